From an optimization exercise on the open Yosys and OpenROAD flow, aimed at small area, a short achievable clock period and few clock cycles; shortcuts taken in it are not production practice. At most, simulation tests tie the RTL to the original design; equivalence was not proved. Order is by start time. A run may have started before the one above it ended, and the first run may already hold edits. Not every run is shown, and edits may drop behaviour that the tests do not exercise. For runs 2 to 5, 9, 10, 14 to 17, 27 and 31, only the layout was checked, not whether the RTL still works. The clock cells of runs 27, 28 and 30 come from the design's own scripts or RTL, not from TritonCTS. No driver is modelled on the clock port, so clock power and skew are understated where the tree is cut down; a real chip needs a root buffer or a tree. Power figures rest on the tool's default switching activity, not on a simulated workload.

==> design.v <==
package sched_pkg;
    typedef enum logic [3:0] {
        OP_ADD  = 4'h0,
        OP_SUB  = 4'h1,
        OP_AND  = 4'h2,
        OP_XOR  = 4'h3,
        OP_ADDI = 4'h8,
        OP_LUI  = 4'h9                               
    } opcode_e;
    typedef struct packed {
        opcode_e                           opcode;
        logic [$clog2(8)-1:0]    rd;
        logic [$clog2(8)-1:0]    rs1;
        logic [$clog2(8)-1:0]    rs2;
        logic [2:0]                        spare;   
    } insn_reg_t;
    typedef struct packed {
        opcode_e                           opcode;
        logic [$clog2(8)-1:0]    rd;
        logic [$clog2(8)-1:0]    rs1;
        logic [5:0]                        imm;
    } insn_imm_t;
    typedef union packed {
        insn_reg_t r;
        insn_imm_t i;
    } insn_u;
    typedef struct packed {
        opcode_e                           opcode;
        logic [$clog2(8)-1:0]    rd;
        logic [$clog2(8)-1:0]    rs1;
        logic [$clog2(8)-1:0]    rs2;     
        logic [16-1:0]          imm;     
        logic                              is_imm;
        logic [8-1:0]           seq;
    } entry_t;
    typedef struct packed {
        logic [8-1:0]           seq;
        logic [$clog2(8)-1:0]    rd;
        logic [16-1:0]          value;
    } result_t;
endpackage
`timescale 1ns/1ps
module sched_top (
    input  logic               clk,
    input  logic               rst,
    input  logic               in_req,
    input  logic [15:0]        in_insn,
    input  logic               out_ack,
    output logic               in_ack,
    output logic               out_req,
    output logic [26:0]        out_result
);
    logic [15:0] rf [8];
    logic        full;              
    logic        acc;               
    logic        ex_v;              
    logic [15:0] p_q, g_q;          
    logic        cin_q;
    logic [2:0]  rd_q;
    logic [3:0]  op;
    logic [15:0] a, b, imm, p_d, g_d;
    logic        cin_d;
    logic [16:0] c;
    logic [15:0] sum;
    assign acc = in_req && !in_ack && (!full || (out_req && out_ack));
    always_comb begin
        op  = in_insn[15:12];
        a   = rf[in_insn[8:6]];
        b   = rf[in_insn[5:3]];
        imm = {10'd0, in_insn[5:0]};
        p_d   = '0;
        g_d   = '0;
        cin_d = 1'b0;
        case (op)
            4'h0: begin p_d = a ^ b;   g_d = a & b;  end
            4'h1: begin p_d = ~(a ^ b); g_d = a & ~b; cin_d = 1'b1; end
            4'h2: p_d = a & b;
            4'h3: p_d = a ^ b;
            4'h8: begin p_d = a ^ imm; g_d = a & imm; end
            4'h9: p_d = {in_insn[5:0], 10'd0};
            default: ;
        endcase
        c[0] = cin_q;
        for (int i = 0; i < 16; i++) c[i+1] = g_q[i] | (p_q[i] & c[i]);
        sum = p_q ^ c[15:0];
    end
    always_ff @(posedge clk) begin
        p_q   <= p_d;
        g_q   <= g_d;
        cin_q <= cin_d;
        rd_q  <= in_insn[11:9];
    end
    always_ff @(posedge clk) begin
        for (int r = 0; r < 8; r++) begin
            if (rst || (ex_v && rd_q == 3'(r))) rf[r] <= rst ? 16'd0 : sum;
        end
    end
    always_ff @(posedge clk) begin
        if (rst) begin
            in_ack            <= 1'b0;
            ex_v              <= 1'b0;
            full              <= 1'b0;
            out_req           <= 1'b0;
            out_result[26:19] <= 8'hff;             
        end else begin
            ex_v <= acc;
            if (acc)                    in_ack <= 1'b1;
            else if (in_ack && !in_req) in_ack <= 1'b0;
            if (ex_v) begin
                full              <= 1'b1;
                out_req           <= !out_ack;
                out_result[26:19] <= out_result[26:19] + 8'd1;
            end else if (out_req && out_ack) begin
                full    <= 1'b0;
                out_req <= 1'b0;
            end else if (full && !out_req && !out_ack) begin
                out_req <= 1'b1;
            end
        end
    end
    always_ff @(posedge clk) begin
        if (ex_v) out_result[18:0] <= {rd_q, sum};
    end
endmodule
==> run.sh <==
#!/bin/bash
# synth_recipe.tcl (not shown) runs the flow's synth.tcl, then flattens the netlist and writes it again
# the make line also repeats each setting of config.mk as NAME=value (left out here)
make -C /OpenROAD-flow-scripts/flow DESIGN_CONFIG=/design/flow/config.mk WORK_HOME=/design/flow/orfs CLKGATE_MAP_FILE= SYNTH_SCRIPT=/design/flow/synth_recipe.tcl finish
==> config.mk <==
export PLATFORM = sky130hd
export DESIGN_NAME = sched_top
export DESIGN_NICKNAME = sched_top
export VERILOG_FILES = /design/flow/design.v
export SDC_FILE = /design/flow/constraint.sdc
export NUM_CORES = 4
export LEC_CHECK = 0
export CAP_MARGIN = 20
export CORE_MARGIN = 2
export CORE_UTILIZATION = 40
export SLEW_MARGIN = 20
==> constraint.sdc <==
create_clock -name core_clock -period 7.0 [get_ports {clk}]
set_input_delay 1.4000 -clock core_clock [delete_from_list [all_inputs] [get_ports {clk}]]
set_output_delay 1.4000 -clock core_clock [all_outputs]
set_load 0.01 [all_outputs]
==> results of run 1 <==
-- power by group --
group | internal [mW] | switching [mW] | total [mW]
logic | 0.176 | 0.247 | 0.423
clock network | 0.474 | 0.474 | 0.948
registers | 1.35 | 0.0531 | 1.40
total | 2.00 | 0.774 | 2.77
-- per-stage QoR --
stage	setup TNS, ns	setup slack (ns)	util	std cells
4_1_cts	0	0.0399	0.460	1158
3_3_place_gp	-4.62	-0.295	0.433	1125
2_1_floorplan	0	0.000348	-	791
5_1_grt	0	0.0378	0.461	1158
3_5_place_dp	-5.51	-0.340	0.434	1126
6_report	0	0.208	0.462	1159
-- cell families (layout without fill, tap and decap cells) --
family                     count (synthesis)  after routing  share of synthesized area
AOI/OAI and AO/OA                        199            199                      0.156
xor gates and xnor gates                   7              7                    0.00630
adders and majority gates                 53             53                     0.0681
buffers and inverters                     63            106                     0.0359
DFF                                      194            194                      0.550
muxes                                     54             54                     0.0643
other                                      0              1                          0
and+or+nand+nor                          221            221                      0.119
-- layer usage --
layer / GRT usage / share of wire / routed length, µm
met4: 0.0504 / 0.012 / 337
met3: 0.0377 / 0.069 / 1880
met5: 0 / 0 / 0
met1: 0.311 / 0.47 / 12800
met2: 0.337 / 0.45 / 12300
-- registers in the layout, indices dropped and copies added (netlist names) --
name / flops
cin_q: 1
out_result: 27
rd_q: 3
full: 1
out_req: 1
p_q: 16
rf: 128
ex_v: 1
in_ack: 1
g_q: 15
-- area by class of cell --
cell class / count / area, µm² / share of cell area
Inverter: 14 / 53.8 / 0.00484
Timing Repair Buffer: 60 / 558 / 0.0502
Sequential cell: 194 / 5360 / 0.481
Tap cell: 324 / 405 / 0.0364
Antenna cell: 1 / 2.50 / 0.000225
Clock inverter: 15 / 148 / 0.0133
Clock buffer: 17 / 425 / 0.0382
Multi-Input combinational cell: 534 / 4180 / 0.375
-- cell usage in the layout (no fill, tap or decap), types with 7 or more instances in the layout --
cell / n
edfxtp_1: 147
nor2_1: 59
dfxtp_1: 46
clkdlybuf4s50_1: 44
mux2i_1: 40
ha_1: 39
nand2_1: 37
nor2b_1: 36
nand2b_1: 32
a21oi_1: 27
a22o_1: 24
a221oi_1: 20
a22oi_1: 20
o21ai_0: 19
clkbuf_16: 17
inv_1: 13
nand3_1: 13
or2_4: 11
o211ai_1: 11
buf_4: 11
mux2_2: 8
a211oi_1: 8
ha_2: 8
a21o_1: 7
o221ai_1: 7
-- worst max-delay path by stage --
stage / end / cells past startpoint
after global placement: rf[1][15] / 32
after global routing: rf[0][15] / 32
final: rf[0][15] / 32
after detailed placement: rf[1][15] / 32
after CTS: rf[0][15] / 32
after floorplan: rf[0][15] / 32
-- timing repair --
item | CTS | global route
resized for setup | 14 | 5
pin swaps | 4 | 3
endpoints found under the setup margin | 26 | 16
hold buffers | 0 | 0
gates cloned | 0 | 0
==> notes.md, run 1 <==
status complete, no violations; Seq/Total Area, Yosys 0.550; top post-synthesis cells by count edfxtp_1, nor2_1, ha_1, dfxtp_1, mux2i_1; Cell variety after synth 63; crit start category register; worst reg-to-reg setup slack 0.21 ns; fin. max-slew vios 0; Yosys Warn Count 2; number of synthesized flops with an enable pin 147; Inserted Clock Buffers 17; CTS Buffer Depth 2; critical path class reg -> reg; clock root buffer clkbuf_16; Worst-path clk slew 0.08 ns; Synthesized Nets 864; # setup viols final 0; Detailed Route Iter0 Violations around 800; end of the worst hold path ex_v; part of the cycle the worst path needs 0.970; cell area after synthesis between 0.009 and 0.01 mm²; first-pass GRT wire length 41000 µm; Slew HR 0.256; initial antenna violation count 0; minimum clock period 6.79 ns; WL/cell ~24 µm; Via-to-Cell Ratio 5.85; post-CTS setup buffer count 0; Antenna Nets Post-Route 0; # H-tree levels 4; Hold Path Class reg -> reg; post-synth top area share 0.453; most common cell in the synthesized netlist edfxtp_1; I/O Buffers 48; CP max-delay cell dfxtp_2; DRC Markers 0; total track usage 0.215; Crit Path Max Fanout 8; Core Box Area 0.0241 mm²; Row Count 57; Die Width 160 µm; CTS tree done; Avg Cell Area, Syn 12.3 µm²; ys flop type edfxtp_1; fmax 147 MHz; vias in the first global route 6517; hold_sp in_ack; CP most frequent cell or2_4; layout cell share with drive strength beyond 1 0.132; Worst path max stage delay roughly 0.32 ns; Min Hold Slack 0.467 ns; Synth-to-Final Area Change 14.3%; GRT overflow 0; power density over the cells 249 mW/mm²; Final Hold Viols 0; filler instances 2204; Max VDD drop 0.000168 V; FF-to-FF End rf[0][15]; total number of vias between 6000 and 7000; post-synthesis register bit count 194; MaxCap Viol Count 0; area of the die 0.0256 mm²; IO Count 49; Leak Pwr around 4.2 nW; DPL Wire Length 18000 µm; total power 2.77 mW; gpl congestion 0.862; RSZ-0062 raised after global routing no; crit path DAT approximately 7 ns; Crit Reg-Reg Startpoint p_q[0]; Initial Utilization 0.404; total placed instance area 0.0105 mm²; Worst Setup SP p_q[0]; buffers and inverters on the worst path 0; synth top area cells edfxtp_1, dfxtp_1, ha_1, mux2i_1, nor2b_1; FF-to-FF path depth 32; Worst Clk Skew between 0.01 and 0.015 ns; post-route cell area 0.0111 mm²; clock latency on the worst-skew pair 0.44 ns; Cells after Synth 791; CP required 7.27 ns; Die H about 160 µm; final net count a little under 900; fraction of registers with async set/reset 0; worst hold stages 1; Worst-Margin Slew 1.11 ns; Clock Sinks 194; largest net degree at the start of global routing 47; Total Wirelength 27300 µm; CP delay by family, top simple AND/OR/NAND/NOR gates; Critical Path Sink Type register; drt pass-1 iters 5; area leader, netlist edfxtp_1
Testbench counts, summed over its fixed seeds: cycles 6,400.
==> inputs of run 2 (changes only) <==
--- a/design.v
+++ b/design.v
@@ -62,4 +62,6 @@
     logic        cin_d;
     logic [16:0] c;
+    logic [15:0] pg_g [5];
+    logic [15:0] pg_p [5];
     logic [15:0] sum;
     assign acc = in_req && !in_ack && (!full || (out_req && out_ack));
@@ -81,6 +83,18 @@
             default: ;
         endcase
-        c[0] = cin_q;
-        for (int i = 0; i < 16; i++) c[i+1] = g_q[i] | (p_q[i] & c[i]);
+        g_d[0] = g_d[0] | (p_d[0] & cin_d);   
+        pg_g[0] = g_q;
+        pg_p[0] = p_q;
+        for (int l = 1; l <= 4; l++) begin
+            pg_g[l] = pg_g[l-1];
+            pg_p[l] = pg_p[l-1];
+            for (int i = 0; i < 16; i++) begin
+                if (((i >> (l - 1)) & 1) == 1) begin
+                    pg_g[l][i] = pg_g[l-1][i] | (pg_p[l-1][i] & pg_g[l-1][((i >> (l - 1)) << (l - 1)) - 1]);
+                    pg_p[l][i] = pg_p[l-1][i] & pg_p[l-1][((i >> (l - 1)) << (l - 1)) - 1];
+                end
+            end
+        end
+        c   = {pg_g[4], cin_q};
         sum = p_q ^ c[15:0];
     end
==> run 2 against run 1 <==
  * Still clean
  * Non-clock buffer count unchanged
  * Critical path depth down 20
  * Sequential share of layout area down 0.64 points
  * Combinational power up 22%
  * Critical path type is now in -> reg
==> notes.md, run 2 <==
clock network power share 0.320 (-0.022); Row Count 57 (unchanged); Crit Reg-Reg Startpoint ex_v; hold buffer count at CTS 0 (unchanged); top post-synthesis cells by count edfxtp_1, nor2_1, nand2_1, dfxtp_1, ha_1; sequential share of power 0.503 (-0.002); end of the worst hold path ex_v; Worst path max stage delay 0.49 ns (+0.17 ns); minimum clock period 4.24 ns (-2.55 ns); largest net degree at the start of global routing 41 (-13%); Switching Fraction 0.284 (+0.00495); post-synthesis register bit count 194 (unchanged); # H-tree levels 4 (unchanged); fmax 236 MHz (+60%); filler instances 2217 (+0.59%); Critical Path Sink Type register; area of the die 0.0263 mm² (+2.6%); initial antenna violation count 1 (+1); Die H 162 µm (+1.3%); critical path class in -> reg; Synth-to-Final Area Change 12.8%; met3 Usage GRT 0.0363 (-0.00140); CP required 7.30 ns (+0.03 ns); MaxCap Viol Count 0 (unchanged); number of synthesized flops with an enable pin 147 (unchanged); Total Wirelength 25500 µm (-6.6%); crit path DAT 4.54 ns (-2.52 ns); Min Hold Slack 0.457 ns (-0.00984 ns); Core Box Area 0.0245 mm² (+1.5%); worst hold stages 1 (unchanged); DRC Markers 0 (unchanged); # setup viols final 0 (unchanged); busiest grt layer met2; power density over the cells 257 mW/mm² (+3.2%); vias in the first global route 6509 (-0.12%); biggest regs rf x128, out_result x27, p_q x16; DPL Wire Length 17400 µm (-3.1%); post-synth top area share 0.442 (-0.0119); Worst-Margin Slew 1.02 ns (-0.0924 ns); register with the most flip-flops rf; Detailed Route Iter0 Violations 613 (-23%); I/O Buffers 48 (unchanged); status complete, no violations; hold_sp in_ack; fraction of registers with async set/reset 0 (unchanged); GRT met2 Usage 0.303 (-0.0342); ys flop type edfxtp_1; CTS Buffer Depth 2 (unchanged); total number of vias 6844 (+1.0%); clock root buffer clkbuf_16; Yosys Warn Count 4 (+2); first-pass GRT wire length 39200 µm (-4.5%); max FFs per register 128 (unchanged); worst reg-to-reg setup slack 4.22 ns (+4.01 ns); Leak Pwr 4.27 nW (+2.3%); ant diodes 0 (-1); CTS tree done; Initial Utilization 0.409 (+0.00480); total track usage 0.198 (-0.0170); post-CTS setup buffer count 0 (unchanged); Via-to-Cell Ratio 5.71 (-2.3%); most common cell after layout, fill and taps aside edfxtp_1; Avg Cell Area, Syn 12.0 µm² (-2.5%); Synthesized Nets 895 (+3.6%); Worst-path clk slew 0.07 ns (about the same); P_sw 824 µW (+6.4%); Crit Path Max Fanout 36 (+28); RSZ-0062 raised after global routing no; Max VDD drop 0.000193 V (+15%); final net count 924 (+3.4%); GRT overflow 0 (unchanged); worst-path cell chain clkdlybuf4s50_1 > buf_4 > inv_1 > a2111oi_0 > a311oi_1 > or3_1 > ha_1 > xnor2_1 > nand2_1 > o21ai_0 > a22oi_1 > o2bb2ai_1; fin. max-slew vios 0 (unchanged); routing usage on met1 0.286 (-0.0252); part of the cycle the worst path needs 0.606 (-0.364); Combinational Power Share 0.177 (+0.024); IO Count 49 (unchanged); Clock Sinks 194 (unchanged); gpl congestion 0.832 (-3.5%); synth top area cells edfxtp_1, dfxtp_1, ha_1, mux4_2, mux2i_1; CTS resizes 0 (-14); layout cell share with drive strength beyond 1 0.124 (-0.00832); cell area after synthesis 0.0100 mm² (+2.7%); FF-to-FF path depth 4 (-88%); commonest non-fill, non-tap cells in the layout edfxtp_1, nor2_1, nand2_1, dfxtp_1, clkdlybuf4s50_1; clock latency on the worst-skew pair 0.44 ns (about the same); Antenna Nets Post-Route 0 (unchanged); WL/cell 21.3 µm (-9.6%); cell internal pwr 2.07 mW (+3.8%); drt pass-1 iters 5 (unchanged); Slew HR 0.322 (+0.0656); Final Hold Viols 0 (unchanged); area leader, netlist edfxtp_1; Cell variety after synth 74 (+17%); FF-to-FF End rf[3][0]; CP max-delay cell a2111oi_0; Worst Clk Skew 0.0110 ns (-0.00154 ns); Seq/Total Area, Yosys 0.536 (-0.0144); Die Width 162 µm (+1.3%); Cells after Synth 833 (+5.3%); most common cell in the synthesized netlist edfxtp_1; Inserted Clock Buffers 17 (unchanged); crit start category primary input; setup_tns 0 ns (unchanged); Hold Path Class reg -> reg
## run 2: changes by cell type after synthesis, moves of 14 or more
cell | before | now
nand2b_1 | 32 | 18
nor2b_1 | 38 | 22
o21ai_0 | 19 | 36
nand2_1 | 37 | 63
mux4_2 | 6 | 20
a221oi_1 | 20 | 6
a21oi_1 | 27 | 41
xnor2_1 | 2 | 19
## run 2: area by class of cell
| cell class | count | area (µm²) | area share |
|---|---|---|---|
| tap | 324 | 405 | 0.0360 |
| inverter | 26 | 97.6 | 0.00866 |
| clock inverter | 14 | 125 | 0.0111 |
| clock buffer | 17 | 425 | 0.0377 |
| multi-input combinational | 563 | 4310 | 0.382 |
| sequential | 194 | 5360 | 0.475 |
| timing repair buffer | 60 | 561 | 0.0497 |
## run 2: per-layer routing
layer	wire length, µm	up-vias	share of wire
met5	0	-	0
met1	11700	3365	0.46
met2	11700	239	0.46
met3	1650	29	0.065
met4	422	0	0.017
li1	-	3211	-
## run 2: logic make-up (layout without fill, tap and decap cells)
| group | after synthesis | in the layout | share of synthesized area |
|---|---|---|---|
| flops | 194 | 194 | 0.536 |
| compound gates | 207 | 207 | 0.154 |
| buf+inv | 76 | 117 | 0.0343 |
| fa+ha+maj | 42 | 42 | 0.0526 |
| xor+xnor | 26 | 26 | 0.0228 |
| simple gates | 221 | 221 | 0.106 |
| mux | 67 | 67 | 0.0944 |
## run 2: how the worst max path moves through the flow
stage                          start  endpoint  slack, ns  cells past startpoint
after detailed placement  in_insn[8]   p_q[11]       2.35                     12
final                     in_insn[8]   p_q[11]       2.76                     12
after CTS                 in_insn[8]   p_q[11]       2.82                     12
after global routing      in_insn[5]    g_q[0]       2.58                     13
after global placement    in_insn[8]   p_q[11]       2.38                     12
after floorplan           in_insn[3]    g_q[0]       3.24                     13
## run 2: power groups by stage
stage          Clock [mW]  Combinational (mW)  Sequential (mW)
2_1_floorplan           0               0.362             1.46
3_3_place_gp            0               0.505             1.48
3_5_place_dp            0               0.509             1.48
4_1_cts             0.940               0.512             1.45
5_1_grt             0.986               0.567             1.47
6_report            0.927               0.514             1.46
## run 2: metrics by stage
stage | instance area, µm² | setup WS (ns) | utilization | total power, mW | instances
finish | 11300 | 2.76 | 0.461 | 2.90 | 1198
global route | 11300 | 2.58 | 0.461 | 3.02 | 1198
CTS | 11300 | 2.82 | 0.461 | 2.91 | 1198
detailed placement | 10700 | 2.35 | 0.438 | 1.99 | 1167
global placement | 10700 | 2.38 | 0.438 | 1.98 | 1167
floorplan | 10000 | 3.24 | - | 1.82 | 833
## run 2: worst max-delay path, delay by kind of cell
kind                     cells  cell delay (ns)
AO/OA/AOI/OAI                5             0.91
adder cells (fa/ha/maj)      1             0.33
buffers and inverters        3             1.30
XOR/XNOR                     1             0.13
AND/OR/NAND/NOR              2             0.46
==> inputs of run 3 (changes only) <==
--- a/config.mk
+++ b/config.mk
@@ -6,6 +6,8 @@
 export NUM_CORES = 4
 export LEC_CHECK = 0
+export ABC_CLOCK_PERIOD_IN_PS = 2500
 export CAP_MARGIN = 20
 export CORE_MARGIN = 2
 export CORE_UTILIZATION = 40
+export SETUP_SLACK_MARGIN = 4.4
 export SLEW_MARGIN = 20
==> run 3 against run 2 <==
  * Synthesized cell count did not move
  * Via count rose by 15%
  * Clock skew rose by 0.0024 ns
  * Count of clock-buffer cells in the layout rose by 1
  * Hold slack got worse by 0.014 ns
  * Die area did not move
  * Critical path depth did not move
  * Highest routed layer unchanged
  * Sequential power barely moved
  * Total power rose by 12%
  * Global-route usage rose by 3.6 points
  * Still clean on timing, DRC and antenna
==> notes.md, run 3 <==
CP required 7.34 ns (+0.04 ns); buffers and inverters on the worst path 2 (-1); filler instances 1895 (-15%); first-pass GRT wire length 45900 µm (+17%); Synth-to-Final Area Change 38.7%; initial antenna violation count 0 (-1); ant diodes 0 (unchanged); setup_tns 0 ns (unchanged); CTS tree done; part of the cycle the worst path needs 0.457 (-0.149); GRT overflow 0 (unchanged); Row Count 57 (unchanged); post-synth top area share 0.442 (unchanged); clock latency on the worst-skew pair 0.44 ns (about the same); Synthesized Nets 895 (unchanged); critical path class in -> reg; power density over the cells 234 mW/mm² (-9.1%); register with the most flip-flops rf; Die H 162 µm (unchanged); cell area after synthesis 0.0100 mm² (unchanged); Max VDD drop 0.000172 V (-11%); WL/cell 23.7 µm (+11%); status complete, no violations; top post-synthesis cells by count edfxtp_1, nor2_1, nand2_1, dfxtp_1, ha_1; # setup viols final 0 (unchanged); Final Hold Viols 0 (unchanged); CTS Buffer Depth 2 (unchanged); CP max-delay cell o32a_1; Clock Sinks 194 (unchanged); most common cell after layout, fill and taps aside edfxtp_1; post-synthesis register bit count 194 (unchanged); met3 Usage GRT 0.0373 (+0.00102); number of synthesized flops with an enable pin 147 (unchanged); total track usage 0.234 (+0.0364); Die Width 162 µm (unchanged); worst-path cell chain buf_16 > buf_12 > and2b_2 > a22oi_2 > nor2_1 > o32a_1 > ha_1 > nor2b_4 > a211o_1 > a31oi_1 > nor2_1 > o21a_1; CP most frequent cell nor2_1; GRT met2 Usage 0.387 (+0.0838); vias in the first global route 7576 (+16%); CP delay by family, top compound AO/OA/AOI/OAI gates; area of the die 0.0263 mm² (unchanged); crit start category primary input; MaxCap Viol Count 0 (unchanged); most common cell in the synthesized netlist edfxtp_1; Via-to-Cell Ratio 5.94 (+4.0%); Worst-path clk slew 0.08 ns (about the same); total power 3.24 mW (+12%); clock root buffer clkbuf_16; Total Wirelength 31200 µm (+22%); fraction of registers with async set/reset 0 (unchanged); gpl congestion 0.866 (+4.1%); Worst path max stage delay 0.29 ns (-0.20 ns); area leader, netlist edfxtp_1; Crit Path Max Fanout 4 (-89%); Antenna Nets Post-Route 0 (unchanged); final net count 1044 (+13%); biggest regs rf x128, out_result x27, p_q x16; Cell variety after synth 74 (unchanged); Initial Utilization 0.409 (unchanged); fin. max-slew vios 0 (unchanged); routing usage on met1 0.309 (+0.0238); drt pass-1 iters 6 (+1); fmax 313 MHz (+33%); minimum clock period 3.20 ns (-1.04 ns); DPL Wire Length 17600 µm (+1.0%); layout cell share with drive strength beyond 1 0.370 (+0.246); # H-tree levels 4 (unchanged); RSZ-0062 raised after global routing yes; synth top area cells edfxtp_1, dfxtp_1, ha_1, mux4_2, mux2i_1; commonest non-fill, non-tap cells in the layout edfxtp_1, buf_4, nor2_1, dfxtp_1, nand2_1; Critical Path Sink Type register; Worst-Margin Slew 0.841 ns (-0.176 ns); max FFs per register 128 (unchanged); Slew HR 0.438 (+0.117); crit path DAT 3.54 ns (-1.00 ns); busiest grt layer met2; I/O Buffers 48 (unchanged); Seq/Total Area, Yosys 0.536 (unchanged); Hold Path Class reg -> reg; Inserted Clock Buffers 17 (unchanged); Avg Cell Area, Syn 12.0 µm² (unchanged); Leak Pwr 5.31 nW (+24%); Yosys Warn Count 4 (unchanged); Detailed Route Iter0 Violations 776 (+27%); Core Box Area 0.0245 mm² (unchanged); DRC Markers 0 (unchanged); ys flop type edfxtp_1; Cells after Synth 833 (unchanged); IO Count 49 (unchanged); total number of vias 7839 (+15%); Worst Clk Skew 0.0134 ns (+0.00238 ns); largest net degree at the start of global routing 33 (-20%)
-- run 3: cell counts after synthesis --
No cell type changed its count.
-- run 3: metal layers --
metal / routed length [µm] / share of wire
met1: 13000 / 0.42
met2: 14900 / 0.48
met3: 2110 / 0.068
met4: 1260 / 0.040
met5: 0 / 0
-- run 3: worst register-to-register path, delay by kind of cell, from the launching register on --
family,cells,cell delay [ns]
XOR/XNOR,1,0.13
AND/OR/NAND/NOR,3,0.66
adder cells (fa/ha/maj),1,0.28
flip-flops,1,0.38
AO/OA/AOI/OAI,5,0.76
-- run 3: layout make-up --
type                    count  area (µm²)  share of cell area
inverters                  26         138             0.00992
well taps                 324         405              0.0292
multi-input cells         564        5300               0.382
flip-flops and latches    194        5360               0.386
repair inverters            1        7.51            0.000541
clock buffers              18         429              0.0309
clock inverters            14         168              0.0121
repair buffers            178        2060               0.149
-- run 3: what timing repair did --
action / CTS / global route
hold endpoints to repair: 0 / 0
setup endpoints to repair: 189 / 95
resized for setup: 259 / 68
cloned: 10 / 1
hold buffers: 0 / 0
setup buffers: 89 / 20
pin swaps: 85 / 53
-- run 3: worst paths after layout --
kind / startpoint / endpoint / slack [ns] / cells past startpoint
max: in_insn[3] / g_q[0] / 3.80 / 12
min: in_ack / ex_v / 0.44 / 1
max reg2reg: rf[2][11] / p_q[11] / 4.67 / 10
min reg2reg: in_ack / ex_v / 0.44 / 1
-- run 3: logic make-up after synthesis --
family          count (synthesis)  synth area share
simple gates                  221             0.106
compound gates                207             0.154
buf+inv                        76            0.0343
xor+xnor                       26            0.0228
mux                            67            0.0944
flops                         194             0.536
fa+ha+maj                      42            0.0526
-- run 3: through the flow --
step	cells	utilization	cell area (µm²)	hold slack (ns)	worst slack [ns]
after CTS	1298	0.547	13400	0.451	3.86
after floorplan	833	-	10300	0.479	3.57
final	1319	0.567	13900	0.443	3.80
after global placement	1167	0.443	10800	0.436	2.44
after global routing	1319	0.567	13900	0.468	3.74
after detailed placement	1167	0.443	10800	0.442	2.39
-- run 3: power breakdown --
group          switching, mW  leakage [nW]  internal (mW)
combinational          0.391          3.14          0.381
sequential            0.0805          1.88           1.38
clock                  0.468         0.290          0.539
==> inputs of run 4 (changes only) <==
--- a/design.v
+++ b/design.v
@@ -52,10 +52,12 @@
 );
     logic [15:0] rf [8];
+    logic [15:0] insn_q;            
+    logic        s1_v;              
+    logic        s2_v;              
     logic        full;              
     logic        acc;               
-    logic        ex_v;              
+    logic        mv;                
     logic [15:0] p_q, g_q;          
     logic        cin_q;
-    logic [2:0]  rd_q;
     logic [3:0]  op;
     logic [15:0] a, b, imm, p_d, g_d;
@@ -65,20 +67,21 @@
     logic [15:0] pg_p [5];
     logic [15:0] sum;
-    assign acc = in_req && !in_ack && (!full || (out_req && out_ack));
+    assign acc = in_req && !in_ack && !s1_v;
+    assign mv  = s1_v && !s2_v && (!full || (out_req && out_ack));
     always_comb begin
-        op  = in_insn[15:12];
-        a   = rf[in_insn[8:6]];
-        b   = rf[in_insn[5:3]];
-        imm = {10'd0, in_insn[5:0]};
+        op  = insn_q[15:12];
+        a   = rf[insn_q[8:6]];
+        b   = rf[insn_q[5:3]];
+        imm = {10'd0, insn_q[5:0]};
         p_d   = '0;
         g_d   = '0;
         cin_d = 1'b0;
         case (op)
-            4'h0: begin p_d = a ^ b;   g_d = a & b;  end
+            4'h0: begin p_d = a ^ b;    g_d = a & b;  end
             4'h1: begin p_d = ~(a ^ b); g_d = a & ~b; cin_d = 1'b1; end
             4'h2: p_d = a & b;
             4'h3: p_d = a ^ b;
-            4'h8: begin p_d = a ^ imm; g_d = a & imm; end
-            4'h9: p_d = {in_insn[5:0], 10'd0};
+            4'h8: begin p_d = a ^ imm;  g_d = a & imm; end
+            4'h9: p_d = {insn_q[5:0], 10'd0};
             default: ;
         endcase
@@ -100,12 +103,14 @@
     end
     always_ff @(posedge clk) begin
+        if (!s1_v) insn_q <= in_insn;
+    end
+    always_ff @(posedge clk) begin
         p_q   <= p_d;
         g_q   <= g_d;
         cin_q <= cin_d;
-        rd_q  <= in_insn[11:9];
     end
     always_ff @(posedge clk) begin
         for (int r = 0; r < 8; r++) begin
-            if (rst || (ex_v && rd_q == 3'(r))) rf[r] <= rst ? 16'd0 : sum;
+            if (rst || (s2_v && out_result[18:16] == 3'(r))) rf[r] <= rst ? 16'd0 : sum;
         end
     end
@@ -113,13 +118,16 @@
         if (rst) begin
             in_ack            <= 1'b0;
-            ex_v              <= 1'b0;
+            s1_v              <= 1'b0;
+            s2_v              <= 1'b0;
             full              <= 1'b0;
             out_req           <= 1'b0;
             out_result[26:19] <= 8'hff;             
         end else begin
-            ex_v <= acc;
             if (acc)                    in_ack <= 1'b1;
             else if (in_ack && !in_req) in_ack <= 1'b0;
-            if (ex_v) begin
+            if (acc)     s1_v <= 1'b1;
+            else if (mv) s1_v <= 1'b0;
+            s2_v <= mv;
+            if (s2_v) begin
                 full              <= 1'b1;
                 out_req           <= !out_ack;
@@ -134,5 +142,6 @@
     end
     always_ff @(posedge clk) begin
-        if (ex_v) out_result[18:0] <= {rd_q, sum};
+        if (mv)   out_result[18:16] <= insn_q[11:9];
+        if (s2_v) out_result[15:0]  <= sum;
     end
 endmodule
--- a/config.mk
+++ b/config.mk
@@ -6,8 +6,6 @@
 export NUM_CORES = 4
 export LEC_CHECK = 0
-export ABC_CLOCK_PERIOD_IN_PS = 2500
 export CAP_MARGIN = 20
 export CORE_MARGIN = 2
 export CORE_UTILIZATION = 40
-export SETUP_SLACK_MARGIN = 4.4
 export SLEW_MARGIN = 20
==> run 4 against run 3 <==
  * Critical path type is now reg -> reg
  * Utilization decreased by 11 points
  * Largest cell class unchanged
  * Count of clock-buffer cells in the layout increased by 9
  * Highest routed layer unchanged
  * Final cell count decreased by 5.5%
==> notes.md, run 4 <==
Seq/Total Area, Yosys 0.547 (+0.0114); FF-to-FF End p_q[12]; fin. max-slew vios 0 (unchanged); Row Count 59 (+3.5%); CTS resizes 0 (-100%); total placed instance area 0.0113 mm² (+4.3%); Cells after Synth 857 (+2.9%); ys flop type edfxtp_1; critical path class reg -> reg; Avg Cell Area, Syn 12.4 µm² (+3.0%); GRT overflow 0 (unchanged); IO Count 49 (unchanged); top post-synthesis cells by count edfxtp_1, nor2_1, nand2_1, a21oi_1, dfxtp_1; area leader, netlist edfxtp_1; Via-to-Cell Ratio 5.75 (-3.2%); Synth-to-Final Area Change 13.4%; Max VDD drop 0.000232 V (+35%); Die Width 167 µm (+2.9%); Final Hold Viols 0 (unchanged); fraction of registers with async set/reset 0 (unchanged); synth top area cells edfxtp_1, dfxtp_1, ha_1, mux2i_1, nor2_1; CP most frequent cell a21oi_1; Worst Clk Skew 0.0167 ns (+0.00330 ns); status complete, no violations; first-pass GRT wire length 42500 µm (-7.5%); CP required 7.37 ns (+0.03 ns); power density over the cells 288 mW/mm² (+23%); Slew HR 0.232 (-0.206); Die H 167 µm (+2.9%); register with the most flip-flops rf; Synthesized Nets 919 (+2.7%); Total Wirelength 28200 µm (-9.7%); ant diodes 0 (unchanged); MaxCap Viol Count 0 (unchanged); Critical Path Sink Type register; post-CTS setup buffer count 0 (-100%); Yosys Warn Count 4 (unchanged); # H-tree levels 1 (-3); layout cell share with drive strength beyond 1 0.116 (-0.254); RSZ-0062 raised after global routing no; Detailed Route Iter0 Violations 821 (+5.8%); filler instances 2343 (+24%); drt pass-1 iters 6 (unchanged); Crit Path Max Fanout 20 (+16); fmax 282 MHz (-9.9%); number of synthesized flops with an enable pin 163 (+11%); worst-path cell chain buf_4 > mux2i_1 > o2bb2ai_1 > a21oi_1 > a21boi_0 > a21oi_1 > ha_1 > xnor2_1 > nand2_1 > o21ai_0 > a22oi_1 > o22ai_1; Worst Setup SP insn_q[6]; gpl congestion 0.880 (+1.6%); biggest regs rf x128, out_result x27; FF-to-FF path depth 12 (+2); post-route cell area 0.0120 mm² (-13%); I/O Buffers 48 (unchanged); Inserted Clock Buffers 23 (+6); most common cell in the synthesized netlist edfxtp_1; post-synthesis register bit count 208 (+7.2%); commonest non-fill, non-tap cells in the layout edfxtp_1, nor2_1, nand2_1, clkdlybuf4s50_1, a21oi_1; WL/cell 22.6 µm (-4.5%); Antenna Nets Post-Route 0 (unchanged); most common cell after layout, fill and taps aside edfxtp_1; CP max-delay cell edfxtp_1; CTS tree done; crit path DAT 3.92 ns (+0.38 ns); dpl ws 3.43 ns (+1.04 ns); Worst-Margin Slew 1.15 ns (+0.311 ns); # setup viols final 0 (unchanged); DRC Markers 0 (unchanged); total number of vias 7171 (-8.5%); Leak Pwr 4.59 nW (-14%); Hold Path Class reg -> reg; vias in the first global route 6989 (-7.7%); Worst path max stage delay 0.82 ns (+0.53 ns); post-synth top area share 0.462 (+0.0205); Initial Utilization 0.406 (-0.00213); area of the die 0.0278 mm² (+5.8%); setup_tns 0 ns (unchanged); Cell variety after synth 84 (+14%); Crit Reg-Reg Startpoint insn_q[6]; worst reg-to-reg setup slack 3.45 ns (-1.22 ns); initial antenna violation count 0 (unchanged); final net count 958 (-8.2%); part of the cycle the worst path needs 0.507 (+0.0499); setup ws final 3.45 ns (-0.350 ns); largest net degree at the start of global routing 45 (+36%); clock root buffer clkbuf_16; Core Box Area 0.0261 mm² (+6.5%); minimum clock period 3.55 ns (+0.350 ns); hold buffer count at CTS 0 (unchanged); Clock Sinks 208 (+7.2%); total track usage 0.198 (-0.0355); DPL Wire Length 19000 µm (+7.8%); cell area after synthesis 0.0106 mm² (+6.0%); max FFs per register 128 (unchanged); worst hold stages 0 (-1); Worst-path clk slew 0.06 ns (-0.02 ns); CTS Buffer Depth 3 (+1); Min Hold Slack 0.425 ns (-0.0181 ns); crit start category register; clock latency on the worst-skew pair 0.52 ns (+0.08 ns); crit path to p_q[12]
==> run 4: changes by cell type after synthesis, sizes merged, moves of 6 or more <==
| cell | change |
|---|---|
| a22oi | +6 |
| edfxtp | +16 |
| inv | +9 |
| nand2 | -11 |
| o21ai | -7 |
==> run 4: where the power goes <==
| part | switching (mW) | leakage [nW] | total [mW] | internal (mW) |
|---|---|---|---|---|
| Sequential | 0.106 | 2.03 | 1.62 | 1.52 |
| Combinational | 0.387 | 2.21 | 0.681 | 0.293 |
| Clock | 0.486 | 0.349 | 1.16 | 0.673 |
==> run 4: metrics by stage <==
stage,util,power [mW],cells
after floorplan,-,2.09,857
after global placement,0.434,2.31,1206
after detailed placement,0.434,2.31,1206
after CTS,0.461,3.47,1247
after global routing,0.461,3.61,1247
final,0.461,3.46,1247
==> run 4: layer usage <==
metal	wire length (µm)	vias to the layer above	track usage
met5	0	-	0
met4	920	0	0.0735
met3	2100	59	0.0366
met2	12700	281	0.310
met1	12400	3492	0.276
li1	-	3339	-
==> run 4: cell type report <==
type | count | area (µm²) | share of cell area
clock buffer | 27 | 591 | 0.0492
clock inverter | 14 | 113 | 0.00938
inverter | 36 | 135 | 0.0113
multi-input combinational | 564 | 4360 | 0.363
sequential | 208 | 5800 | 0.483
tap | 335 | 419 | 0.0349
timing repair buffer | 63 | 593 | 0.0494
==> run 4: how the worst min path moves through the flow <==
| stage | to | slack, ns | startpoint |
|---|---|---|---|
| final | out_result[16] | 0.42 | insn_q[9] |
| after global routing | out_result[16] | 0.43 | insn_q[9] |
| after CTS | out_result[16] | 0.43 | insn_q[9] |
| after detailed placement | out_result[16] | 0.42 | insn_q[9] |
| after global placement | out_result[17] | 0.40 | insn_q[10] |
| after floorplan | out_result[16] | 0.40 | insn_q[9] |
==> run 4: worst max-delay path, delay by kind of cell, from the launching register on <==
| kind | cells | cell delay (ns) |
|---|---|---|
| compound gates | 7 | 1.36 |
| flops | 1 | 0.82 |
| buf+inv | 1 | 0.41 |
| fa+ha+maj | 1 | 0.36 |
| mux | 1 | 0.24 |
| xor+xnor | 1 | 0.13 |
| simple gates | 1 | 0.08 |
==> run 4: logic make-up (layout without fill, tap and decap cells) <==
| family | count (synthesis) | after routing | share of synthesized area |
|---|---|---|---|
| DFF | 208 | 208 | 0.547 |
| muxes | 68 | 68 | 0.0904 |
| AOI/OAI and AO/OA | 215 | 215 | 0.151 |
| xor gates and xnor gates | 26 | 26 | 0.0215 |
| and+or+nand+nor | 213 | 213 | 0.0983 |
| adders and majority gates | 42 | 42 | 0.0496 |
| buffers and inverters | 85 | 140 | 0.0420 |
==> inputs of run 5 (changes only) <==
--- a/config.mk
+++ b/config.mk
@@ -6,6 +6,8 @@
 export NUM_CORES = 4
 export LEC_CHECK = 0
+export ABC_CLOCK_PERIOD_IN_PS = 2400
 export CAP_MARGIN = 20
 export CORE_MARGIN = 2
 export CORE_UTILIZATION = 40
+export SETUP_SLACK_MARGIN = 4.6
 export SLEW_MARGIN = 20
==> run 5 against run 4 <==
  * Utilization increased by 7.5 points
  * Flip-flop and latch count unchanged
  * Total power rose by 8.5%
  * Die area stayed put
  * Largest power group unchanged
==> notes.md, run 5 <==
vias in the first global route 7783 (+11%); # H-tree levels 1 (unchanged); commonest non-fill, non-tap cells in the layout edfxtp_1, buf_4, nor2_1, nand2_1, a21oi_1; status complete, no violations; setup_tns 0 ns (unchanged); CP required 7.38 ns (about the same); final net count 1066 (+11%); fmax 389 MHz (+38%); Clock Sinks 208 (unchanged); drt pass-1 iters 5 (-1); number of synthesized flops with an enable pin 163 (unchanged); Total Wirelength 32700 µm (+16%); cell area after synthesis 0.0106 mm² (unchanged); IO Count 49 (unchanged); total number of vias 8037 (+12%); Crit Path Max Fanout 6 (-70%); Antenna Nets Post-Route 0 (unchanged); fin cells 1355 (+8.7%); Detailed Route Iter0 Violations 1078 (+31%); Avg Cell Area, Syn 12.4 µm² (unchanged); largest net degree at the start of global routing 31 (-31%); Cell variety after synth 84 (unchanged); worst-path cell chain buf_6 > buf_16 > mux2i_1 > o2bb2ai_1 > a211oi_2 > a21boi_4 > a21oi_2 > ha_1 > mux2i_1 > nor2_1 > a21oi_1 > o22ai_1; area of the die 0.0278 mm² (unchanged); placed cells 1202 (-0.33%); Crit Reg-Reg Startpoint insn_q[6]; Via-to-Cell Ratio 5.93 (+3.1%); layout cell share with drive strength beyond 1 0.351 (+0.235); max FFs per register 128 (unchanged); Worst path max stage delay 0.38 ns (-0.44 ns); Core Box Area 0.0261 mm² (unchanged); Worst Setup SP insn_q[6]; minimum clock period 2.57 ns (-0.973 ns); ant diodes 0 (unchanged); Final Hold Viols 0 (unchanged); most common cell after layout, fill and taps aside edfxtp_1; Critical Path Sink Type register; RSZ-0062 raised after global routing yes; # setup viols final 0 (unchanged); Cells after Synth 857 (unchanged); critical path class reg -> reg; crit start category register; Seq/Total Area, Yosys 0.547 (unchanged); post-synthesis register bit count 208 (unchanged); register with the most flip-flops rf; clock latency on the worst-skew pair 0.52 ns (about the same); Die Width 167 µm (unchanged); Die H 167 µm (unchanged); GRT overflow 0 (unchanged); initial antenna violation count 1 (+1); post-synth top area share 0.462 (unchanged); fraction of registers with async set/reset 0 (unchanged); gpl congestion 0.870 (-1.2%); CP delay by family, top compound AO/OA/AOI/OAI gates; synth top area cells edfxtp_1, dfxtp_1, ha_1, mux2i_1, nor2_1; ys flop type edfxtp_1; I/O Buffers 48 (unchanged); Worst Clk Skew 0.0196 ns (+0.00294 ns); DPL Wire Length 18500 µm (-2.4%); top post-synthesis cells by count edfxtp_1, nor2_1, nand2_1, a21oi_1, dfxtp_1; buffers and inverters on the worst path 2 (+1); Hold Path Class reg -> reg; CTS tree done; Worst-path clk slew 0.07 ns (about the same); first-pass GRT wire length 47600 µm (+12%); CP most frequent cell mux2i_1; Max VDD drop 0.000176 V (-24%); hold_sp insn_q[10]; power density over the cells 269 mW/mm² (-6.6%); biggest regs rf x128, out_result x27; Worst-Margin Slew 0.972 ns (-0.180 ns); Slew HR 0.351 (+0.119); MaxCap Viol Count 0 (unchanged); clock root buffer clkbuf_16; Yosys Warn Count 4 (unchanged); Initial Utilization 0.406 (unchanged); total track usage 0.223 (+0.0247); DRC Markers 0 (unchanged); most common cell in the synthesized netlist edfxtp_1; area leader, netlist edfxtp_1; WL/cell 24.1 µm (+6.8%); Synth-to-Final Area Change 31.7%; crit path DAT 2.96 ns (-0.96 ns); Synthesized Nets 919 (unchanged); Leak Pwr 5.41 nW (+18%); Inserted Clock Buffers 23 (unchanged); fin. max-slew vios 0 (unchanged); part of the cycle the worst path needs 0.368 (-0.139); Row Count 59 (unchanged); CTS Buffer Depth 3 (unchanged); CP max-delay cell edfxtp_1; filler instances 2136 (-8.8%)
==> run 5: where the power goes <==
group          switching (mW)  leakage [nW]  internal (mW)
Clock                   0.496         0.352          0.671
Sequential              0.107          2.02           1.52
Combinational           0.494          3.04          0.472
==> run 5: worst paths after layout <==
kind                     to  slack, ns  cells after the start
min          out_result[17]       0.42                      0
max                  p_q[9]       4.43                     12
min reg2reg  out_result[17]       0.42                      0
max reg2reg          p_q[9]       4.43                     12
==> run 5: layer usage <==
layer,GRT usage,wire (µm)
met1,0.301,13300
met2,0.366,15500
met3,0.0340,2690
met4,0.0810,1190
met5,0,0
==> run 5: timing repair <==
action                                  CTS  global route
cloned                                   13             1
pin swaps                                46            48
hold endpoints to repair                  0             0
hold buffers                              0             0
setup buffers                            79            19
endpoints found under the setup margin  247            91
gates resized for setup                 254            71
==> run 5: area by class of cell <==
type	instances	area [µm²]	area share
multi-input combinational	566	5120	0.367
sequential	208	5810	0.416
tap	335	419	0.0300
timing repair inverter	1	5.00	0.000359
clock buffer	24	579	0.0415
clock inverter	17	133	0.00950
timing repair buffer	168	1730	0.124
inverter	36	160	0.0115
==> run 5: metrics by stage <==
stage               hold WS, ns   util  power, mW  setup slack [ns]  cell area (µm²)
detailed placement        0.407  0.435       2.31              3.41            11300
CTS                       0.421  0.514       3.64              4.42            13400
global placement          0.405  0.435       2.30              3.40            11300
finish                    0.418  0.536       3.76              4.43            14000
global route              0.423  0.536       3.89              4.33            14000
floorplan                 0.400      -       2.10              4.47            10700
==> run 5: cell families after synthesis <==
family | synth area share
AO/OA/AOI/OAI | 0.151
AND/OR/NAND/NOR | 0.0983
flip-flops | 0.547
buffers and inverters | 0.0420
multiplexers | 0.0904
adder cells (fa/ha/maj) | 0.0496
XOR/XNOR | 0.0215
==> inputs of run 6 (changes only) <==
--- a/design.v
+++ b/design.v
@@ -52,5 +52,10 @@
 );
     logic [15:0] rf [8];
-    logic [15:0] insn_q;            
+    logic [7:0]  rs1_q, rs2_q;      
+    logic [5:0]  imm_q;             
+    logic        lui_q;             
+    logic        sub_q, and_q, xor_q;
+    logic [2:0]  rd_q;
+    logic        rst_q;             
     logic        s1_v;              
     logic        s2_v;              
@@ -69,21 +74,26 @@
     assign acc = in_req && !in_ack && !s1_v;
     assign mv  = s1_v && !s2_v && (!full || (out_req && out_ack));
+    logic       d_def, d_reg, d_lui;
+    logic [7:0] d_rs1, d_rs2;
     always_comb begin
-        op  = insn_q[15:12];
-        a   = rf[insn_q[8:6]];
-        b   = rf[insn_q[5:3]];
-        imm = {10'd0, insn_q[5:0]};
-        p_d   = '0;
-        g_d   = '0;
-        cin_d = 1'b0;
-        case (op)
-            4'h0: begin p_d = a ^ b;    g_d = a & b;  end
-            4'h1: begin p_d = ~(a ^ b); g_d = a & ~b; cin_d = 1'b1; end
-            4'h2: p_d = a & b;
-            4'h3: p_d = a ^ b;
-            4'h8: begin p_d = a ^ imm;  g_d = a & imm; end
-            4'h9: p_d = {insn_q[5:0], 10'd0};
-            default: ;
-        endcase
+        op    = in_insn[15:12];
+        d_def = op == 4'h0 || op == 4'h1 || op == 4'h2 || op == 4'h3 || op == 4'h8 || op == 4'h9;
+        d_reg = !op[3] && d_def;
+        d_lui = op == 4'h9;
+        d_rs1 = (d_def && !d_lui) ? (8'd1 << in_insn[8:6]) : 8'd0;
+        d_rs2 = d_reg ? (8'd1 << in_insn[5:3]) : 8'd0;
+    end
+    always_comb begin
+        a = '0;
+        b = '0;
+        for (int r = 0; r < 8; r++) begin
+            a = a | (rf[r] & {16{rs1_q[r]}});
+            b = b | (rf[r] & {16{rs2_q[r]}});
+        end
+        b = b | {imm_q & {6{lui_q}}, 4'd0, imm_q & {6{!lui_q}}};
+        if (sub_q) b = ~b;
+        p_d   = and_q ? (a & b) : (a ^ b);
+        g_d   = (and_q || xor_q) ? 16'd0 : (a & b);
+        cin_d = sub_q;
         g_d[0] = g_d[0] | (p_d[0] & cin_d);   
         pg_g[0] = g_q;
@@ -103,14 +113,24 @@
     end
     always_ff @(posedge clk) begin
-        if (!s1_v) insn_q <= in_insn;
+        if (!s1_v) begin
+            rs1_q <= d_rs1;
+            rs2_q <= d_rs2;
+            imm_q <= (op == 4'h8 || d_lui) ? in_insn[5:0] : 6'd0;
+            lui_q <= d_lui;
+            sub_q <= op == 4'h1;
+            and_q <= op == 4'h2;
+            xor_q <= op == 4'h3;
+            rd_q  <= in_insn[11:9];
+        end
     end
     always_ff @(posedge clk) begin
-        p_q   <= p_d;
-        g_q   <= g_d;
-        cin_q <= cin_d;
+        p_q   <= rst ? 16'd0 : p_d;
+        g_q   <= rst ? 16'd0 : g_d;
+        cin_q <= rst ? 1'b0  : cin_d;
+        rst_q <= rst;
     end
     always_ff @(posedge clk) begin
         for (int r = 0; r < 8; r++) begin
-            if (rst || (s2_v && out_result[18:16] == 3'(r))) rf[r] <= rst ? 16'd0 : sum;
+            if (rst_q || (s2_v && out_result[18:16] == 3'(r))) rf[r] <= sum;
         end
     end
@@ -142,5 +162,5 @@
     end
     always_ff @(posedge clk) begin
-        if (mv)   out_result[18:16] <= insn_q[11:9];
+        if (mv)   out_result[18:16] <= rd_q;
         if (s2_v) out_result[15:0]  <= sum;
     end
--- a/config.mk
+++ b/config.mk
@@ -6,8 +6,8 @@
 export NUM_CORES = 4
 export LEC_CHECK = 0
-export ABC_CLOCK_PERIOD_IN_PS = 2400
+export ABC_CLOCK_PERIOD_IN_PS = 2600
 export CAP_MARGIN = 20
 export CORE_MARGIN = 2
 export CORE_UTILIZATION = 40
-export SETUP_SLACK_MARGIN = 4.6
+export SETUP_SLACK_MARGIN = 4.4
 export SLEW_MARGIN = 20
==> run 6 against run 5 <==
  * Non-clock buffer count fell by 101
  * First-iteration DRC count down 22%
  * Maximum frequency up 0.52%
  * Register-to-register slack improved by 0.04 ns
  * Final cell count down 21%
  * Hold slack better by 0.0081 ns
  * Routed wire length fell by 21%
  * Largest cell class unchanged
  * Still clean
  * Utilization shrank 4.5 points
  * Sequential power up 39%
==> notes.md, run 6 <==
Worst path max stage delay 0.40 ns (+0.02 ns); Cells after Synth 682 (-20%); xor/xnor share of the synthesized area 0.0262 (+0.00470); # setup viols final 0 (unchanged); setup_tns 0 ns (unchanged); top post-synthesis cells by count edfxtp_1, a22oi_1, dfxtp_1, nor2_1, clkbuf_1; register with the most flip-flops rf; Via-to-Cell Ratio 6.09 (+2.6%); CP required 5.60 ns (-1.78 ns); most common cell in the synthesized netlist edfxtp_1; Final Hold Viols 0 (unchanged); Critical Path Sink Type output pin; adder-cell share of the synthesized area 0.0281 (-0.0215); crit path DAT 1.16 ns (-1.80 ns); worst hold stages 0 (unchanged); commonest non-fill, non-tap cells in the layout edfxtp_1, a22oi_1, nor2_1, dfxtp_1, nand2_1; most common cell after layout, fill and taps aside edfxtp_1; Antenna Nets Post-Route 0 (unchanged); Die H 157 µm (-5.9%); gpl congestion 0.890 (+2.3%); Worst-path clk slew 0.06 ns (about the same); area leader, netlist edfxtp_1; main combinational cell family by area after synthesis compound AO/OA/AOI/OAI gates; post-synth top area share 0.565 (+0.103); cell internal pwr 3.17 mW (+19%); Core Box Area 0.0228 mm² (-13%); FF-to-FF path depth 7 (-5); Die Width 157 µm (-5.9%); # H-tree levels 1 (unchanged); Avg Cell Area, Syn 13.7 µm² (+11%); Crit Path Max Fanout 1 (-5); Slew HR 0.229 (-0.122); P_sw 1.23 mW (+12%); area of the multi-input gates 0.00298 mm² (-42%); Seq/Total Area, Yosys 0.663 (+0.116); filler instances 1912 (-10%); RSZ-0062 raised after global routing yes; drt pass-1 iters 6 (+1); ant diodes 0 (unchanged); Inserted Clock Buffers 24 (+4.3%); Worst-Margin Slew 1.16 ns (+0.184 ns); Initial Utilization 0.411 (+0.00444); fin. max-slew vios 0 (unchanged); Compound-Gate Fraction of Synth Area 0.151 (about the same); CP delay by family, top flip-flops; status complete, no violations; Cell variety after synth 52 (-38%); Leak Pwr 4.02 nW (-26%); Detailed Route Iter0 Violations 843 (-22%); Switching Fraction 0.280 (-0.0120); Row Count 55 (-6.8%); IO Count 49 (unchanged); synth top area cells edfxtp_1, dfxtp_1, a22oi_1, ha_1, xnor2_1; clock network power share 0.313 (+0.002); FF/Latch Area 0.00621 mm² (+7.0%); WL/cell 24.3 µm (+0.83%); part of the cycle the worst path needs 0.366 (-0.00190); largest net degree at the start of global routing 33 (+6.5%); hold buffer count at CTS 0 (unchanged); vias in the first global route 6535 (-16%); Clock Sinks 222 (+6.7%); biggest regs rf x128, out_result x27, p_q x16; power density over the cells 394 mW/mm² (+46%); Hold Path Class reg -> reg; buffers and inverters on the worst path 1 (-1); final net count 776 (-27%); Combinational Power Share 0.174 (-0.083); area of the die 0.0246 mm² (-11%); Worst Clk Skew 0.0143 ns (-0.00532 ns); GRT overflow 0 (unchanged); critical path depth 1 (-11); Synth-to-Final Area Change 19.3%; initial antenna violation count 0 (-1); CTS Buffer Depth 3 (unchanged); MaxCap Viol Count 0 (unchanged); I/O Buffers 48 (unchanged); CP max-delay cell edfxtp_1; minimum clock period 2.56 ns (-0.0133 ns); critical path class reg -> out; Min Hold Slack 0.426 ns (+0.00805 ns); crit start category register; clock latency on the worst-skew pair 0.52 ns (about the same); Total Wirelength 25900 µm (-21%); CTS tree done; sequential share of power 0.512 (+0.080); mux cell area share after synthesis 0.0182 (-0.0722); ys flop type edfxtp_1; total number of vias 6490 (-19%); fmax 391 MHz (+0.52%); clock root buffer clkbuf_16; number of synthesized flops with an enable pin 176 (+8.0%); post-synthesis simple-gate area fraction 0.0901 (-0.00818); DPL Wire Length 15100 µm (-18%); Max VDD drop 0.000221 V (+26%); layout cell share with drive strength beyond 1 0.117 (-0.234); cell area after synthesis 0.00936 mm² (-12%); first-pass GRT wire length 38400 µm (-19%); fraction of registers with async set/reset 0 (unchanged); worst-path cell chain clkdlybuf4s15_1; Synthesized Nets 723 (-21%); post-synthesis register bit count 222 (+6.7%); Yosys Warn Count 4 (unchanged); DRC Markers 0 (unchanged); total track usage 0.211 (-0.0123); max FFs per register 128 (unchanged)
## run 6: changes by cell type after synthesis, moves of 15 or more
cell / previous run / this run
a22oi_1: 20 / 100
a21oi_1: 46 / 8
nor2_1: 71 / 45
nand2_1: 53 / 28
o21ai_0: 28 / 4
ha_1: 42 / 21
inv_1: 34 / 13
nand4_1: 2 / 22
mux2i_1: 36 / 17
nor2b_1: 22 / 4
and2_1: 8 / 23
## run 6: layout make-up
cell class                      count  share of cell area
Clock buffer                       32              0.0584
Multi-Input combinational cell    405               0.266
Tap cell                          313              0.0351
Clock inverter                     12              0.0190
Sequential cell                   222               0.556
Inverter                           15             0.00504
Timing Repair Buffer               67              0.0598
## run 6: final timing paths
path	startpoint	end	slack, ns
worst max register to register	rs2_q[5]	p_q[4]	4.47
worst min register to register	rd_q[0]	out_result[16]	0.43
worst min-delay path	rd_q[0]	out_result[16]	0.43
worst max-delay path	out_result[0]	out_result[0]	4.44
## run 6: stage by stage
step / cell area (µm²) / utilization / instances / setup WS (ns) / power [mW]
final: 11200 / 0.490 / 1066 / 4.44 / 4.40
after global placement: 10100 / 0.443 / 1006 / 4.14 / 2.96
after detailed placement: 10100 / 0.444 / 1007 / 4.13 / 3.01
after global routing: 11200 / 0.490 / 1066 / 4.36 / 4.60
after CTS: 11000 / 0.482 / 1054 / 4.15 / 4.39
after floorplan: 9360 / - / 682 / 4.80 / 2.70
## run 6: what timing repair did
| action | 4_1_cts | 5_1_grt |
|---|---|---|
| endpoints found under the setup margin | 45 | 64 |
| setup buffers | 3 | 10 |
| resized for setup | 39 | 24 |
| gates cloned | 0 | 0 |
## run 6: logic make-up after synthesis
kind of cell / count (synthesis)
AO/OA/AOI/OAI: 173
XOR/XNOR: 28
adder cells (fa/ha/maj): 21
buffers and inverters: 55
flip-flops: 222
multiplexers: 17
AND/OR/NAND/NOR: 166
## run 6: power by group through the flow
stage / Clock, mW / Sequential [mW] / Combinational, mW
finish: 1.38 / 2.26 / 0.768
global route: 1.46 / 2.29 / 0.852
CTS: 1.40 / 2.25 / 0.732
detailed placement: 0 / 2.28 / 0.733
global placement: 0 / 2.26 / 0.699
floorplan: 0 / 2.15 / 0.554
## run 6: routing by layer
layer / GRT usage / vias to the layer above / routed length [µm]
met5: 0 / - / 0
met4: 0.0896 / 0 / 1050
met3: 0.0548 / 90 / 2620
met2: 0.328 / 409 / 11700
met1: 0.280 / 3169 / 10500
li1: - / 2822 / -
Testbench counts for the RTL of run 6, summed over its fixed seeds: cycles 6,408.
==> inputs of run 7 (changes only) <==
--- a/config.mk
+++ b/config.mk
@@ -6,8 +6,8 @@
 export NUM_CORES = 4
 export LEC_CHECK = 0
-export ABC_CLOCK_PERIOD_IN_PS = 2600
+export ABC_CLOCK_PERIOD_IN_PS = 2400
 export CAP_MARGIN = 20
 export CORE_MARGIN = 2
 export CORE_UTILIZATION = 40
-export SETUP_SLACK_MARGIN = 4.4
+export SETUP_SLACK_MARGIN = 4.6
 export SLEW_MARGIN = 20
==> run 7 against run 6 <==
  * Still clean on timing, DRC and antenna
  * Non-clock buffer count up 24
  * Synthesized cell count unchanged
  * Register-to-register slack better by 0.30 ns
  * Cell area up 1.6%
  * Combinational power up 6.2%
  * Count of clock-buffer cells in the layout unchanged
  * Routed wire length up 2.2%
  * Area after synthesis unchanged
  * Maximum frequency up 3.5%
  * Sequential share of layout area down 0.82 points
  * Sequential power about the same
  * Critical path type unchanged
  * Largest power group unchanged
==> notes.md, run 7 <==
gpl congestion 0.890 (unchanged); Yosys Warn Count 4 (unchanged); fin. max-slew vios 0 (unchanged); vias in the first global route 6698 (+2.5%); FF-to-FF path depth 6 (-1); max FFs per register 128 (unchanged); commonest non-fill, non-tap cells in the layout edfxtp_1, a22oi_1, nor2_1, buf_4, dfxtp_1; cell area after synthesis 0.00936 mm² (unchanged); fin cells 1090 (+2.3%); Slew HR 0.229 (-0.000798); crit start category register; setup ws final 4.53 ns (+0.0873 ns); status complete, no violations; layout cell share with drive strength beyond 1 0.189 (+0.0723); I/O Buffers 48 (unchanged); worst hold stages 0 (unchanged); synth top area cells edfxtp_1, dfxtp_1, a22oi_1, ha_1, xnor2_1; Worst-path clk slew 0.05 ns (about the same); minimum clock period 2.47 ns (-0.0873 ns); crit path DAT 1.07 ns (-0.09 ns); # H-tree levels 1 (unchanged); Worst-Margin Slew 1.16 ns (+0.00120 ns); RSZ-0062 raised after global routing yes; fmax 404 MHz (+3.5%); power density over the cells 391 mW/mm² (-0.84%); area leader, netlist edfxtp_1; Initial Utilization 0.411 (unchanged); Avg Cell Area, Syn 13.7 µm² (unchanged); post-synth top area share 0.565 (unchanged); Cell variety after synth 52 (unchanged); Via-to-Cell Ratio 6.02 (-1.2%); drt pass-1 iters 8 (+2); Final Hold Viols 0 (unchanged); CP max-delay cell edfxtp_1; worst reg-to-reg setup slack 4.77 ns (+0.30 ns); number of synthesized flops with an enable pin 176 (unchanged); Worst path max stage delay 0.40 ns (about the same); Synth-to-Final Area Change 21.3%; dpl ws 4.13 ns (unchanged); # setup viols final 0 (unchanged); Crit Reg-Reg Startpoint c[1]; CTS Buffer Depth 3 (unchanged); Total Wirelength 26500 µm (+2.2%); most common cell in the synthesized netlist edfxtp_1; top post-synthesis cells by count edfxtp_1, a22oi_1, dfxtp_1, nor2_1, clkbuf_1; Die Width 157 µm (unchanged); worst-path cell chain buf_2; FF-to-FF End rf[5][14]; Inserted Clock Buffers 24 (unchanged); IO Count 49 (unchanged); CP delay by family, top flip-flops; post-synthesis register bit count 222 (unchanged); MaxCap Viol Count 0 (unchanged); Die H 157 µm (unchanged); filler instances 1905 (-0.37%); most common cell after layout, fill and taps aside edfxtp_1; first-pass GRT wire length 39200 µm (+2.0%); WL/cell 24.3 µm (about the same); Synthesized Nets 723 (unchanged); area of the die 0.0246 mm² (unchanged); CTS tree done; hold_sp rd_q[0]; Antenna Nets Post-Route 0 (unchanged); clock root buffer clkbuf_16; Worst Clk Skew 0.0160 ns (+0.00165 ns); Crit Path Max Fanout 2 (+1); register with the most flip-flops rf; biggest regs rf x128, out_result x27, p_q x16; fraction of registers with async set/reset 0 (unchanged); Leak Pwr 4.14 nW (+3.1%); CP required 5.60 ns (about the same); Clock Sinks 222 (unchanged); Row Count 55 (unchanged); part of the cycle the worst path needs 0.353 (-0.0125); ys flop type edfxtp_1; Max VDD drop 0.000224 V (+1.2%); largest net degree at the start of global routing 33 (unchanged); utilization after layout 0.498 (+0.00797); clock latency on the worst-skew pair 0.52 ns (about the same); end of the worst hold path out_result[16]; ant diodes 0 (unchanged); total placed instance area 0.0101 mm² (unchanged); placed cells 1007 (unchanged); final net count 800 (+3.1%); initial antenna violation count 0 (unchanged); Cells after Synth 682 (unchanged); Detailed Route Iter0 Violations 915 (+8.5%); total track usage 0.215 (+0.00424); Seq/Total Area, Yosys 0.663 (unchanged); critical path class reg -> out; Critical Path Sink Type output pin; post-route cell area 0.0114 mm² (+1.6%); Core Box Area 0.0228 mm² (unchanged); DRC Markers 0 (unchanged); buffers and inverters on the worst path 1 (unchanged); DPL Wire Length 15100 µm (unchanged); total number of vias 6559 (+1.1%); Hold Path Class reg -> reg; GRT overflow 0 (unchanged); setup_tns 0 ns (unchanged)
-- run 7: metal layers --
layer  vias to the layer above  track usage  routed length [µm]
met5                         -            0                   0
met4                         0       0.0865                 934
met3                        90       0.0556                2800
met2                       406        0.340               12100
met1                      3196        0.284               10700
li1                       2867            -                   -
-- run 7: repair_timing --
| item | 4_1_cts | 5_1_grt |
|---|---|---|
| gates resized for setup | 134 | 19 |
| gates cloned | 0 | 0 |
| setup buffers | 25 | 12 |
| endpoints found under the setup margin | 169 | 135 |
| hold buffers | 0 | 0 |
| pin swaps | 0 | 1 |
-- run 7: how the worst max path moves through the flow --
stage	end	depth (start not counted)	start	slack (ns)
floorplan	rs1_q[0]	3	in_insn[12]	4.80
CTS	out_result[17]	1	out_result[17]	4.42
global placement	c[1]	6	rst	4.14
global route	out_result[16]	1	out_result[16]	4.48
finish	out_result[16]	1	out_result[16]	4.53
detailed placement	s2_v	4	rst	4.13
-- run 7: layout make-up --
type | instances | area [µm²] | share of cell area
Tap cell | 313 | 392 | 0.0345
Sequential cell | 222 | 6220 | 0.548
Timing Repair Buffer | 91 | 783 | 0.0690
Inverter | 15 | 60.1 | 0.00529
Clock buffer | 32 | 652 | 0.0574
Clock inverter | 12 | 213 | 0.0187
Multi-Input combinational cell | 405 | 3030 | 0.267
-- run 7: kinds of logic after synthesis --
family                   count (synthesis)  synth area share
adder cells (fa/ha/maj)                 21            0.0281
AND/OR/NAND/NOR                        166            0.0901
XOR/XNOR                                28            0.0262
multiplexers                            17            0.0182
flip-flops                             222             0.663
AO/OA/AOI/OAI                          173             0.151
buffers and inverters                   55            0.0233
-- run 7: power breakdown --
part	total, mW	switching [mW]	internal [mW]	leakage, nW
clock network	1.38	0.505	0.875	0.414
registers	2.24	0.277	1.97	2.18
logic	0.816	0.468	0.348	1.55
-- run 7: stage by stage --
stage	hold slack, ns	power (mW)
finish	0.427	4.44
global route	0.441	4.64
CTS	0.428	4.40
detailed placement	0.412	3.01
global placement	0.404	2.96
floorplan	0.400	2.70
==> inputs of run 8 (changes only) <==
--- a/config.mk
+++ b/config.mk
@@ -9,5 +9,6 @@
 export CAP_MARGIN = 20
 export CORE_MARGIN = 2
-export CORE_UTILIZATION = 40
+export CORE_UTILIZATION = 65
+export CTS_BUF_LIST = sky130_fd_sc_hd__clkbuf_8
 export SETUP_SLACK_MARGIN = 4.6
 export SLEW_MARGIN = 20
==> run 8 against run 7 <==
  * Hold slack got worse by 0.0029 ns
  * Utilization grew 28 points
  * Synthesized cell count unchanged
  * Final cell count shrank 11%
  * Non-clock buffer count fell by 7
  * Die area down 38%
  * Critical path depth stayed put
  * Cell area down 3.6%
  * Routed wire length shrank 4.3%
  * Critical path type unchanged
  * Largest power group unchanged
==> notes.md, run 8 <==
number of synthesized flops with an enable pin 176 (unchanged); clock root buffer clkbuf_8; Cells after Synth 682 (unchanged); Seq/Total Area, Yosys 0.663 (unchanged); I/O Buffers 48 (unchanged); register with the most flip-flops rf; # H-tree levels 2 (+1); MaxCap Viol Count 0 (unchanged); first-pass GRT wire length 36500 µm (-7.0%); status complete, no violations; Max VDD drop 0.000234 V (+4.5%); Slew HR 0.247 (+0.0181); RSZ-0062 raised after global routing yes; FF/Latch Area 0.00622 mm² (about the same); CP max-delay cell edfxtp_1; ys flop type edfxtp_1; Critical Path Sink Type output pin; Synthesized Nets 723 (unchanged); hold buffer count at CTS 0 (unchanged); area of the die 0.0154 mm² (-38%); Worst-Margin Slew 1.13 ns (-0.0271 ns); setup_tns 0 ns (unchanged); critical path class reg -> out; Worst Clk Skew 0.0169 ns (+0.000931 ns); filler instances 829 (-56%); Row Count 43 (-22%); largest net degree at the start of global routing 33 (unchanged); most common cell after layout, fill and taps aside edfxtp_1; total number of vias 6735 (+2.7%); synth top area cells edfxtp_1, dfxtp_1, a22oi_1, ha_1, xnor2_1; GRT met2 Usage 0.501 (+0.161); crit start category register; WL/cell 26.2 µm (+7.5%); commonest non-fill, non-tap cells in the layout edfxtp_1, a22oi_1, clkbuf_8, nor2_1, dfxtp_1; cell area after synthesis 0.00936 mm² (unchanged); fraction of registers with async set/reset 0 (unchanged); Hold Path Class reg -> reg; area of the multi-input gates 0.00304 mm² (+0.16%); met3 Usage GRT 0.103 (+0.0479); Clock Sinks 222 (unchanged); Initial Utilization 0.669 (+0.258); worst-path cell chain buf_2; IO Count 49 (unchanged); buffers and inverters on the worst path 1 (unchanged); Avg Cell Area, Syn 13.7 µm² (unchanged); CP required 5.60 ns (about the same); ant diodes 0 (unchanged); total track usage 0.331 (+0.116); Crit Path Max Fanout 1 (-1); busiest grt layer met2; # setup viols final 0 (unchanged); Cell variety after synth 52 (unchanged); CTS tree done; clock latency on the worst-skew pair 0.52 ns (about the same); drt pass-1 iters 6 (-2); CTS Buffer Depth 3 (unchanged); part of the cycle the worst path needs 0.352 (-0.00114); Die Width 124 µm (-21%); Final Hold Viols 0 (unchanged); fmax 406 MHz (+0.32%); DRC Markers 0 (unchanged); Yosys Warn Count 4 (unchanged); Die H 124 µm (-21%); Total Wirelength 25400 µm (-4.3%); minimum clock period 2.46 ns (-0.00800 ns); post-synth top area share 0.565 (unchanged); Via-to-Cell Ratio 6.94 (+15%); Worst path max stage delay 0.40 ns (about the same); gpl congestion 0.867 (-2.6%); DPL Wire Length 14200 µm (-6.1%); setup ws final 4.54 ns (+0.00800 ns); power density over the cells 381 mW/mm² (-2.5%); post-synthesis register bit count 222 (unchanged); worst reg-to-reg setup slack 4.64 ns (-0.13 ns); area leader, netlist edfxtp_1; post-route cell area 0.0109 mm² (-3.6%); Inserted Clock Buffers 35 (+46%); Leak Pwr 4.07 nW (-1.7%); biggest regs rf x128, out_result x27, p_q x16; CP delay by family, top flip-flops; Min Hold Slack 0.424 ns (-0.00286 ns); layout cell share with drive strength beyond 1 0.203 (+0.0133); Synth-to-Final Area Change 16.9%; routing usage on met1 0.453 (+0.169); Core Box Area 0.0140 mm² (-39%); fin. max-slew vios 0 (unchanged); Antenna Nets Post-Route 0 (unchanged); Detailed Route Iter0 Violations 1006 (+9.9%); initial antenna violation count 0 (unchanged); top post-synthesis cells by count edfxtp_1, a22oi_1, dfxtp_1, nor2_1, clkbuf_1; GRT overflow 0 (unchanged); max FFs per register 128 (unchanged); most common cell in the synthesized netlist edfxtp_1; vias in the first global route 6404 (-4.4%); total placed instance area 0.00993 mm² (-1.8%); final net count 804 (+0.50%); Worst-path clk slew 0.06 ns (about the same); crit path DAT 1.06 ns (about the same); dpl ws 4.15 ns (+0.0178 ns)
## run 8: what timing repair did
| action | in CTS | in global routing |
|---|---|---|
| endpoints found under the setup margin | 178 | 91 |
| resized for setup | 134 | 12 |
| endpoints found under the hold margin | 0 | 0 |
| setup buffers | 24 | 8 |
## run 8: cell families after synthesis
family | synth area share
DFF | 0.663
AOI/OAI and AO/OA | 0.151
and+or+nand+nor | 0.0901
buffers and inverters | 0.0233
xor gates and xnor gates | 0.0262
adders and majority gates | 0.0281
muxes | 0.0182
## run 8: path summary, 6_finish.rpt
kind	startpoint	to	depth (start not counted)
max reg2reg	s2_v	rf[6][3]	3
max	out_result[12]	out_result[12]	1
min reg2reg	rd_q[2]	out_result[18]	0
min	rd_q[2]	out_result[18]	0
## run 8: through the flow
stage               power, mW  utilization  cells
CTS                      4.11        0.772    962
global route             4.33        0.782    970
finish                   4.17        0.782    970
detailed placement       2.98        0.710    874
floorplan                2.70            -    682
global placement         2.94        0.710    874
## run 8: final cells by class
cell class	instances	area share
timing repair buffer	84	0.0599
tap	180	0.0206
clock buffer	46	0.0579
multi-input combinational	405	0.278
inverter	15	0.00549
clock inverter	18	0.00995
sequential	222	0.569
## run 8: report_power, final
part           internal [mW]  switching [mW]  leakage [nW]  total, mW
registers               1.97           0.275          2.18       2.24
clock network          0.628           0.500         0.404       1.13
logic                  0.335           0.466          1.49      0.802
## run 8: metal layers
| metal | vias up | wire length (µm) |
|---|---|---|
| met2 | 578 | 11100 |
| met3 | 102 | 3680 |
| met4 | 0 | 1140 |
| met1 | 3184 | 9480 |
| met5 | - | 0 |
| li1 | 2871 | - |
==> inputs of run 9 (changes only) <==
--- a/design.v
+++ b/design.v
@@ -57,23 +57,19 @@
     logic        sub_q, and_q, xor_q;
     logic [2:0]  rd_q;
+    logic        s1_v;              
     logic        rst_q;             
-    logic        s1_v;              
-    logic        s2_v;              
     logic        full;              
     logic        acc;               
-    logic        mv;                
-    logic [15:0] p_q, g_q;          
-    logic        cin_q;
+    logic        fire;              
     logic [3:0]  op;
-    logic [15:0] a, b, imm, p_d, g_d;
-    logic        cin_d;
+    logic        d_def, d_reg, d_lui;
+    logic [7:0]  d_rs1, d_rs2;
+    logic [15:0] a, b, p, g;
     logic [16:0] c;
     logic [15:0] pg_g [5];
     logic [15:0] pg_p [5];
     logic [15:0] sum;
-    assign acc = in_req && !in_ack && !s1_v;
-    assign mv  = s1_v && !s2_v && (!full || (out_req && out_ack));
-    logic       d_def, d_reg, d_lui;
-    logic [7:0] d_rs1, d_rs2;
+    assign acc  = in_req && !in_ack && !s1_v;
+    assign fire = s1_v && (!full || (out_req && out_ack));
     always_comb begin
         op    = in_insn[15:12];
@@ -83,4 +79,26 @@
         d_rs1 = (d_def && !d_lui) ? (8'd1 << in_insn[8:6]) : 8'd0;
         d_rs2 = d_reg ? (8'd1 << in_insn[5:3]) : 8'd0;
+    end
+    always_ff @(posedge clk) begin
+        if (rst) begin
+            rs1_q <= '0;
+            rs2_q <= '0;
+            imm_q <= '0;
+            lui_q <= 1'b0;
+            sub_q <= 1'b0;
+            and_q <= 1'b0;
+            xor_q <= 1'b0;
+        end else if (!s1_v) begin
+            rs1_q <= d_rs1;
+            rs2_q <= d_rs2;
+            imm_q <= (op == 4'h8 || d_lui) ? in_insn[5:0] : 6'd0;
+            lui_q <= d_lui;
+            sub_q <= op == 4'h1;
+            and_q <= op == 4'h2;
+            xor_q <= op == 4'h3;
+        end
+    end
+    always_ff @(posedge clk) begin
+        if (!s1_v) rd_q <= in_insn[11:9];
     end
     always_comb begin
@@ -93,10 +111,9 @@
         b = b | {imm_q & {6{lui_q}}, 4'd0, imm_q & {6{!lui_q}}};
         if (sub_q) b = ~b;
-        p_d   = and_q ? (a & b) : (a ^ b);
-        g_d   = (and_q || xor_q) ? 16'd0 : (a & b);
-        cin_d = sub_q;
-        g_d[0] = g_d[0] | (p_d[0] & cin_d);   
-        pg_g[0] = g_q;
-        pg_p[0] = p_q;
+        p = and_q ? (a & b) : (a ^ b);
+        g = (and_q || xor_q) ? 16'd0 : (a & b);
+        g[0] = g[0] | (p[0] & sub_q);       
+        pg_g[0] = g;
+        pg_p[0] = p;
         for (int l = 1; l <= 4; l++) begin
             pg_g[l] = pg_g[l-1];
@@ -109,48 +126,27 @@
             end
         end
-        c   = {pg_g[4], cin_q};
-        sum = p_q ^ c[15:0];
+        c   = {pg_g[4], sub_q};
+        sum = p ^ c[15:0];
     end
     always_ff @(posedge clk) begin
-        if (!s1_v) begin
-            rs1_q <= d_rs1;
-            rs2_q <= d_rs2;
-            imm_q <= (op == 4'h8 || d_lui) ? in_insn[5:0] : 6'd0;
-            lui_q <= d_lui;
-            sub_q <= op == 4'h1;
-            and_q <= op == 4'h2;
-            xor_q <= op == 4'h3;
-            rd_q  <= in_insn[11:9];
-        end
-    end
-    always_ff @(posedge clk) begin
-        p_q   <= rst ? 16'd0 : p_d;
-        g_q   <= rst ? 16'd0 : g_d;
-        cin_q <= rst ? 1'b0  : cin_d;
         rst_q <= rst;
-    end
-    always_ff @(posedge clk) begin
         for (int r = 0; r < 8; r++) begin
-            if (rst_q || (s2_v && out_result[18:16] == 3'(r))) rf[r] <= sum;
+            if (rst_q || (fire && rd_q == 3'(r))) rf[r] <= sum;
         end
     end
     always_ff @(posedge clk) begin
         if (rst) begin
-            in_ack            <= 1'b0;
-            s1_v              <= 1'b0;
-            s2_v              <= 1'b0;
-            full              <= 1'b0;
-            out_req           <= 1'b0;
-            out_result[26:19] <= 8'hff;             
+            in_ack  <= 1'b0;
+            s1_v    <= 1'b0;
+            full    <= 1'b0;
+            out_req <= 1'b0;
         end else begin
             if (acc)                    in_ack <= 1'b1;
             else if (in_ack && !in_req) in_ack <= 1'b0;
-            if (acc)     s1_v <= 1'b1;
-            else if (mv) s1_v <= 1'b0;
-            s2_v <= mv;
-            if (s2_v) begin
-                full              <= 1'b1;
-                out_req           <= !out_ack;
-                out_result[26:19] <= out_result[26:19] + 8'd1;
+            if (acc)       s1_v <= 1'b1;
+            else if (fire) s1_v <= 1'b0;
+            if (fire) begin
+                full    <= 1'b1;
+                out_req <= !out_ack;
             end else if (out_req && out_ack) begin
                 full    <= 1'b0;
@@ -162,6 +158,7 @@
     end
     always_ff @(posedge clk) begin
-        if (mv)   out_result[18:16] <= rd_q;
-        if (s2_v) out_result[15:0]  <= sum;
+        if (rst)       out_result[26:19] <= 8'hff;  
+        else if (fire) out_result[26:19] <= out_result[26:19] + 8'd1;
+        if (fire)      out_result[18:0]  <= {rd_q, sum};
     end
 endmodule
--- a/config.mk
+++ b/config.mk
@@ -9,6 +9,5 @@
 export CAP_MARGIN = 20
 export CORE_MARGIN = 2
-export CORE_UTILIZATION = 65
-export CTS_BUF_LIST = sky130_fd_sc_hd__clkbuf_8
+export CORE_UTILIZATION = 40
 export SETUP_SLACK_MARGIN = 4.6
 export SLEW_MARGIN = 20
==> run 9 against run 8 <==
  * Area after synthesis decreased by 8.4%
  * Largest power group unchanged
  * Critical endpoint is now rf[5][9]
  * Largest cell class unchanged
  * First-iteration DRC count increased by 6.5%
  * Clock power decreased by 13%
  * Sequential share of layout area decreased by 6.9 points
  * Global-route usage decreased by 9.6 points
  * Sequential power decreased by 37%
  * Still clean
  * Worst setup slack got worse by 1.5 ns
==> notes.md, run 9 <==
status complete, no violations; post-synthesis register bit count 189 (-15%); crit path DAT 4.14 ns (+3.08 ns); fin. max-slew vios 0 (unchanged); DPL Wire Length 14800 µm (+4.0%); Compound-Gate Fraction of Synth Area 0.191 (+0.0399); routed wl met3 2430 µm (-34%); Synth-to-Final Area Change 24.4%; clock latency on the worst-skew pair 0.45 ns (-0.07 ns); placed cells 957 (+9.5%); Detailed Route Iter0 Violations 1071 (+6.5%); ys flop type edfxtp_1; CP max-delay cell edfxtp_1; Max VDD drop 0.000137 V (-41%); top layer reached by signal wires met4; ant diodes 0 (unchanged); setup_tns 0 ns (unchanged); RSZ-0062 raised after global routing yes; Combinational Power Share 0.113 (-0.079); Via-to-Cell Ratio 6.40 (-7.9%); largest net degree at the start of global routing 43 (+30%); MaxCap Viol Count 0 (unchanged); Seq/Total Area, Yosys 0.616 (-0.0468); Slew HR 0.410 (+0.163); final net count 790 (-1.7%); WL/cell 25.3 µm (-3.3%); clock root buffer clkbuf_16; Total Wirelength 26200 µm (+3.3%); layout cell share with drive strength beyond 1 0.261 (+0.0590); Worst-path clk slew 0.08 ns (+0.02 ns); Worst path max stage delay 0.39 ns (about the same); Worst Clk Skew 0.0160 ns (-0.000898 ns); metal2 WL 12300 µm (+11%); most common cell after layout, fill and taps aside edfxtp_1; most common cell in the synthesized netlist edfxtp_1; M1 WL 10800 µm (+13%); xor/xnor share of the synthesized area 0.0327 (+0.00648); area of the die 0.0226 mm² (+47%); cell internal pwr 2.00 mW (-32%); # setup viols final 0 (unchanged); total placed instance area 0.00948 mm² (-4.5%); Cells after Synth 675 (-1.0%); P_sw 719 µW (-42%); main combinational cell family by area after synthesis compound AO/OA/AOI/OAI gates; cell area after synthesis 0.00858 mm² (-8.4%); Die H 150 µm (+21%); fin cells 1036 (+6.8%); post-synth top area share 0.525 (-0.0395); IO Count 49 (unchanged); critical path class reg -> reg; adder-cell share of the synthesized area 0.0321 (+0.00402); Hold Path Class reg -> reg; worst reg-to-reg setup slack 3.02 ns (-1.62 ns); Switching Fraction 0.265 (-0.0329); initial antenna violation count 0 (unchanged); fraction of registers with async set/reset 0 (unchanged); Synthesized Nets 717 (-0.83%); CP required 7.16 ns (+1.56 ns); total track usage 0.235 (-0.0962); total power 2.72 mW (-35%); post-synthesis simple-gate area fraction 0.0869 (-0.00315); fmax 252 MHz (-38%); Critical Path Sink Type register; Leak Pwr 3.79 nW (-7.0%); Inserted Clock Buffers 17 (-51%); Initial Utilization 0.408 (-0.261); I/O Buffers 48 (unchanged); Die Width 150 µm (+21%); drt pass-1 iters 6 (unchanged); DRC Markers 0 (unchanged); Avg Cell Area, Syn 12.7 µm² (-7.4%); biggest regs rf x128, out_result x27; minimum clock period 3.98 ns (+1.51 ns); mux cell area share after synthesis 0.0125 (-0.00563); register with the most flip-flops rf; Crit Path Max Fanout 5 (+4); CTS Buffer Depth 2 (-1); sequential share of power 0.523 (-0.014); first-pass GRT wire length 38800 µm (+6.5%); Antenna Nets Post-Route 0 (unchanged); area leader, netlist edfxtp_1; crit start category register; worst-path cell chain a222oi_1 > o2111ai_1 > a221oi_2 > xnor2_1 > ha_1 > mux2_4 > ha_4 > a21o_1 > ha_2 > inv_2 > a222oi_1 > buf_4 > o21a_1 > or2_4 > ha_4 > a21oi_4 > xor2_2 > o21ai_2; Core Box Area 0.0210 mm² (+50%); power density over the cells 255 mW/mm² (-33%); clock network power share 0.364 (+0.094); commonest non-fill, non-tap cells in the layout edfxtp_1, a22oi_1, buf_4, buf_2, nor2_1; synth top area cells edfxtp_1, a22oi_1, dfxtp_1, ha_1, nand4_1; Cell variety after synth 58 (+12%); # H-tree levels 4 (+2); number of synthesized flops with an enable pin 150 (-15%); max FFs per register 128 (unchanged); post-route cell area 0.0107 mm² (-2.5%); Clock Sinks 189 (-15%); CTS tree done; top post-synthesis cells by count edfxtp_1, a22oi_1, clkbuf_1, dfxtp_1, nor2_1; Final Hold Viols 0 (unchanged); Row Count 53 (+23%); GRT overflow 0 (unchanged); total number of vias 6628 (-1.6%); part of the cycle the worst path needs 0.568 (+0.216); gpl congestion 0.865 (-0.22%); Worst-Margin Slew 0.861 ns (-0.269 ns); vias in the first global route 6522 (+1.8%); Yosys Warn Count 4 (unchanged)
run 9: cell types whose count changed after synthesis, moves of 7 or more:
cell      change
a221oi_2      -9
xor2_1        +9
mux2i_1      -13
nor2_1       -15
and2_1       -21
clkbuf_1     +13
dfxtp_1       -7
a21oi_1      +10
edfxtp_1     -26
a22oi_1      +11
o22ai_1       +8
run 9: cell families after synthesis:
logic type	count (synthesis)
AOI/OAI and AO/OA	216
xor gates and xnor gates	32
adders and majority gates	22
buffers and inverters	64
DFF	189
muxes	10
and+or+nand+nor	142
run 9: layout make-up:
| cell class | count | area (µm²) |
|---|---|---|
| clock inverter | 13 | 159 |
| multi-input combinational | 426 | 3470 |
| timing repair buffer | 100 | 850 |
| inverter | 14 | 52.6 |
| sequential | 189 | 5330 |
| tap | 275 | 344 |
| clock buffer | 19 | 464 |
| fill | 1747 | 10400 |
run 9: final timing paths:
path | depth (start not counted) | end | from
worst max-delay path | 18 | rf[5][9] | rf[0][0]
worst min-delay path | 2 | in_ack | in_ack
worst max register to register | 18 | rf[5][9] | rf[0][0]
worst min register to register | 2 | in_ack | in_ack
run 9: worst max-delay path: cells and delay by family (launching register included):
| kind | cells | cell delay [ns] |
|---|---|---|
| AOI/OAI and AO/OA | 8 | 1.42 |
| xor gates and xnor gates | 2 | 0.39 |
| adders and majority gates | 4 | 0.74 |
| buffers and inverters | 2 | 0.21 |
| DFF | 1 | 0.39 |
| muxes | 1 | 0.28 |
| and+or+nand+nor | 1 | 0.25 |
run 9: power groups by stage:
stage / logic (mW) / registers, mW / clock network, mW
after floorplan: 0.152 / 1.42 / 0
after global placement: 0.244 / 1.44 / 0
after detailed placement: 0.252 / 1.45 / 0
after CTS: 0.288 / 1.42 / 0.997
after global routing: 0.331 / 1.43 / 1.04
final: 0.306 / 1.42 / 0.988
run 9: repair_timing:
item / in CTS / in global routing
gates resized for setup: 172 / 16
pin swaps: 14 / 18
hold buffers: 0 / 0
setup endpoints to repair: 328 / 183
setup buffers: 32 / 10
gates cloned: 2 / 3
run 9: per-stage QoR:
stage,utilization,hold slack [ns],worst slack [ns]
floorplan,-,0.491,3.30
global placement,0.450,0.465,2.72
detailed placement,0.451,0.472,2.72
CTS,0.499,0.482,3.16
global route,0.507,0.518,2.83
finish,0.507,0.480,3.02
run 9: routing by layer:
metal / vias to the layer above / global-route usage
met5: - / 0
met4: 0 / 0.0835
met3: 73 / 0.0491
met2: 396 / 0.375
met1: 3283 / 0.317
li1: 2876 / -
==> inputs of run 10 (changes only) <==
--- a/config.mk
+++ b/config.mk
@@ -6,8 +6,8 @@
 export NUM_CORES = 4
 export LEC_CHECK = 0
-export ABC_CLOCK_PERIOD_IN_PS = 2400
+export ABC_CLOCK_PERIOD_IN_PS = 2200
 export CAP_MARGIN = 20
 export CORE_MARGIN = 2
 export CORE_UTILIZATION = 40
-export SETUP_SLACK_MARGIN = 4.6
+export SETUP_SLACK_MARGIN = 4.8
 export SLEW_MARGIN = 20
==> run 10 against run 9 <==
  * Area after synthesis did not move
  * Maximum frequency fell by 1.2%
  * Critical path depth fell by 2
  * Total power rose by 2.0%
  * Non-clock buffer count rose by 15
==> notes.md, run 10 <==
final net count 805 (+1.9%); number of synthesized flops with an enable pin 150 (unchanged); Yosys Warn Count 4 (unchanged); DPL Wire Length 15100 µm (+2.6%); Crit Path Max Fanout 17 (+12); setup_tns 0 ns (unchanged); crit path DAT 4.18 ns (+0.04 ns); clock root buffer clkbuf_16; ant diodes 0 (unchanged); Initial Utilization 0.408 (unchanged); Total Wirelength 27200 µm (+4.0%); Row Count 53 (unchanged); status complete, no violations; part of the cycle the worst path needs 0.575 (+0.00664); # setup viols final 0 (unchanged); vias in the first global route 6639 (+1.8%); Antenna Nets Post-Route 0 (unchanged); WL/cell 25.9 µm (+2.5%); clock latency on the worst-skew pair 0.44 ns (about the same); filler instances 1686 (-3.5%); synth top area cells edfxtp_1, a22oi_1, dfxtp_1, ha_1, nand4_1; dpl ws 2.65 ns (-0.0714 ns); commonest non-fill, non-tap cells in the layout edfxtp_1, a22oi_1, buf_4, nand4_1, nor2_1; initial antenna violation count 0 (unchanged); Clock Sinks 189 (unchanged); Synth-to-Final Area Change 29.6%; Cells after Synth 675 (unchanged); top post-synthesis cells by count edfxtp_1, a22oi_1, clkbuf_1, dfxtp_1, nor2_1; I/O Buffers 48 (unchanged); max FFs per register 128 (unchanged); Hold Path Class reg -> reg; Die Width 150 µm (unchanged); Leak Pwr 3.96 nW (+4.7%); most common cell after layout, fill and taps aside edfxtp_1; most common cell in the synthesized netlist edfxtp_1; critical path class reg -> reg; crit start category register; fraction of registers with async set/reset 0 (unchanged); biggest regs rf x128, out_result x27; post-synth top area share 0.525 (unchanged); Cell variety after synth 58 (unchanged); Worst Clk Skew 0.0115 ns (-0.00444 ns); Seq/Total Area, Yosys 0.616 (unchanged); setup ws final 2.98 ns (-0.0465 ns); Detailed Route Iter0 Violations 1179 (+10%); area of the die 0.0226 mm² (unchanged); RSZ-0062 raised after global routing yes; drt pass-1 iters 7 (+1); fin. max-slew vios 0 (unchanged); total power 2.77 mW (+2.0%); Critical Path Sink Type register; total number of vias 6783 (+2.3%); Die H 150 µm (unchanged); Slew HR 0.231 (-0.179); MaxCap Viol Count 0 (unchanged); Avg Cell Area, Syn 12.7 µm² (unchanged); # H-tree levels 4 (unchanged); cell area after synthesis 0.00858 mm² (unchanged); register with the most flip-flops rf; Worst-path clk slew 0.07 ns (about the same); Final Hold Viols 0 (unchanged); Worst-Margin Slew 1.12 ns (+0.260 ns); layout cell share with drive strength beyond 1 0.280 (+0.0181); gpl congestion 0.909 (+5.1%); ys flop type edfxtp_1; Max VDD drop 0.000149 V (+8.7%); largest net degree at the start of global routing 42 (-2.3%); minimum clock period 4.02 ns (+0.0465 ns); DRC Markers 0 (unchanged); post-synthesis register bit count 189 (unchanged); area leader, netlist edfxtp_1; first-pass GRT wire length 40400 µm (+4.0%); IO Count 49 (unchanged); post-route cell area 0.0111 mm² (+4.2%); power density over the cells 249 mW/mm² (-2.1%); Via-to-Cell Ratio 6.45 (+0.88%); CTS tree done; GRT overflow 0 (unchanged); CTS Buffer Depth 2 (unchanged); total placed instance area 0.00949 mm² (about the same); Inserted Clock Buffers 17 (unchanged); Synthesized Nets 717 (unchanged); CP required 7.16 ns (about the same); utilization after layout 0.529 (+0.0212); total track usage 0.245 (+0.0100); fmax 249 MHz (-1.2%); Core Box Area 0.0210 mm² (unchanged)
## run 10: cell counts after synthesis
No cell type changed its count.
## run 10: path summary, 6_finish.rpt
check	start	depth (start not counted)	slack (ns)	endpoint
setup / recovery	rs1_q[7]	16	2.98	rf[0][9]
hold / removal	out_result[23]	2	0.51	out_result[23]
setup reg to reg	rs1_q[7]	16	2.98	rf[0][9]
hold reg to reg	out_result[23]	2	0.51	out_result[23]
## run 10: report_power, final
part / total, mW / switching, mW / internal [mW]
Combinational: 0.355 / 0.189 / 0.166
Clock: 0.990 / 0.451 / 0.539
Sequential: 1.43 / 0.0753 / 1.35
## run 10: repair_timing
| action | CTS | global route |
|---|---|---|
| gates cloned | 7 | 2 |
| resized for setup | 223 | 9 |
| hold endpoints to repair | 0 | 0 |
| setup buffers | 52 | 4 |
| pin swaps | 18 | 10 |
| endpoints found under the setup margin | 353 | 204 |
| hold buffers | 0 | 0 |
## run 10: area by class of cell
type	count	area, µm²	share of cell area
Sequential cell	189	5330	0.480
Multi-Input combinational cell	426	3560	0.321
Timing Repair Buffer	115	1220	0.110
Clock buffer	17	425	0.0383
Tap cell	275	344	0.0310
Clock inverter	15	176	0.0159
Inverter	14	52.6	0.00473
## run 10: logic make-up (layout without fill, tap and decap cells)
| logic type | after synthesis | in the layout | synth area share |
|---|---|---|---|
| buffers and inverters | 64 | 161 | 0.0284 |
| DFF | 189 | 189 | 0.616 |
| muxes | 10 | 10 | 0.0125 |
| and+or+nand+nor | 142 | 142 | 0.0869 |
| xor gates and xnor gates | 32 | 35 | 0.0327 |
| AOI/OAI and AO/OA | 216 | 217 | 0.191 |
| adders and majority gates | 22 | 22 | 0.0321 |
## run 10: routing by layer
layer,up-vias,global-route usage,part of all wire
met5,-,0,0
met4,0,0.103,0.043
met1,3278,0.321,0.38
met3,119,0.0524,0.10
li1,2913,-,-
met2,473,0.394,0.47
## run 10: critical path: stages (launching register included)
cell      delay (ns)
dfxtp_1         1.02
a22oi_1         0.16
nand4_1         0.18
ha_1            0.24
mux2_4          0.28
ha_4            0.15
a21o_1          0.15
ha_2            0.17
inv_2           0.05
a222oi_1        0.08
buf_4           0.15
o21a_1          0.18
or2_4           0.26
ha_4            0.17
a21oi_4         0.13
xor2_2          0.22
o21ai_2         0.12
## run 10: stage by stage
stage          instances  hold slack (ns)
2_1_floorplan        675            0.491
5_1_grt             1051            0.520
3_5_place_dp         954            0.475
4_1_cts             1045            0.493
6_report            1051            0.508
3_3_place_gp         954            0.465
==> inputs of run 11 (changes only) <==
==> design.v: back to that of run 6 <==
--- a/config.mk
+++ b/config.mk
@@ -6,8 +6,9 @@
 export NUM_CORES = 4
 export LEC_CHECK = 0
-export ABC_CLOCK_PERIOD_IN_PS = 2200
+export ABC_CLOCK_PERIOD_IN_PS = 2300
 export CAP_MARGIN = 20
 export CORE_MARGIN = 2
-export CORE_UTILIZATION = 40
-export SETUP_SLACK_MARGIN = 4.8
+export CORE_UTILIZATION = 65
+export CTS_BUF_LIST = sky130_fd_sc_hd__clkbuf_8
+export SETUP_SLACK_MARGIN = 4.75
 export SLEW_MARGIN = 20
==> run 11 against run 10 <==
  * Still clean
  * Worst setup slack better by 1.6 ns
  * Routed wire length down 4.4%
  * Total power up 53%
  * Sequential share of layout area up 7.6 points
  * Area after synthesis up 9.1%
  * Count of clock-buffer cells in the layout up 29
  * Flip-flop and latch count up 33
  * Critical path type is now reg -> out
  * Highest routed layer unchanged
==> notes.md, run 11 <==
Seq/Total Area, Yosys 0.663 (+0.0468); Die Width 124 µm (-18%); CP max-delay cell edfxtp_1; Slew HR 0.187 (-0.0441); setup_tns 0 ns (unchanged); Yosys Warn Count 4 (unchanged); Worst path max stage delay 0.40 ns (-0.62 ns); Row Count 43 (-19%); Max VDD drop 0.000239 V (+60%); Critical Path Sink Type output pin; # setup viols final 0 (unchanged); initial antenna violation count 0 (unchanged); Initial Utilization 0.669 (+0.261); I/O Buffers 48 (unchanged); fmax 406 MHz (+63%); critical path depth 1 (-15); layout cell share with drive strength beyond 1 0.231 (-0.0486); max FFs per register 128 (unchanged); Synth-to-Final Area Change 19.7%; Cells after Synth 682 (+1.0%); Worst-path clk slew 0.06 ns (about the same); crit path DAT 1.06 ns (-3.12 ns); IO Count 49 (unchanged); FF-to-FF path depth 6 (-10); buffers and inverters on the worst path 1 (-1); Via-to-Cell Ratio 6.96 (+7.9%); Antenna Nets Post-Route 0 (unchanged); part of the cycle the worst path needs 0.352 (-0.222); ant diodes 0 (unchanged); cell area after synthesis 0.00936 mm² (+9.1%); Worst Setup SP out_result[18]; ys flop type edfxtp_1; Core Box Area 0.0140 mm² (-33%); post-synthesis register bit count 222 (+17%); Hold Path Class reg -> reg; crit path to out_result[18]; CTS Buffer Depth 3 (+1); utilization after layout 0.801 (+0.272); largest net degree at the start of global routing 33 (-21%); register with the most flip-flops rf; CP required 5.60 ns (-1.56 ns); area leader, netlist edfxtp_1; final net count 819 (+1.7%); Total Wirelength 26100 µm (-4.4%); power density over the cells 378 mW/mm² (+51%); CTS tree done; Cell variety after synth 52 (-10%); DRC Markers 0 (unchanged); Worst-Margin Slew 1.22 ns (+0.0982 ns); Inserted Clock Buffers 35 (+18); post-synth top area share 0.565 (+0.0395); vias in the first global route 6620 (-0.29%); WL/cell 26.4 µm (+2.0%); status complete, no violations; Clock Sinks 222 (+17%); fraction of registers with async set/reset 0 (unchanged); commonest non-fill, non-tap cells in the layout edfxtp_1, a22oi_1, clkbuf_8, nor2_1, buf_4; RSZ-0062 raised after global routing yes; Die H 124 µm (-18%); fin cells 985 (-6.3%); clock root buffer clkbuf_8; worst-path cell chain buf_2; DPL Wire Length 14200 µm (-6.3%); Crit Path Max Fanout 2 (-15); drt pass-1 iters 7 (unchanged); placed cells 874 (-8.4%); Min Hold Slack 0.433 ns (-0.0749 ns); biggest regs rf x128, out_result x27, p_q x16; top post-synthesis cells by count edfxtp_1, a22oi_1, dfxtp_1, nor2_1, clkbuf_1; most common cell in the synthesized netlist edfxtp_1; synth top area cells edfxtp_1, dfxtp_1, a22oi_1, ha_1, xnor2_1; # H-tree levels 2 (-2); number of synthesized flops with an enable pin 176 (+17%); area of the die 0.0154 mm² (-32%); gpl congestion 0.867 (-4.6%); Crit Reg-Reg Startpoint rs2_q[4]; fin. max-slew vios 0 (unchanged); critical path class reg -> out; Avg Cell Area, Syn 13.7 µm² (+8.0%); most common cell after layout, fill and taps aside edfxtp_1; clock latency on the worst-skew pair 0.52 ns (+0.08 ns); Leak Pwr 4.21 nW (+6.3%); MaxCap Viol Count 0 (unchanged); Synthesized Nets 723 (+0.84%); minimum clock period 2.46 ns (-1.56 ns); Detailed Route Iter0 Violations 928 (-21%); Worst Clk Skew 0.0190 ns (+0.00747 ns); Final Hold Viols 0 (unchanged); FF-to-FF End p_q[8]; worst reg-to-reg setup slack 4.75 ns (+1.77 ns); total track usage 0.344 (+0.0996); CP delay by family, top flip-flops; crit start category register; first-pass GRT wire length 37900 µm (-6.0%); total number of vias 6858 (+1.1%); GRT overflow 0 (unchanged)
run 11: area by class of cell:
| type | instances | area, µm² |
|---|---|---|
| clock inverters | 18 | 109 |
| fillers | 790 | 2790 |
| inverters | 15 | 57.6 |
| flip-flops and latches | 222 | 6220 |
| well taps | 180 | 225 |
| clock buffers | 46 | 633 |
| repair buffers | 99 | 870 |
| multi-input cells | 405 | 3080 |
run 11: worst register-to-register path, cell delays in order (launching register included):
cell and delay (ns):
edfxtp_1 1.16, a22oi_1 0.25, nand4_1 0.16, xnor2_1 0.13, ha_1 0.26, mux2i_1 0.13
nor2_1 0.05
run 11: how the worst min path moves through the flow:
stage / start / cells after the start / to / slack (ns)
global placement: rd_q[1] / 0 / out_result[17] / 0.40
global route: rd_q[0] / 0 / out_result[16] / 0.43
CTS: rd_q[2] / 0 / out_result[18] / 0.42
finish: rd_q[0] / 0 / out_result[16] / 0.43
floorplan: rd_q[0] / 0 / out_result[16] / 0.40
detailed placement: rd_q[2] / 0 / out_result[18] / 0.41
run 11: where the power goes:
part           switching (mW)  total, mW  internal, mW
logic                   0.480      0.849         0.369
clock network           0.502       1.13         0.628
registers               0.284       2.25          1.97
total                    1.27       4.23          2.96
run 11: metal layers:
metal | up-vias | wire length, µm | global-route usage | share of wire
met1 | 3307 | 9810 | 0.464 | 0.38
met2 | 543 | 11600 | 0.525 | 0.44
met4 | 0 | 1310 | 0.151 | 0.050
met5 | - | 0 | 0 | 0
li1 | 2897 | - | - | -
met3 | 111 | 3380 | 0.102 | 0.13
run 11: timing repair:
item | CTS | global route
setup endpoints to repair | 231 | 106
pin swaps | 0 | 13
cloned | 0 | 1
resized for setup | 152 | 19
setup buffers | 39 | 7
hold endpoints to repair | 0 | 0
hold buffers | 0 | 0
run 11: cell families (layout without fill, tap and decap cells):
logic type	Yosys count	count (layout)	synth area share
XOR/XNOR	28	28	0.0262
flip-flops	222	222	0.663
AND/OR/NAND/NOR	166	166	0.0901
AO/OA/AOI/OAI	173	173	0.151
multiplexers	17	17	0.0182
adder cells (fa/ha/maj)	21	21	0.0281
buffers and inverters	55	178	0.0233
run 11: stage by stage:
step	worst slack [ns]	power, mW	instance area [µm²]
floorplan	4.80	2.70	9360
global placement	4.16	2.94	9930
detailed placement	4.15	2.98	9930
CTS	4.44	4.13	11100
global route	4.49	4.39	11200
finish	4.54	4.23	11200
Testbench counts for the RTL of run 11, summed over its fixed seeds: cycles 6,408.
==> inputs of run 12 (changes only) <==
==> flow/run.sh (new file) <==
#!/bin/bash
set -euo pipefail
export CTS_ARGS="-sink_clustering_enable -repair_clock_nets -dont_use_dummy_load -buf_list sky130_fd_sc_hd__clkbuf_8"
bash standard.sh > standard.log 2>&1
==> standard.sh (new file) <==
#!/bin/bash
# synth_recipe.tcl (not shown) runs the flow's synth.tcl, then flattens the netlist and writes it again
# the make line also repeats each setting of config.mk as NAME=value (left out here)
make -C /OpenROAD-flow-scripts/flow DESIGN_CONFIG=/design/flow/config.mk WORK_HOME=/design/flow/orfs CLKGATE_MAP_FILE= SYNTH_SCRIPT=/design/flow/synth_recipe.tcl "${@:-finish}"
--- a/config.mk
+++ b/config.mk
@@ -6,9 +6,9 @@
 export NUM_CORES = 4
 export LEC_CHECK = 0
-export ABC_CLOCK_PERIOD_IN_PS = 2300
+export ABC_CLOCK_PERIOD_IN_PS = 2400
 export CAP_MARGIN = 20
 export CORE_MARGIN = 2
 export CORE_UTILIZATION = 65
 export CTS_BUF_LIST = sky130_fd_sc_hd__clkbuf_8
-export SETUP_SLACK_MARGIN = 4.75
+export SETUP_SLACK_MARGIN = 4.6
 export SLEW_MARGIN = 20
removed: run.sh
==> run 12 against run 11 <==
  * Utilization fell by 3.6 points
  * Synthesized cell count did not move
  * Hold slack got worse by 0.011 ns
  * Area after synthesis did not move
  * Critical endpoint is now out_result[16]
  * Combinational power fell by 6.2%
  * Clock power fell by 22%
  * Largest cell class unchanged
==> notes.md, run 12 <==
DPL Wire Length 14200 µm (unchanged); hold buffer count at CTS 0 (unchanged); Inserted Clock Buffers 35 (unchanged); power density over the cells 366 mW/mm² (-3.0%); Crit Path Max Fanout 2 (unchanged); Avg Cell Area, Syn 13.7 µm² (unchanged); first-pass GRT wire length 36700 µm (-3.2%); # setup viols final 0 (unchanged); Core Box Area 0.0140 mm² (unchanged); utilization after layout 0.765 (-0.0359); Via-to-Cell Ratio 7.13 (+2.4%); Row Count 43 (unchanged); Worst Clk Skew 0.0285 ns (+0.00954 ns); Leak Pwr 3.92 nW (-6.9%); crit start category register; MaxCap Viol Count 0 (unchanged); top post-synthesis cells by count edfxtp_1, a22oi_1, dfxtp_1, nor2_1, clkbuf_1; WL/cell 26.8 µm (+1.5%); synth top area cells edfxtp_1, dfxtp_1, a22oi_1, ha_1, xnor2_1; Clock Sinks 222 (unchanged); Total Wirelength 25300 µm (-3.1%); CP max-delay cell edfxtp_1; layout cell share with drive strength beyond 1 0.188 (-0.0431); clock root buffer clkbuf_8; buffers and inverters on the worst path 1 (unchanged); Detailed Route Iter0 Violations 985 (+6.1%); post-synthesis register bit count 222 (unchanged); Die H 124 µm (unchanged); critical path class reg -> out; total number of vias 6708 (-2.2%); GRT overflow 0 (unchanged); fmax 408 MHz (+0.49%); GRT met2 Usage 0.507 (-0.0179); most common cell in the synthesized netlist edfxtp_1; Final Hold Viols 0 (unchanged); minimum clock period 2.45 ns (-0.0121 ns); initial antenna violation count 0 (unchanged); part of the cycle the worst path needs 0.350 (-0.00172); biggest regs rf x128, out_result x27, p_q x16; Critical Path Sink Type output pin; Cell variety after synth 52 (unchanged); Worst-Margin Slew 1.15 ns (-0.0696 ns); Antenna Nets Post-Route 0 (unchanged); commonest non-fill, non-tap cells in the layout edfxtp_1, a22oi_1, nor2_1, dfxtp_1, clkbuf_8; ant diodes 0 (unchanged); filler instances 852 (+7.8%); Synth-to-Final Area Change 14.3%; cell area after synthesis 0.00936 mm² (unchanged); number of synthesized flops with an enable pin 176 (unchanged); most common cell after layout, fill and taps aside edfxtp_1; worst-path cell chain buf_2; largest net degree at the start of global routing 33 (unchanged); CTS tree done; vias in the first global route 6385 (-3.5%); CP required 5.60 ns (about the same); Yosys Warn Count 4 (unchanged); register with the most flip-flops rf; Worst path max stage delay 0.39 ns (about the same); post-synth top area share 0.565 (unchanged); FF-to-FF path depth 7 (+1); area of the die 0.0154 mm² (unchanged); IO Count 49 (unchanged); Cells after Synth 682 (unchanged); Seq/Total Area, Yosys 0.663 (unchanged); clock latency on the worst-skew pair 0.51 ns (about the same); RSZ-0062 raised after global routing yes; Synthesized Nets 723 (unchanged); final net count 804 (-1.8%); critical path depth 1 (unchanged); Die Width 124 µm (unchanged); Hold Path Class reg -> reg; total track usage 0.334 (-0.0108); # H-tree levels 2 (unchanged); busiest grt layer met2; fin. max-slew vios 0 (unchanged); worst reg-to-reg setup slack 4.56 ns (-0.19 ns); worst hold stages 0 (unchanged); Worst-path clk slew 0.05 ns (about the same); Initial Utilization 0.669 (unchanged); Max VDD drop 0.000227 V (-5.2%); CP delay by family, top flip-flops; crit path DAT 1.05 ns (about the same); ys flop type edfxtp_1; DRC Markers 0 (unchanged); routing usage on met1 0.462 (-0.00252); CTS Buffer Depth 3 (unchanged); max FFs per register 128 (unchanged); gpl congestion 0.867 (unchanged); drt pass-1 iters 8 (+1); area leader, netlist edfxtp_1; fraction of registers with async set/reset 0 (unchanged); Slew HR 0.233 (+0.0464); I/O Buffers 48 (unchanged); met3 Usage GRT 0.0934 (-0.00824); setup_tns 0 ns (unchanged); status complete, no violations
[run 12: cell count changes in the layout (fill, tap and decap cells not counted), sizes merged]
cell,delta
bufinv,-1
clkdlybuf4s50,+2
clkinvlp,-2
clkbuf,-11
clkinv,-7
buf,-15
inv,-8
dlymetal6s2s,-2
[run 12: where the power goes]
group	total [mW]	switching (mW)	internal, mW
Sequential	2.24	0.277	1.97
Clock	0.878	0.435	0.443
Combinational	0.796	0.460	0.336
[run 12: layout make-up]
class / count / area [µm²] / share of cell area
Clock buffer: 35 / 482 / 0.0450
Sequential cell: 222 / 6220 / 0.581
Tap cell: 180 / 225 / 0.0211
Timing Repair Buffer: 84 / 674 / 0.0630
Multi-Input combinational cell: 405 / 3040 / 0.284
Inverter: 15 / 60.1 / 0.00561
[run 12: path summary, 6_finish.rpt]
| check | startpoint | endpoint |
|---|---|---|
| worst min-delay path | rd_q[2] | out_result[18] |
| worst max register to register | rs2_q[7] | c[1] |
| worst max-delay path | out_result[16] | out_result[16] |
| worst min register to register | rd_q[2] | out_result[18] |
[run 12: per-stage QoR]
step / worst slack [ns] / instances / total power [mW] / instance area [µm²] / hold slack (ns)
after CTS: 4.40 / 933 / 3.86 / 10600 / 0.421
after floorplan: 4.80 / 682 / 2.70 / 9360 / 0.400
after global placement: 4.16 / 874 / 2.94 / 9930 / 0.404
after global routing: 4.47 / 941 / 4.08 / 10700 / 0.426
final: 4.55 / 941 / 3.92 / 10700 / 0.422
after detailed placement: 4.15 / 874 / 2.98 / 9930 / 0.411
[run 12: routing by layer]
metal | part of all wire | wire (µm) | up-vias
met3 | 0.13 | 3370 | 95
met1 | 0.38 | 9650 | 3269
met4 | 0.034 | 864 | 0
li1 | - | - | 2842
met2 | 0.45 | 11400 | 502
met5 | 0 | 0 | -
[run 12: kinds of logic (layout without fill, tap and decap cells)]
kind of cell,count (synthesis),count (layout),synth area share
DFF,222,222,0.663
xor gates and xnor gates,28,28,0.0262
AOI/OAI and AO/OA,173,173,0.151
and+or+nand+nor,166,166,0.0901
adders and majority gates,21,21,0.0281
buffers and inverters,55,134,0.0233
muxes,17,17,0.0182
[run 12: repair_timing]
action                                  4_1_cts  5_1_grt
cloned                                        0        0
endpoints found under the setup margin      170      138
gates resized for setup                     132       13
setup buffers                                24        8
==> inputs of run 13 (changes only) <==
==> run.sh (new file) <==
#!/bin/bash
# synth_recipe.tcl (not shown) runs the flow's synth.tcl, then flattens the netlist and writes it again
# the make line also repeats each setting of config.mk as NAME=value (left out here)
make -C /OpenROAD-flow-scripts/flow DESIGN_CONFIG=/design/flow/config.mk WORK_HOME=/design/flow/orfs CLKGATE_MAP_FILE= SYNTH_SCRIPT=/design/flow/synth_recipe.tcl finish
--- a/config.mk
+++ b/config.mk
@@ -11,4 +11,6 @@
 export CORE_UTILIZATION = 65
 export CTS_BUF_LIST = sky130_fd_sc_hd__clkbuf_8
+export CTS_CLUSTER_DIAMETER = 60
+export CTS_CLUSTER_SIZE = 15
 export SETUP_SLACK_MARGIN = 4.6
 export SLEW_MARGIN = 20
removed: flow/run.sh
removed: standard.sh
==> run 13 against run 12 <==
  * Die area stayed put
  * Sequential power hardly changed
  * Area after synthesis did not move
  * Largest cell class unchanged
  * Highest routed layer unchanged
==> notes.md, run 13 <==
power density over the cells 349 mW/mm² (-4.7%); biggest regs rf x128, out_result x27, p_q x16; crit path DAT 1.09 ns (+0.04 ns); status complete, no violations; Hold Path Class reg -> reg; Slew HR 0.244 (+0.0103); part of the cycle the worst path needs 0.356 (+0.00582); register with the most flip-flops rf; GRT overflow 0 (unchanged); Leak Pwr 3.93 nW (+0.36%); fin. max-slew vios 0 (unchanged); CP delay by family, top flip-flops; Clock Sinks 222 (unchanged); routed wl met3 3410 µm (+1.2%); IO Count 49 (unchanged); Worst Clk Skew 0.0304 ns (+0.00189 ns); total track usage 0.330 (-0.00307); filler instances 884 (+3.8%); Critical Path Sink Type output pin; fmax 401 MHz (-1.6%); WL/cell 26.5 µm (-1.1%); DPL Wire Length 14200 µm (unchanged); M1 WL 9530 µm (-1.2%); Max VDD drop 0.000220 V (-2.9%); utilization after layout 0.759 (-0.00572); placed cells 874 (unchanged); Worst-Margin Slew 1.13 ns (-0.0154 ns); CP required 5.60 ns (about the same); setup ws final 4.51 ns (-0.0408 ns); initial antenna violation count 0 (unchanged); Via-to-Cell Ratio 7.09 (-0.59%); vias in the first global route 6341 (-0.69%); cell area after synthesis 0.00936 mm² (unchanged); Die H 124 µm (unchanged); Total Wirelength 25100 µm (-0.51%); fin cells 947 (+0.64%); area of the die 0.0154 mm² (unchanged); DRC Markers 0 (unchanged); MaxCap Viol Count 0 (unchanged); Row Count 43 (unchanged); most common cell after layout, fill and taps aside edfxtp_1; buffers and inverters on the worst path 1 (unchanged); post-synthesis register bit count 222 (unchanged); worst-path cell chain buf_2; clock root buffer clkbuf_8; Worst path max stage delay 0.41 ns (+0.02 ns); total number of vias 6711 (+0.045%); Avg Cell Area, Syn 13.7 µm² (unchanged); synth top area cells edfxtp_1, dfxtp_1, a22oi_1, ha_1, xnor2_1; metal2 WL 11200 µm (-1.9%); final net count 796 (-1.0%); CP max-delay cell edfxtp_1; RSZ-0062 raised after global routing yes; Inserted Clock Buffers 18 (-49%); Final Hold Viols 0 (unchanged); Synthesized Nets 723 (unchanged); layout cell share with drive strength beyond 1 0.177 (-0.0106); area leader, netlist edfxtp_1; Core Box Area 0.0140 mm² (unchanged); I/O Buffers 48 (unchanged); clock latency on the worst-skew pair 0.53 ns (+0.02 ns); critical path class reg -> out; Die Width 124 µm (unchanged); Synth-to-Final Area Change 13.4%; most common cell in the synthesized netlist edfxtp_1; commonest non-fill, non-tap cells in the layout edfxtp_1, a22oi_1, nor2_1, buf_4, dfxtp_1; setup_tns 0 ns (unchanged); max FFs per register 128 (unchanged); top layer reached by signal wires met4; CTS Buffer Depth 3 (unchanged); fraction of registers with async set/reset 0 (unchanged); gpl congestion 0.867 (unchanged); Seq/Total Area, Yosys 0.663 (unchanged); post-synth top area share 0.565 (unchanged); dpl ws 4.15 ns (unchanged); # H-tree levels 1 (-1); Antenna Nets Post-Route 0 (unchanged); number of synthesized flops with an enable pin 176 (unchanged); Detailed Route Iter0 Violations 1096 (+11%); post-route cell area 0.0106 mm² (-0.75%); Cell variety after synth 52 (unchanged); CTS tree done; top post-synthesis cells by count edfxtp_1, a22oi_1, dfxtp_1, nor2_1, clkbuf_1; Cells after Synth 682 (unchanged); first-pass GRT wire length 36600 µm (-0.20%); ant diodes 0 (unchanged); largest net degree at the start of global routing 33 (unchanged); # setup viols final 0 (unchanged); total placed instance area 0.00993 mm² (unchanged); area of the multi-input gates 0.00304 mm² (about the same); minimum clock period 2.49 ns (+0.0408 ns); Yosys Warn Count 4 (unchanged); drt pass-1 iters 6 (-2); FF/Latch Area 0.00622 mm² (about the same); Worst-path clk slew 0.11 ns (+0.06 ns); crit start category register; ys flop type edfxtp_1; Initial Utilization 0.669 (unchanged); Crit Path Max Fanout 1 (-1)
-- run 13: path summary, 6_finish.rpt --
check,slack (ns),to,cells past startpoint,from
max,4.51,out_result[12],1,out_result[12]
min,0.43,out_result[18],0,rd_q[2]
max reg2reg,4.74,c[1],8,rs2_q[3]
min reg2reg,0.43,out_result[18],0,rd_q[2]
-- run 13: per-layer routing --
metal / vias up / GRT usage
met5: - / 0
met1: 3242 / 0.456
met4: 0 / 0.129
li1: 2847 / -
met3: 96 / 0.0847
met2: 526 / 0.510
-- run 13: report_power, final --
| group | total [mW] | switching (mW) | internal (mW) |
|---|---|---|---|
| Sequential | 2.23 | 0.272 | 1.96 |
| Clock | 0.669 | 0.405 | 0.264 |
| Combinational | 0.804 | 0.463 | 0.341 |
-- run 13: cells by family after synthesis --
| family | synth area share |
|---|---|
| adder cells (fa/ha/maj) | 0.0281 |
| AO/OA/AOI/OAI | 0.151 |
| buffers and inverters | 0.0233 |
| multiplexers | 0.0182 |
| XOR/XNOR | 0.0262 |
| flip-flops | 0.663 |
| AND/OR/NAND/NOR | 0.0901 |
-- run 13: final cells by class --
class / count / share of cell area
Tap cell: 180 / 0.0212
Sequential cell: 222 / 0.586
Inverter: 15 / 0.00530
Clock inverter: 12 / 0.00424
Timing Repair Buffer: 93 / 0.0716
Clock buffer: 20 / 0.0259
Multi-Input combinational cell: 405 / 0.286
-- run 13: repair_timing --
item,CTS,global route
resized for setup,133,16
setup buffers,30,11
hold buffers,0,0
setup endpoints to repair,170,138
-- run 13: stage by stage --
step                total power [mW]  hold slack [ns]
floorplan                       2.70            0.400
global placement                2.94            0.404
detailed placement              2.98            0.411
CTS                             3.65            0.429
global route                    3.87            0.437
finish                          3.71            0.430
==> inputs of run 14 (changes only) <==
--- a/design.v
+++ b/design.v
@@ -65,4 +65,5 @@
     logic [15:0] p_q, g_q;          
     logic        cin_q;
+    logic [2:0]  rd_p;              
     logic [3:0]  op;
     logic [15:0] a, b, imm, p_d, g_d;
@@ -125,12 +126,19 @@
     end
     always_ff @(posedge clk) begin
-        p_q   <= rst ? 16'd0 : p_d;
-        g_q   <= rst ? 16'd0 : g_d;
-        cin_q <= rst ? 1'b0  : cin_d;
+        if (rst) begin
+            p_q   <= 16'd0;
+            g_q   <= 16'd0;
+            cin_q <= 1'b0;
+        end else if (mv) begin
+            p_q   <= p_d;
+            g_q   <= g_d;
+            cin_q <= cin_d;
+            rd_p  <= rd_q;
+        end
         rst_q <= rst;
     end
     always_ff @(posedge clk) begin
         for (int r = 0; r < 8; r++) begin
-            if (rst_q || (s2_v && out_result[18:16] == 3'(r))) rf[r] <= sum;
+            if (rst_q || (s2_v && rd_p == 3'(r))) rf[r] <= sum;
         end
     end
@@ -142,5 +150,4 @@
             full              <= 1'b0;
             out_req           <= 1'b0;
-            out_result[26:19] <= 8'hff;             
         end else begin
             if (acc)                    in_ack <= 1'b1;
@@ -152,5 +159,4 @@
                 full              <= 1'b1;
                 out_req           <= !out_ack;
-                out_result[26:19] <= out_result[26:19] + 8'd1;
             end else if (out_req && out_ack) begin
                 full    <= 1'b0;
@@ -162,6 +168,7 @@
     end
     always_ff @(posedge clk) begin
-        if (mv)   out_result[18:16] <= rd_q;
-        if (s2_v) out_result[15:0]  <= sum;
+        if (rst) out_result[26:19] <= 8'hff;        
+        else     out_result[26:19] <= out_result[26:19] + {7'd0, s2_v};
+        out_result[18:0] <= {rd_p, sum};
     end
 endmodule
==> run 14 against run 13 <==
  * Cell area up 0.98%
  * Global-route usage decreased by 0.75 points
  * Total power down 22%
  * Die area decreased by 0.56%
  * Routed wire length down 2.5%
  * Sequential power decreased by 25%
  * Critical path depth grew 7
  * Count of clock-buffer cells in the layout rose by 1
  * Clock power increased by about 10%
  * Sequential share of layout area is 1.4 points lower
  * Clock skew down 0.012 ns
  * Largest cell class unchanged
  * Largest power group unchanged
==> notes.md, run 14 <==
status complete, no violations; Die Width 124 µm (-0.28%); final net count 803 (+0.88%); Core Box Area 0.0139 mm² (-0.38%); number of synthesized flops with an enable pin 160 (-9.1%); fin. max-slew vios 0 (unchanged); layout cell share with drive strength beyond 1 0.199 (+0.0217); Critical Path Sink Type register; Cell variety after synth 46 (-12%); synth top area cells edfxtp_1, dfxtp_1, a22oi_1, ha_1, nor2_1; ant diodes 0 (unchanged); Yosys Warn Count 4 (unchanged); Final Hold Viols 0 (unchanged); Slew HR 0.266 (+0.0228); Seq/Total Area, Yosys 0.656 (-0.00692); RSZ-0062 raised after global routing yes; post-synthesis register bit count 225 (+1.4%); IO Count 49 (unchanged); area of the die 0.0153 mm² (-0.56%); I/O Buffers 48 (unchanged); part of the cycle the worst path needs 0.344 (-0.0122); post-synth top area share 0.516 (-0.0484); register with the most flip-flops rf; first-pass GRT wire length 35900 µm (-1.9%); placed cells 879 (+0.57%); CTS tree done; commonest non-fill, non-tap cells in the layout edfxtp_1, a22oi_1, dfxtp_1, nor2_1, buf_4; total track usage 0.323 (-0.00747); Worst Clk Skew 0.0185 ns (-0.0119 ns); area leader, netlist edfxtp_1; Leak Pwr 4.01 nW (+2.0%); Via-to-Cell Ratio 6.92 (-2.3%); Crit Path Max Fanout 3 (+2); routing usage on met1 0.425 (-0.0313); CP required 7.41 ns (+1.81 ns); # setup viols final 0 (unchanged); largest net degree at the start of global routing 31 (-6.1%); Synth-to-Final Area Change 15.2%; # H-tree levels 1 (unchanged); setup_tns 0 ns (unchanged); Initial Utilization 0.668 (-0.00128); drt pass-1 iters 7 (+1); critical path class reg -> reg; MaxCap Viol Count 0 (unchanged); top post-synthesis cells by count edfxtp_1, a22oi_1, dfxtp_1, nor2_1, clkbuf_1; Synthesized Nets 734 (+1.5%); fin cells 954 (+0.74%); worst hold stages 0 (unchanged); Inserted Clock Buffers 19 (+1); biggest regs rf x128, out_result x27, p_q x16; FF-to-FF path depth 8 (unchanged); CTS Buffer Depth 3 (unchanged); busiest grt layer met2; crit path DAT 2.82 ns (+1.73 ns); GRT met2 Usage 0.514 (+0.00446); GRT overflow 0 (unchanged); Avg Cell Area, Syn 13.4 µm² (-2.0%); Worst-Margin Slew 1.10 ns (-0.0342 ns); hold buffer count at CTS 0 (unchanged); clock root buffer clkbuf_8; crit start category register; power density over the cells 268 mW/mm² (-23%); most common cell in the synthesized netlist edfxtp_1; Crit Reg-Reg Startpoint rs2_q[3]; hold_sp rd_q[2]; worst reg-to-reg setup slack 4.59 ns (-0.15 ns); WL/cell 25.7 µm (-3.2%); most common cell after layout, fill and taps aside edfxtp_1; fraction of registers with async set/reset 0 (unchanged); Die H 124 µm (-0.28%); total number of vias 6603 (-1.6%); DRC Markers 0 (unchanged); Total Wirelength 24500 µm (-2.5%); vias in the first global route 6396 (+0.87%); minimum clock period 2.41 ns (-0.0853 ns); end of the worst hold path rd_p[2]; max FFs per register 128 (unchanged); Worst-path clk slew 0.10 ns (about the same); Hold Path Class reg -> reg; FF-to-FF End g_q[0]; Clock Sinks 225 (+1.4%); cell area after synthesis 0.00931 mm² (-0.57%); DPL Wire Length 14400 µm (+1.6%); Detailed Route Iter0 Violations 955 (-13%); clock latency on the worst-skew pair 0.53 ns (about the same); Antenna Nets Post-Route 0 (unchanged); initial antenna violation count 0 (unchanged); fmax 415 MHz (+3.5%); ys flop type edfxtp_1; Row Count 43 (unchanged); Max VDD drop 0.000230 V (+4.4%); gpl congestion 0.820 (-5.4%); Cells after Synth 692 (+1.5%); met3 Usage GRT 0.0769 (-0.00778)
[run 14: changes by cell type after synthesis, moves of 3 or more]
cell      previous run  this run
and2_1              23         8
dfxtp_1             46        65
a221oi_2             9         4
or2_2                1         4
a221oi_1             6        12
xor2_1               6        11
a22o_1               0        13
clkbuf_1            29        35
a211oi_1             2        16
xnor2_1             22        18
edfxtp_1           176       160
[run 14: critical path, cell delays in order, from the launching register on]
cell and delay [ns]:
edfxtp_1 0.48, a222oi_1 0.34, o2111ai_1 0.19, a221oi_2 0.22
xnor2_1 0.18, ha_1 0.27, mux2_2 0.29, a221oi_2 0.26
nor3_1 0.07
[run 14: through the flow]
step / power [mW] / setup slack, ns / instance area, µm² / hold slack (ns) / util
after floorplan: 1.92 / 4.61 / 9330 / 0.400 / -
after detailed placement: 2.10 / 3.82 / 9870 / 0.408 / 0.708
final: 2.88 / 4.59 / 10700 / 0.422 / 0.770
after global routing: 2.97 / 4.47 / 10700 / 0.440 / 0.770
after CTS: 2.84 / 4.49 / 10500 / 0.432 / 0.750
after global placement: 2.09 / 3.88 / 9870 / 0.403 / 0.708
[run 14: power breakdown]
| part | leakage [nW] | total, mW | internal (mW) | switching, mW |
|---|---|---|---|---|
| clock | 0.223 | 0.738 | 0.317 | 0.421 |
| combinational | 1.59 | 0.463 | 0.199 | 0.264 |
| sequential | 2.20 | 1.68 | 1.57 | 0.105 |
[run 14: cell families (layout without fill, tap and decap cells)]
| group | Yosys count | after routing | synth area share |
|---|---|---|---|
| xor gates and xnor gates | 29 | 29 | 0.0273 |
| DFF | 225 | 225 | 0.656 |
| adders and majority gates | 22 | 22 | 0.0296 |
| muxes | 17 | 17 | 0.0184 |
| and+or+nand+nor | 146 | 147 | 0.0760 |
| AOI/OAI and AO/OA | 195 | 195 | 0.168 |
| buffers and inverters | 58 | 139 | 0.0247 |
[run 14: worst max-delay path by stage]
stage	slack, ns	startpoint	end
after floorplan	4.61	out_ack	g_q[10]
after global placement	3.88	out_ack	g_q[9]
after detailed placement	3.82	out_ack	g_q[10]
after CTS	4.49	out_result[22]	out_result[22]
after global routing	4.47	rs2_q[3]	p_q[4]
final	4.59	rs2_q[3]	g_q[0]
[run 14: area by class of cell]
| class | count | area [µm²] |
|---|---|---|
| Clock buffer | 21 | 289 |
| Clock inverter | 13 | 83.8 |
| Fill cell | 856 | 3210 |
| Inverter | 13 | 52.6 |
| Multi-Input combinational cell | 410 | 3090 |
| Sequential cell | 225 | 6130 |
| Tap cell | 180 | 225 |
| Timing Repair Buffer | 92 | 853 |
[run 14: layer usage]
| metal | vias up | wire length (µm) |
|---|---|---|
| met5 | - | 0 |
| met4 | 0 | 1050 |
| met3 | 111 | 2730 |
| met2 | 422 | 11500 |
| met1 | 3191 | 9260 |
| li1 | 2879 | - |
[run 14: what timing repair did]
action / 4_1_cts / 5_1_grt
setup endpoints to repair: 68 / 91
pin swaps: 6 / 12
hold endpoints to repair: 0 / 0
gates cloned: 3 / 0
resized for setup: 146 / 33
setup buffers: 25 / 13
==> inputs of run 15 (changes only) <==
==> flow/run.sh (new file) <==
#!/bin/bash
# The standard ORFS layout (standard.sh, with config.mk's settings),
# changed in two ways through ORFS's own variables:
#  - ports are buffered with buf_4 rather than the delay cell buffer_ports
#    picks by default (footprint matching then keeps that cell from being
#    resized into a plain buffer);
#  - clock tree synthesis adds no dummy loads.
set -euo pipefail
export BUFFER_PORTS_ARGS="-buffer_cell sky130_fd_sc_hd__buf_4"
export CTS_ARGS="-sink_clustering_enable -repair_clock_nets -dont_use_dummy_load -buf_list sky130_fd_sc_hd__clkbuf_8 -sink_clustering_size 15 -sink_clustering_max_diameter 60"
bash standard.sh > standard.log 2>&1
==> standard.sh (new file) <==
#!/bin/bash
# synth_recipe.tcl (not shown) runs the flow's synth.tcl, then flattens the netlist and writes it again
# the make line also repeats each setting of config.mk as NAME=value (left out here)
make -C /OpenROAD-flow-scripts/flow DESIGN_CONFIG=/design/flow/config.mk WORK_HOME=/design/flow/orfs CLKGATE_MAP_FILE= SYNTH_SCRIPT=/design/flow/synth_recipe.tcl "${@:-finish}"
removed: run.sh
==> run 15 against run 14 <==
  * Sequential power about the same
  * Utilization decreased by 2.6 points
  * Largest power group unchanged
  * Clock power down 14%
  * Critical path type unchanged
  * Final cell count down 2.9%
  * Still clean on timing, DRC and antenna
  * Hold slack better by 0.0050 ns
==> notes.md, run 15 <==
ant diodes 0 (unchanged); Worst path max stage delay 0.50 ns (+0.02 ns); Cells after Synth 692 (unchanged); Worst Clk Skew 0.0438 ns (+0.0253 ns); CP delay by family, top compound AO/OA/AOI/OAI gates; Via-to-Cell Ratio 7.06 (+1.9%); fin. max-slew vios 0 (unchanged); worst-path cell chain buf_4 > a222oi_1 > o2111ai_1 > a221oi_2 > xnor2_1 > ha_1 > mux2_2 > a221oi_2 > nor3_1; fraction of registers with async set/reset 0 (unchanged); vias in the first global route 6302 (-1.5%); clock network power share 0.231 (-0.026); part of the cycle the worst path needs 0.359 (+0.0155); Antenna Nets Post-Route 0 (unchanged); Clock Sinks 225 (unchanged); total track usage 0.315 (-0.00762); area leader, netlist edfxtp_1; Synth-to-Final Area Change 11.3%; CP max-delay cell edfxtp_1; P_sw 752 µW (-4.8%); Leak Pwr 3.83 nW (-4.5%); commonest non-fill, non-tap cells in the layout edfxtp_1, a22oi_1, buf_4, dfxtp_1, nor2_1; IO Count 49 (unchanged); fmax 397 MHz (-4.3%); first-pass GRT wire length 35500 µm (-1.3%); Hold Path Class reg -> reg; power density over the cells 266 mW/mm² (-0.90%); DPL Wire Length 14500 µm (+0.64%); gpl congestion 0.914 (+12%); post-synth top area share 0.516 (unchanged); Compound-Gate Fraction of Synth Area 0.168 (unchanged); Switching Fraction 0.273 (-0.00138); most common cell after layout, fill and taps aside edfxtp_1; Cell variety after synth 46 (unchanged); # H-tree levels 1 (unchanged); total placed instance area 0.00973 mm² (-1.4%); WL/cell 25.7 µm (+0.16%); sequential share of power 0.610 (+0.028); most common cell in the synthesized netlist edfxtp_1; crit path DAT 2.90 ns (+0.08 ns); total number of vias 6534 (-1.0%); Seq/Total Area, Yosys 0.656 (unchanged); FF/Latch Area 0.00613 mm² (about the same); CP most frequent cell a221oi_2; clock latency on the worst-skew pair 0.53 ns (about the same); Max VDD drop 0.000218 V (-4.9%); register with the most flip-flops rf; area of the multi-input gates 0.00305 mm² (-1.4%); Min Hold Slack 0.427 ns (+0.00503 ns); Yosys Warn Count 4 (unchanged); CTS Buffer Depth 3 (unchanged); CTS tree done; Avg Cell Area, Syn 13.4 µm² (unchanged); Initial Utilization 0.668 (unchanged); setup ws final 4.48 ns (-0.108 ns); MaxCap Viol Count 0 (unchanged); Die H 124 µm (unchanged); initial antenna violation count 0 (unchanged); drt pass-1 iters 6 (-1); dpl ws 4.22 ns (+0.405 ns); buffers and inverters on the worst path 1 (+1); largest net degree at the start of global routing 37 (+19%); Combinational Power Share 0.159 (-0.002); Inserted Clock Buffers 19 (unchanged); setup_tns 0 ns (unchanged); cell internal pwr 2.00 mW (-4.1%); clock root buffer clkbuf_8; CP required 7.39 ns (-0.02 ns); final net count 790 (-1.6%); Die Width 124 µm (unchanged); RSZ-0062 raised after global routing yes; Slew HR 0.269 (+0.00236); # setup viols final 0 (unchanged); mux cell area share after synthesis 0.0184 (unchanged); Synthesized Nets 734 (unchanged); number of synthesized flops with an enable pin 160 (unchanged); I/O Buffers 48 (unchanged); main combinational cell family by area after synthesis compound AO/OA/AOI/OAI gates; max FFs per register 128 (unchanged); Worst-path clk slew 0.10 ns (about the same); adder-cell share of the synthesized area 0.0296 (unchanged); crit start category register; post-route cell area 0.0104 mm² (-3.4%); xor/xnor share of the synthesized area 0.0273 (unchanged); area of the die 0.0153 mm² (unchanged); Row Count 43 (unchanged); ys flop type edfxtp_1; Total Wirelength 23800 µm (-2.8%); minimum clock period 2.52 ns (+0.108 ns); Final Hold Viols 0 (unchanged); Worst-Margin Slew 1.10 ns (-0.00354 ns); layout cell share with drive strength beyond 1 0.193 (-0.00594); Detailed Route Iter0 Violations 1100 (+15%); synth top area cells edfxtp_1, dfxtp_1, a22oi_1, ha_1, nor2_1; top post-synthesis cells by count edfxtp_1, a22oi_1, dfxtp_1, nor2_1, clkbuf_1; biggest regs rf x128, out_result x27, p_q x16; status complete, no violations; DRC Markers 0 (unchanged); GRT overflow 0 (unchanged); cell area after synthesis 0.00931 mm² (unchanged); post-synthesis simple-gate area fraction 0.0760 (unchanged); Core Box Area 0.0139 mm² (unchanged); Critical Path Sink Type register; critical path class reg -> reg; post-synthesis register bit count 225 (unchanged); filler instances 919 (+7.4%); Crit Path Max Fanout 3 (unchanged)
-- run 15: cell counts after synthesis --
No cell type changed its count.
-- run 15: cell families after synthesis --
| family | count (synthesis) |
|---|---|
| muxes | 17 |
| buffers and inverters | 58 |
| DFF | 225 |
| xor gates and xnor gates | 29 |
| adders and majority gates | 22 |
| and+or+nand+nor | 146 |
| AOI/OAI and AO/OA | 195 |
-- run 15: cell type report --
| cell class | instances | share of cell area |
|---|---|---|
| inverter | 13 | 0.00471 |
| tap | 180 | 0.0217 |
| timing repair buffer | 80 | 0.0623 |
| clock buffer | 19 | 0.0253 |
| multi-input combinational | 409 | 0.294 |
| sequential | 225 | 0.592 |
-- run 15: timing repair --
| action | 4_1_cts | 5_1_grt |
|---|---|---|
| pin swaps | 0 | 5 |
| hold buffers | 0 | 0 |
| resized for setup | 16 | 23 |
| setup buffers | 15 | 15 |
| endpoints found under the setup margin | 29 | 49 |
-- run 15: per-layer routing --
layer / track usage / wire, µm / part of all wire
met5: 0 / 0 / 0
met4: 0.114 / 1110 / 0.047
met3: 0.0833 / 2990 / 0.13
met2: 0.496 / 10600 / 0.45
met1: 0.428 / 9120 / 0.38
-- run 15: through the flow --
step                       util  instances  power, mW
after floorplan               -        692       1.92
after global placement    0.698        877       2.08
after detailed placement  0.698        877       2.09
after CTS                 0.728        911       2.72
after global routing      0.743        926       2.85
final                     0.743        926       2.75
-- run 15: path summary, 6_finish.rpt --
| path | end | slack (ns) | cells after the start | startpoint |
|---|---|---|---|---|
| setup reg to reg | g_q[0] | 4.48 | 9 | rs2_q[3] |
| setup / recovery | g_q[0] | 4.48 | 9 | rs2_q[3] |
| hold / removal | rd_p[0] | 0.43 | 0 | rd_q[0] |
| hold reg to reg | rd_p[0] | 0.43 | 0 | rd_q[0] |
-- run 15: power groups by stage --
stage | clock network (mW) | registers, mW | logic (mW)
final | 0.636 | 1.68 | 0.438
after global routing | 0.691 | 1.69 | 0.474
after CTS | 0.645 | 1.68 | 0.403
after detailed placement | 0 | 1.72 | 0.376
after global placement | 0 | 1.71 | 0.365
after floorplan | 0 | 1.65 | 0.270
==> inputs of run 16 (changes only) <==
--- a/design.v
+++ b/design.v
@@ -114,5 +114,13 @@
     end
     always_ff @(posedge clk) begin
-        if (!s1_v) begin
+        if (rst) begin
+            rs1_q <= '0;
+            rs2_q <= '0;
+            imm_q <= '0;
+            lui_q <= 1'b0;
+            sub_q <= 1'b0;
+            and_q <= 1'b0;
+            xor_q <= 1'b0;
+        end else if (!s1_v) begin
             rs1_q <= d_rs1;
             rs2_q <= d_rs2;
@@ -122,6 +130,8 @@
             and_q <= op == 4'h2;
             xor_q <= op == 4'h3;
-            rd_q  <= in_insn[11:9];
         end
+    end
+    always_ff @(posedge clk) begin
+        if (!s1_v) rd_q <= in_insn[11:9];
     end
     always_ff @(posedge clk) begin
==> run 16 against run 15 <==
  * Worst setup slack worse by 0.023 ns
  * Total power shrank 13%
  * Utilization is 1.0 points lower
  * Clock power barely moved
  * Non-clock buffer count shrank 12
==> notes.md, run 16 <==
total number of vias 6881 (+5.3%); CTS tree done; first-pass GRT wire length 38700 µm (+9.0%); DRC Markers 0 (unchanged); RSZ-0062 raised after global routing yes; part of the cycle the worst path needs 0.363 (+0.00325); critical path class reg -> reg; Crit Path Max Fanout 17 (+14); Cell variety after synth 47 (+2.2%); IO Count 49 (unchanged); fin cells 942 (+1.7%); Leak Pwr 3.70 nW (-3.4%); layout cell share with drive strength beyond 1 0.181 (-0.0119); Synth-to-Final Area Change 9.74%; # H-tree levels 1 (unchanged); crit start category register; Die H 123 µm (-0.19%); Total Wirelength 26400 µm (+11%); total placed instance area 0.00973 mm² (about the same); Clock Sinks 225 (unchanged); Core Box Area 0.0139 mm² (-0.39%); Final Hold Viols 0 (unchanged); CTS Buffer Depth 3 (unchanged); Avg Cell Area, Syn 12.7 µm² (-5.3%); Hold Path Class reg -> reg; post-synth top area share 0.434 (-0.0822); Worst-Margin Slew 1.21 ns (+0.114 ns); Die Width 123 µm (-0.19%); CP required 7.39 ns (about the same); placed cells 914 (+4.2%); most common cell after layout, fill and taps aside edfxtp_1; GRT overflow 0 (unchanged); area leader, netlist edfxtp_1; post-synthesis register bit count 225 (unchanged); # setup viols final 0 (unchanged); initial antenna violation count 0 (unchanged); WL/cell 28.0 µm (+8.7%); dpl ws 4.17 ns (-0.0514 ns); clock latency on the worst-skew pair 0.53 ns (about the same); power density over the cells 235 mW/mm² (-12%); Critical Path Sink Type register; ant diodes 0 (unchanged); synth top area cells edfxtp_1, dfxtp_1, a22oi_1, ha_1, nor2_1; Slew HR 0.192 (-0.0771); register with the most flip-flops rf; ys flop type edfxtp_1; Cells after Synth 728 (+5.2%); Worst-path clk slew 0.10 ns (about the same); max FFs per register 128 (unchanged); crit path DAT 2.93 ns (+0.03 ns); Row Count 43 (unchanged); MaxCap Viol Count 0 (unchanged); most common cell in the synthesized netlist edfxtp_1; Seq/Total Area, Yosys 0.631 (-0.0255); gpl congestion 0.903 (-1.2%); minimum clock period 2.54 ns (+0.0227 ns); fmax 394 MHz (-0.90%); Synthesized Nets 770 (+4.9%); vias in the first global route 6552 (+4.0%); total track usage 0.351 (+0.0351); Inserted Clock Buffers 19 (unchanged); final net count 806 (+2.0%); top post-synthesis cells by count edfxtp_1, a22oi_1, dfxtp_1, nor2_1, clkbuf_1; fraction of registers with async set/reset 0 (unchanged); status complete, no violations; Antenna Nets Post-Route 0 (unchanged); cell area after synthesis 0.00927 mm² (-0.39%); Max VDD drop 0.000208 V (-4.9%); setup ws final 4.46 ns (-0.0227 ns); commonest non-fill, non-tap cells in the layout edfxtp_1, a22oi_1, dfxtp_1, nor2_1, buf_4; number of synthesized flops with an enable pin 134 (-16%); Worst Clk Skew 0.0455 ns (+0.00166 ns); filler instances 945 (+2.8%); Via-to-Cell Ratio 7.30 (+3.5%); fin. max-slew vios 0 (unchanged); setup_tns 0 ns (unchanged); biggest regs rf x128, out_result x27, p_q x16; Detailed Route Iter0 Violations 1101 (+0.091%); Initial Utilization 0.668 (about the same); Yosys Warn Count 4 (unchanged); DPL Wire Length 15400 µm (+6.0%); drt pass-1 iters 6 (unchanged); Min Hold Slack 0.433 ns (+0.00570 ns); I/O Buffers 48 (unchanged); post-route cell area 0.0102 mm² (-1.8%); largest net degree at the start of global routing 56 (+51%); area of the die 0.0152 mm² (-0.38%); clock root buffer clkbuf_8
[run 16: cell types whose count changed in the layout (fill, tap and decap cells not counted), sizes merged, moves of 6 or more]
cell	before	now
and2	8	2
a32oi	1	8
edfxtp	160	134
nor2	47	58
buf	80	68
a22oi	100	116
dfxtp	65	91
[run 16: power by group]
group          leakage (nW)  total (mW)  internal (mW)  switching [mW]
sequential             2.12        1.56           1.50          0.0624
combinational          1.44       0.191         0.0716           0.120
clock                 0.137       0.639          0.244           0.395
[run 16: area by class of cell]
cell class,instances,area [µm²],area share
flip-flops and latches,225,5880,0.578
multi-input cells,439,3200,0.315
repair buffers,68,559,0.0550
clock buffers,19,262,0.0257
well taps,180,225,0.0221
inverters,11,41.3,0.00406
[run 16: final timing paths]
path | startpoint | to | slack (ns) | depth (start not counted)
hold reg to reg | rd_q[2] | rd_p[2] | 0.43 | 0
setup / recovery | rs2_q[4] | g_q[0] | 4.46 | 6
setup reg to reg | rs2_q[4] | g_q[0] | 4.46 | 6
hold / removal | rd_q[2] | rd_p[2] | 0.43 | 0
[run 16: kinds of logic (layout without fill, tap and decap cells)]
logic type | after synthesis | in the layout | synth area share
compound gates | 219 | 219 | 0.187
xor+xnor | 31 | 31 | 0.0293
fa+ha+maj | 22 | 22 | 0.0297
buf+inv | 64 | 98 | 0.0279
flops | 225 | 225 | 0.631
mux | 17 | 17 | 0.0185
simple gates | 150 | 150 | 0.0765
[run 16: what timing repair did]
item	in CTS	in global routing
gates resized for setup	21	23
pin swaps	0	1
setup buffers	3	6
setup endpoints to repair	31	38
hold buffers	0	0
[run 16: stage by stage]
stage / power [mW] / util
floorplan: 1.67 / -
detailed placement: 1.77 / 0.701
finish: 2.39 / 0.733
global placement: 1.76 / 0.701
global route: 2.46 / 0.733
CTS: 2.38 / 0.725
[run 16: per-layer routing]
metal / up-vias / wire [µm] / track usage / part of all wire
li1: 2927 / - / - / -
met1: 3349 / 9750 / 0.472 / 0.37
met2: 501 / 12000 / 0.546 / 0.46
met3: 104 / 3400 / 0.0784 / 0.13
met4: 0 / 1200 / 0.160 / 0.046
met5: - / 0 / 0 / 0
[run 16: worst max-delay path: stages (launching register included)]
cell      delay (ns)
dfxtp_1         1.14
a221oi_2        0.14
xnor2_1         0.19
ha_1            0.30
mux2_2          0.28
a221oi_1        0.27
nor3_1          0.09
==> inputs of run 17 (changes only) <==
--- a/design.v
+++ b/design.v
@@ -93,9 +93,8 @@
         end
         b = b | {imm_q & {6{lui_q}}, 4'd0, imm_q & {6{!lui_q}}};
-        if (sub_q) b = ~b;
-        p_d   = and_q ? (a & b) : (a ^ b);
-        g_d   = (and_q || xor_q) ? 16'd0 : (a & b);
+        p_d   = and_q ? (a & b) : (a ^ b ^ {16{sub_q}});
+        g_d   = sub_q ? (a & ~b) : (and_q || xor_q) ? 16'd0 : (a & b);
+        g_d[0] = sub_q ? (a[0] | ~b[0]) : (and_q || xor_q) ? 1'b0 : (a[0] & b[0]);
         cin_d = sub_q;
-        g_d[0] = g_d[0] | (p_d[0] & cin_d);   
         pg_g[0] = g_q;
         pg_p[0] = p_q;
==> run 17 against run 16 <==
  * Global-route usage down 3.1 points
  * Total power down 3.8%
  * Final cell count up 7.7%
  * Clock power up 0.8%
==> notes.md, run 17 <==
status complete, no violations; worst reg-to-reg setup slack 4.64 ns (+0.18 ns); Inserted Clock Buffers 19 (unchanged); Switching Fraction 0.236 (-0.00496); Synth-to-Final Area Change 10.5%; Total Wirelength 25900 µm (-1.8%); most common cell in the synthesized netlist edfxtp_1; gpl congestion 0.781 (-14%); fraction of registers with async set/reset 0 (unchanged); GRT overflow 0 (unchanged); Antenna Nets Post-Route 0 (unchanged); final net count 890 (+10%); drt pass-1 iters 8 (+2); number of synthesized flops with an enable pin 134 (unchanged); worst hold stages 0 (unchanged); Row Count 44 (+2.3%); FF-to-FF path depth 10 (+4); crit start category register; Worst path max stage delay 0.34 ns (-0.80 ns); layout cell share with drive strength beyond 1 0.196 (+0.0150); minimum clock period 2.38 ns (-0.154 ns); Seq/Total Area, Yosys 0.608 (-0.0221); CP required 5.60 ns (-1.79 ns); RSZ-0062 raised after global routing yes; Die Width 126 µm (+1.7%); Max VDD drop 0.000213 V (+2.5%); ys flop type edfxtp_1; commonest non-fill, non-tap cells in the layout edfxtp_1, a22oi_1, nor2_1, buf_4, dfxtp_1; synth top area cells edfxtp_1, dfxtp_1, a22oi_1, ha_1, nor2_1; Cells after Synth 798 (+9.6%); sequential share of power 0.649 (-0.004); Min Hold Slack 0.435 ns (+0.00178 ns); Via-to-Cell Ratio 7.02 (-3.9%); Initial Utilization 0.663 (-0.00434); DRC Markers 0 (unchanged); cell internal pwr 1.76 mW (-3.1%); # setup viols final 0 (unchanged); Detailed Route Iter0 Violations 1200 (+9.0%); fin. max-slew vios 0 (unchanged); register with the most flip-flops rf; Clock Sinks 225 (unchanged); most common cell after layout, fill and taps aside edfxtp_1; Cell variety after synth 53 (+13%); filler instances 984 (+4.1%); Crit Path Max Fanout 1 (-16); Final Hold Viols 0 (unchanged); Synthesized Nets 855 (+11%); initial antenna violation count 1 (+1); I/O Buffers 48 (unchanged); # H-tree levels 1 (unchanged); Die H 126 µm (+1.7%); Worst-path clk slew 0.09 ns (about the same); power density over the cells 217 mW/mm² (-7.8%); CP max-delay cell dfxtp_2; total number of vias 7124 (+3.5%); setup_tns 0 ns (unchanged); MaxCap Viol Count 0 (unchanged); Critical Path Sink Type output pin; total placed instance area 0.00999 mm² (+2.7%); WL/cell 25.5 µm (-8.8%); clock network power share 0.280 (+0.013); Avg Cell Area, Syn 12.0 µm² (-5.5%); top post-synthesis cells by count edfxtp_1, a22oi_1, nor2_1, dfxtp_1, clkbuf_1; P_sw 544 µW (-5.8%); fin cells 1015 (+7.7%); first-pass GRT wire length 38700 µm (about the same); CTS Buffer Depth 3 (unchanged); Hold Path Class reg -> reg; area leader, netlist edfxtp_1; max FFs per register 128 (unchanged); IO Count 49 (unchanged); clock latency on the worst-skew pair 0.54 ns (about the same); Leak Pwr 3.89 nW (+5.1%); placed cells 973 (+6.5%); clock root buffer clkbuf_8; area of the die 0.0158 mm² (+3.5%); Worst-Margin Slew 1.10 ns (-0.109 ns); part of the cycle the worst path needs 0.341 (-0.0220); CP delay by family, top flip-flops; CTS tree done; ant diodes 0 (unchanged); critical path class reg -> out; critical path depth 1 (-5); largest net degree at the start of global routing 68 (+21%); Combinational Power Share 0.072 (-0.008); Worst Clk Skew 0.0558 ns (+0.0103 ns); vias in the first global route 6625 (+1.1%); Yosys Warn Count 4 (unchanged); fmax 419 MHz (+6.5%); cell area after synthesis 0.00961 mm² (+3.6%); worst-path cell chain buf_6; post-route cell area 0.0106 mm² (+4.4%); post-synth top area share 0.419 (-0.0152); crit path DAT 0.98 ns (-1.95 ns); biggest regs rf x128, out_result x27, p_q x16; total track usage 0.320 (-0.0310); Core Box Area 0.0145 mm² (+4.3%); hold buffer count at CTS 0 (unchanged); post-synthesis register bit count 225 (unchanged); DPL Wire Length 15700 µm (+2.1%); Slew HR 0.265 (+0.0738); buffers and inverters on the worst path 1 (+1)
## run 17: kinds of logic after synthesis
| kind of cell | count (synthesis) | share of synthesized area |
|---|---|---|
| flip-flops | 225 | 0.608 |
| buffers and inverters | 83 | 0.0337 |
| adder cells (fa/ha/maj) | 37 | 0.0482 |
| AO/OA/AOI/OAI | 233 | 0.187 |
| AND/OR/NAND/NOR | 187 | 0.0929 |
| XOR/XNOR | 33 | 0.0301 |
## run 17: per-stage QoR
step	worst slack (ns)	util	total power, mW
finish	4.62	0.733	2.30
global route	4.47	0.733	2.37
CTS	4.60	0.718	2.29
detailed placement	3.56	0.690	1.67
global placement	3.68	0.690	1.67
floorplan	4.62	-	1.61
## run 17: final timing paths
check	end	from
max reg2reg	p_q[13]	rf[6][13]
min	rd_p[2]	rd_q[2]
min reg2reg	rd_p[2]	rd_q[2]
max	out_result[11]	out_result[11]
## run 17: power groups by stage
stage	logic, mW	clock network (mW)	registers, mW
finish	0.165	0.644	1.49
global route	0.178	0.690	1.50
CTS	0.153	0.645	1.49
detailed placement	0.147	0	1.53
global placement	0.143	0	1.52
floorplan	0.0990	0	1.51
## run 17: layout make-up
class | count | area [µm²] | area share
Clock buffer | 19 | 262 | 0.0246
Multi-Input combinational cell | 491 | 3540 | 0.334
Inverter | 24 | 93.8 | 0.00884
Sequential cell | 225 | 5910 | 0.557
Timing Repair Buffer | 72 | 578 | 0.0544
Tap cell | 184 | 230 | 0.0217
## run 17: layer usage
layer	vias up	track usage	part of all wire
li1	3121	-	-
met1	3394	0.463	0.39
met2	523	0.488	0.45
met3	86	0.0745	0.13
met4	0	0.0941	0.032
met5	-	0	0
## run 17: repair_timing
item / CTS / global route
endpoints found under the setup margin: 43 / 65
pin swaps: 1 / 16
setup buffers: 11 / 11
resized for setup: 33 / 33
cloned: 0 / 1
==> inputs of run 18 (changes only) <==
--- a/design.v
+++ b/design.v
@@ -93,8 +93,9 @@
         end
         b = b | {imm_q & {6{lui_q}}, 4'd0, imm_q & {6{!lui_q}}};
-        p_d   = and_q ? (a & b) : (a ^ b ^ {16{sub_q}});
-        g_d   = sub_q ? (a & ~b) : (and_q || xor_q) ? 16'd0 : (a & b);
-        g_d[0] = sub_q ? (a[0] | ~b[0]) : (and_q || xor_q) ? 1'b0 : (a[0] & b[0]);
+        if (sub_q) b = ~b;
+        p_d   = and_q ? (a & b) : (a ^ b);
+        g_d   = (and_q || xor_q) ? 16'd0 : (a & b);
         cin_d = sub_q;
+        g_d[0] = sub_q ? (a[0] | b[0]) : g_d[0];
         pg_g[0] = g_q;
         pg_p[0] = p_q;
==> run 18 against run 17 <==
  * Still clean
  * Register-to-register slack got worse by 0.02 ns
  * Routed wire length shrank 3.2%
  * Clock power shrank 4.8%
  * First-iteration DRC count down 24%
  * Global-route usage increased by 0.86 points
  * Total power is 3.0% higher
  * Cell area decreased by 4.4%
==> notes.md, run 18 <==
setup_tns 0 ns (unchanged); CP required 7.37 ns (+1.77 ns); clock root buffer clkbuf_8; # setup viols final 0 (unchanged); placed cells 907 (-6.8%); Initial Utilization 0.667 (+0.00302); GRT overflow 0 (unchanged); Final Hold Viols 0 (unchanged); Worst Setup SP rs2_q[4]; Synth-to-Final Area Change 9.27%; Crit Path Max Fanout 17 (+16); most common cell in the synthesized netlist edfxtp_1; Max VDD drop 0.000196 V (-7.9%); Antenna Nets Post-Route 0 (unchanged); minimum clock period 2.38 ns (-0.00384 ns); hold buffer count at CTS 0 (unchanged); largest net degree at the start of global routing 56 (-18%); Clock Sinks 225 (unchanged); status complete, no violations; DPL Wire Length 15200 µm (-3.4%); Worst-Margin Slew 1.13 ns (+0.0304 ns); fin cells 932 (-8.2%); Crit Reg-Reg Startpoint rs2_q[4]; critical path depth 6 (+5); Slew HR 0.245 (-0.0203); critical path class reg -> reg; Via-to-Cell Ratio 7.16 (+1.9%); commonest non-fill, non-tap cells in the layout edfxtp_1, a22oi_1, dfxtp_1, nor2_1, buf_4; RSZ-0062 raised after global routing yes; MaxCap Viol Count 0 (unchanged); WL/cell 26.9 µm (+5.5%); layout cell share with drive strength beyond 1 0.161 (-0.0352); cell area after synthesis 0.00929 mm² (-3.3%); # H-tree levels 1 (unchanged); fmax 420 MHz (+0.16%); Avg Cell Area, Syn 12.7 µm² (+5.8%); Cells after Synth 729 (-8.6%); Row Count 43 (-2.3%); vias in the first global route 6395 (-3.5%); total power 2.37 mW (+3.0%); register with the most flip-flops rf; Critical Path Sink Type register; total number of vias 6669 (-6.4%); Cell variety after synth 48 (-9.4%); CP delay by family, top flip-flops; worst-path cell chain a22oi_1 > nand4_1 > xor2_1 > ha_1 > mux2i_1 > a211oi_1; area of the die 0.0153 mm² (-3.2%); worst reg-to-reg setup slack 4.62 ns (-0.02 ns); crit path to p_q[9]; fin. max-slew vios 0 (unchanged); Die H 124 µm (-1.6%); post-synth top area share 0.433 (+0.0144); dpl ws 4.12 ns (+0.565 ns); post-synthesis register bit count 225 (unchanged); ant diodes 0 (unchanged); DRC Markers 0 (unchanged); most common cell after layout, fill and taps aside edfxtp_1; filler instances 943 (-4.2%); Die Width 124 µm (-1.6%); final net count 797 (-10%); area of the multi-input gates 0.00325 mm² (-8.4%); biggest regs rf x128, out_result x27, p_q x16; Worst-path clk slew 0.10 ns (about the same); total track usage 0.328 (+0.00860); initial antenna violation count 0 (-1); area leader, netlist edfxtp_1; top post-synthesis cells by count edfxtp_1, a22oi_1, dfxtp_1, nor2_1, clkbuf_1; I/O Buffers 48 (unchanged); number of synthesized flops with an enable pin 134 (unchanged); ys flop type edfxtp_1; FF-to-FF End p_q[9]; Worst path max stage delay 1.02 ns (+0.68 ns); crit path DAT 2.75 ns (+1.77 ns); utilization after layout 0.728 (-0.00503); gpl congestion 0.821 (+5.2%); clock latency on the worst-skew pair 0.52 ns (-0.02 ns); CP max-delay cell dfxtp_1; drt pass-1 iters 7 (-1); Synthesized Nets 772 (-9.7%); setup ws final 4.62 ns (+0.00384 ns); fraction of registers with async set/reset 0 (unchanged); Core Box Area 0.0139 mm² (-3.8%); buffers and inverters on the worst path 0 (-1); CTS Buffer Depth 3 (unchanged); part of the cycle the worst path needs 0.340 (-0.000549); crit start category register; FF-to-FF path depth 6 (-4); Total Wirelength 25100 µm (-3.2%); Inserted Clock Buffers 18 (-1); FF/Latch Area 0.00587 mm² (-0.61%); Worst Clk Skew 0.0161 ns (-0.0397 ns); IO Count 49 (unchanged); first-pass GRT wire length 36300 µm (-6.1%); Leak Pwr 3.67 nW (-5.6%); power density over the cells 234 mW/mm² (+7.8%); Seq/Total Area, Yosys 0.629 (+0.0209); max FFs per register 128 (unchanged); Detailed Route Iter0 Violations 912 (-24%); Hold Path Class reg -> reg; Yosys Warn Count 4 (unchanged); synth top area cells edfxtp_1, dfxtp_1, a22oi_1, ha_1, nor2_1; CTS tree done
[run 18: cell count changes after synthesis, moves of 17 or more]
| cell | before | now |
|---|---|---|
| a21oi_1 | 42 | 10 |
| a211oi_1 | 0 | 17 |
| nor2_1 | 104 | 58 |
| mux2i_1 | 0 | 17 |
[run 18: cell families (layout without fill, tap and decap cells)]
kind of cell | count (synthesis) | in the layout | share of synthesized area
AOI/OAI and AO/OA | 218 | 218 | 0.186
xor gates and xnor gates | 31 | 31 | 0.0292
muxes | 17 | 17 | 0.0183
buffers and inverters | 68 | 91 | 0.0295
adders and majority gates | 23 | 23 | 0.0310
DFF | 225 | 225 | 0.629
and+or+nand+nor | 147 | 147 | 0.0765
[run 18: worst min path at each step]
stage / from / endpoint / slack (ns) / depth (start not counted)
after floorplan: rd_q[0] / rd_p[0] / 0.40 / 0
after global placement: rd_q[1] / rd_p[1] / 0.40 / 0
after detailed placement: rd_q[1] / rd_p[1] / 0.40 / 0
after CTS: rd_q[1] / rd_p[1] / 0.43 / 0
after global routing: rd_q[0] / rd_p[0] / 0.43 / 0
final: rd_q[1] / rd_p[1] / 0.43 / 0
[run 18: final cells by class]
| type | count | share of cell area |
|---|---|---|
| clock buffers | 18 | 0.0244 |
| inverters | 15 | 0.00555 |
| multi-input cells | 436 | 0.320 |
| flip-flops and latches | 225 | 0.579 |
| well taps | 180 | 0.0222 |
| repair buffers | 58 | 0.0491 |
[run 18: through the flow]
| stage | cell area [µm²] | hold slack, ns |
|---|---|---|
| 2_1_floorplan | 9310 | 0.400 |
| 3_3_place_gp | 9690 | 0.404 |
| 6_report | 10100 | 0.426 |
| 4_1_cts | 10000 | 0.426 |
| 5_1_grt | 10100 | 0.433 |
| 3_5_place_dp | 9690 | 0.405 |
[run 18: routing by layer]
layer  up-vias  track usage  share of wire
li1       2899            -              -
met1      3140        0.438           0.36
met2       523        0.510           0.45
met3       107       0.0923           0.14
met4         0        0.134          0.044
met5         -            0              0
[run 18: what timing repair did]
item                                    in CTS  in global routing
setup buffers                                4                  3
resized for setup                           19                 21
cloned                                       0                  0
endpoints found under the setup margin      41                 57
hold endpoints to repair                     0                  0
pin swaps                                    0                  2
[run 18: power by group]
group / leakage (nW) / internal [mW] / switching (mW)
combinational: 1.42 / 0.0723 / 0.118
sequential: 2.12 / 1.50 / 0.0656
clock: 0.129 / 0.232 / 0.381
Testbench counts for the RTL of run 18, summed over its fixed seeds: cycles 6,408.
==> inputs of run 19 (changes only) <==
--- a/config.mk
+++ b/config.mk
@@ -6,5 +6,5 @@
 export NUM_CORES = 4
 export LEC_CHECK = 0
-export ABC_CLOCK_PERIOD_IN_PS = 2400
+export ABC_CLOCK_PERIOD_IN_PS = 2200
 export CAP_MARGIN = 20
 export CORE_MARGIN = 2
@@ -13,4 +13,4 @@
 export CTS_CLUSTER_DIAMETER = 60
 export CTS_CLUSTER_SIZE = 15
-export SETUP_SLACK_MARGIN = 4.6
+export SETUP_SLACK_MARGIN = 4.8
 export SLEW_MARGIN = 20
==> run 19 against run 18 <==
  * Highest routed layer unchanged
  * First-iteration DRC count is 14% higher
  * Area after synthesis stayed put
  * Final cell count is 2.8% higher
  * Clock skew is 0.029 ns higher
  * Worst setup slack better by 0.018 ns
  * Utilization is 4.3 points higher
  * Non-clock buffer count is 23 higher
  * Maximum frequency is 0.77% higher
  * Critical endpoint is now out_result[1]
  * Total power is 2.5% higher
  * Routed wire length is 4.8% higher
==> notes.md, run 19 <==
status complete, no violations; area leader, netlist edfxtp_1; most common cell in the synthesized netlist edfxtp_1; worst reg-to-reg setup slack 4.66 ns (+0.04 ns); FF-to-FF End g_q[0]; setup ws final 4.64 ns (+0.0182 ns); Avg Cell Area, Syn 12.7 µm² (unchanged); Cell variety after synth 48 (unchanged); clock root buffer clkbuf_8; total number of vias 6839 (+2.5%); Core Box Area 0.0139 mm² (unchanged); buffers and inverters on the worst path 1 (+1); I/O Buffers 48 (unchanged); post-route cell area 0.0108 mm² (+6.0%); worst hold stages 0 (unchanged); worst-path cell chain buf_6; most common cell after layout, fill and taps aside edfxtp_1; dpl ws 4.14 ns (+0.0175 ns); final net count 823 (+3.3%); CP delay by family, top flip-flops; commonest non-fill, non-tap cells in the layout edfxtp_1, a22oi_1, nor2_1, dfxtp_1, buf_4; CP required 5.60 ns (-1.77 ns); setup_tns 0 ns (unchanged); Crit Path Max Fanout 1 (-16); Seq/Total Area, Yosys 0.629 (unchanged); Slew HR 0.297 (+0.0520); CTS tree done; fmax 423 MHz (+0.77%); hold_sp rd_q[2]; # H-tree levels 1 (unchanged); drt pass-1 iters 6 (-1); Die H 124 µm (unchanged); Clock Sinks 225 (unchanged); critical path class reg -> out; Initial Utilization 0.667 (unchanged); DRC Markers 0 (unchanged); IO Count 49 (unchanged); Leak Pwr 3.87 nW (+5.5%); Antenna Nets Post-Route 0 (unchanged); MaxCap Viol Count 0 (unchanged); top post-synthesis cells by count edfxtp_1, a22oi_1, dfxtp_1, nor2_1, clkbuf_1; post-synthesis register bit count 225 (unchanged); CTS Buffer Depth 3 (unchanged); gpl congestion 0.858 (+4.5%); total track usage 0.332 (+0.00347); crit path DAT 0.96 ns (-1.79 ns); minimum clock period 2.36 ns (-0.0182 ns); WL/cell 27.4 µm (+2.0%); ys flop type edfxtp_1; RSZ-0062 raised after global routing yes; Synthesized Nets 772 (unchanged); crit start category register; ant diodes 0 (unchanged); register with the most flip-flops rf; Final Hold Viols 0 (unchanged); DPL Wire Length 15000 µm (-0.90%); Max VDD drop 0.000191 V (-3.0%); total placed instance area 0.00970 mm² (+0.16%); Worst path max stage delay 0.33 ns (-0.69 ns); Critical Path Sink Type output pin; layout cell share with drive strength beyond 1 0.266 (+0.105); CP max-delay cell dfxtp_2; Worst-Margin Slew 1.05 ns (-0.0781 ns); area of the die 0.0153 mm² (unchanged); part of the cycle the worst path needs 0.338 (-0.00261); Worst-path clk slew 0.10 ns (about the same); FF-to-FF path depth 10 (+4); # setup viols final 0 (unchanged); Total Wirelength 26300 µm (+4.8%); max FFs per register 128 (unchanged); Die Width 124 µm (unchanged); Yosys Warn Count 4 (unchanged); Cells after Synth 729 (unchanged); end of the worst hold path rd_p[2]; biggest regs rf x128, out_result x27, p_q x16; cell area after synthesis 0.00929 mm² (unchanged); Crit Reg-Reg Startpoint rs2_q[3]; post-synth top area share 0.433 (unchanged); fraction of registers with async set/reset 0 (unchanged); number of synthesized flops with an enable pin 134 (unchanged); clock latency on the worst-skew pair 0.53 ns (about the same); Inserted Clock Buffers 19 (+1); Detailed Route Iter0 Violations 1037 (+14%); Via-to-Cell Ratio 7.14 (-0.23%); Synth-to-Final Area Change 15.8%; Hold Path Class reg -> reg; first-pass GRT wire length 36700 µm (+0.99%); power density over the cells 226 mW/mm² (-3.3%); fin. max-slew vios 0 (unchanged); synth top area cells edfxtp_1, dfxtp_1, a22oi_1, ha_1, nor2_1; GRT overflow 0 (unchanged); initial antenna violation count 0 (unchanged); vias in the first global route 6494 (+1.5%); largest net degree at the start of global routing 56 (unchanged); Row Count 43 (unchanged); Worst Clk Skew 0.0455 ns (+0.0294 ns)
[run 19: cell counts after synthesis]
Identical to the previous run, type by type.
[run 19: timing repair]
item                                    4_1_cts  5_1_grt
resized for setup                            74       64
cloned                                        0        2
endpoints found under the setup margin       95       81
setup buffers                                11       20
hold buffers                                  0        0
pin swaps                                     2       39
[run 19: layout make-up]
type                       count  area [µm²]
clock buffer                  19         262
fill                         887        3180
inverter                      15        56.3
multi-input combinational    438        3510
sequential                   225        5910
tap                          180         225
timing repair buffer          81         782
[run 19: layer usage]
layer,wire length (µm),vias up,GRT usage
met5,0,-,0
met4,1240,0,0.139
met3,3420,121,0.0844
met2,11800,516,0.507
met1,9840,3243,0.454
li1,-,2959,-
[run 19: kinds of logic after synthesis]
kind of cell | count (synthesis) | share of synthesized area
multiplexers | 17 | 0.0183
buffers and inverters | 68 | 0.0295
XOR/XNOR | 31 | 0.0292
AND/OR/NAND/NOR | 147 | 0.0765
flip-flops | 225 | 0.629
AO/OA/AOI/OAI | 218 | 0.186
adder cells (fa/ha/maj) | 23 | 0.0310
[run 19: worst max path at each step]
stage | to | slack (ns) | startpoint | cells past startpoint
2_1_floorplan | g_q[10] | 4.66 | out_ack | 7
3_3_place_gp | g_q[8] | 4.20 | out_ack | 6
3_5_place_dp | g_q[6] | 4.14 | out_ack | 6
4_1_cts | out_result[9] | 4.62 | out_result[9] | 1
5_1_grt | out_result[1] | 4.60 | out_result[1] | 1
6_report | out_result[1] | 4.64 | out_result[1] | 1
[run 19: power by group]
part           internal [mW]  switching (mW)
Clock                  0.244           0.395
Combinational         0.0894           0.130
Sequential              1.50          0.0697
Total                   1.84           0.594
[run 19: metrics by stage]
| step | instances | hold slack, ns | util | power [mW] |
|---|---|---|---|---|
| 2_1_floorplan | 729 | 0.400 | - | 1.68 |
| 3_3_place_gp | 906 | 0.408 | 0.696 | 1.76 |
| 3_5_place_dp | 906 | 0.405 | 0.696 | 1.77 |
| 4_1_cts | 936 | 0.428 | 0.739 | 2.40 |
| 5_1_grt | 958 | 0.453 | 0.772 | 2.50 |
| 6_report | 958 | 0.433 | 0.772 | 2.43 |
[run 19: worst reg2reg max path, stage by stage (launching register included)]
cell and delay (ns):
dfxtp_4 0.39, buf_12 0.14, a222oi_1 0.34, o2111ai_1 0.19, a221oi_2 0.28, xnor2_2 0.21, inv_1 0.08, ha_1 0.21
nor2b_2 0.14, nor3_2 0.05, nor3_1 0.19
==> inputs of run 20 (changes only) <==
--- a/config.mk
+++ b/config.mk
@@ -6,5 +6,6 @@
 export NUM_CORES = 4
 export LEC_CHECK = 0
-export ABC_CLOCK_PERIOD_IN_PS = 2200
+export ABC_AREA = 1
+export ABC_CLOCK_PERIOD_IN_PS = 2400
 export CAP_MARGIN = 20
 export CORE_MARGIN = 2
@@ -13,4 +14,4 @@
 export CTS_CLUSTER_DIAMETER = 60
 export CTS_CLUSTER_SIZE = 15
-export SETUP_SLACK_MARGIN = 4.8
+export SETUP_SLACK_MARGIN = 4.6
 export SLEW_MARGIN = 20
==> run 20 against run 19 <==
  * Cell area rose by 1.5%
  * Hold slack got worse by 0.014 ns
  * First-iteration DRC count rose by 0.68%
==> notes.md, run 20 <==
status complete, no violations; Min Hold Slack 0.419 ns (-0.0141 ns); Yosys Warn Count 4 (unchanged); crit start category register; top post-synthesis cells by count nand2_1, edfxtp_1, dfxtp_1, a21oi_1, inv_1; WL/cell 19.7 µm (-28%); Worst-Margin Slew 0.892 ns (-0.163 ns); initial antenna violation count 0 (unchanged); most common cell after layout, fill and taps aside nand2_1; Initial Utilization 0.664 (-0.00299); buffers and inverters on the worst path 1 (unchanged); RSZ-0062 raised after global routing yes; Detailed Route Iter0 Violations 1044 (+0.68%); fmax 420 MHz (-0.65%); Crit Reg-Reg Startpoint rs2_q[3]; critical path class reg -> out; post-route cell area 0.0109 mm² (+1.5%); worst reg-to-reg setup slack 4.70 ns (+0.04 ns); CTS tree done; filler instances 1211 (+37%); commonest non-fill, non-tap cells in the layout nand2_1, edfxtp_1, a21oi_1, dfxtp_1, inv_1; Worst Clk Skew 0.0514 ns (+0.00594 ns); I/O Buffers 48 (unchanged); most common cell in the synthesized netlist nand2_1; xor/xnor share of the synthesized area 0.0166 (-0.0127); register with the most flip-flops rf; total track usage 0.325 (-0.00687); sequential share of power 0.644 (-0.003); crit path DAT 0.98 ns (+0.02 ns); vias in the first global route 7072 (+8.9%); biggest regs rf x128, out_result x27, p_q x16; clock root buffer clkbuf_8; largest net degree at the start of global routing 36 (-36%); hold buffer count at CTS 0 (unchanged); Die H 128 µm (+3.9%); Inserted Clock Buffers 19 (unchanged); # setup viols final 0 (unchanged); worst-path cell chain buf_4; Worst path max stage delay 0.31 ns (-0.02 ns); part of the cycle the worst path needs 0.340 (+0.00222); first-pass GRT wire length 39800 µm (+8.6%); number of synthesized flops with an enable pin 134 (unchanged); Cells after Synth 1103 (+51%); Worst Setup SP out_result[9]; end of the worst hold path out_result[18]; area leader, netlist edfxtp_1; area of the die 0.0165 mm² (+7.9%); final net count 1187 (+44%); Core Box Area 0.0151 mm² (+8.7%); ys flop type edfxtp_1; hold_sp rd_p[2]; power density over the cells 221 mW/mm² (-2.1%); Synthesized Nets 1146 (+48%); minimum clock period 2.38 ns (+0.0155 ns); main combinational cell family by area after synthesis simple AND/OR/NAND/NOR gates; FF-to-FF path depth 11 (+1); # H-tree levels 1 (unchanged); Final Hold Viols 0 (unchanged); Via-to-Cell Ratio 5.88 (-18%); post-synthesis simple-gate area fraction 0.216 (+0.139); Combinational Power Share 0.091 (about the same); P_sw 595 µW (+0.25%); DPL Wire Length 16600 µm (+11%); critical path depth 1 (unchanged); clock latency on the worst-skew pair 0.54 ns (about the same); FF-to-FF End p_q[13]; Crit Path Max Fanout 1 (unchanged); Slew HR 0.405 (+0.108); IO Count 49 (unchanged); fin. max-slew vios 0 (unchanged); Row Count 45 (+4.7%); Switching Fraction 0.246 (+0.00197); Synth-to-Final Area Change 8.67%; Leak Pwr 4.67 nW (+21%); fraction of registers with async set/reset 0 (unchanged); CP required 5.60 ns (about the same); MaxCap Viol Count 0 (unchanged); max FFs per register 128 (unchanged); CP delay by family, top flip-flops; setup_tns 0 ns (unchanged); Cell variety after synth 35 (-27%); area of the multi-input gates 0.00370 mm² (+5.2%); Clock Sinks 225 (unchanged); adder-cell share of the synthesized area 0.0286 (-0.00235); total number of vias 7814 (+14%); gpl congestion 0.889 (+3.6%); Hold Path Class reg -> reg; layout cell share with drive strength beyond 1 0.123 (-0.143); post-synth top area share 0.400 (-0.0328); Compound-Gate Fraction of Synth Area 0.0935 (-0.0925); Die Width 128 µm (+3.9%); CP max-delay cell dfxtp_1; CTS Buffer Depth 3 (unchanged); Max VDD drop 0.000211 V (+11%); FF/Latch Area 0.00587 mm² (-0.74%); mux cell area share after synthesis 0.00896 (-0.00936); drt pass-1 iters 7 (+1); total placed instance area 0.0105 mm² (+8.6%); Critical Path Sink Type output pin; Antenna Nets Post-Route 0 (unchanged); Avg Cell Area, Syn 9.11 µm² (-28%); Total Wirelength 26300 µm (about the same); synth top area cells edfxtp_1, dfxtp_1, nand2_1, a21oi_1, ha_1; Seq/Total Area, Yosys 0.582 (-0.0477); cell internal pwr 1.82 mW (-0.81%); ant diodes 0 (unchanged); Worst-path clk slew 0.09 ns (about the same); GRT overflow 0 (unchanged); cell area after synthesis 0.0100 mm² (+8.2%); clock network power share 0.264 (about the same); post-synthesis register bit count 225 (unchanged); DRC Markers 0 (unchanged); worst hold stages 0 (unchanged)
run 20: cell count changes after synthesis, sizes merged, moves of 36 or more:
cell | before | now
o21ai | 3 | 64
a21oi | 12 | 84
nand2 | 21 | 399
inv | 15 | 73
nand3 | 16 | 52
a22oi | 118 | 0
run 20: metal layers:
metal  vias up  GRT usage  wire length (µm)
met5         -          0                 0
met4         0     0.0950               772
met3        60     0.0478              2930
met2       426      0.498             11600
met1      3588      0.487             11000
li1       3740          -                 -
run 20: cell type report:
type	count	share of cell area
well taps	188	0.0215
inverters	73	0.0259
clock buffers	19	0.0239
multi-input cells	752	0.339
flip-flops and latches	225	0.538
repair inverters	2	0.00115
repair buffers	71	0.0512
run 20: cells by family (layout without fill, tap and decap cells):
logic type,count (synthesis),count (layout)
and+or+nand+nor,530,530
adders and majority gates,23,23
buffers and inverters,126,165
DFF,225,225
xor gates and xnor gates,19,19
AOI/OAI and AO/OA,171,171
muxes,9,9
run 20: worst max-delay path by stage:
| stage | endpoint |
|---|---|
| CTS | rd_p[0] |
| floorplan | rd_p[0] |
| finish | out_result[9] |
| global placement | rd_p[2] |
| detailed placement | rd_p[0] |
| global route | out_result[24] |
run 20: power by group through the flow:
stage | Sequential (mW) | Clock [mW] | Combinational [mW]
floorplan | 1.58 | 0 | 0.120
global placement | 1.58 | 0 | 0.206
detailed placement | 1.58 | 0 | 0.208
CTS | 1.55 | 0.647 | 0.215
global route | 1.57 | 0.690 | 0.241
finish | 1.56 | 0.639 | 0.221
run 20: metrics by stage:
| step | worst slack (ns) | power (mW) | std cells | util |
|---|---|---|---|---|
| 2_1_floorplan | 4.66 | 1.70 | 1103 | - |
| 3_3_place_gp | 3.58 | 1.79 | 1305 | 0.696 |
| 3_5_place_dp | 3.58 | 1.79 | 1305 | 0.696 |
| 4_1_cts | 4.57 | 2.42 | 1330 | 0.718 |
| 5_1_grt | 4.59 | 2.50 | 1330 | 0.721 |
| 6_report | 4.62 | 2.42 | 1330 | 0.721 |
run 20: timing repair:
item	CTS	global route
hold endpoints to repair	0	0
resized for setup	14	21
cloned	2	0
setup buffers	4	0
endpoints found under the setup margin	33	35
==> inputs of run 21 (changes only) <==
--- a/config.mk
+++ b/config.mk
@@ -6,6 +6,5 @@
 export NUM_CORES = 4
 export LEC_CHECK = 0
-export ABC_AREA = 1
-export ABC_CLOCK_PERIOD_IN_PS = 2400
+export ABC_CLOCK_PERIOD_IN_PS = 2500
 export CAP_MARGIN = 20
 export CORE_MARGIN = 2
@@ -14,4 +13,4 @@
 export CTS_CLUSTER_DIAMETER = 60
 export CTS_CLUSTER_SIZE = 15
-export SETUP_SLACK_MARGIN = 4.6
+export SETUP_SLACK_MARGIN = 4.5
 export SLEW_MARGIN = 20
==> run 21 against run 20 <==
  * Still clean on timing, DRC and antenna
  * Cell area fell by 8.3%
  * Critical path depth increased by 7
  * First-iteration DRC count fell by 12%
  * Count of clock-buffer cells in the layout stayed put
  * Via count fell by 14%
  * Global-route usage rose by 0.69 points
  * Clock skew is essentially flat
  * Final cell count fell by 30%
  * Maximum frequency shrank 2.4%
  * Routed wire length shrank 5.2%
  * Register-to-register slack worse by 0.14 ns
  * Combinational power shrank 17%
  * Largest cell class unchanged
==> notes.md, run 21 <==
Worst Setup SP rs2_q[7]; minimum clock period 2.44 ns (+0.0588 ns); CP max-delay cell dfxtp_1; Clock Sinks 225 (unchanged); vias in the first global route 6256 (-12%); fraction of registers with async set/reset 0 (unchanged); Core Box Area 0.0139 mm² (-8.0%); gpl congestion 0.864 (-2.8%); Worst-path clk slew 0.09 ns (about the same); Yosys Warn Count 4 (unchanged); largest net degree at the start of global routing 56 (+56%); clock root buffer clkbuf_8; part of the cycle the worst path needs 0.348 (+0.00840); top layer reached by signal wires met4; worst-path cell chain a22oi_1 > o2111ai_1 > a221oi_2 > xnor2_1 > ha_1 > nor4b_1 > nor3_1 > nor3_1; metal2 WL 11200 µm (-3.7%); ant diodes 0 (unchanged); CTS tree done; FF-to-FF End g_q[0]; CP required 7.43 ns (+1.83 ns); power density over the cells 239 mW/mm² (+7.8%); most common cell after layout, fill and taps aside edfxtp_1; biggest regs rf x128, out_result x27, p_q x16; post-route cell area 0.0100 mm² (-8.3%); post-synth top area share 0.433 (+0.0328); Worst Clk Skew 0.0511 ns (-0.000334 ns); critical path class reg -> reg; drt pass-1 iters 6 (-1); most common cell in the synthesized netlist edfxtp_1; number of synthesized flops with an enable pin 134 (unchanged); total placed instance area 0.00968 mm² (-8.2%); Antenna Nets Post-Route 0 (unchanged); I/O Buffers 48 (unchanged); ys flop type edfxtp_1; DPL Wire Length 15300 µm (-8.2%); DRC Markers 0 (unchanged); CP most frequent cell nor3_1; Crit Reg-Reg Startpoint rs2_q[7]; post-synthesis register bit count 225 (unchanged); area leader, netlist edfxtp_1; status complete, no violations; final net count 793 (-33%); Worst-Margin Slew 1.10 ns (+0.204 ns); CTS Buffer Depth 3 (unchanged); initial antenna violation count 0 (unchanged); commonest non-fill, non-tap cells in the layout edfxtp_1, a22oi_1, dfxtp_1, nor2_1, buf_4; Die H 124 µm (-3.7%); Cells after Synth 729 (-34%); fin. max-slew vios 0 (unchanged); Via-to-Cell Ratio 7.20 (+23%); total power 2.39 mW (-1.1%); Max VDD drop 0.000190 V (-10%); GRT overflow 0 (unchanged); Seq/Total Area, Yosys 0.629 (+0.0477); critical path depth 8 (+7); Hold Path Class reg -> reg; Cell variety after synth 48 (+37%); Inserted Clock Buffers 19 (unchanged); Row Count 43 (-4.4%); Die Width 124 µm (-3.7%); total track usage 0.332 (+0.00687); FF-to-FF path depth 8 (-3); Worst path max stage delay 0.92 ns (+0.61 ns); cell area after synthesis 0.00929 mm² (-7.6%); RSZ-0062 raised after global routing yes; Total Wirelength 24900 µm (-5.2%); WL/cell 26.8 µm (+36%); setup_tns 0 ns (unchanged); Leak Pwr 3.62 nW (-22%); Detailed Route Iter0 Violations 922 (-12%); CP delay by family, top flip-flops; routed wl met3 3130 µm (+6.6%); fmax 410 MHz (-2.4%); IO Count 49 (unchanged); top post-synthesis cells by count edfxtp_1, a22oi_1, dfxtp_1, nor2_1, clkbuf_1; worst reg-to-reg setup slack 4.56 ns (-0.14 ns); Avg Cell Area, Syn 12.7 µm² (+40%); Slew HR 0.269 (-0.135); Synth-to-Final Area Change 7.87%; clock latency on the worst-skew pair 0.52 ns (-0.02 ns); Crit Path Max Fanout 17 (+16); Initial Utilization 0.667 (+0.00299); Critical Path Sink Type register; filler instances 987 (-18%); synth top area cells edfxtp_1, dfxtp_1, a22oi_1, ha_1, nor2_1; crit path DAT 2.87 ns (+1.89 ns); total number of vias 6685 (-14%); buffers and inverters on the worst path 0 (-1); Synthesized Nets 772 (-33%); # setup viols final 0 (unchanged); FF/Latch Area 0.00586 mm² (-0.21%); crit start category register; # H-tree levels 1 (unchanged); MaxCap Viol Count 0 (unchanged); first-pass GRT wire length 36800 µm (-7.7%); M1 WL 9720 µm (-11%); register with the most flip-flops rf; area of the die 0.0153 mm² (-7.3%); Final Hold Viols 0 (unchanged); crit path to g_q[0]; area of the multi-input gates 0.00321 mm² (-13%); layout cell share with drive strength beyond 1 0.139 (+0.0164); max FFs per register 128 (unchanged)
[run 21: changes by cell type after synthesis, moves of 12 or more]
cell	before	now
nand2_1	395	21
a22oi_1	0	118
a21oi_1	82	10
inv_1	69	14
o21ai_0	56	2
nand3_1	51	16
clkbuf_1	18	35
a211oi_1	1	17
buf_2	25	9
nor2_1	43	58
xnor2_1	3	18
a222oi_1	0	12
[run 21: timing repair]
| item | CTS | global route |
|---|---|---|
| resized for setup | 5 | 10 |
| hold buffers | 0 | 0 |
| endpoints found under the setup margin | 24 | 47 |
| pin swaps | 0 | 2 |
| setup buffers | 0 | 2 |
[run 21: worst min path at each step]
stage	slack, ns	start	end	cells after the start
global route	0.44	rd_q[0]	rd_p[0]	0
global placement	0.40	rd_q[2]	rd_p[2]	0
CTS	0.43	rd_q[0]	rd_p[0]	0
detailed placement	0.41	rd_q[0]	rd_p[0]	0
floorplan	0.40	rd_q[0]	rd_p[0]	0
finish	0.43	rd_q[0]	rd_p[0]	0
[run 21: stage by stage]
stage / setup slack, ns / hold slack [ns] / util / instances
after floorplan: 4.51 / 0.400 / - / 729
after global placement: 3.89 / 0.404 / 0.695 / 907
after detailed placement: 3.71 / 0.408 / 0.695 / 907
after CTS: 4.51 / 0.431 / 0.715 / 926
after global routing: 4.48 / 0.441 / 0.719 / 928
final: 4.56 / 0.429 / 0.719 / 928
[run 21: layer usage]
layer | global-route usage | up-vias
met2 | 0.504 | 480
met4 | 0.124 | 0
met1 | 0.478 | 3230
li1 | - | 2892
met3 | 0.0641 | 83
met5 | 0 | -
[run 21: cells by family after synthesis]
kind of cell,share of synthesized area
mux,0.0183
compound gates,0.186
simple gates,0.0765
fa+ha+maj,0.0310
buf+inv,0.0295
xor+xnor,0.0292
flops,0.629
[run 21: area by class of cell]
cell class                 count  share of cell area
timing repair buffer          53              0.0410
sequential                   225               0.585
inverter                      15             0.00562
clock buffer                  19              0.0261
tap                          180              0.0225
multi-input combinational    436               0.320
[run 21: power by group]
part           internal, mW  switching (mW)
combinational        0.0666           0.116
sequential             1.50          0.0660
clock                 0.244           0.394
total                  1.81           0.577
[run 21: worst reg2reg max path, stage by stage, from the launching register on]
cell,delay [ns]
dfxtp_1,0.92
a22oi_1,0.16
o2111ai_1,0.14
a221oi_2,0.06
xnor2_1,0.41
ha_1,0.24
nor4b_1,0.23
nor3_1,0.07
nor3_1,0.13
==> inputs of run 22 (changes only) <==
--- a/flow/run.sh
+++ b/flow/run.sh
@@ -8,4 +8,4 @@
 set -euo pipefail
 export BUFFER_PORTS_ARGS="-buffer_cell sky130_fd_sc_hd__buf_4"
-export CTS_ARGS="-sink_clustering_enable -repair_clock_nets -dont_use_dummy_load -buf_list sky130_fd_sc_hd__clkbuf_8 -sink_clustering_size 15 -sink_clustering_max_diameter 60"
+export CTS_ARGS="-sink_clustering_enable -repair_clock_nets -dont_use_dummy_load -buf_list sky130_fd_sc_hd__clkbuf_16 -sink_clustering_size 25 -sink_clustering_max_diameter 80"
 bash standard.sh > standard.log 2>&1
==> config.mk (replaced) <==
export PLATFORM = sky130hd
export DESIGN_NAME = sched_top
export DESIGN_NICKNAME = sched_top
export VERILOG_FILES = /design/flow/design.v
export SDC_FILE = /design/flow/constraint.sdc
export NUM_CORES = 4
export LEC_CHECK = 0
export ABC_CLOCK_PERIOD_IN_PS = 2400
export CAP_MARGIN = 20
export CORE_MARGIN = 2
export CORE_UTILIZATION = 65
export CTS_BUF_LIST = sky130_fd_sc_hd__clkbuf_16
export CTS_CLUSTER_DIAMETER = 80
export CTS_CLUSTER_SIZE = 25
export SETUP_SLACK_MARGIN = 4.6
export SLEW_MARGIN = 20
==> run 22 against run 21 <==
  * Count of clock-buffer cells in the layout decreased by 7
  * Worst setup slack better by 0.050 ns
  * Still clean
  * First-iteration DRC count up 8.1%
  * Critical path type unchanged
  * Area after synthesis stayed put
==> notes.md, run 22 <==
clock root buffer clkbuf_16; placed cells 907 (unchanged); gpl congestion 0.821 (-5.0%); initial antenna violation count 0 (unchanged); top layer reached by signal wires met4; crit path DAT 2.78 ns (-0.09 ns); CTS tree done; power density over the cells 242 mW/mm² (+1.5%); critical path class reg -> reg; synth top area cells edfxtp_1, dfxtp_1, a22oi_1, ha_1, nor2_1; # H-tree levels 1 (unchanged); post-synthesis register bit count 225 (unchanged); Via-to-Cell Ratio 7.22 (+0.22%); adder-cell share of the synthesized area 0.0310 (unchanged); # setup viols final 0 (unchanged); Final Hold Viols 0 (unchanged); Yosys Warn Count 4 (unchanged); area leader, netlist edfxtp_1; part of the cycle the worst path needs 0.341 (-0.00715); first-pass GRT wire length 36000 µm (-2.0%); I/O Buffers 48 (unchanged); top post-synthesis cells by count edfxtp_1, a22oi_1, dfxtp_1, nor2_1, clkbuf_1; Critical Path Sink Type register; Switching Fraction 0.233 (-0.00849); WL/cell 27.1 µm (+1.1%); area of the die 0.0153 mm² (unchanged); RSZ-0062 raised after global routing yes; Cell variety after synth 48 (unchanged); post-route cell area 0.0101 mm² (+0.95%); clock latency on the worst-skew pair 0.47 ns (-0.05 ns); max FFs per register 128 (unchanged); ys flop type edfxtp_1; Row Count 43 (unchanged); final net count 785 (-1.0%); total number of vias 6642 (-0.64%); clock network power share 0.284 (+0.017); Total Wirelength 25000 µm (+0.27%); most common cell in the synthesized netlist edfxtp_1; Synth-to-Final Area Change 8.89%; Cells after Synth 729 (unchanged); ant diodes 0 (unchanged); Leak Pwr 3.64 nW (+0.68%); sequential share of power 0.641 (-0.015); Hold Path Class reg -> reg; Seq/Total Area, Yosys 0.629 (unchanged); minimum clock period 2.39 ns (-0.0500 ns); post-synthesis simple-gate area fraction 0.0765 (unchanged); setup_tns 0 ns (unchanged); CTS Buffer Depth 3 (unchanged); commonest non-fill, non-tap cells in the layout edfxtp_1, a22oi_1, dfxtp_1, nor2_1, buf_4; Initial Utilization 0.667 (unchanged); layout cell share with drive strength beyond 1 0.143 (+0.00421); cell internal pwr 1.88 mW (+3.6%); CP required 7.39 ns (-0.04 ns); total placed instance area 0.00969 mm² (+0.12%); Inserted Clock Buffers 12 (-7); Core Box Area 0.0139 mm² (unchanged); Crit Path Max Fanout 17 (unchanged); fin cells 920 (-0.86%); Worst-path clk slew 0.10 ns (about the same); mux cell area share after synthesis 0.0183 (unchanged); Compound-Gate Fraction of Synth Area 0.186 (unchanged); fmax 419 MHz (+2.1%); IO Count 49 (unchanged); metal2 WL 11200 µm (+0.61%); Min Hold Slack 0.416 ns (-0.0122 ns); MaxCap Viol Count 0 (unchanged); xor/xnor share of the synthesized area 0.0292 (unchanged); Synthesized Nets 772 (unchanged); buffers and inverters on the worst path 0 (unchanged); filler instances 929 (-5.9%); vias in the first global route 6229 (-0.43%); Avg Cell Area, Syn 12.7 µm² (unchanged); DRC Markers 0 (unchanged); biggest regs rf x128, out_result x27, p_q x16; fin. max-slew vios 0 (unchanged); status complete, no violations; Combinational Power Share 0.075 (about the same); CP delay by family, top flip-flops; crit start category register; cell area after synthesis 0.00929 mm² (unchanged); Worst Clk Skew 0.0170 ns (-0.0341 ns); total track usage 0.326 (-0.00528); Slew HR 0.257 (-0.0121); worst-path cell chain a221oi_2 > xnor2_1 > ha_1 > nor4b_1 > nor3_1 > nor3_1; drt pass-1 iters 6 (unchanged); post-synth top area share 0.433 (unchanged); Worst-Margin Slew 1.11 ns (+0.0182 ns); GRT overflow 0 (unchanged); CP most frequent cell nor3_1; Clock Sinks 225 (unchanged); most common cell after layout, fill and taps aside edfxtp_1; P_sw 570 µW (-1.1%); Max VDD drop 0.000218 V (+15%); Die Width 124 µm (unchanged); largest net degree at the start of global routing 56 (unchanged); fraction of registers with async set/reset 0 (unchanged); utilization after layout 0.726 (+0.00682); number of synthesized flops with an enable pin 134 (unchanged); M1 WL 9390 µm (-3.4%); routed wl met3 3370 µm (+7.7%); CP max-delay cell dfxtp_1; Detailed Route Iter0 Violations 997 (+8.1%); Antenna Nets Post-Route 0 (unchanged); Worst path max stage delay 1.03 ns (+0.11 ns); main combinational cell family by area after synthesis compound AO/OA/AOI/OAI gates; DPL Wire Length 15200 µm (-0.75%); Die H 124 µm (unchanged); register with the most flip-flops rf
run 22: cells by family after synthesis:
| group | count (synthesis) |
|---|---|
| adder cells (fa/ha/maj) | 23 |
| flip-flops | 225 |
| AO/OA/AOI/OAI | 218 |
| multiplexers | 17 |
| AND/OR/NAND/NOR | 147 |
| XOR/XNOR | 31 |
| buffers and inverters | 68 |
run 22: power by group through the flow:
stage	clock [mW]	combinational, mW	sequential [mW]
6_report	0.696	0.184	1.57
5_1_grt	0.745	0.198	1.58
4_1_cts	0.700	0.178	1.56
3_5_place_dp	0	0.176	1.59
3_3_place_gp	0	0.172	1.59
2_1_floorplan	0	0.108	1.57
run 22: stage by stage:
stage          worst slack [ns]  power (mW)
2_1_floorplan              4.59        1.68
3_3_place_gp               4.19        1.76
3_5_place_dp               4.12        1.77
4_1_cts                    4.60        2.44
5_1_grt                    4.54        2.52
6_report                   4.61        2.45
run 22: path summary, 6_finish.rpt:
| kind | endpoint | slack [ns] | depth (start not counted) | startpoint |
|---|---|---|---|---|
| setup / recovery | g_q[0] | 4.61 | 6 | rs2_q[4] |
| hold / removal | rd_p[0] | 0.42 | 0 | rd_q[0] |
| setup reg to reg | g_q[0] | 4.61 | 6 | rs2_q[4] |
| hold reg to reg | rd_p[0] | 0.42 | 0 | rd_q[0] |
run 22: final cells by class:
type / instances / area [µm²] / area share
Clock buffer: 12 / 300 / 0.0297
Inverter: 15 / 56.3 / 0.00557
Multi-Input combinational cell: 436 / 3260 / 0.322
Sequential cell: 225 / 5870 / 0.580
Tap cell: 180 / 225 / 0.0223
Timing Repair Buffer: 52 / 407 / 0.0402
run 22: what timing repair did:
action	4_1_cts	5_1_grt
hold buffers	0	0
resized for setup	12	15
hold endpoints to repair	0	0
setup endpoints to repair	34	54
pin swaps	0	1
setup buffers	0	1
run 22: metal layers:
layer	GRT usage	vias to the layer above
met5	0	-
met4	0.124	0
met3	0.0858	104
met2	0.507	509
met1	0.444	3149
li1	-	2880
==> inputs of run 23 (changes only) <==
==> flow/run.sh (replaced) <==
#!/bin/bash
# The standard ORFS layout (standard.sh, with config.mk's settings),
# changed in three ways through ORFS's own variables:
#  - ports are buffered with buf_4 rather than the delay cell buffer_ports
#    picks by default (footprint matching then keeps that cell from being
#    resized into a plain buffer);
#  - clock tree synthesis adds no dummy loads;
#  - gate sizing may swap a cell for one of another footprint
#    (MATCH_CELL_FOOTPRINT=0 on make's command line, which outranks the
#    platform's setting).
set -euo pipefail
export BUFFER_PORTS_ARGS="-buffer_cell sky130_fd_sc_hd__buf_4"
export CTS_ARGS="-sink_clustering_enable -repair_clock_nets -dont_use_dummy_load -buf_list sky130_fd_sc_hd__clkbuf_8 -sink_clustering_size 15 -sink_clustering_max_diameter 60"
bash standard.sh MATCH_CELL_FOOTPRINT=0 finish > standard.log 2>&1
--- a/config.mk
+++ b/config.mk
@@ -10,7 +10,7 @@
 export CORE_MARGIN = 2
 export CORE_UTILIZATION = 65
-export CTS_BUF_LIST = sky130_fd_sc_hd__clkbuf_16
-export CTS_CLUSTER_DIAMETER = 80
-export CTS_CLUSTER_SIZE = 25
+export CTS_BUF_LIST = sky130_fd_sc_hd__clkbuf_8
+export CTS_CLUSTER_DIAMETER = 60
+export CTS_CLUSTER_SIZE = 15
 export SETUP_SLACK_MARGIN = 4.6
 export SLEW_MARGIN = 20
==> run 23 against run 22 <==
  * Routed wire length up 0.41%
  * Hold slack better by 0.0091 ns
  * Global-route usage up 0.18 points
  * Maximum frequency up 0.25%
  * Sequential power about the same
  * Flip-flop and latch count unchanged
  * Via count up 0.41%
  * Cell area up 0.35%
  * Synthesized cell count unchanged
==> notes.md, run 23 <==
post-synthesis register bit count 225 (unchanged); Core Box Area 0.0139 mm² (unchanged); Total Wirelength 25100 µm (+0.41%); Avg Cell Area, Syn 12.7 µm² (unchanged); first-pass GRT wire length 36300 µm (+0.88%); max FFs per register 128 (unchanged); Worst-path clk slew 0.10 ns (about the same); clock root buffer clkbuf_8; ant diodes 0 (unchanged); Detailed Route Iter0 Violations 912 (-8.5%); CTS Buffer Depth 3 (unchanged); most common cell in the synthesized netlist edfxtp_1; WL/cell 26.9 µm (-0.88%); Clock Sinks 225 (unchanged); area leader, netlist edfxtp_1; status complete, no violations; RSZ-0062 raised after global routing yes; Cells after Synth 729 (unchanged); minimum clock period 2.38 ns (-0.00604 ns); total number of vias 6669 (+0.41%); post-synth top area share 0.433 (unchanged); power density over the cells 234 mW/mm² (-3.5%); part of the cycle the worst path needs 0.340 (-0.000863); fin cells 932 (+1.3%); Final Hold Viols 0 (unchanged); ys flop type edfxtp_1; GRT overflow 0 (unchanged); Seq/Total Area, Yosys 0.629 (unchanged); fraction of registers with async set/reset 0 (unchanged); Inserted Clock Buffers 18 (+6); area of the die 0.0153 mm² (unchanged); Die Width 124 µm (unchanged); worst reg-to-reg setup slack 4.62 ns (about the same); crit start category register; CP required 7.37 ns (-0.02 ns); most common cell after layout, fill and taps aside edfxtp_1; drt pass-1 iters 7 (+1); Initial Utilization 0.667 (unchanged); Cell variety after synth 48 (unchanged); CP delay by family, top flip-flops; biggest regs rf x128, out_result x27, p_q x16; fin. max-slew vios 0 (unchanged); Synth-to-Final Area Change 9.27%; largest net degree at the start of global routing 56 (unchanged); IO Count 49 (unchanged); Crit Path Max Fanout 17 (unchanged); hold buffer count at CTS 0 (unchanged); register with the most flip-flops rf; Max VDD drop 0.000196 V (-10%); Antenna Nets Post-Route 0 (unchanged); number of synthesized flops with an enable pin 134 (unchanged); Yosys Warn Count 4 (unchanged); Row Count 43 (unchanged); fmax 420 MHz (+0.25%); commonest non-fill, non-tap cells in the layout edfxtp_1, a22oi_1, dfxtp_1, nor2_1, buf_4; Hold Path Class reg -> reg; Slew HR 0.245 (-0.0122); initial antenna violation count 0 (unchanged); cell area after synthesis 0.00929 mm² (unchanged); Synthesized Nets 772 (unchanged); DPL Wire Length 15200 µm (unchanged); # setup viols final 0 (unchanged); vias in the first global route 6395 (+2.7%); CP max-delay cell dfxtp_1; DRC Markers 0 (unchanged); clock latency on the worst-skew pair 0.52 ns (+0.05 ns); placed cells 907 (unchanged); buffers and inverters on the worst path 0 (unchanged); CTS tree done; gpl congestion 0.821 (unchanged); synth top area cells edfxtp_1, dfxtp_1, a22oi_1, ha_1, nor2_1; Leak Pwr 3.67 nW (+0.79%); Critical Path Sink Type register; top post-synthesis cells by count edfxtp_1, a22oi_1, dfxtp_1, nor2_1, clkbuf_1; layout cell share with drive strength beyond 1 0.161 (+0.0177); Via-to-Cell Ratio 7.16 (-0.89%); Worst path max stage delay 1.02 ns (about the same); Worst Clk Skew 0.0161 ns (-0.000877 ns); total track usage 0.328 (+0.00180); # H-tree levels 1 (unchanged); worst-path cell chain a22oi_1 > nand4_1 > xor2_1 > ha_1 > mux2i_1 > a211oi_1; critical path class reg -> reg; final net count 797 (+1.5%); I/O Buffers 48 (unchanged); Die H 124 µm (unchanged); Worst-Margin Slew 1.13 ns (+0.0183 ns); MaxCap Viol Count 0 (unchanged); setup_tns 0 ns (unchanged); crit path DAT 2.75 ns (-0.03 ns)
run 23: cell counts after synthesis:
No cell type changed its count.
run 23: cells by family (layout without fill, tap and decap cells):
logic type	after synthesis	in the layout	share of synthesized area
compound gates	218	218	0.186
xor+xnor	31	31	0.0292
fa+ha+maj	23	23	0.0310
buf+inv	68	91	0.0295
flops	225	225	0.629
mux	17	17	0.0183
simple gates	147	147	0.0765
run 23: worst paths after layout:
check | from | to | depth (start not counted)
setup / recovery | rs2_q[4] | p_q[9] | 6
hold / removal | rd_q[1] | rd_p[1] | 0
setup reg to reg | rs2_q[4] | p_q[9] | 6
hold reg to reg | rd_q[1] | rd_p[1] | 0
run 23: report_power, final:
part           internal, mW  leakage [nW]  switching, mW
registers              1.50          2.12         0.0656
logic                0.0723          1.42          0.118
clock network         0.232         0.129          0.381
total                  1.81          3.67          0.565
run 23: area by class of cell:
class,instances,area (µm²)
Clock buffer,18,248
Fill cell,943,3790
Inverter,15,56.3
Multi-Input combinational cell,436,3250
Sequential cell,225,5870
Tap cell,180,225
Timing Repair Buffer,58,498
run 23: layer usage:
| layer | global-route usage | part of all wire | vias up |
|---|---|---|---|
| met5 | 0 | 0 | - |
| met4 | 0.134 | 0.044 | 0 |
| met3 | 0.0923 | 0.14 | 107 |
| met2 | 0.510 | 0.45 | 523 |
| met1 | 0.438 | 0.36 | 3140 |
| li1 | - | - | 2899 |
run 23: timing repair:
action / 4_1_cts / 5_1_grt
pin swaps: 0 / 2
setup buffers: 4 / 3
gates resized for setup: 19 / 21
setup endpoints to repair: 41 / 57
run 23: through the flow:
stage               power [mW]  worst slack [ns]  instance area, µm²   util  hold slack (ns)
detailed placement        1.77              4.12                9690  0.695            0.405
CTS                       2.37              4.57               10000  0.718            0.426
floorplan                 1.68              4.59                9310      -            0.400
finish                    2.37              4.62               10100  0.728            0.426
global route              2.45              4.55               10100  0.728            0.433
global placement          1.76              4.19                9690  0.695            0.404
run 23: worst reg2reg max path, delay by kind of cell (launching register included):
family | cells | cell delay [ns]
AO/OA/AOI/OAI | 2 | 0.34
XOR/XNOR | 1 | 0.31
adder cells (fa/ha/maj) | 1 | 0.29
flip-flops | 1 | 1.02
multiplexers | 1 | 0.12
AND/OR/NAND/NOR | 1 | 0.16
==> inputs of run 24 (changes only) <==
==> flow/run.sh (replaced) <==
#!/bin/bash
# The standard ORFS layout (standard.sh, with config.mk's settings),
# changed in two ways through ORFS's own variables:
#  - ports are buffered with buf_4 rather than the delay cell buffer_ports
#    picks by default (footprint matching then keeps that cell from being
#    resized into a plain buffer);
#  - clock tree synthesis adds no dummy loads.
set -euo pipefail
export BUFFER_PORTS_ARGS="-buffer_cell sky130_fd_sc_hd__buf_4"
export CTS_ARGS="-sink_clustering_enable -repair_clock_nets -dont_use_dummy_load -buf_list sky130_fd_sc_hd__clkbuf_8 -sink_clustering_size 15 -sink_clustering_max_diameter 60"
bash standard.sh > standard.log 2>&1
--- a/config.mk
+++ b/config.mk
@@ -9,5 +9,5 @@
 export CAP_MARGIN = 20
 export CORE_MARGIN = 2
-export CORE_UTILIZATION = 65
+export CORE_UTILIZATION = 75
 export CTS_BUF_LIST = sky130_fd_sc_hd__clkbuf_8
 export CTS_CLUSTER_DIAMETER = 60
==> run 24 against run 23 <==
  * Routed wire length about the same
  * Cell area fell by 0.46%
  * Clock skew increased by 0.0066 ns
  * Total power is 0.23% higher
  * Non-clock buffer count decreased by 2
  * Sequential power barely moved
  * Final cell count decreased by 1.5%
  * Worst setup slack improved by 0.0022 ns
  * Count of clock-buffer cells in the layout unchanged
==> notes.md, run 24 <==
metal2 WL 11200 µm (-1.1%); ys flop type edfxtp_1; clock root buffer clkbuf_8; total power 2.38 mW (+0.23%); Critical Path Sink Type output pin; fin cells 918 (-1.5%); CTS tree done; Max VDD drop 0.000247 V (+26%); Crit Reg-Reg Startpoint rs2_q[4]; placed cells 895 (-1.3%); gpl congestion 0.882 (+7.4%); Worst-Margin Slew 1.09 ns (-0.0395 ns); status complete, no violations; most common cell after layout, fill and taps aside edfxtp_1; Slew HR 0.270 (+0.0253); utilization after layout 0.838 (+0.109); part of the cycle the worst path needs 0.340 (about the same); Seq/Total Area, Yosys 0.629 (unchanged); total number of vias 6797 (+1.9%); max FFs per register 128 (unchanged); worst-path cell chain buf_4; CTS Buffer Depth 3 (unchanged); Row Count 40 (-7.0%); fin. max-slew vios 0 (unchanged); commonest non-fill, non-tap cells in the layout edfxtp_1, a22oi_1, dfxtp_1, nor2_1, buf_4; Die H 115 µm (-6.7%); layout cell share with drive strength beyond 1 0.160 (-0.000904); top post-synthesis cells by count edfxtp_1, a22oi_1, dfxtp_1, nor2_1, clkbuf_1; clock latency on the worst-skew pair 0.51 ns (about the same); buffers and inverters on the worst path 1 (+1); Final Hold Viols 0 (unchanged); Initial Utilization 0.770 (+0.104); Synth-to-Final Area Change 8.77%; I/O Buffers 48 (unchanged); total track usage 0.380 (+0.0514); area of the die 0.0133 mm² (-13%); RSZ-0062 raised after global routing yes; cell area after synthesis 0.00929 mm² (unchanged); sequential share of power 0.660 (about the same); Worst Clk Skew 0.0227 ns (+0.00658 ns); Min Hold Slack 0.425 ns (-0.000231 ns); power density over the cells 235 mW/mm² (+0.69%); Worst path max stage delay 0.35 ns (-0.67 ns); Hold Path Class reg -> reg; post-synth top area share 0.433 (unchanged); Detailed Route Iter0 Violations 1163 (+28%); Yosys Warn Count 4 (unchanged); # H-tree levels 1 (unchanged); hold_sp rd_q[0]; Cell variety after synth 48 (unchanged); fraction of registers with async set/reset 0 (unchanged); biggest regs rf x128, out_result x27, p_q x16; Worst Setup SP out_result[21]; area leader, netlist edfxtp_1; Antenna Nets Post-Route 0 (unchanged); Total Wirelength 25000 µm (about the same); register with the most flip-flops rf; IO Count 49 (unchanged); Die Width 115 µm (-6.7%); crit start category register; CP required 5.60 ns (-1.77 ns); critical path class reg -> out; WL/cell 27.3 µm (+1.4%); drt pass-1 iters 9 (+2); # setup viols final 0 (unchanged); ant diodes 0 (unchanged); Crit Path Max Fanout 2 (-15); Via-to-Cell Ratio 7.40 (+3.5%); post-synthesis register bit count 225 (unchanged); CP max-delay cell dfxtp_4; CP delay by family, top flip-flops; Worst-path clk slew 0.09 ns (about the same); crit path DAT 0.98 ns (-1.77 ns); Cells after Synth 729 (unchanged); area of the multi-input gates 0.00327 mm² (+0.73%); first-pass GRT wire length 37300 µm (+2.6%); minimum clock period 2.38 ns (-0.00217 ns); Core Box Area 0.0121 mm² (-13%); fmax 420 MHz (about the same); FF/Latch Area 0.00588 mm² (+0.11%); largest net degree at the start of global routing 56 (unchanged); filler instances 619 (-34%); Synthesized Nets 772 (unchanged); GRT overflow 0 (unchanged); routed wl met3 3920 µm (+12%); synth top area cells edfxtp_1, dfxtp_1, a22oi_1, ha_1, nor2_1; DRC Markers 0 (unchanged); initial antenna violation count 0 (unchanged); Switching Fraction 0.241 (+0.00308); Clock Sinks 225 (unchanged); setup_tns 0 ns (unchanged); DPL Wire Length 15000 µm (-1.1%); clock network power share 0.260 (+0.002); MaxCap Viol Count 0 (unchanged); top layer reached by signal wires met4; vias in the first global route 6733 (+5.3%); Inserted Clock Buffers 18 (unchanged); cell internal pwr 1.80 mW (-0.17%); M1 WL 8730 µm (-4.3%); Leak Pwr 3.64 nW (-0.70%); number of synthesized flops with an enable pin 134 (unchanged); Avg Cell Area, Syn 12.7 µm² (unchanged); final net count 795 (-0.25%); Combinational Power Share 0.080 (about the same); most common cell in the synthesized netlist edfxtp_1; P_sw 574 µW (+1.5%)
-- run 24: power groups by stage --
| stage | sequential (mW) | combinational, mW | clock [mW] |
|---|---|---|---|
| after CTS | 1.56 | 0.178 | 0.613 |
| after floorplan | 1.57 | 0.108 | 0 |
| after global routing | 1.58 | 0.202 | 0.660 |
| after global placement | 1.59 | 0.169 | 0 |
| final | 1.57 | 0.189 | 0.619 |
| after detailed placement | 1.59 | 0.175 | 0 |
-- run 24: layer usage --
metal / vias to the layer above / global-route usage
met5: - / 0
met4: 0 / 0.149
met1: 3191 / 0.511
met3: 129 / 0.126
met2: 577 / 0.579
li1: 2900 / -
-- run 24: cells by family (layout without fill, tap and decap cells) --
family / Yosys count / in the layout / share of synthesized area
buffers and inverters: 68 / 89 / 0.0295
AO/OA/AOI/OAI: 218 / 218 / 0.186
AND/OR/NAND/NOR: 147 / 147 / 0.0765
multiplexers: 17 / 17 / 0.0183
flip-flops: 225 / 225 / 0.629
adder cells (fa/ha/maj): 23 / 23 / 0.0310
XOR/XNOR: 31 / 31 / 0.0292
-- run 24: final cells by class --
class                      instances  share of cell area
clock buffer                      18              0.0245
multi-input combinational        436               0.324
inverter                          15             0.00557
tap                              168              0.0208
timing repair buffer              56              0.0432
sequential                       225               0.582
-- run 24: worst paths after layout --
kind,to,cells after the start,slack (ns)
max,out_result[21],1,4.62
max reg2reg,p_q[9],6,4.63
min,rd_p[0],0,0.43
min reg2reg,rd_p[0],0,0.43
-- run 24: per-stage QoR --
stage | area (µm²) | setup WS, ns
final | 10100 | 4.62
after global routing | 10100 | 4.58
after CTS | 9970 | 4.59
after detailed placement | 9670 | 4.11
after global placement | 9670 | 4.20
after floorplan | 9310 | 4.59
-- run 24: repair_timing --
item / in CTS / in global routing
pin swaps: 0 / 1
endpoints found under the setup margin: 53 / 66
resized for setup: 17 / 20
hold buffers: 0 / 0
setup buffers: 1 / 4
==> inputs of run 25 (changes only) <==
--- a/config.mk
+++ b/config.mk
@@ -14,3 +14,3 @@
 export CTS_CLUSTER_SIZE = 15
 export SETUP_SLACK_MARGIN = 4.6
-export SLEW_MARGIN = 20
+export SLEW_MARGIN = 60
==> run 25 against run 24 <==
  * First-iteration DRC count rose by 3.3%
  * Final cell count did not move
  * Cell area rose by 1.1%
  * Largest power group unchanged
  * Die area did not move
  * Critical path depth did not move
  * Highest routed layer unchanged
  * Still clean on timing, DRC and antenna
==> notes.md, run 25 <==
CP max-delay cell dfxtp_2; Worst-Margin Slew 0.601 ns (-0.492 ns); Detailed Route Iter0 Violations 1201 (+3.3%); sequential share of power 0.660 (about the same); P_sw 577 µW (+0.51%); Hold Path Class reg -> reg; RSZ-0062 raised after global routing yes; Max VDD drop 0.000274 V (+11%); # H-tree levels 1 (unchanged); Seq/Total Area, Yosys 0.629 (unchanged); hold buffer count at CTS 0 (unchanged); busiest grt layer met2; register with the most flip-flops rf; ys flop type edfxtp_1; Via-to-Cell Ratio 7.45 (+0.68%); crit path DAT 0.98 ns (about the same); initial antenna violation count 0 (unchanged); # setup viols final 0 (unchanged); Cell variety after synth 48 (unchanged); CTS tree done; total placed instance area 0.00982 mm² (+1.5%); setup_tns 0 ns (unchanged); max FFs per register 128 (unchanged); GRT met2 Usage 0.608 (+0.0286); buffers and inverters on the worst path 1 (unchanged); Die Width 115 µm (unchanged); DRC Markers 0 (unchanged); DPL Wire Length 15300 µm (+2.3%); fraction of registers with async set/reset 0 (unchanged); clock latency on the worst-skew pair 0.51 ns (about the same); part of the cycle the worst path needs 0.340 (+0.000554); Antenna Nets Post-Route 0 (unchanged); fin. max-slew vios 0 (unchanged); Clock Sinks 225 (unchanged); post-synth top area share 0.433 (unchanged); Row Count 40 (unchanged); I/O Buffers 48 (unchanged); gpl congestion 0.882 (unchanged); power density over the cells 233 mW/mm² (-0.90%); Leak Pwr 3.70 nW (+1.4%); first-pass GRT wire length 37800 µm (+1.3%); total track usage 0.386 (+0.00633); routing usage on met1 0.528 (+0.0165); number of synthesized flops with an enable pin 134 (unchanged); critical path class reg -> out; Inserted Clock Buffers 18 (unchanged); Crit Path Max Fanout 4 (+2); Worst Clk Skew 0.0171 ns (-0.00558 ns); worst-path cell chain buf_6; IO Count 49 (unchanged); Combinational Power Share 0.081 (about the same); clock root buffer clkbuf_8; ant diodes 0 (unchanged); Switching Fraction 0.242 (+0.000722); clock network power share 0.259 (about the same); crit start category register; CP delay by family, top flip-flops; Synth-to-Final Area Change 10.0%; most common cell after layout, fill and taps aside edfxtp_1; largest net degree at the start of global routing 56 (unchanged); Core Box Area 0.0121 mm² (unchanged); most common cell in the synthesized netlist edfxtp_1; layout cell share with drive strength beyond 1 0.187 (+0.0267); drt pass-1 iters 6 (-3); WL/cell 27.8 µm (+1.8%); status complete, no violations; fmax 420 MHz (-0.16%); total number of vias 6843 (+0.68%); post-route cell area 0.0102 mm² (+1.1%); Critical Path Sink Type output pin; vias in the first global route 6765 (+0.48%); Cells after Synth 729 (unchanged); Initial Utilization 0.770 (unchanged); post-synthesis register bit count 225 (unchanged); Final Hold Viols 0 (unchanged); cell area after synthesis 0.00929 mm² (unchanged); Yosys Warn Count 4 (unchanged); cell internal pwr 1.81 mW (+0.12%); Worst path max stage delay 0.38 ns (+0.03 ns); minimum clock period 2.38 ns (+0.00388 ns); CTS Buffer Depth 3 (unchanged); met3 Usage GRT 0.100 (-0.0258); Die H 115 µm (unchanged); commonest non-fill, non-tap cells in the layout edfxtp_1, a22oi_1, dfxtp_1, nor2_1, buf_4; CP required 5.60 ns (about the same); area leader, netlist edfxtp_1; top post-synthesis cells by count edfxtp_1, a22oi_1, dfxtp_1, nor2_1, clkbuf_1; area of the die 0.0133 mm² (unchanged); final net count 795 (unchanged); Total Wirelength 25500 µm (+1.8%); MaxCap Viol Count 0 (unchanged); Slew HR 0.598 (+0.328); Worst-path clk slew 0.09 ns (about the same); Avg Cell Area, Syn 12.7 µm² (unchanged); Synthesized Nets 772 (unchanged); synth top area cells edfxtp_1, dfxtp_1, a22oi_1, ha_1, nor2_1; biggest regs rf x128, out_result x27, p_q x16; GRT overflow 0 (unchanged)
==> run 25: path summary, 6_finish.rpt <==
kind	cells past startpoint	slack, ns	startpoint	endpoint
hold reg to reg	0	0.42	rd_q[0]	rd_p[0]
setup / recovery	1	4.62	out_result[24]	out_result[24]
setup reg to reg	8	4.70	rs2_q[6]	g_q[0]
hold / removal	0	0.42	rd_q[0]	rd_p[0]
==> run 25: cell families after synthesis <==
logic type | count (synthesis) | synth area share
flip-flops | 225 | 0.629
AO/OA/AOI/OAI | 218 | 0.186
AND/OR/NAND/NOR | 147 | 0.0765
buffers and inverters | 68 | 0.0295
XOR/XNOR | 31 | 0.0292
adder cells (fa/ha/maj) | 23 | 0.0310
multiplexers | 17 | 0.0183
==> run 25: routing by layer <==
metal,up-vias,wire length [µm]
met5,-,0
met1,3202,8810
li1,2900,-
met3,129,3980
met4,0,1060
met2,612,11700
==> run 25: cell type report <==
type	count	area, µm²
Inverter	15	56.3
Fill cell	624	1850
Multi-Input combinational cell	436	3370
Sequential cell	225	5890
Clock buffer	18	248
Timing Repair Buffer	56	437
Tap cell	168	210
==> run 25: power groups by stage <==
| stage | clock, mW | combinational [mW] | sequential, mW |
|---|---|---|---|
| global route | 0.663 | 0.205 | 1.58 |
| finish | 0.618 | 0.193 | 1.57 |
| global placement | 0 | 0.169 | 1.59 |
| detailed placement | 0 | 0.180 | 1.59 |
| floorplan | 0 | 0.108 | 1.57 |
| CTS | 0.618 | 0.184 | 1.57 |
==> run 25: timing repair <==
item	4_1_cts	5_1_grt
setup buffers	3	1
pin swaps	0	1
endpoints found under the setup margin	19	28
gates resized for setup	10	16
cloned	0	0
==> run 25: metrics by stage <==
stage | power (mW) | setup WS, ns | utilization | cells | hold WS, ns
6_report | 2.38 | 4.62 | 0.847 | 918 | 0.418
5_1_grt | 2.45 | 4.58 | 0.847 | 918 | 0.445
2_1_floorplan | 1.68 | 4.59 | - | 729 | 0.400
3_3_place_gp | 1.76 | 4.20 | 0.802 | 895 | 0.406
3_5_place_dp | 1.77 | 4.15 | 0.814 | 896 | 0.405
4_1_cts | 2.37 | 4.60 | 0.838 | 917 | 0.421
==> run 25: worst register-to-register path, stage by stage (launching register included) <==
cell and delay, ns:
dfxtp_2 0.51, a222oi_1 0.33, o2111ai_1 0.20, a221oi_2 0.27, xnor2_1 0.25, ha_1 0.26, nor4b_2 0.22, nor3_1 0.08
nor3_1 0.13
==> inputs of run 26 (changes only) <==
--- a/config.mk
+++ b/config.mk
@@ -6,5 +6,5 @@
 export NUM_CORES = 4
 export LEC_CHECK = 0
-export ABC_CLOCK_PERIOD_IN_PS = 2400
+export ABC_CLOCK_PERIOD_IN_PS = 2300
 export CAP_MARGIN = 20
 export CORE_MARGIN = 2
@@ -13,4 +13,4 @@
 export CTS_CLUSTER_DIAMETER = 60
 export CTS_CLUSTER_SIZE = 15
-export SETUP_SLACK_MARGIN = 4.6
+export SETUP_SLACK_MARGIN = 4.7
 export SLEW_MARGIN = 60
==> run 26 against run 25 <==
  * Global-route usage down 0.45 points
  * Clock power is 0.6% lower
  * Critical path type unchanged
  * Clock skew rose by 0.0078 ns
  * Via count is 1.4% higher
  * Critical path depth stayed put
  * Flip-flop and latch count stayed put
  * Largest cell class unchanged
  * Cell area up 1.7%
  * Critical endpoint is now out_result[26]
  * Non-clock buffer count increased by 6
  * Still clean
  * Hold slack improved by 0.0078 ns
==> notes.md, run 26 <==
FF-to-FF path depth 8 (unchanged); top post-synthesis cells by count edfxtp_1, a22oi_1, dfxtp_1, nor2_1, clkbuf_1; clock root buffer clkbuf_8; CTS Buffer Depth 3 (unchanged); GRT overflow 0 (unchanged); end of the worst hold path rd_p[0]; Clock Sinks 225 (unchanged); crit start category register; Via-to-Cell Ratio 7.51 (+0.73%); area of the multi-input gates 0.00337 mm² (unchanged); synth top area cells edfxtp_1, dfxtp_1, a22oi_1, ha_1, nor2_1; # setup viols final 0 (unchanged); Cells after Synth 729 (unchanged); total placed instance area 0.00983 mm² (+0.15%); Seq/Total Area, Yosys 0.629 (unchanged); Die Width 115 µm (unchanged); Worst path max stage delay 0.36 ns (-0.02 ns); Avg Cell Area, Syn 12.7 µm² (unchanged); worst hold stages 0 (unchanged); ant diodes 0 (unchanged); filler instances 546 (-13%); most common cell in the synthesized netlist edfxtp_1; Max VDD drop 0.000232 V (-15%); Min Hold Slack 0.426 ns (+0.00784 ns); Inserted Clock Buffers 18 (unchanged); number of synthesized flops with an enable pin 134 (unchanged); Worst-Margin Slew 0.644 ns (+0.0432 ns); Synth-to-Final Area Change 11.9%; clock latency on the worst-skew pair 0.51 ns (about the same); Cell variety after synth 48 (unchanged); utilization after layout 0.862 (+0.0147); Final Hold Viols 0 (unchanged); Worst Clk Skew 0.0249 ns (+0.00780 ns); FF-to-FF End p_q[5]; Initial Utilization 0.770 (unchanged); layout cell share with drive strength beyond 1 0.221 (+0.0342); IO Count 49 (unchanged); WL/cell 27.3 µm (-1.6%); final net count 801 (+0.75%); Crit Path Max Fanout 2 (-2); largest net degree at the start of global routing 56 (unchanged); fmax 421 MHz (+0.24%); first-pass GRT wire length 37400 µm (-0.93%); critical path class reg -> out; Leak Pwr 3.77 nW (+2.1%); status complete, no violations; max FFs per register 128 (unchanged); MaxCap Viol Count 0 (unchanged); buffers and inverters on the worst path 1 (unchanged); gpl congestion 0.940 (+6.6%); CTS tree done; total number of vias 6938 (+1.4%); area of the die 0.0133 mm² (unchanged); fraction of registers with async set/reset 0 (unchanged); FF/Latch Area 0.00592 mm² (+0.45%); setup ws final 4.62 ns (+0.00581 ns); Crit Reg-Reg Startpoint lui_q; initial antenna violation count 0 (unchanged); area leader, netlist edfxtp_1; total power 2.39 mW (+0.47%); register with the most flip-flops rf; crit path DAT 0.98 ns (about the same); post-synth top area share 0.433 (unchanged); power density over the cells 230 mW/mm² (-1.2%); post-route cell area 0.0104 mm² (+1.7%); DPL Wire Length 14900 µm (-2.8%); worst-path cell chain buf_6; ys flop type edfxtp_1; dpl ws 4.26 ns (+0.111 ns); minimum clock period 2.38 ns (-0.00581 ns); Detailed Route Iter0 Violations 1105 (-8.0%); Die H 115 µm (unchanged); total track usage 0.381 (-0.00445); fin cells 924 (+0.65%); Yosys Warn Count 4 (unchanged); post-synthesis register bit count 225 (unchanged); placed cells 895 (-0.11%); I/O Buffers 48 (unchanged); Row Count 40 (unchanged); # H-tree levels 1 (unchanged); DRC Markers 0 (unchanged); CP delay by family, top flip-flops; Worst-path clk slew 0.09 ns (about the same); setup_tns 0 ns (unchanged); cell area after synthesis 0.00929 mm² (unchanged); commonest non-fill, non-tap cells in the layout edfxtp_1, a22oi_1, nor2_1, dfxtp_1, dfxtp_2; Critical Path Sink Type output pin; Slew HR 0.571 (-0.0271); vias in the first global route 6718 (-0.69%); most common cell after layout, fill and taps aside edfxtp_1; worst reg-to-reg setup slack 4.73 ns (+0.03 ns); hold_sp rd_q[0]; fin. max-slew vios 0 (unchanged); RSZ-0062 raised after global routing yes; Antenna Nets Post-Route 0 (unchanged); Total Wirelength 25300 µm (-0.91%); drt pass-1 iters 7 (+1); Hold Path Class reg -> reg; biggest regs rf x128, out_result x27, p_q x16; CP max-delay cell dfxtp_2; CP required 5.60 ns (about the same); part of the cycle the worst path needs 0.340 (-0.000830); Core Box Area 0.0121 mm² (unchanged); Synthesized Nets 772 (unchanged)
==> run 26: cell counts after synthesis <==
No cell type changed its count.
==> run 26: how the worst max path moves through the flow <==
stage                      to  slack [ns]  cells past startpoint           start
6_report       out_result[26]        4.62                      1  out_result[26]
5_1_grt        out_result[23]        4.60                      1  out_result[23]
4_1_cts        out_result[21]        4.62                      1  out_result[21]
3_5_place_dp           g_q[7]        4.26                      7         out_ack
3_3_place_gp           g_q[8]        4.22                      6         out_ack
2_1_floorplan         g_q[10]        4.66                      7         out_ack
==> run 26: routing by layer <==
layer / up-vias / wire length [µm] / global-route usage
met3: 148 / 3590 / 0.103
met4: 0 / 1250 / 0.166
li1: 2915 / - / -
met2: 577 / 11400 / 0.593
met5: - / 0 / 0
met1: 3298 / 9020 / 0.514
==> run 26: worst reg2reg max path, stage by stage (launching register included) <==
cell and delay [ns]:
dfxtp_4 0.47, inv_2 0.11, a222oi_1 0.33, nand3_1 0.11, a221oi_1 0.31, xnor2_1 0.13
ha_1 0.32, mux2i_1 0.26, a211oi_1 0.12
==> run 26: logic make-up after synthesis <==
| kind of cell | share of synthesized area |
|---|---|
| muxes | 0.0183 |
| xor gates and xnor gates | 0.0292 |
| adders and majority gates | 0.0310 |
| buffers and inverters | 0.0295 |
| AOI/OAI and AO/OA | 0.186 |
| and+or+nand+nor | 0.0765 |
| DFF | 0.629 |
==> run 26: area by class of cell <==
class / count / area share
well taps: 168 / 0.0202
inverters: 15 / 0.00542
clock buffers: 18 / 0.0238
flip-flops and latches: 225 / 0.570
repair buffers: 62 / 0.0566
multi-input cells: 436 / 0.324
==> run 26: where the power goes <==
group | switching, mW | internal, mW
clock network | 0.382 | 0.232
logic | 0.123 | 0.0827
registers | 0.0710 | 1.50
total | 0.576 | 1.82
==> run 26: timing repair <==
action	4_1_cts	5_1_grt
setup buffers	9	2
pin swaps	1	1
endpoints found under the setup margin	51	51
hold buffers	0	0
resized for setup	56	14
==> inputs of run 27 (changes only) <==
--- a/design.v
+++ b/design.v
@@ -65,5 +65,4 @@
     logic [15:0] p_q, g_q;          
     logic        cin_q;
-    logic [2:0]  rd_p;              
     logic [3:0]  op;
     logic [15:0] a, b, imm, p_d, g_d;
@@ -136,19 +135,12 @@
     end
     always_ff @(posedge clk) begin
-        if (rst) begin
-            p_q   <= 16'd0;
-            g_q   <= 16'd0;
-            cin_q <= 1'b0;
-        end else if (mv) begin
-            p_q   <= p_d;
-            g_q   <= g_d;
-            cin_q <= cin_d;
-            rd_p  <= rd_q;
-        end
+        p_q   <= rst ? 16'd0 : p_d;
+        g_q   <= rst ? 16'd0 : g_d;
+        cin_q <= rst ? 1'b0  : cin_d;
         rst_q <= rst;
     end
     always_ff @(posedge clk) begin
         for (int r = 0; r < 8; r++) begin
-            if (rst_q || (s2_v && rd_p == 3'(r))) rf[r] <= sum;
+            if (rst_q || (s2_v && out_result[18:16] == 3'(r))) rf[r] <= sum;
         end
     end
@@ -160,4 +152,5 @@
             full              <= 1'b0;
             out_req           <= 1'b0;
+            out_result[26:19] <= 8'hff;             
         end else begin
             if (acc)                    in_ack <= 1'b1;
@@ -169,4 +162,5 @@
                 full              <= 1'b1;
                 out_req           <= !out_ack;
+                out_result[26:19] <= out_result[26:19] + 8'd1;
             end else if (out_req && out_ack) begin
                 full    <= 1'b0;
@@ -178,7 +172,6 @@
     end
     always_ff @(posedge clk) begin
-        if (rst) out_result[26:19] <= 8'hff;        
-        else     out_result[26:19] <= out_result[26:19] + {7'd0, s2_v};
-        out_result[18:0] <= {rd_p, sum};
+        if (mv)   out_result[18:16] <= rd_q;
+        if (s2_v) out_result[15:0]  <= sum;
     end
 endmodule
==> flow/run.sh (replaced) <==
#!/bin/bash
# The standard ORFS layout (standard.sh, with config.mk's settings),
# changed through ORFS's own variables:
#  - ports are buffered with buf_4 rather than the delay cell buffer_ports
#    picks by default (footprint matching then keeps that cell from being
#    resized into a plain buffer);
#  - the clock tree is a two-level one built by flow/flat_cts.tcl (four root
#    clkbuf_16 on the clock port, sixteen leaf clkbuf_8), in place of
#    TritonCTS's three-level tree.
set -euo pipefail
export BUFFER_PORTS_ARGS="-buffer_cell sky130_fd_sc_hd__buf_4"
export PRE_CTS_TCL="$PWD/flow/flat_cts.tcl"
bash standard.sh > standard.log 2>&1
==> flow/flat_cts.tcl (new file) <==
# Clock tree built here instead of by TritonCTS: the clock port drives nroot
# root clkbufs, each driving the leaf clkbufs of one k-means cluster of leaf
# locations; each leaf drives the flip-flops of one k-means cluster of the
# flip-flop locations. Every flip-flop sees the same two buffers.
proc kmeans_assign {pts nb} {
  set n [llength $pts]
  set sorted [lsort -integer -index 0 $pts]
  set cents {}
  for {set k 0} {$k < $nb} {incr k} {
    lappend cents [lindex $sorted [expr {int(($k + 0.5) * $n / $nb)}]]
  }
  for {set iter 0} {$iter < 40} {incr iter} {
    set assign {}
    for {set k 0} {$k < $nb} {incr k} { set sx($k) 0.0; set sy($k) 0.0; set cnt($k) 0 }
    foreach p $pts {
      set best 0; set bd 1e30
      for {set k 0} {$k < $nb} {incr k} {
        set c [lindex $cents $k]
        set d [expr {abs([lindex $p 0]-[lindex $c 0]) + abs([lindex $p 1]-[lindex $c 1])}]
        if {$d < $bd} { set bd $d; set best $k }
      }
      lappend assign $best
      set sx($best) [expr {$sx($best) + [lindex $p 0]}]
      set sy($best) [expr {$sy($best) + [lindex $p 1]}]
      incr cnt($best)
    }
    set cents {}
    for {set k 0} {$k < $nb} {incr k} {
      if {$cnt($k) > 0} {
        lappend cents [list [expr {int($sx($k)/$cnt($k))}] [expr {int($sy($k)/$cnt($k))}]]
      } else { lappend cents [list 0 0] }
    }
  }
  return [list $assign $cents]
}

proc add_clkbuf {block cell name x y innet} {
  set inst [odb::dbInst_create $block [[ord::get_db] findMaster $cell] $name]
  $inst setLocation $x $y
  $inst setPlacementStatus PLACED
  $inst setSourceType TIMING
  set net [odb::dbNet_create $block "${name}_net"]
  $net setSigType CLOCK
  [$inst findITerm A] connect $innet
  [$inst findITerm X] connect $net
  return $net
}

proc flat3_cts {nroot nleaf rootcell leafcell} {
  set block [ord::get_db_block]
  set clknet [[$block findBTerm clk] getNet]
  $clknet setSigType CLOCK
  set sinks {}
  set pts {}
  foreach it [$clknet getITerms] {
    if {[$it isInputSignal]} {
      lappend sinks $it
      set loc [[$it getInst] getLocation]
      lappend pts [list [lindex $loc 0] [lindex $loc 1]]
    }
  }
  lassign [kmeans_assign $pts $nleaf] assign cents
  lassign [kmeans_assign $cents $nroot] rassign rcents
  for {set r 0} {$r < $nroot} {incr r} {
    set c [lindex $rcents $r]
    set rootnet($r) [add_clkbuf $block $rootcell clkbuf_root_$r [lindex $c 0] [lindex $c 1] $clknet]
  }
  for {set k 0} {$k < $nleaf} {incr k} {
    set c [lindex $cents $k]
    set leafnet($k) [add_clkbuf $block $leafcell clkbuf_leaf_$k [lindex $c 0] [lindex $c 1] $rootnet([lindex $rassign $k])]
  }
  foreach it $sinks k $assign {
    $it disconnect
    $it connect $leafnet($k)
  }
  puts "flat3_cts: $nroot root $rootcell, $nleaf leaf $leafcell, [llength $sinks] sinks"
}

# ORFS's cts.tcl sources this file (PRE_CTS_TCL) just before it calls
# clock_tree_synthesis; this replaces that call with the tree above.
# Everything after it (detailed placement, timing repair) runs as usual.
proc clock_tree_synthesis {args} {
  flat3_cts 4 16 sky130_fd_sc_hd__clkbuf_16 sky130_fd_sc_hd__clkbuf_8
  set_propagated_clock [all_clocks]
}
==> config.mk (replaced) <==
export PLATFORM = sky130hd
export DESIGN_NAME = sched_top
export DESIGN_NICKNAME = sched_top
export VERILOG_FILES = /design/flow/design.v
export SDC_FILE = /design/flow/constraint.sdc
export NUM_CORES = 4
export LEC_CHECK = 0
export ABC_CLOCK_PERIOD_IN_PS = 2400
export CAP_MARGIN = 20
export CORE_MARGIN = 2
export CORE_UTILIZATION = 75
export SETUP_SLACK_MARGIN = 4.7
export SLEW_MARGIN = 60
==> run 27 against run 26 <==
  * Hold slack gained 0.0015 ns
  * Synthesized cell count fell by 2.1%
  * Utilization shrank 0.91 points
  * Worst setup slack better by 0.0044 ns
  * First-iteration DRC count shrank 0.90%
  * Combinational power shrank 23%
  * Clock skew grew 0.019 ns
  * Sequential power barely moved
  * Via count down 1.8%
  * Routed wire length is 0.69% lower
  * Critical path depth is 5 higher
  * Critical path type is now reg -> reg
==> notes.md, run 27 <==
area of the die 0.0133 mm² (-0.13%); drt pass-1 iters 6 (-1); CP max-delay cell o311ai_1; power density over the cells 230 mW/mm² (-0.18%); total placed instance area 0.00979 mm² (-0.39%); Slew HR 0.599 (+0.0282); Die Width 115 µm (about the same); MaxCap Viol Count 0 (unchanged); area leader, netlist edfxtp_1; worst-path cell chain ha_1 > o21a_1 > o311a_1 > o2111a_1 > o311ai_1 > a21oi_2; total power 2.36 mW (-1.2%); Crit Path Max Fanout 9 (+7); post-synthesis register bit count 222 (-1.3%); Synth-to-Final Area Change 10.9%; most common cell in the synthesized netlist edfxtp_1; critical path class reg -> reg; Hold Path Class reg -> reg; Critical Path Sink Type register; Via-to-Cell Ratio 7.46 (-0.62%); minimum clock period 2.37 ns (-0.00440 ns); Worst path max stage delay 0.44 ns (+0.08 ns); Worst Clk Skew 0.0437 ns (+0.0188 ns); Synthesized Nets 756 (-2.1%); CP required 7.00 ns (+1.40 ns); crit start category register; ant diodes 0 (unchanged); vias in the first global route 6792 (+1.1%); RSZ-0062 raised after global routing yes; filler instances 589 (+7.9%); fraction of registers with async set/reset 0 (unchanged); Die H 115 µm (about the same); fin cells 913 (-1.2%); total number of vias 6813 (-1.8%); hold buffer count at CTS 0 (unchanged); buffers and inverters on the worst path 0 (-1); WL/cell 27.5 µm (+0.50%); max FFs per register 128 (unchanged); status complete, no violations; # setup viols final 0 (unchanged); gpl congestion 0.895 (-4.9%); I/O Buffers 48 (unchanged); Seq/Total Area, Yosys 0.641 (+0.0116); largest net degree at the start of global routing 50 (-11%); CP delay by family, top compound AO/OA/AOI/OAI gates; Total Wirelength 25100 µm (-0.69%); Antenna Nets Post-Route 0 (unchanged); post-route cell area 0.0103 mm² (-1.1%); Min Hold Slack 0.427 ns (+0.00154 ns); register with the most flip-flops rf; placed cells 887 (-0.89%); final net count 789 (-1.5%); part of the cycle the worst path needs 0.339 (-0.000629); Worst-Margin Slew 0.599 ns (-0.0452 ns); Yosys Warn Count 4 (unchanged); Row Count 40 (unchanged); IO Count 49 (unchanged); GRT overflow 0 (unchanged); fmax 422 MHz (+0.19%); initial antenna violation count 0 (unchanged); Worst-path clk slew 0.10 ns (about the same); Initial Utilization 0.769 (-0.00104); setup_tns 0 ns (unchanged); Final Hold Viols 0 (unchanged); most common cell after layout, fill and taps aside edfxtp_1; post-synth top area share 0.486 (+0.0524); biggest regs rf x128, out_result x27, p_q x16; Core Box Area 0.0121 mm² (unchanged); first-pass GRT wire length 37800 µm (+0.92%); Leak Pwr 3.74 nW (-0.87%); cell area after synthesis 0.00928 mm² (-0.13%); clock latency on the worst-skew pair 0.30 ns (-0.21 ns); total track usage 0.379 (-0.00281); commonest non-fill, non-tap cells in the layout edfxtp_1, a22oi_1, nor2_1, buf_4, dfxtp_1; Cell variety after synth 58 (+21%); layout cell share with drive strength beyond 1 0.181 (-0.0397); DRC Markers 0 (unchanged); number of synthesized flops with an enable pin 150 (+12%); crit path DAT 2.37 ns (+1.39 ns); Avg Cell Area, Syn 13.0 µm² (+2.0%); top post-synthesis cells by count edfxtp_1, a22oi_1, dfxtp_1, nor2_1, clkbuf_1; synth top area cells edfxtp_1, dfxtp_1, a22oi_1, ha_1, nor2_1; fin. max-slew vios 0 (unchanged); Cells after Synth 714 (-2.1%); DPL Wire Length 15200 µm (+2.3%); Max VDD drop 0.000236 V (+2.0%); Detailed Route Iter0 Violations 1095 (-0.90%); ys flop type edfxtp_1
==> run 27: changes by cell type in the layout (fill, tap and decap cells not counted), moves of 8 or more <==
cell      previous run  this run
dfxtp_1             44        52
edfxtp_1           134       150
buf_4               30        56
and2_1               2        19
buf_6               30         2
a211oi_1            17         3
a22o_1              14         0
dfxtp_2             41        19
==> run 27: final cells by class, clock buffers not listed <==
type | count | area, µm² | share of cell area
Inverter | 16 | 61.3 | 0.00596
Multi-Input combinational cell | 427 | 3260 | 0.317
Sequential cell | 222 | 5970 | 0.581
Tap cell | 168 | 210 | 0.0204
Timing Repair Buffer | 60 | 463 | 0.0450
==> run 27: metal layers <==
layer,global-route usage,vias up,share of wire
met1,0.518,3236,0.35
li1,-,2858,-
met3,0.0801,129,0.14
met2,0.596,590,0.45
met4,0.165,0,0.050
met5,0,-,0
==> run 27: final timing paths <==
path | slack (ns) | end | from | depth (start not counted)
setup / recovery | 4.63 | rf[1][14] | c[1] | 6
hold / removal | 0.43 | out_result[17] | rd_q[1] | 0
setup reg to reg | 4.63 | rf[1][14] | c[1] | 6
hold reg to reg | 0.43 | out_result[17] | rd_q[1] | 0
==> run 27: power by group <==
| part | switching (mW) | total (mW) | internal, mW |
|---|---|---|---|
| Sequential | 0.0602 | 1.54 | 1.48 |
| Combinational | 0.0987 | 0.158 | 0.0592 |
| Clock | 0.357 | 0.666 | 0.309 |
==> run 27: worst register-to-register path, stage by stage (launching register included) <==
cell and delay (ns):
dfxtp_1 0.31, ha_1 0.19, o21a_1 0.22, o311a_1 0.33, o2111a_1 0.33, o311ai_1 0.44, a21oi_2 0.25
==> run 27: stage by stage <==
| stage | util | setup WS (ns) |
|---|---|---|
| floorplan | - | 4.80 |
| global placement | 0.803 | 4.43 |
| detailed placement | 0.812 | 4.37 |
| CTS | 0.843 | 4.70 |
| global route | 0.853 | 4.62 |
| finish | 0.853 | 4.63 |
==> run 27: repair_timing <==
action                                  in CTS  in global routing
endpoints found under the setup margin      30                 49
pin swaps                                    1                  3
gates resized for setup                      5                 11
setup buffers                                5                  1
==> run 27: logic make-up after synthesis <==
kind of cell | share of synthesized area
AOI/OAI and AO/OA | 0.169
muxes | 0.0183
xor gates and xnor gates | 0.0293
DFF | 0.641
and+or+nand+nor | 0.0851
buffers and inverters | 0.0272
adders and majority gates | 0.0297
==> inputs of run 28 (changes only) <==
--- a/design.v
+++ b/design.v
@@ -65,4 +65,5 @@
     logic [15:0] p_q, g_q;          
     logic        cin_q;
+    logic [2:0]  rd_p;              
     logic [3:0]  op;
     logic [15:0] a, b, imm, p_d, g_d;
@@ -135,12 +136,19 @@
     end
     always_ff @(posedge clk) begin
-        p_q   <= rst ? 16'd0 : p_d;
-        g_q   <= rst ? 16'd0 : g_d;
-        cin_q <= rst ? 1'b0  : cin_d;
+        if (rst) begin
+            p_q   <= 16'd0;
+            g_q   <= 16'd0;
+            cin_q <= 1'b0;
+        end else if (mv) begin
+            p_q   <= p_d;
+            g_q   <= g_d;
+            cin_q <= cin_d;
+            rd_p  <= rd_q;
+        end
         rst_q <= rst;
     end
     always_ff @(posedge clk) begin
         for (int r = 0; r < 8; r++) begin
-            if (rst_q || (s2_v && out_result[18:16] == 3'(r))) rf[r] <= sum;
+            if (rst_q || (s2_v && rd_p == 3'(r))) rf[r] <= sum;
         end
     end
@@ -152,5 +160,4 @@
             full              <= 1'b0;
             out_req           <= 1'b0;
-            out_result[26:19] <= 8'hff;             
         end else begin
             if (acc)                    in_ack <= 1'b1;
@@ -162,5 +169,4 @@
                 full              <= 1'b1;
                 out_req           <= !out_ack;
-                out_result[26:19] <= out_result[26:19] + 8'd1;
             end else if (out_req && out_ack) begin
                 full    <= 1'b0;
@@ -172,6 +178,7 @@
     end
     always_ff @(posedge clk) begin
-        if (mv)   out_result[18:16] <= rd_q;
-        if (s2_v) out_result[15:0]  <= sum;
+        if (rst) out_result[26:19] <= 8'hff;        
+        else     out_result[26:19] <= out_result[26:19] + {7'd0, s2_v};
+        out_result[18:0] <= {rd_p, sum};
     end
 endmodule
==> run 28 against run 27 <==
  * Still clean
  * Global-route usage is 0.30 points lower
  * Sequential share of layout area is 1.6 points lower
  * Register-to-register slack better by 0.11 ns
  * Clock power is 1% higher
  * Utilization is 1.1 points higher
  * Via count is 1.6% higher
  * First-iteration DRC count is 0.82% lower
  * Sequential power hardly changed
  * Final cell count is 1.6% higher
  * Area after synthesis is 0.13% higher
  * Flip-flop and latch count is 3 higher
  * Largest cell class unchanged
==> notes.md, run 28 <==
status complete, no violations; Final Hold Viols 0 (unchanged); part of the cycle the worst path needs 0.322 (-0.0164); area of the die 0.0133 mm² (+0.13%); clock latency on the worst-skew pair 0.31 ns (about the same); Hold Path Class reg -> reg; RSZ-0062 raised after global routing yes; Detailed Route Iter0 Violations 1086 (-0.82%); Worst-path clk slew 0.08 ns (-0.02 ns); CP delay by family, top compound AO/OA/AOI/OAI gates; biggest regs rf x128, out_result x27, p_q x16; post-synthesis register bit count 225 (+1.4%); most common cell in the synthesized netlist edfxtp_1; initial antenna violation count 0 (unchanged); Synth-to-Final Area Change 12.1%; gpl congestion 0.940 (+5.1%); IO Count 49 (unchanged); Worst Clk Skew 0.0398 ns (-0.00388 ns); Critical Path Sink Type register; fmax 443 MHz (+5.1%); buffers and inverters on the worst path 1 (+1); Via-to-Cell Ratio 7.46 (about the same); Core Box Area 0.0121 mm² (unchanged); CP required 7.16 ns (+0.16 ns); Total Wirelength 25400 µm (+1.3%); crit path DAT 2.42 ns (+0.05 ns); # setup viols final 0 (unchanged); filler instances 539 (-8.5%); Worst path max stage delay 0.47 ns (+0.03 ns); fin cells 928 (+1.6%); Yosys Warn Count 4 (unchanged); worst-path cell chain inv_2 > a222oi_1 > nand3_1 > a221oi_2 > xnor2_1 > ha_2 > mux2i_2 > a211oi_1; placed cells 895 (+0.90%); Row Count 40 (unchanged); power density over the cells 235 mW/mm² (+2.4%); top post-synthesis cells by count edfxtp_1, a22oi_1, dfxtp_1, nor2_1, clkbuf_1; MaxCap Viol Count 0 (unchanged); Cells after Synth 729 (+2.1%); DRC Markers 0 (unchanged); setup_tns 0 ns (unchanged); Die Width 115 µm (about the same); fin. max-slew vios 0 (unchanged); Leak Pwr 3.80 nW (+1.6%); Cell variety after synth 48 (-17%); I/O Buffers 48 (unchanged); total number of vias 6919 (+1.6%); area of the multi-input gates 0.00344 mm² (+5.6%); ys flop type edfxtp_1; crit start category register; Die H 115 µm (about the same); total track usage 0.376 (-0.00301); cell area after synthesis 0.00929 mm² (+0.13%); first-pass GRT wire length 37300 µm (-1.1%); Seq/Total Area, Yosys 0.629 (-0.0116); post-synth top area share 0.433 (-0.0524); largest net degree at the start of global routing 56 (+12%); layout cell share with drive strength beyond 1 0.196 (+0.0148); FF/Latch Area 0.00588 mm² (-1.6%); Avg Cell Area, Syn 12.7 µm² (-1.9%); Synthesized Nets 772 (+2.1%); area leader, netlist edfxtp_1; DPL Wire Length 14900 µm (-2.2%); Max VDD drop 0.000267 V (+13%); Slew HR 0.603 (+0.00441); final net count 805 (+2.0%); total placed instance area 0.00983 mm² (+0.40%); vias in the first global route 6655 (-2.0%); register with the most flip-flops rf; Initial Utilization 0.770 (+0.00104); max FFs per register 128 (unchanged); WL/cell 27.4 µm (-0.36%); minimum clock period 2.26 ns (-0.115 ns); critical path class reg -> reg; CP max-delay cell dfxtp_4; most common cell after layout, fill and taps aside edfxtp_1; Antenna Nets Post-Route 0 (unchanged); commonest non-fill, non-tap cells in the layout edfxtp_1, a22oi_1, dfxtp_1, buf_4, nor2_1; post-route cell area 0.0104 mm² (+1.2%); Crit Path Max Fanout 10 (+1); drt pass-1 iters 6 (unchanged); Worst-Margin Slew 0.595 ns (-0.00367 ns); GRT overflow 0 (unchanged); ant diodes 0 (unchanged); fraction of registers with async set/reset 0 (unchanged); number of synthesized flops with an enable pin 134 (-11%); synth top area cells edfxtp_1, dfxtp_1, a22oi_1, ha_1, nor2_1
-- run 28: logic make-up (layout without fill, tap and decap cells) --
| logic type | Yosys count | in the layout | share of synthesized area |
|---|---|---|---|
| xor+xnor | 31 | 31 | 0.0292 |
| mux | 17 | 17 | 0.0183 |
| buf+inv | 68 | 98 | 0.0295 |
| flops | 225 | 225 | 0.629 |
| simple gates | 147 | 148 | 0.0765 |
| compound gates | 218 | 218 | 0.186 |
| fa+ha+maj | 23 | 23 | 0.0310 |
-- run 28: timing repair --
item	in CTS	in global routing
gates resized for setup	5	18
setup buffers	10	2
hold buffers	0	0
gates cloned	1	0
endpoints found under the setup margin	26	50
pin swaps	4	2
-- run 28: stage by stage --
step                 util  total power [mW]  hold WS (ns)  setup slack, ns
finish              0.863              2.45         0.420             4.74
global route        0.863              2.51         0.443             4.65
CTS                 0.852              2.42         0.420             4.68
detailed placement  0.815              1.77         0.405             4.26
global placement    0.803              1.76         0.406             4.22
floorplan               -              1.68         0.400             4.66
-- run 28: report_power, final --
part	internal, mW	switching (mW)	total (mW)
Clock	0.309	0.364	0.673
Sequential	1.50	0.0705	1.57
Combinational	0.0808	0.124	0.205
Total	1.89	0.559	2.45
-- run 28: worst register-to-register path, cell delays in order (launching register included) --
cell	delay, ns
dfxtp_4	0.47
inv_2	0.11
a222oi_1	0.33
nand3_1	0.18
a221oi_2	0.24
xnor2_1	0.17
ha_2	0.31
mux2i_2	0.21
a211oi_1	0.11
-- run 28: cell type report, clock buffers not listed --
type	count	share of cell area
timing repair buffer	63	0.0489
sequential	225	0.565
multi-input combinational	437	0.330
inverter	15	0.00541
tap	168	0.0202
-- run 28: worst paths after layout --
check        slack (ns)  depth (start not counted)  startpoint  endpoint
max                4.74                          8       lui_q    p_q[5]
min                0.42                          0     rd_q[0]   rd_p[0]
max reg2reg        4.74                          8       lui_q    p_q[5]
min reg2reg        0.42                          0     rd_q[0]   rd_p[0]
-- run 28: metal layers --
metal	GRT usage	part of all wire	up-vias
li1	-	-	2924
met4	0.161	0.049	0
met5	0	0	-
met2	0.596	0.46	586
met1	0.496	0.34	3266
met3	0.100	0.15	143
Testbench counts for the RTL of run 28, summed over its fixed seeds: cycles 6,408.
==> inputs of run 29 (changes only) <==
==> flow/run.sh (replaced) <==
#!/bin/bash
# The standard ORFS layout (standard.sh, with config.mk's settings),
# changed in two ways through ORFS's own variables:
#  - ports are buffered with buf_4 rather than the delay cell buffer_ports
#    picks by default (footprint matching then keeps that cell from being
#    resized into a plain buffer);
#  - clock tree synthesis adds no dummy loads.
set -euo pipefail
export BUFFER_PORTS_ARGS="-buffer_cell sky130_fd_sc_hd__buf_4"
export CTS_ARGS="-sink_clustering_enable -repair_clock_nets -dont_use_dummy_load -buf_list sky130_fd_sc_hd__clkbuf_8 -sink_clustering_size 15 -sink_clustering_max_diameter 60"
bash standard.sh > standard.log 2>&1
--- a/config.mk
+++ b/config.mk
@@ -9,5 +9,8 @@
 export CAP_MARGIN = 20
 export CORE_MARGIN = 2
-export CORE_UTILIZATION = 75
-export SETUP_SLACK_MARGIN = 4.7
+export CORE_UTILIZATION = 70
+export CTS_BUF_LIST = sky130_fd_sc_hd__clkbuf_8
+export CTS_CLUSTER_DIAMETER = 60
+export CTS_CLUSTER_SIZE = 15
+export SETUP_SLACK_MARGIN = 4.6
 export SLEW_MARGIN = 60
removed: flow/flat_cts.tcl
==> run 29 against run 28 <==
  * Still clean on timing, DRC and antenna
  * Synthesized cell count is the same
  * Combinational power fell by 4%
  * Global-route usage fell by 2.5 points
  * Register-to-register slack got worse by 0.02 ns
  * Via count is 3.5% lower
  * Flip-flop and latch count unchanged
  * Sequential power about the same
  * Critical path type is now reg -> out
  * Critical endpoint is now out_result[22]
  * Largest power group unchanged
==> notes.md, run 29 <==
routing usage on met1 0.484 (-0.0116); total placed instance area 0.00984 mm² (about the same); most common cell after layout, fill and taps aside edfxtp_1; Leak Pwr 3.74 nW (-1.5%); critical path class reg -> out; status complete, no violations; GRT met2 Usage 0.545 (-0.0516); Core Box Area 0.0131 mm² (+8.5%); synth top area cells edfxtp_1, dfxtp_1, a22oi_1, ha_1, nor2_1; post-synthesis register bit count 225 (unchanged); Clock Sinks 225; Hold Path Class reg -> reg; P_sw 577 µW (+3.1%); Seq/Total Area, Yosys 0.629 (unchanged); fmax 418 MHz (-5.7%); Antenna Nets Post-Route 0 (unchanged); DRC Markers 0 (unchanged); Inserted Clock Buffers 18; sequential share of power 0.658 (+0.016); Slew HR 0.613 (+0.00960); GRT overflow 0 (unchanged); Combinational Power Share 0.083 (about the same); crit start category register; Avg Cell Area, Syn 12.7 µm² (unchanged); clock network power share 0.260 (-0.015); final net count 803 (-0.25%); Cells after Synth 729 (unchanged); post-route cell area 0.0103 mm² (-0.91%); WL/cell 26.9 µm (-1.9%); crit path DAT 0.99 ns (-1.43 ns); cell area after synthesis 0.00929 mm² (unchanged); most common cell in the synthesized netlist edfxtp_1; RSZ-0062 raised after global routing yes; CTS Buffer Depth 3; worst-path cell chain buf_6; Worst-Margin Slew 0.578 ns (-0.0172 ns); Synthesized Nets 772 (unchanged); largest net degree at the start of global routing 56 (unchanged); buffers and inverters on the worst path 1 (unchanged); area leader, netlist edfxtp_1; initial antenna violation count 0 (unchanged); Total Wirelength 25100 µm (-1.2%); total number of vias 6678 (-3.5%); Synth-to-Final Area Change 11.1%; Initial Utilization 0.710 (-0.0602); vias in the first global route 6507 (-2.2%); Worst Clk Skew 0.0318 ns (-0.00795 ns); total track usage 0.351 (-0.0250); Yosys Warn Count 4 (unchanged); setup_tns 0 ns (unchanged); CP max-delay cell dfxtp_2; first-pass GRT wire length 37300 µm (about the same); CTS tree done; post-synth top area share 0.433 (unchanged); ys flop type edfxtp_1; drt pass-1 iters 6 (unchanged); Cell variety after synth 48 (unchanged); commonest non-fill, non-tap cells in the layout edfxtp_1, a22oi_1, dfxtp_1, nor2_1, buf_4; Critical Path Sink Type output pin; Worst path max stage delay 0.36 ns (-0.11 ns); fraction of registers with async set/reset 0 (unchanged); register with the most flip-flops rf; busiest grt layer met2; part of the cycle the worst path needs 0.342 (+0.0196); IO Count 49 (unchanged); minimum clock period 2.39 ns (+0.137 ns); hold buffer count at CTS 0 (unchanged); number of synthesized flops with an enable pin 134 (unchanged); CP delay by family, top flip-flops; fin. max-slew vios 0 (unchanged); # H-tree levels 1; Via-to-Cell Ratio 7.15 (-4.1%); Row Count 42 (+5.0%); Final Hold Viols 0 (unchanged); layout cell share with drive strength beyond 1 0.194 (-0.00212); biggest regs rf x128, out_result x27, p_q x16; ant diodes 0 (unchanged); DPL Wire Length 15000 µm (+0.69%); cell internal pwr 1.81 mW (-4.2%); Switching Fraction 0.242 (+0.0133); MaxCap Viol Count 0 (unchanged); clock root buffer clkbuf_8; Die H 119 µm (+3.4%); I/O Buffers 48 (unchanged); max FFs per register 128 (unchanged); placed cells 904 (+1.0%); area of the multi-input gates 0.00337 mm² (-1.9%); # setup viols final 0 (unchanged); power density over the cells 231 mW/mm² (-1.7%); Max VDD drop 0.000212 V (-21%); fin cells 934 (+0.65%); Die Width 119 µm (+3.4%); FF/Latch Area 0.00589 mm² (+0.15%); filler instances 787 (+46%); gpl congestion 0.862 (-8.4%); Worst-path clk slew 0.09 ns (about the same); clock latency on the worst-skew pair 0.53 ns (+0.22 ns); top post-synthesis cells by count edfxtp_1, a22oi_1, dfxtp_1, nor2_1, clkbuf_1; Detailed Route Iter0 Violations 1029 (-5.2%); met3 Usage GRT 0.0905 (-0.00964); CP required 5.60 ns (-1.56 ns); area of the die 0.0142 mm² (+6.9%); Crit Path Max Fanout 2 (-8)
run 29: cell counts after synthesis:
No cell type changed its count.
run 29: what timing repair did:
action,in CTS,in global routing
pin swaps,0,2
setup buffers,6,6
gates resized for setup,12,16
endpoints found under the setup margin,22,41
cloned,0,0
run 29: kinds of logic after synthesis:
kind of cell / count (synthesis) / share of synthesized area
and+or+nand+nor: 147 / 0.0765
xor gates and xnor gates: 31 / 0.0292
DFF: 225 / 0.629
AOI/OAI and AO/OA: 218 / 0.186
buffers and inverters: 68 / 0.0295
muxes: 17 / 0.0183
adders and majority gates: 23 / 0.0310
run 29: power groups by stage:
stage          logic, mW  registers, mW  clock network (mW)
2_1_floorplan      0.108           1.57                   0
3_3_place_gp       0.170           1.59                   0
3_5_place_dp       0.180           1.60                   0
4_1_cts            0.186           1.56               0.619
5_1_grt            0.213           1.58               0.671
6_report           0.197           1.57               0.620
run 29: cell type report:
class,instances,share of cell area
clock buffer,18,0.0240
inverter,15,0.00546
multi-input combinational,436,0.327
sequential,225,0.571
tap,176,0.0213
timing repair buffer,64,0.0515
run 29: through the flow:
stage | power, mW | setup WS [ns] | util | hold WS [ns]
global placement | 1.76 | 4.19 | 0.740 | 0.408
CTS | 2.37 | 4.60 | 0.776 | 0.433
finish | 2.39 | 4.61 | 0.788 | 0.433
global route | 2.46 | 4.59 | 0.788 | 0.437
floorplan | 1.68 | 4.59 | - | 0.400
detailed placement | 1.78 | 4.14 | 0.752 | 0.412
run 29: metal layers:
metal | wire [µm] | up-vias | share of wire
met5 | 0 | - | 0
met4 | 879 | 0 | 0.035
met3 | 3400 | 100 | 0.14
met2 | 11600 | 500 | 0.46
met1 | 9210 | 3159 | 0.37
li1 | - | 2919 | -
run 29: path summary, 6_finish.rpt:
kind	startpoint	endpoint	slack, ns	cells after the start
worst min register to register	rd_q[2]	rd_p[2]	0.43	0
worst max-delay path	out_result[22]	out_result[22]	4.61	1
worst min-delay path	rd_q[2]	rd_p[2]	0.43	0
worst max register to register	g_q[0]	rf[1][12]	4.72	6
run 29: worst register-to-register path: stages, from the launching register on:
cell	delay [ns]
dfxtp_1	0.33
ha_1	0.22
o211ai_2	0.24
a211oi_2	0.15
o211a_1	0.29
or4_1	0.41
and3_1	0.31
==> inputs of run 30 (changes only) <==
==> flow/run.sh (replaced) <==
#!/bin/bash
# The standard ORFS layout (standard.sh, with config.mk's settings),
# changed through ORFS's own variables:
#  - ports are buffered with buf_4 rather than the delay cell buffer_ports
#    picks by default (footprint matching then keeps that cell from being
#    resized into a plain buffer);
#  - the clock tree is a two-level one built by flow/flat_cts.tcl (four root
#    clkbuf_16 on the clock port, sixteen leaf clkbuf_8), in place of
#    TritonCTS's three-level tree.
set -euo pipefail
export BUFFER_PORTS_ARGS="-buffer_cell sky130_fd_sc_hd__buf_4"
export PRE_CTS_TCL="$PWD/flow/flat_cts.tcl"
bash standard.sh > standard.log 2>&1
==> flow/flat_cts.tcl: back to that of run 27 <==
--- a/config.mk
+++ b/config.mk
@@ -9,8 +9,5 @@
 export CAP_MARGIN = 20
 export CORE_MARGIN = 2
-export CORE_UTILIZATION = 70
-export CTS_BUF_LIST = sky130_fd_sc_hd__clkbuf_8
-export CTS_CLUSTER_DIAMETER = 60
-export CTS_CLUSTER_SIZE = 15
-export SETUP_SLACK_MARGIN = 4.6
+export CORE_UTILIZATION = 75
+export SETUP_SLACK_MARGIN = 4.8
 export SLEW_MARGIN = 60
==> run 30 against run 29 <==
  * Combinational power rose by 14%
  * Routed wire length rose by 11%
  * Area after synthesis did not move
  * Synthesized cell count did not move
  * Worst setup slack improved by 0.10 ns
  * Highest routed layer unchanged
==> notes.md, run 30 <==
status complete, no violations; initial antenna violation count 0 (unchanged); crit start category primary input; final net count 828 (+3.1%); largest net degree at the start of global routing 56 (unchanged); part of the cycle the worst path needs 0.328 (-0.0146); CP most frequent cell nand2_4; area of the die 0.0133 mm² (-6.4%); hold buffer count at CTS 0 (unchanged); Hold Path Class reg -> reg; Synthesized Nets 772 (unchanged); xor/xnor share of the synthesized area 0.0292 (unchanged); Yosys Warn Count 4 (unchanged); mux cell area share after synthesis 0.0183 (unchanged); Worst Clk Skew 0.0520 ns (+0.0201 ns); cell area after synthesis 0.00929 mm² (unchanged); post-synth top area share 0.433 (unchanged); filler instances 512 (-35%); most common cell after layout, fill and taps aside edfxtp_1; max FFs per register 128 (unchanged); Final Hold Viols 0 (unchanged); Die H 115 µm (-3.3%); Cell variety after synth 48 (unchanged); critical path class in -> reg; fmax 436 MHz (+4.4%); first-pass GRT wire length 39000 µm (+4.6%); Synth-to-Final Area Change 15.5%; IO Count 49 (unchanged); Max VDD drop 0.000243 V (+15%); GRT met2 Usage 0.634 (+0.0892); Seq/Total Area, Yosys 0.629 (unchanged); Slew HR 0.586 (-0.0267); met3 Usage GRT 0.0928 (+0.00226); synth top area cells edfxtp_1, dfxtp_1, a22oi_1, ha_1, nor2_1; busiest grt layer met2; fraction of registers with async set/reset 0 (unchanged); CP delay by family, top simple AND/OR/NAND/NOR gates; I/O Buffers 48 (unchanged); drt pass-1 iters 9 (+3); Leak Pwr 3.93 nW (+5.0%); # setup viols final 0 (unchanged); Row Count 40 (-4.8%); Critical Path Sink Type register; worst-path cell chain buf_8 > nand2_4 > a21oi_4 > nand2_4 > nor4_4 > buf_2 > a22o_1; Cells after Synth 729 (unchanged); Worst-Margin Slew 0.621 ns (+0.0429 ns); Core Box Area 0.0121 mm² (-7.8%); Initial Utilization 0.770 (+0.0602); total number of vias 7265 (+8.8%); placed cells 895 (-1.0%); adder-cell share of the synthesized area 0.0310 (unchanged); total track usage 0.397 (+0.0462); top post-synthesis cells by count edfxtp_1, a22oi_1, dfxtp_1, nor2_1, clkbuf_1; Antenna Nets Post-Route 0 (unchanged); most common cell in the synthesized netlist edfxtp_1; CP required 7.23 ns (+1.63 ns); GRT overflow 0 (unchanged); CP max-delay cell nor4_4; MaxCap Viol Count 0 (unchanged); layout cell share with drive strength beyond 1 0.243 (+0.0487); Via-to-Cell Ratio 7.64 (+6.8%); setup ws final 4.71 ns (+0.102 ns); number of synthesized flops with an enable pin 134 (unchanged); area of the multi-input gates 0.00355 mm² (+5.1%); Worst path max stage delay 0.29 ns (-0.07 ns); setup_tns 0 ns (unchanged); biggest regs rf x128, out_result x27, p_q x16; fin cells 951 (+1.8%); commonest non-fill, non-tap cells in the layout edfxtp_1, a22oi_1, buf_4, dfxtp_1, nor2_1; fin. max-slew vios 0 (unchanged); RSZ-0062 raised after global routing yes; area leader, netlist edfxtp_1; main combinational cell family by area after synthesis compound AO/OA/AOI/OAI gates; post-synthesis simple-gate area fraction 0.0765 (unchanged); ys flop type edfxtp_1; crit path DAT 2.52 ns (+1.53 ns); Crit Path Max Fanout 4 (+2); ant diodes 0 (unchanged); Detailed Route Iter0 Violations 1209 (+17%); Die Width 115 µm (-3.3%); WL/cell 29.4 µm (+9.4%); register with the most flip-flops rf; Worst-path clk slew 0.08 ns (about the same); buffers and inverters on the worst path 2 (+1); Compound-Gate Fraction of Synth Area 0.186 (unchanged); Total Wirelength 28000 µm (+11%); post-synthesis register bit count 225 (unchanged); Avg Cell Area, Syn 12.7 µm² (unchanged); DPL Wire Length 15800 µm (+5.2%); clock latency on the worst-skew pair 0.32 ns (-0.21 ns); dpl ws 4.24 ns (+0.0951 ns); vias in the first global route 7073 (+8.7%); minimum clock period 2.29 ns (-0.102 ns); power density over the cells 231 mW/mm² (about the same); FF/Latch Area 0.00590 mm² (+0.25%); DRC Markers 0 (unchanged); gpl congestion 0.927 (+7.6%); Min Hold Slack 0.441 ns (+0.00867 ns); routing usage on met1 0.523 (+0.0386)
[run 30: cell counts after synthesis]
No cell type changed its count.
[run 30: final timing paths]
kind / from / to / slack, ns / cells after the start
hold reg to reg: rd_q[0] / rd_p[0] / 0.44 / 0
hold / removal: rd_q[0] / rd_p[0] / 0.44 / 0
setup / recovery: out_ack / g_q[8] / 4.71 / 7
setup reg to reg: imm_q[5] / p_q[15] / 4.75 / 7
[run 30: logic make-up (layout without fill, tap and decap cells)]
| logic type | Yosys count | after routing |
|---|---|---|
| AOI/OAI and AO/OA | 218 | 218 |
| xor gates and xnor gates | 31 | 31 |
| adders and majority gates | 23 | 23 |
| buffers and inverters | 68 | 118 |
| DFF | 225 | 225 |
| muxes | 17 | 17 |
| and+or+nand+nor | 147 | 151 |
[run 30: stage by stage]
step | total power [mW] | util | cell area [µm²]
3_3_place_gp | 1.76 | 0.803 | 9690
4_1_cts | 2.44 | 0.858 | 10400
5_1_grt | 2.55 | 0.889 | 10700
6_report | 2.48 | 0.889 | 10700
2_1_floorplan | 1.68 | - | 9340
3_5_place_dp | 1.78 | 0.816 | 9840
[run 30: where the power goes]
group	switching, mW	internal [mW]
clock	0.374	0.309
sequential	0.0737	1.50
combinational	0.134	0.0901
[run 30: cell type report, clock buffers not listed]
class,count,area share
sequential,225,0.550
multi-input combinational,440,0.331
timing repair buffer,83,0.0644
tap,168,0.0196
inverter,15,0.00525
[run 30: repair_timing]
action | in CTS | in global routing
resized for setup | 25 | 39
pin swaps | 6 | 11
endpoints found under the setup margin | 72 | 84
cloned | 2 | 3
setup buffers | 13 | 17
[run 30: routing by layer]
layer | wire length, µm | share of wire
met5 | 0 | 0
met4 | 1490 | 0.053
met3 | 4110 | 0.15
met2 | 13000 | 0.46
met1 | 9380 | 0.34
==> inputs of run 31 (changes only) <==
--- a/design.v
+++ b/design.v
@@ -64,9 +64,7 @@
     logic        mv;                
     logic [15:0] p_q, g_q;          
-    logic        cin_q;
     logic [2:0]  rd_p;              
     logic [3:0]  op;
-    logic [15:0] a, b, imm, p_d, g_d;
-    logic        cin_d;
+    logic [15:0] a, b, bi, imm, p_d, g_d;
     logic [16:0] c;
     logic [15:0] pg_g [5];
@@ -93,9 +91,9 @@
         end
         b = b | {imm_q & {6{lui_q}}, 4'd0, imm_q & {6{!lui_q}}};
-        if (sub_q) b = ~b;
-        p_d   = and_q ? (a & b) : (a ^ b);
-        g_d   = (and_q || xor_q) ? 16'd0 : (a & b);
-        cin_d = sub_q;
-        g_d[0] = sub_q ? (a[0] | b[0]) : g_d[0];
+        bi    = sub_q ? ~b : b;
+        p_d   = and_q ? (a & b) : (a ^ bi);
+        g_d   = (and_q || xor_q) ? 16'd0 : (a & bi);
+        p_d[0] = and_q ? (a[0] & b[0]) : (a[0] ^ b[0]);
+        g_d[0] = sub_q ? (a[0] | bi[0]) : g_d[0];
         pg_g[0] = g_q;
         pg_p[0] = p_q;
@@ -110,5 +108,5 @@
             end
         end
-        c   = {pg_g[4], cin_q};
+        c   = {pg_g[4], 1'b0};
         sum = p_q ^ c[15:0];
     end
@@ -139,9 +137,7 @@
             p_q   <= 16'd0;
             g_q   <= 16'd0;
-            cin_q <= 1'b0;
         end else if (mv) begin
             p_q   <= p_d;
             g_q   <= g_d;
-            cin_q <= cin_d;
             rd_p  <= rd_q;
         end
==> flow/run.sh (replaced) <==
#!/bin/bash
# The standard ORFS layout (standard.sh, with config.mk's settings),
# changed in two ways through ORFS's own variables:
#  - ports are buffered with buf_4 rather than the delay cell buffer_ports
#    picks by default (footprint matching then keeps that cell from being
#    resized into a plain buffer);
#  - clock tree synthesis adds no dummy loads.
set -euo pipefail
export BUFFER_PORTS_ARGS="-buffer_cell sky130_fd_sc_hd__buf_4"
export CTS_ARGS="-sink_clustering_enable -repair_clock_nets -dont_use_dummy_load -buf_list sky130_fd_sc_hd__clkbuf_8 -sink_clustering_size 15 -sink_clustering_max_diameter 60"
bash standard.sh > standard.log 2>&1
--- a/config.mk
+++ b/config.mk
@@ -10,4 +10,7 @@
 export CORE_MARGIN = 2
 export CORE_UTILIZATION = 75
-export SETUP_SLACK_MARGIN = 4.8
+export CTS_BUF_LIST = sky130_fd_sc_hd__clkbuf_8
+export CTS_CLUSTER_DIAMETER = 60
+export CTS_CLUSTER_SIZE = 15
+export SETUP_SLACK_MARGIN = 4.6
 export SLEW_MARGIN = 60
removed: flow/flat_cts.tcl
==> run 31 against run 30 <==
  * Still clean
  * Critical path depth down 6
  * Total power fell by 3.5%
  * Worst setup slack got worse by 0.10 ns
  * Clock power down 8.6%
  * Register-to-register slack worse by 0.13 ns
  * Critical endpoint is now out_result[23]
==> notes.md, run 31 <==
area leader, netlist edfxtp_1; Worst Clk Skew 0.0178 ns (-0.0342 ns); setup_tns 0 ns (unchanged); Detailed Route Iter0 Violations 1356 (+12%); total track usage 0.393 (-0.00330); post-synthesis register bit count 224 (-0.44%); worst-path cell chain buf_6; DPL Wire Length 15800 µm (+0.27%); critical path depth 1 (-6); M1 WL 9170 µm (-2.2%); Cells after Synth 749 (+2.7%); MaxCap Viol Count 0 (unchanged); GRT overflow 0 (unchanged); clock latency on the worst-skew pair 0.51 ns (+0.19 ns); Synth-to-Final Area Change 9.92%; CP max-delay cell dfxtp_2; top layer reached by signal wires met4; Row Count 40 (unchanged); max FFs per register 128 (unchanged); CTS tree done; DRC Markers 0 (unchanged); most common cell in the synthesized netlist edfxtp_1; layout cell share with drive strength beyond 1 0.177 (-0.0657); Antenna Nets Post-Route 0 (unchanged); Via-to-Cell Ratio 7.57 (-0.91%); fraction of registers with async set/reset 0 (unchanged); largest net degree at the start of global routing 54 (-3.6%); crit path DAT 0.99 ns (-1.53 ns); FF-to-FF path depth 8 (+1); sequential share of power 0.654 (+0.020); placed cells 914 (+2.1%); Slew HR 0.601 (+0.0143); Combinational Power Share 0.086 (-0.004); post-synth top area share 0.431 (-0.00209); biggest regs rf x128, out_result x27, p_q x16; vias in the first global route 6924 (-2.1%); WL/cell 28.0 µm (-4.8%); drt pass-1 iters 6 (-3); CP required 5.60 ns (-1.63 ns); crit start category register; final net count 817 (-1.3%); Cell variety after synth 54 (+13%); power density over the cells 234 mW/mm² (+0.90%); clock network power share 0.261 (-0.014); CP delay by family, top flip-flops; fmax 418 MHz (-4.3%); fin. max-slew vios 0 (unchanged); IO Count 49 (unchanged); Worst-Margin Slew 0.599 ns (-0.0215 ns); CTS Buffer Depth 3; P_sw 589 µW (+1.1%); ant diodes 0 (unchanged); Die Width 116 µm (+0.23%); status complete, no violations; Inserted Clock Buffers 18; clock root buffer clkbuf_8; RSZ-0062 raised after global routing yes; # setup viols final 0 (unchanged); total power 2.40 mW (-3.5%); Hold Path Class reg -> reg; most common cell after layout, fill and taps aside edfxtp_1; Max VDD drop 0.000231 V (-5.1%); Switching Fraction 0.246 (+0.0112); cell internal pwr 1.81 mW (-4.9%); Leak Pwr 3.69 nW (-6.2%); initial antenna violation count 0 (unchanged); worst hold stages 0 (unchanged); Critical Path Sink Type output pin; # H-tree levels 1; gpl congestion 0.921 (-0.64%); Yosys Warn Count 4 (unchanged); Crit Path Max Fanout 4 (unchanged); I/O Buffers 48 (unchanged); Final Hold Viols 0 (unchanged); total placed instance area 0.00985 mm² (about the same); register with the most flip-flops rf; Seq/Total Area, Yosys 0.624 (-0.00518); buffers and inverters on the worst path 1 (-1); number of synthesized flops with an enable pin 134 (unchanged); Initial Utilization 0.774 (+0.00373); fin cells 942 (-0.95%); area of the die 0.0134 mm² (+0.47%); filler instances 633 (+24%); synth top area cells edfxtp_1, dfxtp_1, a22oi_1, ha_1, nor2_1; routed wl met3 4080 µm (-0.54%); post-route cell area 0.0103 mm² (-4.4%); Worst path max stage delay 0.38 ns (+0.09 ns); Die H 116 µm (+0.23%); utilization after layout 0.851 (-0.0387); Avg Cell Area, Syn 12.5 µm² (-2.2%); minimum clock period 2.39 ns (+0.102 ns); first-pass GRT wire length 38800 µm (-0.74%); cell area after synthesis 0.00933 mm² (+0.48%); part of the cycle the worst path needs 0.342 (+0.0146); Worst-path clk slew 0.09 ns (about the same); metal2 WL 11800 µm (-9.2%); Total Wirelength 26400 µm (-5.7%); Clock Sinks 224; commonest non-fill, non-tap cells in the layout edfxtp_1, a22oi_1, dfxtp_1, nor2_1, buf_4; top post-synthesis cells by count edfxtp_1, a22oi_1, dfxtp_1, nor2_1, clkbuf_1; Synthesized Nets 790 (+2.3%); ys flop type edfxtp_1; Core Box Area 0.0121 mm² (unchanged); total number of vias 7131 (-1.8%); critical path class reg -> out
-- run 31: repair_timing --
item | CTS | global route
gates resized for setup | 10 | 10
endpoints found under the setup margin | 17 | 58
pin swaps | 2 | 7
setup buffers | 1 | 8
hold buffers | 0 | 0
-- run 31: per-stage QoR --
step | hold slack, ns | setup WS, ns
2_1_floorplan | 0.400 | 4.59
3_3_place_gp | 0.421 | 3.80
3_5_place_dp | 0.415 | 4.03
4_1_cts | 0.436 | 4.60
5_1_grt | 0.458 | 4.57
6_report | 0.437 | 4.61
-- run 31: power groups by stage --
stage | Clock (mW) | Sequential, mW | Combinational [mW]
CTS | 0.623 | 1.56 | 0.193
detailed placement | 0 | 1.59 | 0.191
global route | 0.664 | 1.57 | 0.219
finish | 0.624 | 1.57 | 0.205
floorplan | 0 | 1.57 | 0.112
global placement | 0 | 1.58 | 0.174
-- run 31: final timing paths --
path / slack, ns / end / from
worst min register to register: 0.44 / rd_p[0] / rd_q[0]
worst max register to register: 4.62 / p_q[14] / rs2_q[1]
worst min-delay path: 0.44 / rd_p[0] / rd_q[0]
worst max-delay path: 4.61 / out_result[23] / out_result[23]
-- run 31: cell families after synthesis --
logic type | after synthesis | synth area share
flip-flops | 224 | 0.624
AND/OR/NAND/NOR | 180 | 0.0976
AO/OA/AOI/OAI | 226 | 0.190
XOR/XNOR | 27 | 0.0253
buffers and inverters | 69 | 0.0322
adder cells (fa/ha/maj) | 21 | 0.0282
multiplexers | 2 | 0.00228
-- run 31: cell type report --
class	count	area, µm²	area share
Sequential cell	224	5870	0.572
Tap cell	168	210	0.0205
Timing Repair Buffer	61	470	0.0459
Multi-Input combinational cell	456	3410	0.332
Inverter	15	56.3	0.00549
Clock buffer	18	248	0.0241
-- run 31: per-layer routing --
layer  up-vias  GRT usage
met4         0      0.195
met3       127      0.116
met5         -          0
met2       662      0.578
met1      3356      0.543
li1       2986          -

-- port drivers added, routing unchanged --
In the flow no input, the clock included, has a driving cell. The finished layouts below were timed again as built, in two steps. Step 1 assumes that a clkbuf_16 drives the clock port and a buf_2 every other input. Step 2 times the ports against the registers' clock, not the clock port: input delays grow and output delays shrink by t, the midpoint of the rising clock arrivals with the driver on. Three values: no drivers, after step 1, after step 2; two values: the first two.
| run | shift t [ns] | slack for setup (ns) | hold WS [ns] | clock arrival spread, ns | cell pins on the clock port's net |
|---|---|---|---|---|---|
| run 1 | 0.489 | 0.208 / 0.208 / 0.208 | 0.467 / 0.467 / 0.467 | 0.013 / 0.013 | 1 |
| run 2 | 0.476 | 2.759 / 2.779 / 2.302 | 0.457 / 0.457 / 0.457 | 0.013 / 0.013 | 1 |
| run 3 | 0.483 | 3.803 / 3.741 / 3.257 | 0.443 / 0.443 / 0.443 | 0.014 / 0.013 | 1 |
| run 4 | 0.559 | 3.454 / 3.454 / 3.406 | 0.425 / 0.425 / 0.425 | 0.017 / 0.018 | 1 |
| run 5 | 0.560 | 4.427 / 4.427 / 4.202 | 0.418 / 0.418 / 0.418 | 0.020 / 0.020 | 1 |
| run 6 | 0.560 | 4.440 / 4.395 / 4.153 | 0.426 / 0.426 / 0.426 | 0.014 / 0.014 | 1 |
| run 7 | 0.559 | 4.527 / 4.482 / 4.131 | 0.427 / 0.427 / 0.427 | 0.016 / 0.015 | 1 |
| run 8 | 0.546 | 4.535 / 4.499 / 4.138 | 0.424 / 0.424 / 0.424 | 0.018 / 0.017 | 1 |
| run 9 | 0.486 | 3.025 / 3.025 / 3.025 | 0.480 / 0.480 / 0.480 | 0.016 / 0.016 | 1 |
| run 10 | 0.481 | 2.978 / 2.978 / 2.978 | 0.508 / 0.508 / 0.508 | 0.012 / 0.012 | 1 |
| run 11 | 0.544 | 4.535 / 4.499 / 4.278 | 0.433 / 0.433 / 0.433 | 0.019 / 0.019 | 1 |
| run 12 | 0.529 | 4.547 / 4.511 / 4.178 | 0.422 / 0.422 / 0.422 | 0.030 / 0.030 | 1 |
| run 13 | 0.549 | 4.507 / 4.471 / 4.120 | 0.430 / 0.430 / 0.430 | 0.031 / 0.031 | 1 |
| run 14 | 0.557 | 4.592 / 4.575 / 4.163 | 0.422 / 0.422 / 0.422 | 0.018 / 0.019 | 1 |
| run 15 | 0.544 | 4.484 / 4.484 / 4.195 | 0.427 / 0.427 / 0.427 | 0.044 / 0.044 | 1 |
| run 16 | 0.542 | 4.461 / 4.461 / 4.192 | 0.433 / 0.433 / 0.433 | 0.047 / 0.046 | 1 |
| run 17 | 0.550 | 4.615 / 4.577 / 4.172 | 0.435 / 0.435 / 0.435 | 0.056 / 0.056 | 1 |
| run 18 | 0.545 | 4.619 / 4.592 / 4.215 | 0.426 / 0.426 / 0.426 | 0.016 / 0.016 | 1 |
| run 19 | 0.546 | 4.637 / 4.598 / 4.339 | 0.433 / 0.433 / 0.433 | 0.045 / 0.046 | 1 |
| run 20 | 0.550 | 4.622 / 4.580 / 4.150 | 0.419 / 0.419 / 0.419 | 0.055 / 0.055 | 1 |
| run 21 | 0.536 | 4.563 / 4.527 / 4.115 | 0.429 / 0.429 / 0.429 | 0.053 / 0.054 | 1 |
| run 22 | 0.503 | 4.613 / 4.586 / 4.228 | 0.416 / 0.416 / 0.416 | 0.017 / 0.018 | 1 |
| run 23 | 0.545 | 4.619 / 4.592 / 4.215 | 0.426 / 0.426 / 0.426 | 0.016 / 0.016 | 1 |
| run 24 | 0.538 | 4.621 / 4.586 / 4.212 | 0.425 / 0.425 / 0.425 | 0.024 / 0.024 | 1 |
| run 25 | 0.534 | 4.617 / 4.582 / 4.171 | 0.418 / 0.418 / 0.418 | 0.017 / 0.018 | 1 |
| run 26 | 0.538 | 4.623 / 4.585 / 4.259 | 0.426 / 0.426 / 0.426 | 0.025 / 0.025 | 1 |
| run 27 | 0.376 | 4.628 / 4.622 / 4.562 | 0.427 / 0.427 / 0.427 | 0.044 / 0.044 | 4 |
| run 28 | 0.385 | 4.743 / 4.659 / 4.422 | 0.420 / 0.420 / 0.420 | 0.051 / 0.051 | 4 |
| run 29 | 0.552 | 4.605 / 4.568 / 4.145 | 0.433 / 0.433 / 0.433 | 0.032 / 0.032 | 1 |
| run 30 | 0.385 | 4.707 / 4.702 / 4.323 | 0.441 / 0.441 / 0.441 | 0.052 / 0.052 | 4 |
| run 31 | 0.544 | 4.605 / 4.566 / 4.126 | 0.437 / 0.437 / 0.437 | 0.018 / 0.018 | 1 |
After both steps setup and hold are still met in every run listed. For run 3, which loses most, drivers alone change the setup slack by -0.062 ns; drivers and shift together by -0.546 ns.
